Background: an optimization exercise with open tools, aiming at small area, a short achievable clock period and few clock cycles per item. Do not read the settings as production practice.
At most, simulation tests tie the RTL to the original design; equivalence was not proved.
Runs are listed by start time; runs that overlapped did not see each other's results, and the first one shown may already differ from the original design.
The series may have gaps, and a smaller design here may also do less where the tests do not look.
No functional check of the RTL was part of runs 1 to 7 and 10 to 12.
Power is estimated from default activity; no workload was simulated.

`run.sh`:
```
#!/bin/bash
# synth_recipe.tcl (not shown) runs the flow's synth.tcl, then flattens the netlist and writes it again
# the make line also repeats each setting of config.mk as NAME=value (left out here)
make -C /OpenROAD-flow-scripts/flow DESIGN_CONFIG=/design/flow/config.mk WORK_HOME=/design/flow/orfs CLKGATE_MAP_FILE= SYNTH_SCRIPT=/design/flow/synth_recipe.tcl finish
```
`design.v`:
```
module base58_encoder #(
    parameter int MAX_LEN = 32,
    parameter int K       = 2
) (
    input  logic       i_clk,
    input  logic       i_rst_n,
    input  logic       i_valid,
    output logic       o_stall,
    input  logic [7:0] i_data_byte,
    input  logic       i_last_byte,
    output logic       o_valid,
    input  logic       i_stall,
    output logic [6:0] o_out_char,
    output logic       o_last_char,
    output logic       o_too_long
);
    localparam int ND    = 44;           
    localparam int STEPS = 8 / K;
    logic       r_full;
    logic [7:0] r_byte;
    logic       r_last;
    logic [5:0] f_cnt;       
    logic       f_ovf;       
    logic       f_inlz;      
    logic [5:0] f_lz;        
    logic       f_done;      
    logic [7:0] s_byte;
    logic       s_busy;
    logic [2:0] s_step;
    logic       clr;         
    logic [5:0] d [ND];
    logic       out_mode;
    logic       o_err;
    logic       o_zero;
    logic [5:0] o_lz;
    logic [5:0] o_p;
    logic       r_ov;
    logic [6:0] r_ch;
    logic       r_lc;
    logic       r_er;
    logic       conv;
    logic       s_free;
    logic       take;
    logic       sig_byte;
    logic       ovf_new;
    logic       accept;
    logic       start_out;
    logic       adv;
    assign o_stall = r_full;
    assign accept  = i_valid && !r_full;
    assign conv     = s_busy && !out_mode;
    assign s_free   = !s_busy || (conv && s_step == 3'(STEPS - 1));
    assign take     = r_full && !f_done && s_free;
    assign ovf_new  = f_ovf || (f_cnt == 6'(MAX_LEN));
    assign sig_byte = !ovf_new && !(f_inlz && r_byte == 8'd0);
    assign start_out = !out_mode && f_done && !s_busy;
    assign adv      = !i_stall;
    logic [5:0] dn [ND];
    logic       cy [ND];
    always_comb begin
        for (int i = 0; i < ND; i++) dn[i] = clr ? 6'd0 : d[i];
        for (int l = 0; l < K; l++) begin
            for (int i = 0; i < ND; i++) cy[i] = (dn[i] >= 6'd29);
            for (int i = 0; i < ND; i++) begin
                dn[i] = {dn[i][4:0], (i == 0) ? s_byte[7 - l] : cy[i - 1]}
                      + (cy[i] ? 6'd6 : 6'd0);
            end
        end
    end
    always_ff @(posedge i_clk) begin
        if (conv) begin
            for (int i = 0; i < ND; i++) d[i] <= dn[i];
        end
    end
    logic [5:0] top;
    always_comb begin
        top = '0;
        for (int i = 0; i < ND; i++) if (d[i] != 6'd0) top = 6'(i);
    end
    function automatic logic [6:0] b58_char(input logic [5:0] v);
        if (v < 6'd9)       b58_char = 7'h31 + {1'b0, v};
        else if (v < 6'd17) b58_char = 7'h41 + ({1'b0, v} - 7'd9);
        else if (v < 6'd22) b58_char = 7'h4A + ({1'b0, v} - 7'd17);
        else if (v < 6'd33) b58_char = 7'h50 + ({1'b0, v} - 7'd22);
        else if (v < 6'd44) b58_char = 7'h61 + ({1'b0, v} - 7'd33);
        else                b58_char = 7'h6D + ({1'b0, v} - 7'd44);
    endfunction
    logic [5:0] dsel;
    assign dsel = d[o_p];
    always_ff @(posedge i_clk) begin
        if (!i_rst_n) begin
            r_full   <= 1'b0;
            f_cnt    <= '0;
            f_ovf    <= 1'b0;
            f_inlz   <= 1'b1;
            f_lz     <= '0;
            f_done   <= 1'b0;
            s_busy   <= 1'b0;
            s_step   <= '0;
            clr      <= 1'b1;
            out_mode <= 1'b0;
            r_ov     <= 1'b0;
        end else begin
            if (accept) begin
                r_full <= 1'b1;
            end else if (take) begin
                r_full <= 1'b0;
            end
            if (conv) begin
                clr    <= 1'b0;
                s_step <= s_step + 1'b1;
                if (s_step == 3'(STEPS - 1)) begin
                    s_busy <= 1'b0;
                    s_step <= '0;
                end
            end
            if (take) begin
                if (!f_ovf) f_cnt <= f_cnt + 1'b1;
                f_ovf <= ovf_new;
                if (!ovf_new) begin
                    if (f_inlz && r_byte == 8'd0) f_lz <= f_lz + 1'b1;
                    else f_inlz <= 1'b0;
                end
                if (sig_byte) begin
                    s_busy <= 1'b1;
                    s_step <= '0;
                end
                if (r_last) f_done <= 1'b1;
            end
            if (start_out) begin
                out_mode <= 1'b1;
                f_cnt    <= '0;
                f_ovf    <= 1'b0;
                f_inlz   <= 1'b1;
                f_lz     <= '0;
                f_done   <= 1'b0;
            end
            if (adv) begin
                r_ov <= 1'b0;
                if (out_mode) begin
                    r_ov <= 1'b1;
                    if (o_err) begin
                        out_mode <= 1'b0;
                        clr      <= 1'b1;
                    end else if (o_lz != '0) begin
                        if (o_lz == 6'd1 && o_zero) begin
                            out_mode <= 1'b0;
                            clr      <= 1'b1;
                        end
                    end else begin
                        if (o_p == '0) begin
                            out_mode <= 1'b0;
                            clr      <= 1'b1;
                        end
                    end
                end
            end
        end
    end
    always_ff @(posedge i_clk) begin
        if (accept) begin
            r_byte <= i_data_byte;
            r_last <= i_last_byte;
        end
        if (take && sig_byte) begin
            s_byte <= r_byte;
        end else if (conv) begin
            s_byte <= s_byte << K;
        end
        if (start_out) begin
            o_err  <= f_ovf;
            o_zero <= clr;
            o_lz   <= f_lz;
            o_p    <= top;
        end
        if (adv && out_mode) begin
            if (o_err) begin
                r_ch <= 7'h00;
                r_lc <= 1'b1;
                r_er <= 1'b1;
            end else if (o_lz != '0) begin
                r_ch <= 7'h31;
                r_lc <= (o_lz == 6'd1) && o_zero;
                r_er <= 1'b0;
                o_lz <= o_lz - 1'b1;
            end else begin
                r_ch <= b58_char(dsel);
                r_lc <= (o_p == '0);
                r_er <= 1'b0;
                o_p  <= o_p - 1'b1;
            end
        end
    end
    assign o_valid     = r_ov;
    assign o_out_char  = r_ch;
    assign o_last_char = r_lc;
    assign o_too_long  = r_er;
endmodule
```
`constraint.sdc`:
```
create_clock -name core_clock -period 9.0 [get_ports {i_clk}]
set_input_delay 1.8000 -clock core_clock [delete_from_list [all_inputs] [get_ports {i_clk}]]
set_output_delay 1.8000 -clock core_clock [all_outputs]
set_load 0.01 [all_outputs]
```
`config.mk`:
```
export PLATFORM = sky130hd
export DESIGN_NAME = base58_encoder
export DESIGN_NICKNAME = base58_encoder
export VERILOG_FILES = /design/flow/design.v
export SDC_FILE = /design/flow/constraint.sdc
export NUM_CORES = 4
export LEC_CHECK = 0
export CAP_MARGIN = 20
export CORE_MARGIN = 2
export CORE_UTILIZATION = 40
export PLACE_DENSITY = 0.6
export SLEW_MARGIN = 20
```
==> notes.md, run 1 <==
status no timing/DRC/antenna violations; final cell count without fillers 3,653; Static Leak between 10 and 15 nW; die area 66,900 um^2; clk slew on worst S/H paths 0.07 ns; Slew Viols, Final 0; Die W 259 um; PortBufs 23; root buf cell clkbuf_16; Finished Cell Area ~28,000 um^2; worst-skew pair later-pin latency a little over 0.6 ns; YS warnings 4; largest net degree at the start of global routing 159; met2 Use GR 0.396; GR Overflow Total 0; First-pass DRT Iterations 5; switching pwr between 2 and 2.5 mW; Final period util 0.583; Post-DP HPWL around 66,000 um; Post-CTS Resized 0; Post-DP Area roughly 27,000 um^2; sequential share of power 0.363; CTS Buf Count 41; Final setup viols 0; drt total wl around 85,000 um; Worst Max-Slew Pin Slew about 1.2 ns; WP data arrival 5.58 ns; RSZ-0062 raised after global routing no; Worst EP required slightly above 9 ns; Comb power frac 0.325; RePlAce Congestion 1.00; final core occ 0.443; initial core utilization 0.404; die height about 260 um; Hold Slack between 0.4 and 0.5 ns; global-route wire length before repair 129,000 um; routed len/inst between 20 and 25 um; nets@finish ~3,000; Pwr Density just over 200 nW/um^2; met1 capacity usage during global routing 0.349; FP Rows 93; GR peak layer met2; syn nets 3,059; initial antenna violation count 3; syn avg cell area ~9.4 um^2; H-tree Lvls 2; share of cells above drive strength 1 0.0465; leading post-synthesis cells by cell area edfxtp_1, ha_1, xnor2_1, fa_1, nor2_1; Post-synth ARST share 0; DRT iter0 DRCs approximately 2,000; max_slew headroom 0.176; clock sinks 327; internal power approximately 3.6 mW; Residual DRC 0; core area approximately 64,000 um^2; fmax between 150 and 200 MHz; Placed Cells ~3,600; synthesized area approximately 26,000 um^2; fraction of the yosys area taken by sequential cells 0.365; synthesized flop and latch total between 300 and 400; Clock Skews about 0.027 ns; crit start category flip-flop; met3 Usage GRT 0.0562; top cell type's share of synthesized area 0.338; sw frac 0.378; peak supply drop roughly 0.14 mV; GRT Util Overall 0.255; hold buffer count at cts 0; Mapped Cells roughly 2,800; Post-CTS Setup Bufs 0; CP Max Fanout 43; P&R area growth vs syn 9.86%; vias in the first global route about 21,000; TNS Setup 0 ns; Hold Crit Class reg2reg; routed vias 21,100; number of failing hold endpoints at the final stage 0; area leader, netlist edfxtp_1; DR vias/cell between 5 and 6; TritonCTS clock tree built; Final ANT Viol Nets 0; Max Cap Viol 0; Min Clock Period, post-route ~5.2 ns; Ports 24; post-synthesis cell type count between 80 and 90; Synth Flop Type edfxtp_1; maximum clock path buffer count 3; EDFF count, synth ~290; CP Class reg2reg; Clock Power Share 0.312; Setup crit end kind flip-flop
## cell usage in the layout (no fill, tap or decap), types with 47 or more instances in the layout
cell and count:
nand4_1 47, inv_1 243, xnor2_1 223, nand3_1 122
a21oi_1 143, xor2_1 55, nor2b_1 107, ha_1 194
nor2_1 374, nand2b_1 113, edfxtp_1 292, fa_1 88
nand2_1 185, o21ai_0 56
## synthesized netlist by cell type, types with 18 or more instances
library cell	n
fa_1	88
edfxtp_1	292
nand3_1	122
and3_1	28
nand2_1	185
clkbuf_1	65
a21o_1	25
a21oi_1	143
o211ai_1	23
xnor2_1	223
nor4_1	44
nand2b_1	113
ha_1	194
a32oi_1	18
o21ai_0	56
nor3_1	36
nor2b_1	108
inv_1	244
nand4_1	47
o32ai_1	21
dfxtp_1	35
nor2_1	374
xor2_1	55
## final cells by class
cell class                 instances  area (um^2)
antenna                            1         2.50
clock buffer                      51         1180
clock inverter                    24          274
fill                            6154        35800
inverter                         247          937
multi-input combinational       2104        15100
sequential                       327         9480
tap                              855         1070
timing repair buffer              44          413
## metal layers
metal  share of wire  wire (um)
met1            0.44      37500
met5         0.00027         23
met2            0.44      37800
met3           0.080       6810
met4           0.037       3170
## path summary, 6_finish.rpt
kind                             endpoint  slack, ns  startpoint  cells past startpoint
worst min register to register  s_step[2]       0.44   s_step[2]                      2
worst max register to register    r_ch[5]       3.75      o_p[0]                     16
worst min-delay path            s_step[2]       0.44   s_step[2]                      2
worst max-delay path              r_ch[5]       3.75      o_p[0]                     16
## logic make-up (layout without fill, tap and decap cells)
logic type,count (synthesis),count (layout),synth area share
and+or+nand+nor,1118,1118,0.214
AOI/OAI and AO/OA,405,405,0.104
buffers and inverters,333,366,0.0517
DFF,327,327,0.365
adders and majority gates,282,282,0.162
xor gates and xnor gates,278,278,0.0939
muxes,21,21,0.00965
other,0,1,0
## through the flow
step,total power [mW],setup slack (ns)
3_3_place_gp,3.91,3.95
2_1_floorplan,3.40,2.63
4_1_cts,5.73,3.82
5_1_grt,6.02,3.51
6_report,5.73,3.75
3_5_place_dp,3.93,3.86
## state kept, by name, summed over array words and instances (netlist names), 3 cells and up
register / cells
d: 264
f_cnt: 6
f_lz: 6
o_lz: 6
o_p: 6
r_byte: 8
r_ch: 7
s_byte: 8
s_step: 3
## power groups by stage
stage | clock (mW) | sequential, mW | combinational, mW
floorplan | 0 | 1.99 | 1.41
global placement | 0 | 2.10 | 1.81
detailed placement | 0 | 2.10 | 1.83
CTS | 1.83 | 2.07 | 1.84
global route | 1.88 | 2.09 | 2.05
finish | 1.79 | 2.08 | 1.86
## critical path, stage by stage, from the launching register on
cell	delay, ns
dfxtp_1	0.42
inv_1	0.12
ha_1	0.21
buf_4	0.29
nor2b_1	0.31
and3_1	0.26
a2111o_1	0.33
a2111oi_0	0.48
nand4_1	0.31
mux2i_2	0.47
ha_1	0.36
or3b_2	0.46
nor3_1	0.15
a41oi_1	0.13
nor4b_1	0.35
a311o_1	0.17
a31oi_1	0.09
==> run 2: changes to the inputs <==
--- a/design.v
+++ b/design.v
@@ -1,5 +1,5 @@
 module base58_encoder #(
     parameter int MAX_LEN = 32,
-    parameter int K       = 2
+    parameter int K       = 4
 ) (
     input  logic       i_clk,
==> run 2 against run 1 <==
Against the previous run: still clean on timing, DRC and antenna; synthesized area rose by 37%; final cell count is 40% higher; setup slack got worse by 2.2 ns; routed wire length rose by 19%; largest cell class unchanged; largest power group is now combinational logic; highest routed layer is now met4.
==> notes.md, run 2 <==
number of flip-flops in the largest register 264 (unchanged); H-tree Lvls 2 (unchanged); top cell type's share of synthesized area 0.247 (-0.0914); routed vias 28,500 (+35%); EDFF count, synth 292 (unchanged); P&R area growth vs syn 8.34%; RSZ-0062 raised after global routing no; switching pwr 2.60 mW (+20%); Clock Power Share 0.282 (-0.030); Layout fillers 8,537 (+39%); sw frac 0.399 (+0.0206); CP Max Fanout 64 (+49%); diode count 0 (-1); clock sinks 327 (unchanged); commonest non-fill, non-tap cells in the layout xnor2_1, inv_1, nor2_1, ha_1, nand2_1; Clock Skews 0.0347 ns (+0.00789 ns); area of the multi-input gates 24,100 um^2 (+60%); Post-synth ARST share 0 (unchanged); DRT iter0 DRCs 2,673 (+30%); crit start category flip-flop; maximum clock path buffer count 3 (unchanged); die height 302 um (+17%); internal power 3.92 mW (+10%); Largest regs d (264), r_byte (8), s_byte (8); final core occ 0.436 (-0.00719); First-pass DRT Iterations 6 (+1); CTS Buf Count 43 (+4.9%); synthesized flop and latch total 327 (unchanged); syn avg cell area 9.02 um^2 (-3.8%); Die W 302 um (+17%); nets@finish 4,490 (+47%); PortBufs 23 (unchanged); area leader, netlist edfxtp_1; initial core utilization 0.403 (-0.00101); Synth Flop Type edfxtp_1; drt total wl 102,000 um (+19%); Max Cap Viol 0 (unchanged); initial antenna violation count 1 (-2); Min Clock Period, post-route 7.40 ns (+2.16 ns); Final ANT Viol Nets 0 (unchanged); Residual DRC 0 (unchanged); number of failing hold endpoints at the final stage 0 (unchanged); core area 88,200 um^2 (+37%); Hold Crit Class reg2reg; max_slew headroom 0.250 (+0.0743); fraction of the yosys area taken by sequential cells 0.267 (-0.0987); largest net degree at the start of global routing 123 (-23%); RePlAce Congestion 1.00 (+0.19%); peak supply drop 0.166 mV (+15%); final cell count without fillers 5,131 (+40%); routed len/inst 19.8 um (-15%); fmax 135 MHz (-29%); Final setup viols 0 (unchanged); Post-synth top cells xnor2_1, inv_1, nor2_1; Pwr Density 169 nW/um^2 (-16%); CP Class reg2reg; DR vias/cell 5.56 (-3.8%); Post-CTS Setup Bufs 0 (unchanged); TritonCTS clock tree built; die area 91,200 um^2 (+36%); Top reg by flops d; Ports 24 (unchanged); GRT Util Overall 0.222 (-0.0322); clk slew on worst S/H paths 0.06 ns (about the same); Placed Cells 5,052 (+41%); met2 Use GR 0.335 (-0.0608); TNS Setup 0 ns (unchanged); Static Leak 15.6 nW (+47%); Slew Viols, Final 0 (unchanged); Comb power frac 0.387 (+0.062); worst-skew pair later-pin latency 0.61 ns (about the same); met3 Usage GRT 0.0361 (-0.0202); leading post-synthesis cells by cell area edfxtp_1, ha_1, xnor2_1, fa_1, inv_1; hold buffer count at cts 0 (unchanged); Post-DP HPWL 80,500 um (+22%); dominant cell by count in the synthesized netlist xnor2_1; root buf cell clkbuf_16; most common cell after layout, fill and taps aside xnor2_1; Final period util 0.822 (+0.239); syn nets 4,496 (+47%); WP data arrival 7.73 ns (+2.15 ns); GR peak layer met2; YS warnings 4 (unchanged); Post-CTS Resized 0 (unchanged); GR Overflow Total 0 (unchanged); vias in the first global route 27,100 (+30%); Setup crit end kind flip-flop; FP Rows 109 (+17%); sequential share of power 0.331 (-0.032); post-synthesis cell type count 85 (unchanged); share of cells above drive strength 1 0.0345 (-0.0119); status no timing/DRC/antenna violations; Mapped Cells 3,938 (+42%); register area 9480 um^2 (about the same); Worst EP required 9.33 ns (about the same); Worst Max-Slew Pin Slew 1.11 ns (-0.115 ns); synthesized area 35,500 um^2 (+37%); global-route wire length before repair 159,000 um (+23%); met1 capacity usage during global routing 0.323 (-0.0262)
-- run 2: critical path: stages (launching register included) --
cell and delay, ns:
dfxtp_4 0.55, buf_4 0.32, a21oi_1 0.44, ha_1 0.28, inv_1 0.06, fa_1 0.39, xnor2_1 0.26, nand2b_1 0.12
o32ai_1 0.60, ha_1 0.29, inv_1 0.06, fa_1 0.50, o41ai_1 0.92, ha_1 0.31, inv_1 0.06, fa_1 0.40
xnor2_1 0.19, nor2_1 0.10, o211ai_1 0.09, nand2_1 0.18, ha_1 0.19, inv_1 0.06, fa_1 0.39, nor3_1 0.22
xor2_1 0.09
-- run 2: cell type report --
type	instances	share of cell area
Clock buffer	57	0.0326
Clock inverter	22	0.00663
Inverter	387	0.0379
Multi-Input combinational cell	3122	0.627
Sequential cell	327	0.246
Tap cell	1165	0.0379
Timing Repair Buffer	51	0.0118
-- run 2: path summary, 6_finish.rpt --
check	from	endpoint	slack [ns]	cells past startpoint
worst max-delay path	clr	d[12][5]	1.60	24
worst min-delay path	s_byte[4]	d[0][0]	0.43	0
worst max register to register	clr	d[12][5]	1.60	24
worst min register to register	s_byte[4]	d[0][0]	0.43	0
-- run 2: cells by family after synthesis --
logic type                 count (synthesis)  synth area share
and+or+nand+nor                         1430             0.195
AOI/OAI and AO/OA                        578             0.112
adders and majority gates                546             0.229
xor gates and xnor gates                 541             0.133
buffers and inverters                    489            0.0548
DFF                                      327             0.267
muxes                                     27           0.00821
-- run 2: power by group through the flow --
stage / clock network, mW / logic, mW / registers (mW)
6_report: 1.84 / 2.53 / 2.16
5_1_grt: 1.93 / 2.80 / 2.17
4_1_cts: 1.88 / 2.50 / 2.15
3_5_place_dp: 0 / 2.48 / 2.18
3_3_place_gp: 0 / 2.47 / 2.18
2_1_floorplan: 0 / 1.92 / 2.06
-- run 2: routing by layer --
layer	vias up	wire length (um)
met4	0	3740
met3	211	7860
met1	13600	46800
met5	-	0
met2	1012	43100
li1	13700	-
-- run 2: per-stage QoR --
step           hold slack, ns  power (mW)  cell area [um^2]  worst slack, ns
2_1_floorplan           0.400        3.99             35500             1.52
3_3_place_gp            0.413        4.65             37000             1.64
3_5_place_dp            0.416        4.65             37000             1.49
4_1_cts                 0.431        6.52             38500             1.48
5_1_grt                 0.441        6.89             38500            0.926
6_report                0.426        6.52             38500             1.60
==> run 3: changes to the inputs <==
--- a/design.v
+++ b/design.v
@@ -1,5 +1,5 @@
 module base58_encoder #(
     parameter int MAX_LEN = 32,
-    parameter int K       = 4
+    parameter int K       = 1
 ) (
     input  logic       i_clk,
@@ -30,10 +30,14 @@
     logic       clr;         
     logic [5:0] d [ND];
-    logic       out_mode;
+    logic       out_mode;    
     logic       o_err;
     logic       o_zero;
     logic [5:0] o_lz;
     logic [5:0] o_p;
-    logic       r_ov;
+    logic       b_v;         
+    logic [5:0] b_dig;
+    logic       b_last;
+    logic       b_err;
+    logic       r_ov;        
     logic [6:0] r_ch;
     logic       r_lc;
@@ -47,22 +51,35 @@
     logic       start_out;
     logic       adv;
+    logic       p_last;
     assign o_stall = r_full;
     assign accept  = i_valid && !r_full;
-    assign conv     = s_busy && !out_mode;
-    assign s_free   = !s_busy || (conv && s_step == 3'(STEPS - 1));
-    assign take     = r_full && !f_done && s_free;
-    assign ovf_new  = f_ovf || (f_cnt == 6'(MAX_LEN));
-    assign sig_byte = !ovf_new && !(f_inlz && r_byte == 8'd0);
+    assign conv      = s_busy && !out_mode;
+    assign s_free    = !s_busy || (conv && s_step == 3'(STEPS - 1));
+    assign take      = r_full && !f_done && s_free;
+    assign ovf_new   = f_ovf || (f_cnt == 6'(MAX_LEN));
+    assign sig_byte  = !ovf_new && !(f_inlz && r_byte == 8'd0);
     assign start_out = !out_mode && f_done && !s_busy;
-    assign adv      = !i_stall;
+    assign adv       = !i_stall;
+    function automatic logic [6:0] dstep(input logic [5:0] v, input logic cin);
+        logic c, k1, k2, k3;
+        c  = v[5] | (v[4] & v[3] & v[2] & (v[1] | v[0]));
+        k1 = c & (v[1] | v[0]);
+        k2 = v[2] & k1;
+        k3 = v[3] & k2;
+        dstep = {c, v[4] ^ k3, v[3] ^ k2, v[2] ^ k1, v[1] ^ (c & ~v[0]), v[0] ^ c, cin};
+    endfunction
     logic [5:0] dn [ND];
     logic       cy [ND];
+    logic [6:0] t;
     always_comb begin
         for (int i = 0; i < ND; i++) dn[i] = clr ? 6'd0 : d[i];
         for (int l = 0; l < K; l++) begin
-            for (int i = 0; i < ND; i++) cy[i] = (dn[i] >= 6'd29);
             for (int i = 0; i < ND; i++) begin
-                dn[i] = {dn[i][4:0], (i == 0) ? s_byte[7 - l] : cy[i - 1]}
-                      + (cy[i] ? 6'd6 : 6'd0);
+                t = dstep(dn[i], 1'b0);
+                cy[i] = t[6];
+            end
+            for (int i = 0; i < ND; i++) begin
+                t = dstep(dn[i], (i == 0) ? s_byte[7 - l] : cy[i - 1]);
+                dn[i] = t[5:0];
             end
         end
@@ -77,4 +94,30 @@
         top = '0;
         for (int i = 0; i < ND; i++) if (d[i] != 6'd0) top = 6'(i);
+    end
+    logic [5:0] m1 [12];
+    logic [5:0] m2 [3];
+    logic [5:0] dsel;
+    always_comb begin
+        for (int g = 0; g < 12; g++) begin
+            case (o_p[1:0])
+                2'd0:    m1[g] = d[4*g];
+                2'd1:    m1[g] = (4*g+1 < ND) ? d[(4*g+1) % ND] : 6'd0;
+                2'd2:    m1[g] = (4*g+2 < ND) ? d[(4*g+2) % ND] : 6'd0;
+                default: m1[g] = (4*g+3 < ND) ? d[(4*g+3) % ND] : 6'd0;
+            endcase
+        end
+        for (int g = 0; g < 3; g++) begin
+            case (o_p[3:2])
+                2'd0:    m2[g] = m1[4*g];
+                2'd1:    m2[g] = m1[4*g+1];
+                2'd2:    m2[g] = m1[4*g+2];
+                default: m2[g] = m1[4*g+3];
+            endcase
+        end
+        case (o_p[5:4])
+            2'd0:    dsel = m2[0];
+            2'd1:    dsel = m2[1];
+            default: dsel = m2[2];
+        endcase
     end
     function automatic logic [6:0] b58_char(input logic [5:0] v);
@@ -86,6 +129,5 @@
         else                b58_char = 7'h6D + ({1'b0, v} - 7'd44);
     endfunction
-    logic [5:0] dsel;
-    assign dsel = d[o_p];
+    assign p_last = o_err || ((o_lz != '0) ? (o_lz == 6'd1 && o_zero) : (o_p == '0));
     always_ff @(posedge i_clk) begin
         if (!i_rst_n) begin
@@ -100,4 +142,5 @@
             clr      <= 1'b1;
             out_mode <= 1'b0;
+            b_v      <= 1'b0;
             r_ov     <= 1'b0;
         end else begin
@@ -137,21 +180,9 @@
             end
             if (adv) begin
-                r_ov <= 1'b0;
-                if (out_mode) begin
-                    r_ov <= 1'b1;
-                    if (o_err) begin
-                        out_mode <= 1'b0;
-                        clr      <= 1'b1;
-                    end else if (o_lz != '0) begin
-                        if (o_lz == 6'd1 && o_zero) begin
-                            out_mode <= 1'b0;
-                            clr      <= 1'b1;
-                        end
-                    end else begin
-                        if (o_p == '0) begin
-                            out_mode <= 1'b0;
-                            clr      <= 1'b1;
-                        end
-                    end
+                b_v  <= out_mode;
+                r_ov <= b_v;
+                if (out_mode && p_last) begin
+                    out_mode <= 1'b0;
+                    clr      <= 1'b1;
                 end
             end
@@ -174,20 +205,19 @@
             o_p    <= top;
         end
-        if (adv && out_mode) begin
-            if (o_err) begin
-                r_ch <= 7'h00;
-                r_lc <= 1'b1;
-                r_er <= 1'b1;
-            end else if (o_lz != '0) begin
-                r_ch <= 7'h31;
-                r_lc <= (o_lz == 6'd1) && o_zero;
-                r_er <= 1'b0;
-                o_lz <= o_lz - 1'b1;
-            end else begin
-                r_ch <= b58_char(dsel);
-                r_lc <= (o_p == '0);
-                r_er <= 1'b0;
-                o_p  <= o_p - 1'b1;
-            end
+        if (adv) begin
+            if (out_mode) begin
+                b_last <= p_last;
+                b_err  <= o_err;
+                if (o_lz != '0) begin
+                    b_dig <= 6'd0;
+                    o_lz  <= o_lz - 1'b1;
+                end else begin
+                    b_dig <= dsel;
+                    o_p   <= o_p - 1'b1;
+                end
+            end
+            r_ch <= b_err ? 7'h00 : b58_char(b_dig);
+            r_lc <= b_last;
+            r_er <= b_err;
         end
     end
==> run 3 against run 2 <==
Against the previous run: sequential share of layout area increased by 21 points; setup slack improved by 3.9 ns; via count is 51% lower; clock skew down 0.014 ns; worst hold slack got worse by 0.0044 ns; largest cell class is now sequential cells; sequential cell count rose by 9; non-clock buffer count fell by 17; first-iteration DRC count fell by 43%; design area down 44%; routed wire length down 57%; die area is 45% lower.
==> notes.md, run 3 <==
final cell count without fillers 2,458 (-52%); Hold Crit Class reg2reg; status no timing/DRC/antenna violations; Post-synth top cells edfxtp_1, nor2_1, ha_1; Slew Viols, Final 0 (unchanged); TNS Setup 0 ns (unchanged); Post-CTS Resized 0 (unchanged); top cell type's share of synthesized area 0.464 (+0.217); synthesized area 19,400 um^2 (-45%); number of flip-flops in the largest register 264 (unchanged); CTS Buf Count 39 (-9.3%); syn avg cell area 10.7 um^2 (+18%); GR Overflow Total 0 (unchanged); root buf cell clkbuf_16; max_slew headroom 0.262 (+0.0116); maximum clock path buffer count 3 (unchanged); leading post-synthesis cells by cell area edfxtp_1, ha_1, nand2b_1, xnor2_1, nor2_1; Worst Hold Path EP r_lc; die area 50,300 um^2 (-45%); Clock Skews 0.0207 ns (-0.0140 ns); FF-to-FF path depth 9 (-63%); Post-CTS Setup Bufs 0 (unchanged); Final period util 0.394 (-0.429); initial core utilization 0.406 (+0.00349); RSZ-0062 raised after global routing no; YS warnings 6 (+2); most common cell after layout, fill and taps aside edfxtp_1; Worst Max-Slew Pin Slew 1.11 ns (-0.00293 ns); GRT Util Overall 0.173 (-0.0496); clk slew on worst S/H paths 0.06 ns (about the same); hold buffer count at cts 0 (unchanged); nets@finish 1,979 (-56%); vias in the first global route 13,100 (-52%); area leader, netlist edfxtp_1; WP data arrival 4.03 ns (-3.70 ns); fraction of the yosys area taken by sequential cells 0.501 (+0.234); post-synthesis cell type count 70 (-18%); number of failing hold endpoints at the final stage 0 (unchanged); Max Cap Viol 0 (unchanged); metal2 WL 19,400 um (-55%); peak supply drop 0.150 mV (-9.6%); Die W 224 um (-26%); DRT iter0 DRCs 1,518 (-43%); WHS Path Cells 0 (unchanged); Residual DRC 0 (unchanged); Final ANT Viol Nets 0 (unchanged); Placed Cells 2,388 (-53%); clock sinks 336 (+2.8%); global-route wire length before repair 69,800 um (-56%); Final setup viols 0 (unchanged); Hold Crit Start b_last; Largest regs d (264), r_byte (8), s_byte (8); Top reg by flops d; P&R area growth vs syn 10.6%; crit start category input pin; Synth Flop Type edfxtp_1; PortBufs 23 (unchanged); Min Clock Period, post-route 3.54 ns (-3.86 ns); core area 47,800 um^2 (-46%); Setup crit end kind flip-flop; dominant cell by count in the synthesized netlist edfxtp_1; met3 wire len 2640 um (-66%); syn nets 1,986 (-56%); die height 224 um (-26%); worst-skew pair later-pin latency 0.56 ns (-0.05 ns); DR vias/cell 5.64 (+1.4%); routed len/inst 17.7 um (-11%); CP Max Fanout 13 (-80%); Post-DP Area 20,300 um^2 (-45%); initial antenna violation count 0 (-1); Top Metal Used met4; synthesized flop and latch total 336 (+2.8%); largest net degree at the start of global routing 239 (+94%); fmax 282 MHz (+110%); share of cells above drive strength 1 0.0537 (+0.0192); met1 wire length 20,500 um (-56%); Static Leak 7.87 nW (-50%); Pwr Density 215 nW/um^2 (+27%); FP Rows 80 (-27%); commonest non-fill, non-tap cells in the layout edfxtp_1, nor2_1, ha_1, nand2b_1, nand2_1; RePlAce Congestion 0.908 (-9.4%); EDFF count, synth 300 (+2.7%); Post-synth ARST share 0 (unchanged); Post-DP HPWL 29,800 um (-63%); TritonCTS clock tree built; Worst R2R Setup Slack 5.88 ns (+4.28 ns); Hold Slack 0.422 ns (-0.00443 ns); reg2reg end b_dig[4]; drt total wl 43,500 um (-57%); total power 4.61 mW (-29%); reg-to-reg critical path startpoint o_p[0]; Ports 24 (unchanged); CP Class in2reg; Worst EP required 9.49 ns (+0.16 ns); routed vias 13,900 (-51%); H-tree Lvls 2 (unchanged); First-pass DRT Iterations 10 (+4); Mapped Cells 1,821 (-54%); Finished Cell Area 21,500 um^2 (-44%); diode count 0 (unchanged)
[run 3: cell types whose count changed in the layout (fill, tap and decap cells not counted), sizes merged, moves of 98 or more]
cell,delta
a21o,-99
nor2,-170
xor2,-98
fa,-176
nand2,-225
inv,-322
xnor2,-342
ha,-217
nand3,-182
[run 3: critical path: stages]
cell,delay (ns)
clkdlybuf4s50_1,0.45
inv_1,0.32
nand2_1,0.20
inv_1,0.37
nand3_1,0.29
nand2_1,0.22
a21oi_1,0.08
a31o_1,0.19
a21oi_1,0.11
[run 3: layer usage]
metal  up-vias  global-route usage
met5         -                   0
li1       6705                   -
met4         0              0.0523
met1      6681               0.248
met2       404               0.266
met3        69              0.0317
[run 3: power breakdown]
part	internal [mW]	switching (mW)	total, mW
registers	1.88	0.134	2.02
logic	0.413	0.641	1.05
clock network	0.892	0.649	1.54
total	3.19	1.42	4.61
[run 3: cell families (layout without fill, tap and decap cells)]
family          count (synthesis)  in the layout  synth area share
fa+ha+maj                     152            152            0.0979
flops                         336            336             0.501
xor+xnor                      101            101            0.0455
buf+inv                       148            170            0.0287
mux                            46             46            0.0244
compound gates                281            281             0.104
simple gates                  757            757             0.199
[run 3: metrics by stage]
step           utilization  setup slack, ns
5_1_grt              0.449             5.08
3_5_place_dp         0.423             4.89
6_report             0.449             5.46
4_1_cts              0.449             5.46
3_3_place_gp         0.423             4.92
2_1_floorplan            -             2.68
[run 3: layout make-up]
cell class / count / area, um^2
tap: 615 / 769
multi-input combinational: 1337 / 9150
timing repair buffer: 34 / 345
clock inverter: 17 / 85.1
inverter: 66 / 255
clock buffer: 53 / 1140
fill: 4473 / 26400
sequential: 336 / 9730
[run 3: worst max path at each step]
| stage | startpoint | end | slack (ns) | depth (start not counted) |
|---|---|---|---|---|
| 6_report | i_stall | o_p[5] | 5.46 | 9 |
| 5_1_grt | i_stall | o_p[2] | 5.08 | 9 |
| 4_1_cts | i_stall | o_p[2] | 5.46 | 9 |
| 3_5_place_dp | i_stall | o_p[2] | 4.89 | 9 |
| 3_3_place_gp | i_stall | o_p[2] | 4.92 | 9 |
| 2_1_floorplan | out_mode | d[0][0] | 2.68 | 3 |
==> run 4: changes to the inputs <==
--- a/design.v
+++ b/design.v
@@ -1,5 +1,5 @@
 module base58_encoder #(
     parameter int MAX_LEN = 32,
-    parameter int K       = 1
+    parameter int K       = 4
 ) (
     input  logic       i_clk,
==> run 4 against run 3 <==
Against the previous run: largest power group unchanged; register-to-register slack lost 2.9 ns; routed wire length is 69% higher; largest cell class is now multi-input gates; sequential power grew 6%.
==> notes.md, run 4 <==
synthesized flop and latch total 336 (unchanged); EDFF count, synth 300 (unchanged); share of cells above drive strength 1 0.0428 (-0.0109); Top reg by flops d; core area 75,800 um^2 (+58%); status no timing/DRC/antenna violations; largest net degree at the start of global routing 91 (-62%); dominant cell by count in the synthesized netlist ha_1; leading post-synthesis cells by cell area edfxtp_1, ha_1, xnor2_1, inv_1, a21oi_1; die height 280 um (+25%); Mapped Cells 3,212 (+76%); routed len/inst 17.4 um (-1.8%); Comb power frac 0.324 (+0.095); RSZ-0062 raised after global routing no; top cell type's share of synthesized area 0.295 (-0.169); Clock Power Share 0.299 (-0.035); YS warnings 6 (unchanged); GRT Util Overall 0.187 (+0.0141); Slew Viols, Final 0 (unchanged); CP cell instances clkinv_2, buf_4, o21ai_0, nor2_1, ha_1, ha_1, nand2_1, o32ai_1, a21oi_1, a21oi_1, ha_1, ha_1, nand3_1, o21a_1, nor2_1, ha_1, ha_1, a31oi_1, a21oi_1, ha_1, ha_1, xor2_1; cell repeated most along the worst path ha_1; synthesized area 30,600 um^2 (+57%); Max Cap Viol 0 (unchanged); Post-synth ARST share 0 (unchanged); Clock Skews 0.0325 ns (+0.0118 ns); Final setup viols 0 (unchanged); sequential share of power 0.377 (-0.060); Worst Max-Slew Pin Slew 1.06 ns (-0.0523 ns); nets@finish 3,774 (+91%); Worst EP required 9.33 ns (-0.16 ns); final cell count without fillers 4,225 (+72%); Die W 280 um (+25%); number of flip-flops in the largest register 264 (unchanged); Largest regs d (264), r_byte (8), s_byte (8); switching pwr 2.00 mW (+40%); syn nets 3,771 (+90%); Final period util 0.664 (+0.270); post-synthesis cell type count 65 (-7.1%); clock sinks 336 (unchanged); Ports 24 (unchanged); GR Overflow Total 0 (unchanged); syn avg cell area 9.51 um^2 (-11%); Final ANT Viol Nets 0 (unchanged); Finished Cell Area 33,200 um^2 (+55%); internal power 3.67 mW (+15%); CP max stage delay 0.82 ns (+0.37 ns); routed vias 23,500 (+70%); DRT iter0 DRCs 1,695 (+12%); maximum clock path buffer count 3 (unchanged); fraction of the yosys area taken by sequential cells 0.318 (-0.182); commonest non-fill, non-tap cells in the layout ha_1, inv_1, edfxtp_1, nor2_1, xnor2_1; max_slew headroom 0.296 (+0.0349); die area 78,600 um^2 (+56%); worst-skew pair later-pin latency 0.59 ns (+0.03 ns); crit start category flip-flop; sw frac 0.353 (+0.0437); PortBufs 23 (unchanged); peak supply drop 0.127 mV (-15%); final core occ 0.438 (-0.0112); WHS Path Cells 0 (unchanged); CTS Buf Count 43 (+10%); Post-synth top cells ha_1, inv_1, edfxtp_1; DR vias/cell 5.57 (-1.2%); Post-CTS Resized 0 (unchanged); Pwr Density 171 nW/um^2 (-20%); Post-CTS Setup Bufs 0 (unchanged); root buf cell clkbuf_16; CP Max Fanout 55 (+42); TritonCTS clock tree built; clk slew on worst S/H paths 0.06 ns (about the same); Setup crit end kind flip-flop; hold buffer count at cts 0 (unchanged); CP Class reg2reg; Synth Flop Type edfxtp_1; Residual DRC 0 (unchanged); fmax 167 MHz (-41%); global-route wire length before repair 119,000 um (+70%); drt total wl 73,400 um (+69%); diode count 0 (unchanged); H-tree Lvls 2 (unchanged); FF-to-FF path depth 22 (+13); RePlAce Congestion 0.866 (-4.6%); most common cell after layout, fill and taps aside ha_1; slowest cell on the critical path clkinv_2; P&R area growth vs syn 8.63%; Hold Slack 0.424 ns (+0.00220 ns); First-pass DRT Iterations 8 (-2); WP data arrival 6.30 ns (+2.27 ns); area leader, netlist edfxtp_1; initial core utilization 0.403 (-0.00307); Static Leak 15.8 nW (+100%); Post-DP Area 31,800 um^2 (+57%); initial antenna violation count 0 (unchanged); number of failing hold endpoints at the final stage 0 (unchanged); vias in the first global route 22,300 (+70%); TNS Setup 0 ns (unchanged); Hold Crit Class reg2reg; Min Clock Period, post-route 5.97 ns (+2.43 ns); FP Rows 101 (+26%); Post-DP HPWL 56,500 um (+90%); Placed Cells 4,148 (+74%)
run 4: cell types whose count changed after synthesis, sizes merged, moves of 46 or more:
cell,change
inv,+289
nor2,+65
ha,+394
o21ai,+62
xnor2,+132
a21oi,+150
nor2b,+46
xor2,+94
nand2b,-103
run 4: cell families after synthesis:
group,share of synthesized area
mux,0.0245
flops,0.318
compound gates,0.153
xor+xnor,0.0937
buf+inv,0.0537
fa+ha+maj,0.224
simple gates,0.134
run 4: through the flow:
step | power [mW] | setup slack (ns)
3_3_place_gp | 3.98 | 3.08
2_1_floorplan | 3.50 | 2.46
5_1_grt | 6.02 | 2.47
3_5_place_dp | 3.99 | 3.00
4_1_cts | 5.72 | 2.98
6_report | 5.67 | 3.03
run 4: area by class of cell:
type,instances,area (um^2)
clock buffers,54,1200
clock inverters,23,156
fillers,7283,42600
inverters,356,1350
multi-input cells,2441,19200
flip-flops and latches,336,9730
well taps,978,1220
repair buffers,37,335
run 4: critical path: cells and delay by family (launching register included):
| kind | cells | cell delay (ns) |
|---|---|---|
| DFF | 1 | 0.69 |
| and+or+nand+nor | 4 | 0.31 |
| AOI/OAI and AO/OA | 7 | 1.42 |
| xor gates and xnor gates | 1 | 0.14 |
| buffers and inverters | 2 | 1.36 |
| adders and majority gates | 8 | 1.77 |
run 4: routing by layer:
layer	global-route usage	vias to the layer above	wire length [um]
li1	-	11700	-
met1	0.255	11100	34000
met2	0.302	564	33100
met3	0.0307	101	4320
met4	0.0588	0	2020
met5	0	-	0
run 4: final timing paths:
| check | endpoint | startpoint | slack, ns |
|---|---|---|---|
| setup / recovery | d[35][5] | clr | 3.03 |
| hold / removal | d[0][0] | s_byte[4] | 0.42 |
| setup reg to reg | d[35][5] | clr | 3.03 |
| hold reg to reg | d[0][0] | s_byte[4] | 0.42 |
run 4: power by group through the flow:
| stage | logic [mW] | clock network [mW] | registers (mW) |
|---|---|---|---|
| floorplan | 1.40 | 0 | 2.10 |
| global placement | 1.81 | 0 | 2.17 |
| detailed placement | 1.83 | 0 | 2.16 |
| CTS | 1.84 | 1.74 | 2.13 |
| global route | 2.06 | 1.80 | 2.16 |
| finish | 1.84 | 1.69 | 2.14 |
==> run 5: changes to the inputs <==
--- a/design.v
+++ b/design.v
@@ -1,5 +1,5 @@
 module base58_encoder #(
     parameter int MAX_LEN = 32,
-    parameter int K       = 4
+    parameter int K       = 2
 ) (
     input  logic       i_clk,
@@ -28,7 +28,9 @@
     logic       s_busy;
     logic [2:0] s_step;
-    logic       clr;         
+    logic       c_dn;        
+    logic [5:0] c_n;         
     logic [5:0] d [ND];
     logic       out_mode;    
+    logic       o_dn;        
     logic       o_err;
     logic       o_zero;
@@ -43,4 +45,5 @@
     logic       r_lc;
     logic       r_er;
+    logic       room;
     logic       conv;
     logic       s_free;
@@ -54,5 +57,6 @@
     assign o_stall = r_full;
     assign accept  = i_valid && !r_full;
-    assign conv      = s_busy && !out_mode;
+    assign room      = !out_mode || (c_n < (c_dn ? 6'(ND - 1) - o_p : o_p));
+    assign conv      = s_busy && room;
     assign s_free    = !s_busy || (conv && s_step == 3'(STEPS - 1));
     assign take      = r_full && !f_done && s_free;
@@ -61,4 +65,12 @@
     assign start_out = !out_mode && f_done && !s_busy;
     assign adv       = !i_stall;
+    logic cl [ND];           
+    logic cn [ND];           
+    always_comb begin
+        for (int i = 0; i < ND; i++) begin
+            cl[i] = c_dn ? (6'(ND - 1 - i) < c_n) : (6'(i) < c_n);
+            cn[i] = c_dn ? (6'(ND - 1 - i) <= c_n) : (6'(i) <= c_n);
+        end
+    end
     function automatic logic [6:0] dstep(input logic [5:0] v, input logic cin);
         logic c, k1, k2, k3;
@@ -71,7 +83,8 @@
     logic [5:0] dn [ND];
     logic       cy [ND];
+    logic       ci;
     logic [6:0] t;
     always_comb begin
-        for (int i = 0; i < ND; i++) dn[i] = clr ? 6'd0 : d[i];
+        for (int i = 0; i < ND; i++) dn[i] = cl[i] ? d[i] : 6'd0;
         for (int l = 0; l < K; l++) begin
             for (int i = 0; i < ND; i++) begin
@@ -80,5 +93,7 @@
             end
             for (int i = 0; i < ND; i++) begin
-                t = dstep(dn[i], (i == 0) ? s_byte[7 - l] : cy[i - 1]);
+                if (c_dn) ci = (i == ND - 1) ? s_byte[7 - l] : cy[(i + 1) % ND];
+                else      ci = (i == 0)      ? s_byte[7 - l] : cy[(i + ND - 1) % ND];
+                t = dstep(dn[i], ci);
                 dn[i] = t[5:0];
             end
@@ -86,12 +101,16 @@
     end
     always_ff @(posedge i_clk) begin
-        if (conv) begin
-            for (int i = 0; i < ND; i++) d[i] <= dn[i];
+        for (int i = 0; i < ND; i++) begin
+            if (conv && cn[i]) d[i] <= dn[i];
         end
     end
     logic [5:0] top;
     always_comb begin
-        top = '0;
-        for (int i = 0; i < ND; i++) if (d[i] != 6'd0) top = 6'(i);
+        top = c_dn ? 6'(ND - 1) : 6'd0;
+        if (c_dn) begin
+            for (int i = ND - 1; i >= 0; i--) if (cl[i] && d[i] != 6'd0) top = 6'(i);
+        end else begin
+            for (int i = 0; i < ND; i++) if (cl[i] && d[i] != 6'd0) top = 6'(i);
+        end
     end
     logic [5:0] m1 [12];
@@ -129,5 +148,6 @@
         else                b58_char = 7'h6D + ({1'b0, v} - 7'd44);
     endfunction
-    assign p_last = o_err || ((o_lz != '0) ? (o_lz == 6'd1 && o_zero) : (o_p == '0));
+    assign p_last = o_err || ((o_lz != '0) ? (o_lz == 6'd1 && o_zero)
+                                           : (o_p == (o_dn ? 6'(ND - 1) : 6'd0)));
     always_ff @(posedge i_clk) begin
         if (!i_rst_n) begin
@@ -140,5 +160,6 @@
             s_busy   <= 1'b0;
             s_step   <= '0;
-            clr      <= 1'b1;
+            c_n      <= '0;
+            c_dn     <= 1'b0;
             out_mode <= 1'b0;
             b_v      <= 1'b0;
@@ -151,5 +172,5 @@
             end
             if (conv) begin
-                clr    <= 1'b0;
+                if (c_n != 6'(ND)) c_n <= c_n + 1'b1;
                 s_step <= s_step + 1'b1;
                 if (s_step == 3'(STEPS - 1)) begin
@@ -173,4 +194,6 @@
             if (start_out) begin
                 out_mode <= 1'b1;
+                c_n      <= '0;
+                c_dn     <= !c_dn;
                 f_cnt    <= '0;
                 f_ovf    <= 1'b0;
@@ -184,5 +207,4 @@
                 if (out_mode && p_last) begin
                     out_mode <= 1'b0;
-                    clr      <= 1'b1;
                 end
             end
@@ -200,6 +222,7 @@
         end
         if (start_out) begin
+            o_dn   <= c_dn;
             o_err  <= f_ovf;
-            o_zero <= clr;
+            o_zero <= (c_n == '0);
             o_lz   <= f_lz;
             o_p    <= top;
@@ -214,5 +237,5 @@
                 end else begin
                     b_dig <= dsel;
-                    o_p   <= o_p - 1'b1;
+                    o_p   <= o_dn ? o_p + 1'b1 : o_p - 1'b1;
                 end
             end
==> run 5 against run 4 <==
Against the previous run: still clean; clock power about the same; via count down 5.8%; worst hold slack better by 0.0049 ns; design area down 11%; first-iteration DRC count up 52%; setup slack better by 1.2 ns; routed wire length up 14%; sequential power down 13%; critical path depth down 9; critical path type unchanged; largest power group unchanged.
==> notes.md, run 5 <==
nets@finish 3,019 (-20%); clock sinks 343 (+2.1%); crit start category flip-flop; switching pwr 1.29 mW (-36%); share of cells above drive strength 1 0.0896 (+0.0468); YS warnings 8 (+2); Min Clock Period, post-route 4.79 ns (-1.18 ns); root buf cell clkbuf_16; syn avg cell area 9.97 um^2 (+4.8%); commonest non-fill, non-tap cells in the layout edfxtp_1, ha_1, nand2_1, nor2_1, a21oi_1; Post-synth top cells edfxtp_1, ha_1, nand2_1; core area 67,400 um^2 (-11%); Die W 265 um (-5.4%); final core occ 0.440 (+0.00184); syn nets 3,045 (-19%); DRT iter0 DRCs 2,568 (+52%); Max Cap Viol 0 (unchanged); top cell type's share of synthesized area 0.331 (+0.0365); TritonCTS clock tree built; fraction of the yosys area taken by sequential cells 0.362 (+0.0437); Placed Cells 3,537 (-15%); reg2reg end d[13][5]; vias in the first global route 21,300 (-4.1%); routed vias 22,200 (-5.8%); Hold Crit Class reg2reg; reg-to-reg critical path startpoint c_n[1]; worst-skew pair later-pin latency 0.59 ns (about the same); Comb power frac 0.174 (-0.150); Hold Crit Start b_last; initial core utilization 0.405 (+0.00184); Largest regs d (264), r_byte (8), s_byte (8); Clock Power Share 0.395 (+0.096); largest net degree at the start of global routing 67 (-26%); peak supply drop 0.127 mV (+0.63%); synthesized flop and latch total 343 (+2.1%); number of flip-flops in the largest register 264 (unchanged); initial antenna violation count 0 (unchanged); Clock Skews 0.0236 ns (-0.00886 ns); Mapped Cells 2,736 (-15%); number of failing hold endpoints at the final stage 0 (unchanged); hold buffer count at cts 0 (unchanged); total power 4.32 mW (-24%); adder and majority gate portion of the synthesized area 0.136 (-0.0876); H-tree Lvls 2 (unchanged); sw frac 0.298 (-0.0547); Setup crit end kind flip-flop; xor/xnor share of the synthesized area 0.0639 (-0.0299); Post-DP HPWL 64,300 um (+14%); Worst Hold Path EP r_lc; GR Overflow Total 0 (unchanged); GRT Util Overall 0.234 (+0.0471); WP data arrival 5.13 ns (-1.17 ns); Final period util 0.532 (-0.132); final cell count without fillers 3,618 (-14%); Worst R2R Setup Slack 4.21 ns (+1.18 ns); Post-synth ARST share 0 (unchanged); Post-CTS Setup Bufs 0 (unchanged); Static Leak 12.6 nW (-20%); simple-gate portion of the synthesized area 0.172 (+0.0384); FF-to-FF path depth 13 (-41%); WHS Path Cells 0 (unchanged); mux share of post-synthesis cell area 0.0860 (+0.0615); EDFF count, synth 301 (+0.33%); CP Max Fanout 18 (-67%); Final ANT Viol Nets 0 (unchanged); Pwr Density 146 nW/um^2 (-15%); global-route wire length before repair 128,000 um (+7.9%); First-pass DRT Iterations 8 (unchanged); PortBufs 23 (unchanged); internal power 3.03 mW (-17%); dominant cell by count in the synthesized netlist edfxtp_1; synthesized area 27,300 um^2 (-11%); DR vias/cell 6.13 (+10%); FP Rows 95 (-5.9%); maximum clock path buffer count 3 (unchanged); routed len/inst 23.1 um (+33%); Top reg by flops d; Worst Max-Slew Pin Slew 1.09 ns (+0.0348 ns); sequential share of power 0.431 (+0.054); clk slew on worst S/H paths 0.07 ns (about the same); Slew Viols, Final 0 (unchanged); Ports 24 (unchanged); Post-CTS Resized 0 (unchanged); RePlAce Congestion 0.978 (+13%); die area 70,300 um^2 (-11%); Worst EP required 9.34 ns (about the same); CTS Buf Count 44 (+2.3%); diode count 0 (unchanged); Residual DRC 0 (unchanged); max_slew headroom 0.273 (-0.0232); RSZ-0062 raised after global routing no; CP Class reg2reg; P&R area growth vs syn 8.59% (about the same); main combinational cell family by area after synthesis simple AND/OR/NAND/NOR gates; Layout fillers 6,287 (-14%); most common cell after layout, fill and taps aside edfxtp_1; post-synthesis cell type count 105 (+62%); area of the multi-input gates 16,400 um^2 (-15%); leading post-synthesis cells by cell area edfxtp_1, ha_1, mux4_2, nand2_1, xnor2_1; Final setup viols 0 (unchanged); register area 9900 um^2 (+1.7%); TNS Setup 0 ns (unchanged); fmax 209 MHz (+25%); status no timing/DRC/antenna violations; area leader, netlist edfxtp_1; Synth Flop Type edfxtp_1; drt total wl 83,600 um (+14%); Compound-Gate Fraction of Synth Area 0.142 (-0.0106); die height 265 um (-5.4%)
-- run 5: metal layers --
metal	track usage	wire length, um
met1	0.309	34800
met2	0.381	38500
met3	0.0483	7420
met4	0.0806	2850
met5	0	0
-- run 5: final cells by class --
type                            count  share of cell area
Clock buffer                       64              0.0418
Timing Repair Buffer               43              0.0128
Sequential cell                   343               0.334
Multi-Input combinational cell   2143               0.553
Tap cell                          873              0.0369
Inverter                          135              0.0173
Clock inverter                     17             0.00448
-- run 5: cell families after synthesis --
logic type               after synthesis
AND/OR/NAND/NOR                      948
AO/OA/AOI/OAI                        548
flip-flops                           343
adder cells (fa/ha/maj)              296
buffers and inverters                250
XOR/XNOR                             199
multiplexers                         152
-- run 5: worst max-delay path by stage --
stage                    end    from  cells past startpoint  slack, ns
floorplan           d[31][0]    c_dn                     17       4.30
global placement    d[13][5]  c_n[1]                     13       4.47
detailed placement   d[7][2]  o_p[4]                      8       4.37
CTS                 d[13][5]  c_n[1]                     13       4.35
global route        d[13][5]  c_n[1]                     14       3.97
finish              d[13][5]  c_n[1]                     13       4.21
-- run 5: power by group through the flow --
| stage | Sequential, mW | Combinational, mW | Clock, mW |
|---|---|---|---|
| global placement | 1.89 | 0.711 | 0 |
| detailed placement | 1.89 | 0.719 | 0 |
| floorplan | 1.84 | 0.505 | 0 |
| finish | 1.86 | 0.749 | 1.71 |
| global route | 1.87 | 0.782 | 1.79 |
| CTS | 1.86 | 0.722 | 1.73 |
-- run 5: per-stage QoR --
step | hold slack, ns | setup slack (ns) | instance area (um^2)
after global placement | 0.407 | 4.47 | 28300
final | 0.429 | 4.21 | 29600
after global routing | 0.438 | 3.97 | 29600
after CTS | 0.431 | 4.35 | 29600
after floorplan | 0.400 | 4.30 | 27300
after detailed placement | 0.417 | 4.37 | 28300
-- run 5: worst max-delay path, stage by stage (launching register included) --
cell,delay (ns)
dfxtp_1,0.44
buf_4,0.32
ha_1,0.64
nand4_1,0.20
a22oi_1,0.59
nor2b_1,0.45
and3_1,0.22
ha_1,0.14
ha_1,0.24
a41oi_1,0.61
a21oi_1,0.11
ha_1,0.23
ha_1,0.19
xor2_1,0.14
==> run 6: changes to the inputs <==
--- a/design.v
+++ b/design.v
@@ -1,5 +1,5 @@
 module base58_encoder #(
     parameter int MAX_LEN = 32,
-    parameter int K       = 2
+    parameter int K       = 4
 ) (
     input  logic       i_clk,
==> run 6 against run 5 <==
Against the previous run: synthesized area increased by 38%; sequential power is 8% higher; still clean; die area up 38%.
==> notes.md, run 6 <==
leading post-synthesis cells by cell area edfxtp_1, ha_1, xnor2_1, nand2_1, mux4_2; Post-CTS Setup Bufs 0 (unchanged); Residual DRC 0 (unchanged); max_slew headroom 0.229 (-0.0442); H-tree Lvls 2 (unchanged); GRT Util Overall 0.243 (+0.00919); reg2reg end d[19][5]; clock sinks 343 (unchanged); Clock Power Share 0.340 (-0.055); Synth Flop Type edfxtp_1; RePlAce Congestion 0.971 (-0.68%); CP Class reg2reg; synthesized flop and latch total 343 (unchanged); switching pwr 2.02 mW (+57%); Hold Crit Start b_last; TNS Setup 0 ns (unchanged); fmax 150 MHz (-28%); FP Rows 112 (+18%); top cell type's share of synthesized area 0.240 (-0.0915); slowest cell on the critical path ha_1; Worst Hold Path EP r_lc; Post-synth top cells ha_1, nand2_1, edfxtp_1; Setup crit end kind flip-flop; area of the multi-input gates 26,300 um^2 (+61%); drt total wl 121,000 um (+45%); die area 96,700 um^2 (+38%); Post-DP HPWL 96,100 um (+49%); DRT iter0 DRCs 3,520 (+37%); sw frac 0.361 (+0.0629); dominant cell by count in the synthesized netlist ha_1; Min Clock Period, post-route 6.67 ns (+1.88 ns); PortBufs 23 (unchanged); sequential share of power 0.357 (-0.074); Clock Skews 0.0247 ns (+0.00103 ns); Hold Slack 0.438 ns (+0.00925 ns); WP data arrival 7.03 ns (+1.90 ns); Worst R2R Setup Slack 2.33 ns (-1.88 ns); YS warnings 8 (unchanged); Post-CTS Resized 0 (unchanged); commonest non-fill, non-tap cells in the layout ha_1, nand2_1, edfxtp_1, nor2_1, xnor2_1; Top reg by flops d; WHS Path Cells 0 (unchanged); sum of buffers and inverters on the critical path 4 (+3); nets@finish 4,653 (+54%); DR vias/cell 6.18 (+0.81%); worst-skew pair later-pin latency 0.62 ns (+0.03 ns); GR Overflow Total 0 (unchanged); CP Depth 25 (+12); initial core utilization 0.404 (-0.000998); Mapped Cells 4,133 (+51%); routed vias 33,200 (+50%); global-route wire length before repair 186,000 um (+45%); maximum clock path buffer count 3 (unchanged); post-synthesis cell type count 125 (+19%); diode count 0 (unchanged); CP max stage delay 0.62 ns (-0.02 ns); TritonCTS clock tree built; CP Max Fanout 13 (-5); FF-to-FF path depth 25 (+12); Final ANT Viol Nets 0 (unchanged); Layout fillers 9,288 (+48%); routed len/inst 22.5 um (-2.6%); Comb power frac 0.303 (+0.129); hold buffer count at cts 0 (unchanged); Die W 311 um (+17%); Final setup viols 0 (unchanged); core area 93,300 um^2 (+38%); status no timing/DRC/antenna violations; final cell count without fillers 5,373 (+49%); number of failing hold endpoints at the final stage 0 (unchanged); P&R area growth vs syn 7.74%; fraction of the yosys area taken by sequential cells 0.262 (-0.100); crit-path leading delay family adder cells; Post-synth ARST share 0 (unchanged); area leader, netlist edfxtp_1; RSZ-0062 raised after global routing no; share of cells above drive strength 1 0.0738 (-0.0158); reg-to-reg critical path startpoint c_n[0]; Pwr Density 138 nW/um^2 (-5.5%); Slew Viols, Final 0 (unchanged); syn avg cell area 9.12 um^2 (-8.6%); Worst EP required 9.37 ns (+0.03 ns); Ports 24 (unchanged); initial antenna violation count 1 (+1); number of flip-flops in the largest register 264 (unchanged); First-pass DRT Iterations 8 (unchanged); die height 311 um (+17%); final core occ 0.435 (-0.00454); Max Cap Viol 0 (unchanged); register area 9900 um^2 (unchanged); most common cell after layout, fill and taps aside ha_1; Static Leak 18.5 nW (+47%); vias in the first global route 31,400 (+47%); crit start category flip-flop; Placed Cells 5,287 (+49%); syn nets 4,705 (+55%); Final period util 0.741 (+0.209); CTS Buf Count 46 (+4.5%); Hold Crit Class reg2reg; synthesized area 37,700 um^2 (+38%); clk slew on worst S/H paths 0.06 ns (about the same); peak supply drop 0.149 mV (+17%); Largest regs d (264), r_byte (8), s_byte (8); cell repeated most along the worst path ha_1; internal power 3.57 mW (+18%); Worst Max-Slew Pin Slew 1.15 ns (+0.0639 ns); root buf cell clkbuf_16; largest net degree at the start of global routing 107 (+60%); EDFF count, synth 301 (unchanged)
==> run 6: changes by cell type after synthesis, moves of 79 or more <==
cell     previous run  this run
nand3_1            59       146
xnor2_1           109       253
a21oi_1           155       235
nand2_1           278       364
ha_1              295       558
nor2_1            219       298
==> run 6: final cells by class <==
cell class	count	share of cell area
timing repair buffer	62	0.0133
inverter	195	0.0181
tap	1254	0.0386
multi-input combinational	3433	0.648
sequential	343	0.244
clock buffer	61	0.0331
clock inverter	25	0.00481
==> run 6: how the worst max path moves through the flow <==
stage	startpoint	to
3_5_place_dp	c_n[0]	d[19][5]
2_1_floorplan	c_n[1]	d[35][5]
6_report	c_n[0]	d[19][5]
3_3_place_gp	c_n[1]	d[19][5]
5_1_grt	c_n[1]	d[19][5]
4_1_cts	c_n[1]	d[19][5]
==> run 6: power by group through the flow <==
stage	combinational [mW]	clock, mW	sequential, mW
2_1_floorplan	1.20	0	1.90
3_3_place_gp	1.62	0	2.03
3_5_place_dp	1.63	0	2.03
4_1_cts	1.64	1.94	1.99
5_1_grt	1.78	1.99	2.01
6_report	1.69	1.90	2.00
==> run 6: metal layers <==
metal  wire [um]  track usage  vias to the layer above
met4        5120       0.0977                        0
met2       54600        0.393                     1389
met5           0            0                        -
met1       51300        0.324                    16000
li1            -            -                    15500
met3        9890       0.0388                      260
==> run 6: metrics by stage <==
step	setup slack, ns	area, um^2	power (mW)
3_3_place_gp	2.60	39000	3.65
6_report	2.33	40600	5.59
4_1_cts	2.50	40600	5.57
5_1_grt	1.97	40600	5.78
3_5_place_dp	2.52	39100	3.66
2_1_floorplan	3.31	37700	3.10
==> run 6: cells by family after synthesis <==
logic type | Yosys count | share of synthesized area
adders and majority gates | 559 | 0.186
muxes | 120 | 0.0526
DFF | 343 | 0.262
buffers and inverters | 357 | 0.0400
and+or+nand+nor | 1343 | 0.175
xor gates and xnor gates | 365 | 0.0850
AOI/OAI and AO/OA | 1046 | 0.199
==> run 7: changes to the inputs <==
--- a/design.v
+++ b/design.v
@@ -45,5 +45,4 @@
     logic       r_lc;
     logic       r_er;
-    logic       room;
     logic       conv;
     logic       s_free;
@@ -57,5 +56,5 @@
     assign o_stall = r_full;
     assign accept  = i_valid && !r_full;
-    assign room      = !out_mode || (c_n < (c_dn ? 6'(ND - 1) - o_p : o_p));
+    logic room;
     assign conv      = s_busy && room;
     assign s_free    = !s_busy || (conv && s_step == 3'(STEPS - 1));
@@ -69,6 +68,12 @@
     always_comb begin
         for (int i = 0; i < ND; i++) begin
-            cl[i] = c_dn ? (6'(ND - 1 - i) < c_n) : (6'(i) < c_n);
-            cn[i] = c_dn ? (6'(ND - 1 - i) <= c_n) : (6'(i) <= c_n);
+            if (c_dn) cn[i] = (i == ND - 1) ? 1'b1 : cl[(i + 1) % ND];
+            else      cn[i] = (i == 0)      ? 1'b1 : cl[(i + ND - 1) % ND];
+        end
+    end
+    always_ff @(posedge i_clk) begin
+        for (int i = 0; i < ND; i++) begin
+            if (!i_rst_n || start_out) cl[i] <= 1'b0;
+            else if (conv)             cl[i] <= cn[i];
         end
     end
@@ -162,8 +167,12 @@
             c_n      <= '0;
             c_dn     <= 1'b0;
+            room     <= 1'b1;
             out_mode <= 1'b0;
             b_v      <= 1'b0;
             r_ov     <= 1'b0;
         end else begin
+            room <= !out_mode || (out_mode && adv && p_last) ||
+                    (6'(c_n + 6'd1) < (c_dn ? 6'(ND - 1) - o_p : o_p));
+            if (start_out) room <= 1'b0;
             if (accept) begin
                 r_full <= 1'b1;
==> run 7 against run 6 <==
Against the previous run: still clean; utilization increased by 0.36 points; combinational power fell by 44%; setup slack gained 1.1 ns; total power down 7.5%; die area fell by 1.1%; design area down 0.68%; worst hold slack worse by 0.015 ns; register-to-register slack gained 1.1 ns; synthesized area fell by 1.1%; critical path type unchanged.
==> notes.md, run 7 <==
cell repeated most along the worst path ha_1; peak supply drop 0.138 mV (-8.0%); First-pass DRT Iterations 5 (-3); hold buffer count at cts 0 (unchanged); post-synthesis cell type count 87 (-30%); DR vias/cell 5.91 (-4.3%); slowest cell on the critical path o21ai_0; Max Cap Viol 0 (unchanged); Post-CTS Resized 0 (unchanged); GR Overflow Total 0 (unchanged); top cell type's share of synthesized area 0.242 (+0.00266); final worst slack 3.45 ns (+1.12 ns); Hold Crit Class reg2reg; global-route wire length before repair 166,000 um (-11%); share of cells above drive strength 1 0.0634 (-0.0104); dominant cell by count in the synthesized netlist ha_1; max_slew headroom 0.221 (-0.00829); H-tree Lvls 2 (unchanged); initial core utilization 0.405 (+0.00161); Mapped Cells 3,986 (-3.6%); CP Max Fanout 6 (-7); Die W 309 um (-0.54%); Top reg by flops d; CP cell instances o2111a_1, o21ai_0, inv_1, ha_1, a21boi_0, o211ai_1, o21ai_0, ha_1, xnor2_1, nand3_1, a21oi_1, or2_2, a21boi_0, ha_1, ha_1, xnor2_1, inv_1, a31oi_1, a21oi_1, ha_1, ha_1, xor2_1; vias in the first global route 29,300 (-6.8%); dpl ws 3.55 ns (+1.04 ns); YS warnings 8 (unchanged); Finished Cell Area 40,300 um^2 (-0.68%); number of flip-flops in the largest register 264 (unchanged); root buf cell clkbuf_16; Final period util 0.617 (-0.124); Setup crit end kind flip-flop; initial antenna violation count 0 (-1); Layout fillers 8,979 (-3.3%); Largest regs d (264), cl (44); fmax 180 MHz (+20%); drt total wl 105,000 um (-13%); Clock Skews 0.0420 ns (+0.0173 ns); Pwr Density 128 nW/um^2 (-6.8%); Post-DP Area 38,600 um^2 (-1.2%); synthesized area 37,300 um^2 (-1.1%); DRT iter0 DRCs 2,750 (-22%); number of failing hold endpoints at the final stage 0 (unchanged); FP Rows 111 (-0.89%); CP Class reg2reg; area leader, netlist edfxtp_1; status no timing/DRC/antenna violations; Post-synth top cells ha_1, a21oi_1, edfxtp_1; synthesized flop and latch total 388 (+13%); area of the multi-input gates 25,200 um^2 (-4.2%); diode count 0 (unchanged); TritonCTS clock tree built; register area 10,800 um^2 (+9.0%); Synth Flop Type edfxtp_1; Post-DP HPWL 80,600 um (-16%); leading post-synthesis cells by cell area edfxtp_1, ha_1, xnor2_1, a21oi_1, dfxtp_1; Slew Viols, Final 0 (unchanged); routed len/inst 20.1 um (-11%); syn avg cell area 9.35 um^2 (+2.6%); Residual DRC 0 (unchanged); TNS Setup 0 ns (unchanged); most common cell after layout, fill and taps aside ha_1; largest net degree at the start of global routing 92 (-14%); Worst EP required 9.39 ns (+0.02 ns); Min Clock Period, post-route 5.55 ns (-1.12 ns); total power 5.17 mW (-7.5%); Post-synth ARST share 0 (unchanged); worst-skew pair later-pin latency 0.66 ns (+0.04 ns); RSZ-0062 raised after global routing no; clock sinks 388 (+13%); PortBufs 23 (unchanged); routed vias 30,900 (-7.0%); core area 91,900 um^2 (-1.5%); syn nets 4,556 (-3.2%); CTS Buf Count 50 (+8.7%); P&R area growth vs syn 8.19%; maximum clock path buffer count 3 (unchanged); Post-CTS Setup Bufs 0 (unchanged); WP data arrival 5.94 ns (-1.09 ns); CP max stage delay 0.61 ns (about the same); RePlAce Congestion 0.915 (-5.8%); nets@finish 4,505 (-3.2%); fraction of the yosys area taken by sequential cells 0.289 (+0.0271); EDFF count, synth 301 (unchanged); die height 309 um (-0.54%); GRT Util Overall 0.218 (-0.0256); commonest non-fill, non-tap cells in the layout ha_1, a21oi_1, edfxtp_1, nand2_1, nor2_1; clk slew on worst S/H paths 0.06 ns (about the same); Final ANT Viol Nets 0 (unchanged); Static Leak 17.5 nW (-5.6%); Worst Max-Slew Pin Slew 1.16 ns (+0.00490 ns); Final setup viols 0 (unchanged); Ports 24 (unchanged); die area 95,600 um^2 (-1.1%); crit start category flip-flop; final core occ 0.439 (+0.00358)
## run 7: changes by cell type in the layout (fill, tap and decap cells not counted), sizes merged, moves of 42 or more
cell,previous run,this run
nor3,79,36
o211ai,27,79
dfxtp,42,87
and2,157,200
nand2,365,284
and3,59,16
o31ai,31,73
a21oi,240,396
nand3,146,86
nor4,47,3
## run 7: worst paths after layout
kind	endpoint	from	depth (start not counted)	slack [ns]
max	d[12][5]	d[12][1]	22	3.45
min	r_lc	b_last	0	0.42
max reg2reg	d[12][5]	d[12][1]	22	3.45
min reg2reg	r_lc	b_last	0	0.42
## run 7: kinds of logic (layout without fill, tap and decap cells)
logic type               Yosys count  in the layout  synth area share
AND/OR/NAND/NOR                 1098           1098             0.149
XOR/XNOR                         345            345            0.0811
AO/OA/AOI/OAI                   1128           1128             0.198
buffers and inverters            321            312            0.0346
flip-flops                       388            388             0.289
multiplexers                     149            149            0.0610
adder cells (fa/ha/maj)          557            557             0.187
## run 7: area by class of cell
| cell class | count | area share |
|---|---|---|
| repair buffers | 41 | 0.00906 |
| multi-input cells | 3277 | 0.625 |
| well taps | 1243 | 0.0386 |
| clock buffers | 68 | 0.0344 |
| flip-flops and latches | 388 | 0.268 |
| clock inverters | 26 | 0.00844 |
| inverters | 177 | 0.0166 |
## run 7: worst max-delay path: cells and delay by family (launching register included)
family / cells / cell delay [ns]
flops: 1 / 0.48
fa+ha+maj: 6 / 1.21
buf+inv: 2 / 0.26
compound gates: 9 / 2.48
simple gates: 2 / 0.31
xor+xnor: 3 / 0.56
## run 7: power by group
part	switching, mW	total [mW]	leakage [nW]	internal, mW
registers	0.114	2.09	3.34	1.97
logic	0.585	0.942	13.3	0.357
clock network	0.882	2.14	0.830	1.26
## run 7: routing by layer
layer	up-vias	track usage	share of wire
li1	15000	-	-
met1	14900	0.300	0.46
met2	824	0.358	0.46
met3	169	0.0274	0.055
met4	0	0.0601	0.026
met5	-	0	0
## run 7: metrics by stage
| step | hold slack [ns] | std cells |
|---|---|---|
| finish | 0.423 | 5220 |
| global route | 0.438 | 5220 |
| CTS | 0.425 | 5220 |
| detailed placement | 0.410 | 5126 |
| global placement | 0.405 | 5126 |
| floorplan | 0.400 | 3986 |
==> run 8: changes to the inputs <==
--- a/design.v
+++ b/design.v
@@ -1,5 +1,5 @@
 module base58_encoder #(
     parameter int MAX_LEN = 32,
-    parameter int K       = 4
+    parameter int K       = 2
 ) (
     input  logic       i_clk,
@@ -28,9 +28,7 @@
     logic       s_busy;
     logic [2:0] s_step;
-    logic       c_dn;        
-    logic [5:0] c_n;         
+    logic       clr;         
     logic [5:0] d [ND];
     logic       out_mode;    
-    logic       o_dn;        
     logic       o_err;
     logic       o_zero;
@@ -56,6 +54,5 @@
     assign o_stall = r_full;
     assign accept  = i_valid && !r_full;
-    logic room;
-    assign conv      = s_busy && room;
+    assign conv      = s_busy && !out_mode;
     assign s_free    = !s_busy || (conv && s_step == 3'(STEPS - 1));
     assign take      = r_full && !f_done && s_free;
@@ -64,18 +61,4 @@
     assign start_out = !out_mode && f_done && !s_busy;
     assign adv       = !i_stall;
-    logic cl [ND];           
-    logic cn [ND];           
-    always_comb begin
-        for (int i = 0; i < ND; i++) begin
-            if (c_dn) cn[i] = (i == ND - 1) ? 1'b1 : cl[(i + 1) % ND];
-            else      cn[i] = (i == 0)      ? 1'b1 : cl[(i + ND - 1) % ND];
-        end
-    end
-    always_ff @(posedge i_clk) begin
-        for (int i = 0; i < ND; i++) begin
-            if (!i_rst_n || start_out) cl[i] <= 1'b0;
-            else if (conv)             cl[i] <= cn[i];
-        end
-    end
     function automatic logic [6:0] dstep(input logic [5:0] v, input logic cin);
         logic c, k1, k2, k3;
@@ -88,8 +71,7 @@
     logic [5:0] dn [ND];
     logic       cy [ND];
-    logic       ci;
     logic [6:0] t;
     always_comb begin
-        for (int i = 0; i < ND; i++) dn[i] = cl[i] ? d[i] : 6'd0;
+        for (int i = 0; i < ND; i++) dn[i] = clr ? 6'd0 : d[i];
         for (int l = 0; l < K; l++) begin
             for (int i = 0; i < ND; i++) begin
@@ -98,7 +80,5 @@
             end
             for (int i = 0; i < ND; i++) begin
-                if (c_dn) ci = (i == ND - 1) ? s_byte[7 - l] : cy[(i + 1) % ND];
-                else      ci = (i == 0)      ? s_byte[7 - l] : cy[(i + ND - 1) % ND];
-                t = dstep(dn[i], ci);
+                t = dstep(dn[i], (i == 0) ? s_byte[7 - l] : cy[i - 1]);
                 dn[i] = t[5:0];
             end
@@ -106,16 +86,12 @@
     end
     always_ff @(posedge i_clk) begin
-        for (int i = 0; i < ND; i++) begin
-            if (conv && cn[i]) d[i] <= dn[i];
+        if (conv) begin
+            for (int i = 0; i < ND; i++) d[i] <= dn[i];
         end
     end
     logic [5:0] top;
     always_comb begin
-        top = c_dn ? 6'(ND - 1) : 6'd0;
-        if (c_dn) begin
-            for (int i = ND - 1; i >= 0; i--) if (cl[i] && d[i] != 6'd0) top = 6'(i);
-        end else begin
-            for (int i = 0; i < ND; i++) if (cl[i] && d[i] != 6'd0) top = 6'(i);
-        end
+        top = '0;
+        for (int i = 0; i < ND; i++) if (d[i] != 6'd0) top = 6'(i);
     end
     logic [5:0] m1 [12];
@@ -153,6 +129,5 @@
         else                b58_char = 7'h6D + ({1'b0, v} - 7'd44);
     endfunction
-    assign p_last = o_err || ((o_lz != '0) ? (o_lz == 6'd1 && o_zero)
-                                           : (o_p == (o_dn ? 6'(ND - 1) : 6'd0)));
+    assign p_last = o_err || ((o_lz != '0) ? (o_lz == 6'd1 && o_zero) : (o_p == '0));
     always_ff @(posedge i_clk) begin
         if (!i_rst_n) begin
@@ -165,14 +140,9 @@
             s_busy   <= 1'b0;
             s_step   <= '0;
-            c_n      <= '0;
-            c_dn     <= 1'b0;
-            room     <= 1'b1;
+            clr      <= 1'b1;
             out_mode <= 1'b0;
             b_v      <= 1'b0;
             r_ov     <= 1'b0;
         end else begin
-            room <= !out_mode || (out_mode && adv && p_last) ||
-                    (6'(c_n + 6'd1) < (c_dn ? 6'(ND - 1) - o_p : o_p));
-            if (start_out) room <= 1'b0;
             if (accept) begin
                 r_full <= 1'b1;
@@ -181,5 +151,5 @@
             end
             if (conv) begin
-                if (c_n != 6'(ND)) c_n <= c_n + 1'b1;
+                clr    <= 1'b0;
                 s_step <= s_step + 1'b1;
                 if (s_step == 3'(STEPS - 1)) begin
@@ -203,6 +173,4 @@
             if (start_out) begin
                 out_mode <= 1'b1;
-                c_n      <= '0;
-                c_dn     <= !c_dn;
                 f_cnt    <= '0;
                 f_ovf    <= 1'b0;
@@ -216,4 +184,5 @@
                 if (out_mode && p_last) begin
                     out_mode <= 1'b0;
+                    clr      <= 1'b1;
                 end
             end
@@ -231,7 +200,6 @@
         end
         if (start_out) begin
-            o_dn   <= c_dn;
             o_err  <= f_ovf;
-            o_zero <= (c_n == '0);
+            o_zero <= clr;
             o_lz   <= f_lz;
             o_p    <= top;
@@ -246,5 +214,5 @@
                 end else begin
                     b_dig <= dsel;
-                    o_p   <= o_dn ? o_p + 1'b1 : o_p - 1'b1;
+                    o_p   <= o_p - 1'b1;
                 end
             end
==> run 8 against run 7 <==
Against the previous run: critical path type is now in2reg; final cell count is 41% lower; clock-buffer cell count down 4; clock skew fell by 0.019 ns; register-to-register slack improved by 2.1 ns; setup slack better by 1.7 ns; still clean on timing, DRC and antenna; critical endpoint is now o_p[2].
==> notes.md, run 8 <==
Static Leak 10.4 nW (-41%); initial antenna violation count 0 (unchanged); reg-to-reg critical path startpoint clr; Largest regs d (264), r_byte (8), s_byte (8); TritonCTS clock tree built; syn nets 2,574 (-44%); Synth Flop Type edfxtp_1; total power 4.98 mW (-3.7%); CP Class in2reg; RSZ-0062 raised after global routing no; hold buffer count at cts 0 (unchanged); leading post-synthesis cells by cell area edfxtp_1, ha_1, nor2b_1, xnor2_1, nor2_1; max_slew headroom 0.280 (+0.0595); First-pass DRT Iterations 10 (+5); met2 Use GR 0.295 (-0.0631); CTS Buf Count 41 (-18%); synthesized flop and latch total 336 (-13%); maximum clock path buffer count 3 (unchanged); Top reg by flops d; Residual DRC 0 (unchanged); Min Clock Period, post-route 3.84 ns (-1.71 ns); WP data arrival 4.29 ns (-1.65 ns); H-tree Lvls 2 (unchanged); Slew Viols, Final 0 (unchanged); Pwr Density 194 nW/um^2 (+51%); core area 57,600 um^2 (-37%); slowest cell on the critical path clkdlybuf4s50_1; Final setup viols 0 (unchanged); Worst Max-Slew Pin Slew 1.08 ns (-0.0794 ns); vias in the first global route 16,700 (-43%); Setup crit end kind flip-flop; met1 capacity usage during global routing 0.232 (-0.0680); die area 60,200 um^2 (-37%); Final period util 0.427 (-0.191); routed len/inst 17.2 um (-15%); clk slew on worst S/H paths 0.06 ns (about the same); GR peak layer met2; EDFF count, synth 300 (-0.33%); DRT iter0 DRCs 1,372 (-50%); root buf cell clkbuf_16; RePlAce Congestion 0.857 (-6.3%); TNS Setup 0 ns (unchanged); nets@finish 2,566 (-43%); YS warnings 6 (-2); routed vias 16,800 (-45%); Mapped Cells 2,278 (-43%); most common cell after layout, fill and taps aside edfxtp_1; synthesized area 23,300 um^2 (-38%); die height 245 um (-21%); fmax 260 MHz (+45%); Die W 245 um (-21%); clock sinks 336 (-13%); dominant cell by count in the synthesized netlist edfxtp_1; commonest non-fill, non-tap cells in the layout edfxtp_1, ha_1, nor2b_1, nor2_1, inv_1; P&R area growth vs syn 10.3%; Worst EP required 9.45 ns (+0.06 ns); global-route wire length before repair 86,300 um (-48%); reg2reg end d[24][4]; area leader, netlist edfxtp_1; diode count 0 (unchanged); Clock Skews 0.0233 ns (-0.0187 ns); peak supply drop 0.132 mV (-3.7%); fraction of the yosys area taken by sequential cells 0.418 (+0.128); initial core utilization 0.404 (-0.000934); met3 Usage GRT 0.0230 (-0.00437); PortBufs 23 (unchanged); share of cells above drive strength 1 0.0595 (-0.00385); CP Max Fanout 14 (+8); CP cell instances clkdlybuf4s50_1, inv_1, nand2_1, inv_1, and3_1, nor2_1, o21ai_0, o21ai_0, and4b_1, nor2_1; Post-synth top cells edfxtp_1, ha_1, nor2b_1; final worst slack 5.16 ns (+1.71 ns); FP Rows 88 (-21%); Max Cap Viol 0 (unchanged); Post-CTS Setup Bufs 0 (unchanged); worst-skew pair later-pin latency 0.57 ns (-0.09 ns); end of the critical path o_p[2]; CP max stage delay 0.46 ns (-0.15 ns); post-synthesis cell type count 65 (-25%); DR vias/cell 5.48 (-7.2%); Post-DP HPWL 38,200 um (-53%); Worst R2R Setup Slack 5.56 ns (+2.11 ns); number of flip-flops in the largest register 264 (unchanged); status no timing/DRC/antenna violations; register area 9730 um^2 (-9.8%); Layout fillers 5,401 (-40%); FF-to-FF path depth 11 (-50%); area of the multi-input gates 12,600 um^2 (-50%); top cell type's share of synthesized area 0.387 (+0.144); GRT Util Overall 0.176 (-0.0411); GR Overflow Total 0 (unchanged); crit start category input pin; dpl ws 4.60 ns (+1.05 ns); Post-CTS Resized 0 (unchanged); number of failing hold endpoints at the final stage 0 (unchanged); Final ANT Viol Nets 0 (unchanged); syn avg cell area 10.2 um^2 (+9.3%); largest net degree at the start of global routing 170 (+85%); drt total wl 52,800 um (-50%); Ports 24 (unchanged); Hold Crit Class reg2reg; Critical path origin i_stall; Post-synth ARST share 0 (unchanged)
==> run 8: cell types whose count changed in the layout (fill, tap and decap cells not counted), sizes merged, moves of 57 or more <==
cell,previous run,this run
a21oi,396,63
a222oi,6,66
a31oi,99,15
and2,200,47
ha,556,283
mux2i,78,21
nand2,284,144
nor2,277,219
nor2b,12,227
o211ai,79,6
o21ai,171,33
xnor2,235,136
xor2,110,53
==> run 8: cell families (layout without fill, tap and decap cells) <==
logic type      Yosys count  after routing  share of synthesized area
simple gates            878            878                      0.196
flops                   336            336                      0.418
compound gates          289            289                     0.0919
fa+ha+maj               283            283                      0.152
buf+inv                 248            272                     0.0404
xor+xnor                189            189                     0.0711
mux                      55             55                     0.0313
==> run 8: cell type report <==
type / count / share of cell area
Clock buffer: 64 / 0.0519
Timing Repair Buffer: 32 / 0.0121
Multi-Input combinational cell: 1694 / 0.492
Tap cell: 765 / 0.0372
Inverter: 165 / 0.0244
Sequential cell: 336 / 0.379
Clock inverter: 11 / 0.00404
==> run 8: worst max-delay path: cells and delay by family <==
kind	cells	cell delay [ns]
AND/OR/NAND/NOR	5	1.00
AO/OA/AOI/OAI	2	0.32
buffers and inverters	3	1.17
==> run 8: how the worst min path moves through the flow <==
stage          startpoint        end  slack [ns]  cells after the start
2_1_floorplan   s_byte[6]    d[0][0]        0.40                      0
3_3_place_gp    s_byte[6]    d[0][0]        0.41                      0
3_5_place_dp    s_byte[6]    d[0][0]        0.41                      0
4_1_cts         s_step[2]  s_step[2]        0.43                      2
5_1_grt            b_last       r_lc        0.44                      0
6_report        s_step[2]  s_step[2]        0.43                      2
==> run 8: layer usage <==
layer	wire, um	vias up	part of all wire
met5	0	-	0
met4	1740	0	0.033
met3	2240	105	0.042
met2	25000	395	0.47
met1	23800	8083	0.45
li1	-	8239	-
==> run 8: power breakdown <==
part | internal (mW) | leakage (nW) | switching (mW)
Clock | 1.05 | 0.712 | 0.683
Sequential | 1.90 | 3.14 | 0.136
Combinational | 0.495 | 6.51 | 0.717
Total | 3.44 | 10.4 | 1.54
==> run 8: through the flow <==
stage | cells | cell area, um^2 | hold slack, ns | util
global route | 3067 | 25700 | 0.441 | 0.446
detailed placement | 2992 | 24300 | 0.406 | 0.421
CTS | 3067 | 25700 | 0.428 | 0.446
finish | 3067 | 25700 | 0.428 | 0.446
floorplan | 2278 | 23300 | 0.400 | -
global placement | 2992 | 24300 | 0.412 | 0.421
Testbench counts for the RTL of run 8, summed over its fixed seeds: cycles 21,320, bytes 3,974.
==> run 9: changes to the inputs <==
--- a/design.v
+++ b/design.v
@@ -28,7 +28,9 @@
     logic       s_busy;
     logic [2:0] s_step;
-    logic       clr;         
+    logic       c_dn;        
+    logic [5:0] c_n;         
     logic [5:0] d [ND];
     logic       out_mode;    
+    logic       o_dn;        
     logic       o_err;
     logic       o_zero;
@@ -54,5 +56,6 @@
     assign o_stall = r_full;
     assign accept  = i_valid && !r_full;
-    assign conv      = s_busy && !out_mode;
+    logic room;
+    assign conv      = s_busy && room;
     assign s_free    = !s_busy || (conv && s_step == 3'(STEPS - 1));
     assign take      = r_full && !f_done && s_free;
@@ -61,4 +64,18 @@
     assign start_out = !out_mode && f_done && !s_busy;
     assign adv       = !i_stall;
+    logic cl [ND];           
+    logic cn [ND];           
+    always_comb begin
+        for (int i = 0; i < ND; i++) begin
+            if (c_dn) cn[i] = (i == ND - 1) ? 1'b1 : cl[(i + 1) % ND];
+            else      cn[i] = (i == 0)      ? 1'b1 : cl[(i + ND - 1) % ND];
+        end
+    end
+    always_ff @(posedge i_clk) begin
+        for (int i = 0; i < ND; i++) begin
+            if (!i_rst_n || start_out) cl[i] <= 1'b0;
+            else if (conv)             cl[i] <= cn[i];
+        end
+    end
     function automatic logic [6:0] dstep(input logic [5:0] v, input logic cin);
         logic c, k1, k2, k3;
@@ -71,7 +88,8 @@
     logic [5:0] dn [ND];
     logic       cy [ND];
+    logic       ci;
     logic [6:0] t;
     always_comb begin
-        for (int i = 0; i < ND; i++) dn[i] = clr ? 6'd0 : d[i];
+        for (int i = 0; i < ND; i++) dn[i] = cl[i] ? d[i] : 6'd0;
         for (int l = 0; l < K; l++) begin
             for (int i = 0; i < ND; i++) begin
@@ -80,5 +98,7 @@
             end
             for (int i = 0; i < ND; i++) begin
-                t = dstep(dn[i], (i == 0) ? s_byte[7 - l] : cy[i - 1]);
+                if (c_dn) ci = (i == ND - 1) ? s_byte[7 - l] : cy[(i + 1) % ND];
+                else      ci = (i == 0)      ? s_byte[7 - l] : cy[(i + ND - 1) % ND];
+                t = dstep(dn[i], ci);
                 dn[i] = t[5:0];
             end
@@ -86,12 +106,16 @@
     end
     always_ff @(posedge i_clk) begin
-        if (conv) begin
-            for (int i = 0; i < ND; i++) d[i] <= dn[i];
+        for (int i = 0; i < ND; i++) begin
+            if (conv && cn[i]) d[i] <= dn[i];
         end
     end
     logic [5:0] top;
     always_comb begin
-        top = '0;
-        for (int i = 0; i < ND; i++) if (d[i] != 6'd0) top = 6'(i);
+        top = c_dn ? 6'(ND - 1) : 6'd0;
+        if (c_dn) begin
+            for (int i = ND - 1; i >= 0; i--) if (cl[i] && d[i] != 6'd0) top = 6'(i);
+        end else begin
+            for (int i = 0; i < ND; i++) if (cl[i] && d[i] != 6'd0) top = 6'(i);
+        end
     end
     logic [5:0] m1 [12];
@@ -129,5 +153,6 @@
         else                b58_char = 7'h6D + ({1'b0, v} - 7'd44);
     endfunction
-    assign p_last = o_err || ((o_lz != '0) ? (o_lz == 6'd1 && o_zero) : (o_p == '0));
+    assign p_last = o_err || ((o_lz != '0) ? (o_lz == 6'd1 && o_zero)
+                                           : (o_p == (o_dn ? 6'(ND - 1) : 6'd0)));
     always_ff @(posedge i_clk) begin
         if (!i_rst_n) begin
@@ -140,9 +165,14 @@
             s_busy   <= 1'b0;
             s_step   <= '0;
-            clr      <= 1'b1;
+            c_n      <= '0;
+            c_dn     <= 1'b0;
+            room     <= 1'b1;
             out_mode <= 1'b0;
             b_v      <= 1'b0;
             r_ov     <= 1'b0;
         end else begin
+            room <= !out_mode || (out_mode && adv && p_last) ||
+                    (6'(c_n + 6'd1) < (c_dn ? 6'(ND - 1) - o_p : o_p));
+            if (start_out) room <= 1'b0;
             if (accept) begin
                 r_full <= 1'b1;
@@ -151,5 +181,5 @@
             end
             if (conv) begin
-                clr    <= 1'b0;
+                if (c_n != 6'(ND)) c_n <= c_n + 1'b1;
                 s_step <= s_step + 1'b1;
                 if (s_step == 3'(STEPS - 1)) begin
@@ -173,4 +203,6 @@
             if (start_out) begin
                 out_mode <= 1'b1;
+                c_n      <= '0;
+                c_dn     <= !c_dn;
                 f_cnt    <= '0;
                 f_ovf    <= 1'b0;
@@ -184,5 +216,4 @@
                 if (out_mode && p_last) begin
                     out_mode <= 1'b0;
-                    clr      <= 1'b1;
                 end
             end
@@ -200,6 +231,7 @@
         end
         if (start_out) begin
+            o_dn   <= c_dn;
             o_err  <= f_ovf;
-            o_zero <= clr;
+            o_zero <= (c_n == '0);
             o_lz   <= f_lz;
             o_p    <= top;
@@ -214,5 +246,5 @@
                 end else begin
                     b_dig <= dsel;
-                    o_p   <= o_p - 1'b1;
+                    o_p   <= o_dn ? o_p + 1'b1 : o_p - 1'b1;
                 end
             end
==> run 9 against run 8 <==
Against the previous run: still clean; clock power grew 13%; design area grew 16%; synthesized cell count grew 14%; synthesized area grew 17%; total power shrank 7.0%; clock skew grew 0.012 ns; global-route usage grew 2.1 points; final cell count grew 13%; die area grew 17%; critical endpoint is now o_p[0]; highest routed layer unchanged.
==> notes.md, run 9 <==
Post-CTS Setup Bufs 0 (unchanged); sequential share of power 0.443 (+0.035); number of flip-flops in the largest register 264 (unchanged); Placed Cells 3,384 (+13%); final worst slack 5.18 ns (+0.0157 ns); Post-synth top cells edfxtp_1, ha_1, nand2_1; root buf cell clkbuf_16; top cell type's share of synthesized area 0.332 (-0.0551); met3 wire len 3870 um (+73%); DRT iter0 DRCs 1,841 (+34%); Final ANT Viol Nets 0 (unchanged); CTS Buf Count 47 (+15%); Comb power frac 0.134 (-0.109); H-tree Lvls 2 (unchanged); RePlAce Congestion 0.871 (+1.6%); YS warnings 8 (+2); Min Clock Period, post-route 3.82 ns (-0.0157 ns); hold buffer count at cts 0 (unchanged); fraction of the yosys area taken by sequential cells 0.396 (-0.0222); Post-DP Area 28,200 um^2 (+16%); syn nets 2,905 (+13%); Pwr Density 155 nW/um^2 (-20%); die height 265 um (+8.0%); Layout fillers 6,219 (+15%); FP Rows 95 (+8.0%); nets@finish 2,867 (+12%); met1 wire length 30,800 um (+29%); EDFF count, synth 301 (+0.33%); largest net degree at the start of global routing 53 (-69%); Finished Cell Area 29,800 um^2 (+16%); Synth Flop Type edfxtp_1; global-route wire length before repair 112,000 um (+30%); switching pwr 1.27 mW (-17%); metal2 WL 33,800 um (+35%); sw frac 0.275 (-0.0337); leading post-synthesis cells by cell area edfxtp_1, ha_1, dfxtp_1, mux4_2, xnor2_1; clk slew on worst S/H paths 0.07 ns (about the same); Setup crit end kind flip-flop; DR vias/cell 5.84 (+6.5%); core area 67,300 um^2 (+17%); number of failing hold endpoints at the final stage 0 (unchanged); commonest non-fill, non-tap cells in the layout edfxtp_1, ha_1, nand2_1, nor2_1, a21oi_1; CP Class in2reg; crit start category input pin; routed vias 20,300 (+21%); WP data arrival 4.30 ns (about the same); Ports 24 (unchanged); Hold Slack 0.436 ns (+0.00853 ns); area leader, netlist edfxtp_1; synthesized area 27,300 um^2 (+17%); routed len/inst 20.1 um (+17%); Worst EP required 9.48 ns (+0.03 ns); Mapped Cells 2,598 (+14%); Static Leak 12.7 nW (+23%); maximum clock path buffer count 3 (unchanged); PortBufs 23 (unchanged); TNS Setup 0 ns (unchanged); drt total wl 69,700 um (+32%); fmax 262 MHz (+0.41%); Largest regs d (264), cl (44); Clock Power Share 0.423 (+0.075); GR Overflow Total 0 (unchanged); Residual DRC 0 (unchanged); Worst Max-Slew Pin Slew 1.04 ns (-0.0364 ns); peak supply drop 0.107 mV (-19%); GRT Util Overall 0.197 (+0.0209); Post-synth ARST share 0 (unchanged); RSZ-0062 raised after global routing no; TritonCTS clock tree built; Top reg by flops d; clock sinks 388 (+15%); First-pass DRT Iterations 5 (-5); syn avg cell area 10.5 um^2 (+2.6%); Post-DP HPWL 52,000 um (+36%); max_slew headroom 0.303 (+0.0229); Final setup viols 0 (unchanged); Clock Skews 0.0354 ns (+0.0121 ns); P&R area growth vs syn 9.30%; final cell count without fillers 3,473 (+13%); most common cell after layout, fill and taps aside edfxtp_1; post-synthesis cell type count 87 (+34%); initial antenna violation count 0 (unchanged); CP Max Fanout 13 (-1); vias in the first global route 20,200 (+21%); Final period util 0.425 (-0.00175); Post-CTS Resized 0 (unchanged); Top Metal Used met4; die area 70,200 um^2 (+17%); internal power 3.36 mW (-2.5%); Max Cap Viol 0 (unchanged); dominant cell by count in the synthesized netlist edfxtp_1; share of cells above drive strength 1 0.0889 (+0.0294); synthesized flop and latch total 388 (+15%); worst-skew pair later-pin latency 0.61 ns (+0.04 ns); status no timing/DRC/antenna violations; initial core utilization 0.405 (+0.000648); Slew Viols, Final 0 (unchanged); dpl ws 4.58 ns (-0.0285 ns); Hold Crit Class reg2reg; Die W 265 um (+8.0%)
## run 9: cell count changes after synthesis, moves of 31 or more
cell,delta
a222oi_1,-64
a21oi_1,+123
dfxtp_1,+51
o21ai_0,+44
nand2_1,+117
nor3_1,-42
nor2b_1,-216
o2111a_1,+34
a41oi_1,+39
nand2b_1,-43
clkbuf_1,+31
mux4_2,+50
mux2i_1,+70
and2_1,+49
## run 9: metal layers
metal / GRT usage / vias up
li1: - / 9590
met3: 0.0307 / 91
met1: 0.263 / 10100
met2: 0.338 / 552
met4: 0.0455 / 0
met5: 0 / -
## run 9: area by class of cell
| cell class | count | area (um^2) | area share |
|---|---|---|---|
| diodes | 1 | 2.50 | 0.0000840 |
| multi-input cells | 1933 | 15400 | 0.518 |
| clock buffers | 60 | 1270 | 0.0428 |
| inverters | 159 | 599 | 0.0201 |
| repair buffers | 31 | 290 | 0.00974 |
| clock inverters | 28 | 313 | 0.0105 |
| well taps | 873 | 1090 | 0.0367 |
| flip-flops and latches | 388 | 10800 | 0.362 |
## run 9: cells by family after synthesis
kind of cell | synth area share
AND/OR/NAND/NOR | 0.124
AO/OA/AOI/OAI | 0.136
flip-flops | 0.396
adder cells (fa/ha/maj) | 0.135
buffers and inverters | 0.0390
XOR/XNOR | 0.0662
multiplexers | 0.104
## run 9: path summary, 6_finish.rpt
check,depth (start not counted),from,end,slack (ns)
hold / removal,0,b_last,r_lc,0.44
setup reg to reg,10,c_dn,d[20][5],5.21
setup / recovery,9,i_stall,o_p[0],5.18
hold reg to reg,0,b_last,r_lc,0.44
## run 9: worst max-delay path, cell delays in order
cell             delay (ns)
clkdlybuf4s50_1        0.51
nor2b_1                0.16
buf_4                  0.21
nand3_1                0.42
nand3_1                0.23
o21ai_0                0.17
or4_1                  0.56
a31oi_1                0.17
a211oi_1               0.06
## run 9: stage by stage
| step | total power, mW | utilization |
|---|---|---|
| 2_1_floorplan | 2.48 | - |
| 3_3_place_gp | 2.68 | 0.419 |
| 3_5_place_dp | 2.69 | 0.419 |
| 4_1_cts | 4.66 | 0.443 |
| 5_1_grt | 4.78 | 0.443 |
| 6_report | 4.63 | 0.443 |
## run 9: power by group through the flow
stage,clock network [mW],registers (mW),logic [mW]
finish,1.96,2.05,0.620
global route,2.07,2.06,0.660
CTS,2.00,2.05,0.613
detailed placement,0,2.08,0.608
global placement,0,2.08,0.595
floorplan,0,2.02,0.456
Testbench counts for the RTL of run 9, summed over its fixed seeds: cycles 16,772, bytes 3,974.
==> run 10: changes to the inputs <==
--- a/design.v
+++ b/design.v
@@ -1,5 +1,5 @@
 module base58_encoder #(
     parameter int MAX_LEN = 32,
-    parameter int K       = 2
+    parameter int K       = 4
 ) (
     input  logic       i_clk,
@@ -17,4 +17,5 @@
     localparam int ND    = 44;           
     localparam int STEPS = 8 / K;
+    localparam int NG    = 6;            
     logic       r_full;
     logic [7:0] r_byte;
@@ -29,4 +30,5 @@
     logic [2:0] s_step;
     logic       c_dn;        
+    logic [NG-1:0] c_dg;     
     logic [5:0] c_n;         
     logic [5:0] d [ND];
@@ -37,8 +39,8 @@
     logic [5:0] o_lz;
     logic [5:0] o_p;
-    logic       b_v;         
-    logic [5:0] b_dig;
-    logic       b_last;
-    logic       b_err;
+    logic [7:0] q_d [2];     
+    logic       q_wp;
+    logic       q_rp;
+    logic [1:0] q_cnt;
     logic       r_ov;        
     logic [6:0] r_ch;
@@ -52,5 +54,6 @@
     logic       accept;
     logic       start_out;
-    logic       adv;
+    logic       pa;          
+    logic       pop;
     logic       p_last;
     assign o_stall = r_full;
@@ -63,10 +66,11 @@
     assign sig_byte  = !ovf_new && !(f_inlz && r_byte == 8'd0);
     assign start_out = !out_mode && f_done && !s_busy;
-    assign adv       = !i_stall;
+    assign pa        = out_mode && (q_cnt != 2'd2);
+    assign pop       = (q_cnt != 2'd0) && (!r_ov || !i_stall);
     logic cl [ND];           
     logic cn [ND];           
     always_comb begin
         for (int i = 0; i < ND; i++) begin
-            if (c_dn) cn[i] = (i == ND - 1) ? 1'b1 : cl[(i + 1) % ND];
+            if (c_dg[i * NG / ND]) cn[i] = (i == ND - 1) ? 1'b1 : cl[(i + 1) % ND];
             else      cn[i] = (i == 0)      ? 1'b1 : cl[(i + ND - 1) % ND];
         end
@@ -98,5 +102,5 @@
             end
             for (int i = 0; i < ND; i++) begin
-                if (c_dn) ci = (i == ND - 1) ? s_byte[7 - l] : cy[(i + 1) % ND];
+                if (c_dg[i * NG / ND]) ci = (i == ND - 1) ? s_byte[7 - l] : cy[(i + 1) % ND];
                 else      ci = (i == 0)      ? s_byte[7 - l] : cy[(i + ND - 1) % ND];
                 t = dstep(dn[i], ci);
@@ -167,10 +171,13 @@
             c_n      <= '0;
             c_dn     <= 1'b0;
+            c_dg     <= '0;
             room     <= 1'b1;
             out_mode <= 1'b0;
-            b_v      <= 1'b0;
+            q_wp     <= 1'b0;
+            q_rp     <= 1'b0;
+            q_cnt    <= '0;
             r_ov     <= 1'b0;
         end else begin
-            room <= !out_mode || (out_mode && adv && p_last) ||
+            room <= !out_mode || (pa && p_last) ||
                     (6'(c_n + 6'd1) < (c_dn ? 6'(ND - 1) - o_p : o_p));
             if (start_out) room <= 1'b0;
@@ -205,4 +212,5 @@
                 c_n      <= '0;
                 c_dn     <= !c_dn;
+                c_dg     <= ~c_dg;
                 f_cnt    <= '0;
                 f_ovf    <= 1'b0;
@@ -211,11 +219,10 @@
                 f_done   <= 1'b0;
             end
-            if (adv) begin
-                b_v  <= out_mode;
-                r_ov <= b_v;
-                if (out_mode && p_last) begin
-                    out_mode <= 1'b0;
-                end
-            end
+            if (pa && p_last) out_mode <= 1'b0;
+            if (pa) q_wp <= !q_wp;
+            if (pop) q_rp <= !q_rp;
+            q_cnt <= q_cnt + {1'b0, pa} - {1'b0, pop};
+            if (pop) r_ov <= 1'b1;
+            else if (!i_stall) r_ov <= 1'b0;
         end
     end
@@ -237,19 +244,17 @@
             o_p    <= top;
         end
-        if (adv) begin
-            if (out_mode) begin
-                b_last <= p_last;
-                b_err  <= o_err;
-                if (o_lz != '0) begin
-                    b_dig <= 6'd0;
-                    o_lz  <= o_lz - 1'b1;
-                end else begin
-                    b_dig <= dsel;
-                    o_p   <= o_dn ? o_p + 1'b1 : o_p - 1'b1;
-                end
-            end
-            r_ch <= b_err ? 7'h00 : b58_char(b_dig);
-            r_lc <= b_last;
-            r_er <= b_err;
+        if (pa) begin
+            if (o_lz != '0) begin
+                q_d[q_wp] <= {o_err, p_last, 6'd0};
+                o_lz      <= o_lz - 1'b1;
+            end else begin
+                q_d[q_wp] <= {o_err, p_last, dsel};
+                o_p       <= o_dn ? o_p + 1'b1 : o_p - 1'b1;
+            end
+        end
+        if (pop) begin
+            r_ch <= q_d[q_rp][7] ? 7'h00 : b58_char(q_d[q_rp][5:0]);
+            r_lc <= q_d[q_rp][6];
+            r_er <= q_d[q_rp][7];
         end
     end
==> run 10 against run 9 <==
Against the previous run: clock-buffer cell count down 1; still clean; critical path type is now reg2reg; first-iteration DRC count up 20%; synthesized area up 39%; combinational power up 140%.
==> notes.md, run 10 <==
status no timing/DRC/antenna violations; Post-synth top cells ha_1, nand2_1, edfxtp_1; share of cells above drive strength 1 0.0657 (-0.0232); Residual DRC 0 (unchanged); H-tree Lvls 2 (unchanged); Min Clock Period, post-route 5.88 ns (+2.05 ns); Worst Max-Slew Pin Slew 1.16 ns (+0.118 ns); core area 94,600 um^2 (+41%); CP Max Fanout 7 (-6); Post-CTS Resized 0 (unchanged); Final period util 0.653 (+0.228); syn nets 4,644 (+60%); DR vias/cell 5.82 (-0.46%); number of flip-flops in the largest register 264 (unchanged); number of failing hold endpoints at the final stage 0 (unchanged); Slew Viols, Final 0 (unchanged); RePlAce Congestion 0.900 (+3.3%); FP Rows 113 (+19%); Static Leak 19.0 nW (+49%); Post-DP HPWL 79,500 um (+53%); P&R area growth vs syn 8.90%; die height 312 um (+18%); final worst slack 3.12 ns (-2.05 ns); most common cell after layout, fill and taps aside ha_1; fraction of the yosys area taken by sequential cells 0.295 (-0.100); nets@finish 4,605 (+61%); Mapped Cells 4,072 (+57%); routed len/inst 19.5 um (-2.9%); diode count 0 (-1); CP Class reg2reg; RSZ-0062 raised after global routing no; Final ANT Viol Nets 0 (unchanged); dominant cell by count in the synthesized netlist ha_1; initial core utilization 0.402 (-0.00333); area leader, netlist edfxtp_1; Setup crit end kind flip-flop; clock sinks 406 (+4.6%); hold buffer count at cts 0 (unchanged); synthesized area 38,000 um^2 (+39%); peak supply drop 0.133 mV (+24%); TNS Setup 0 ns (unchanged); initial antenna violation count 0 (unchanged); post-synthesis cell type count 85 (-2.3%); Hold Slack 0.455 ns (+0.0191 ns); YS warnings 8 (unchanged); First-pass DRT Iterations 6 (+1); die area 97,500 um^2 (+39%); commonest non-fill, non-tap cells in the layout ha_1, nand2_1, edfxtp_1, a21oi_1, nor2_1; WP data arrival 6.30 ns (+2.00 ns); vias in the first global route 29,700 (+47%); largest net degree at the start of global routing 66 (+25%); GRT Util Overall 0.211 (+0.0132); PortBufs 23 (unchanged); syn avg cell area 9.33 um^2 (-11%); TritonCTS clock tree built; EDFF count, synth 309 (+2.7%); Layout fillers 9,078 (+46%); root buf cell clkbuf_16; Top reg by flops d; GR Overflow Total 0 (unchanged); Final setup viols 0 (unchanged); max_slew headroom 0.226 (-0.0776); clk slew on worst S/H paths 0.06 ns (about the same); Synth Flop Type edfxtp_1; Die W 312 um (+18%); fmax 170 MHz (-35%); maximum clock path buffer count 3 (unchanged); CTS Buf Count 53 (+13%); worst-skew pair later-pin latency 0.67 ns (+0.06 ns); Worst EP required 9.43 ns (-0.05 ns); Ports 24 (unchanged); global-route wire length before repair 166,000 um (+48%); dpl ws 3.18 ns (-1.40 ns); Pwr Density 146 nW/um^2 (-5.9%); leading post-synthesis cells by cell area edfxtp_1, ha_1, xnor2_1, dfxtp_1, nand2_1; DRT iter0 DRCs 2,206 (+20%); Max Cap Viol 0 (unchanged); synthesized flop and latch total 406 (+4.6%); Post-CTS Setup Bufs 0 (unchanged); crit start category flip-flop; routed vias 31,100 (+53%); Clock Skews 0.0365 ns (+0.00112 ns); drt total wl 104,000 um (+49%); top cell type's share of synthesized area 0.244 (-0.0875); Largest regs d (264), cl (44), q_d (16); Post-synth ARST share 0 (unchanged); Hold Crit Class reg2reg
run 10: cell count changes after synthesis, sizes merged, moves of 44 or more:
cell	previous run	this run
ha	293	558
nand2	261	427
a21oi	186	302
xnor2	147	253
and2	98	199
nor2	195	294
o21ai	77	168
o211ai	10	71
a31oi	9	60
xor2	59	110
nand3	28	76
a21boi	11	55
run 10: logic make-up (layout without fill, tap and decap cells):
| family | Yosys count | after routing | share of synthesized area |
|---|---|---|---|
| AOI/OAI and AO/OA | 1045 | 1045 | 0.187 |
| muxes | 168 | 168 | 0.0644 |
| DFF | 406 | 406 | 0.295 |
| xor gates and xnor gates | 363 | 363 | 0.0837 |
| and+or+nand+nor | 1209 | 1209 | 0.153 |
| adders and majority gates | 559 | 559 | 0.184 |
| buffers and inverters | 322 | 328 | 0.0328 |
run 10: metrics by stage:
| step | total power, mW | util | instances | area, um^2 |
|---|---|---|---|---|
| 4_1_cts | 6.10 | 0.437 | 5343 | 41400 |
| 5_1_grt | 6.31 | 0.438 | 5343 | 41400 |
| 3_3_place_gp | 3.71 | 0.417 | 5243 | 39500 |
| 2_1_floorplan | 3.27 | - | 4072 | 38000 |
| 6_report | 6.05 | 0.438 | 5343 | 41400 |
| 3_5_place_dp | 3.72 | 0.417 | 5243 | 39500 |
run 10: cell type report:
type | instances | area, um^2 | area share
clock buffers | 59 | 1400 | 0.0338
clock inverters | 41 | 514 | 0.0124
inverters | 180 | 676 | 0.0163
multi-input cells | 3344 | 25600 | 0.618
flip-flops and latches | 406 | 11200 | 0.271
well taps | 1265 | 1580 | 0.0382
repair buffers | 48 | 422 | 0.0102
run 10: worst paths after layout:
path                                from       end  slack (ns)  cells after the start
worst max register to register  d[30][1]  d[30][5]        3.12                     22
worst min-delay path              f_inlz    f_inlz        0.46                      1
worst min register to register    f_inlz    f_inlz        0.46                      1
worst max-delay path            d[30][1]  d[30][5]        3.12                     22
run 10: critical path, stage by stage, from the launching register on:
cell and delay, ns:
edfxtp_1 0.50, o2111a_1 0.27, o21ai_0 0.60, nor2_1 0.12, ha_1 0.21, ha_1 0.30, nand2_1 0.07, a21oi_1 0.05
a21oi_1 0.35, a21oi_1 0.09, ha_1 0.20, ha_1 0.18, xnor2_1 0.25, nand2_1 0.11, a2111oi_0 0.47, a211oi_1 0.24
ha_1 0.42, or3b_2 0.47, o21ai_0 0.11, a21oi_1 0.08, ha_1 0.23, ha_1 0.20, xor2_1 0.14
run 10: layer usage:
metal / global-route usage / share of wire
met1: 0.288 / 0.46
met4: 0.0528 / 0.022
met2: 0.348 / 0.46
met5: 0 / 0
met3: 0.0319 / 0.058
run 10: power by group:
part / switching (mW) / internal [mW]
Sequential: 0.132 / 2.10
Combinational: 0.856 / 0.615
Clock: 0.955 / 1.39
==> run 11: changes to the inputs <==
--- a/design.v
+++ b/design.v
@@ -1,5 +1,5 @@
 module base58_encoder #(
     parameter int MAX_LEN = 32,
-    parameter int K       = 4
+    parameter int K       = 2
 ) (
     input  logic       i_clk,
@@ -48,4 +48,5 @@
     logic       r_er;
     logic       conv;
+    logic       first;       
     logic       s_free;
     logic       take;
@@ -61,8 +62,17 @@
     logic room;
     assign conv      = s_busy && room;
-    assign s_free    = !s_busy || (conv && s_step == 3'(STEPS - 1));
-    assign take      = r_full && !f_done && s_free;
-    assign ovf_new   = f_ovf || (f_cnt == 6'(MAX_LEN));
-    assign sig_byte  = !ovf_new && !(f_inlz && r_byte == 8'd0);
+    assign first     = (c_n == 6'd0);
+    assign s_free    = !s_busy || (conv && (s_step == 3'(STEPS - 1) || first));
+    assign take      = r_full && (!f_done || start_out) && s_free;
+    logic [5:0] e_cnt;
+    logic       e_ovf;
+    logic       e_inlz;
+    logic [5:0] e_lz;
+    assign e_cnt     = start_out ? 6'd0 : f_cnt;
+    assign e_ovf     = !start_out && f_ovf;
+    assign e_inlz    = start_out || f_inlz;
+    assign e_lz      = start_out ? 6'd0 : f_lz;
+    assign ovf_new   = e_ovf || (e_cnt == 6'(MAX_LEN));
+    assign sig_byte  = !ovf_new && !(e_inlz && r_byte == 8'd0);
     assign start_out = !out_mode && f_done && !s_busy;
     assign pa        = out_mode && (q_cnt != 2'd2);
@@ -72,6 +82,6 @@
     always_comb begin
         for (int i = 0; i < ND; i++) begin
-            if (c_dg[i * NG / ND]) cn[i] = (i == ND - 1) ? 1'b1 : cl[(i + 1) % ND];
-            else      cn[i] = (i == 0)      ? 1'b1 : cl[(i + ND - 1) % ND];
+            if (c_dg[i * NG / ND]) cn[i] = (i >= ND - 2 && first) || ((i == ND - 1) ? 1'b1 : cl[(i + 1) % ND]);
+            else                   cn[i] = (i <= 1 && first)      || ((i == 0)      ? 1'b1 : cl[(i + ND - 1) % ND]);
         end
     end
@@ -109,7 +119,30 @@
         end
     end
+    logic [2:0] fq;
+    logic [5:0] fr;
+    always_comb begin
+        if (s_byte >= 8'd232)      fq = 3'd4;
+        else if (s_byte >= 8'd174) fq = 3'd3;
+        else if (s_byte >= 8'd116) fq = 3'd2;
+        else if (s_byte >= 8'd58)  fq = 3'd1;
+        else                       fq = 3'd0;
+        fr = 6'(s_byte - 8'(fq) * 8'd58);
+    end
+    logic [5:0] dw [ND];
+    always_comb begin
+        for (int i = 0; i < ND; i++) dw[i] = dn[i];
+        if (first) begin
+            if (c_dn) begin
+                dw[ND - 1] = fr;
+                dw[ND - 2] = {3'd0, fq};
+            end else begin
+                dw[0] = fr;
+                dw[1] = {3'd0, fq};
+            end
+        end
+    end
     always_ff @(posedge i_clk) begin
         for (int i = 0; i < ND; i++) begin
-            if (conv && cn[i]) d[i] <= dn[i];
+            if (conv && cn[i]) d[i] <= dw[i];
         end
     end
@@ -181,5 +214,6 @@
             room <= !out_mode || (pa && p_last) ||
                     (6'(c_n + 6'd1) < (c_dn ? 6'(ND - 1) - o_p : o_p));
-            if (start_out) room <= 1'b0;
+            if (start_out) room <= c_dn ? !((cl[0] && d[0] != 6'd0) || (cl[1] && d[1] != 6'd0))
+                                        : !((cl[ND - 1] && d[ND - 1] != 6'd0) || (cl[ND - 2] && d[ND - 2] != 6'd0));
             if (accept) begin
                 r_full <= 1'b1;
@@ -188,23 +222,11 @@
             end
             if (conv) begin
-                if (c_n != 6'(ND)) c_n <= c_n + 1'b1;
+                if (first)              c_n <= 6'd2;
+                else if (c_n != 6'(ND)) c_n <= c_n + 1'b1;
                 s_step <= s_step + 1'b1;
-                if (s_step == 3'(STEPS - 1)) begin
+                if (s_step == 3'(STEPS - 1) || first) begin
                     s_busy <= 1'b0;
                     s_step <= '0;
                 end
-            end
-            if (take) begin
-                if (!f_ovf) f_cnt <= f_cnt + 1'b1;
-                f_ovf <= ovf_new;
-                if (!ovf_new) begin
-                    if (f_inlz && r_byte == 8'd0) f_lz <= f_lz + 1'b1;
-                    else f_inlz <= 1'b0;
-                end
-                if (sig_byte) begin
-                    s_busy <= 1'b1;
-                    s_step <= '0;
-                end
-                if (r_last) f_done <= 1'b1;
             end
             if (start_out) begin
@@ -219,4 +241,17 @@
                 f_done   <= 1'b0;
             end
+            if (take) begin
+                if (!e_ovf) f_cnt <= e_cnt + 1'b1;
+                f_ovf <= ovf_new;
+                if (!ovf_new) begin
+                    if (e_inlz && r_byte == 8'd0) f_lz <= e_lz + 1'b1;
+                    else f_inlz <= 1'b0;
+                end
+                if (sig_byte) begin
+                    s_busy <= 1'b1;
+                    s_step <= '0;
+                end
+                if (r_last) f_done <= 1'b1;
+            end
             if (pa && p_last) out_mode <= 1'b0;
             if (pa) q_wp <= !q_wp;
==> run 11 against run 10 <==
Against the previous run: synthesized cell count down 32%; critical endpoint is now q_d[0][3]; still clean; combinational power down 44%; sequential share of layout area up 8.6 points; largest power group is now registers; clock-buffer cell count up 26; sequential cell count unchanged; via count down 31%.
==> notes.md, run 11 <==
status no timing/DRC/antenna violations; initial antenna violation count 0 (unchanged); commonest non-fill, non-tap cells in the layout edfxtp_1, ha_1, nand2_1, a21oi_1, nor2_1; Worst EP required 9.30 ns (-0.13 ns); Static Leak 12.9 nW (-32%); RSZ-0062 raised after global routing no; nets@finish 3,047 (-34%); synthesized area 28,600 um^2 (-25%); Setup crit end kind flip-flop; vias in the first global route 21,300 (-28%); DR vias/cell 5.76 (-0.88%); Residual DRC 0 (unchanged); initial core utilization 0.402 (about the same); number of failing hold endpoints at the final stage 0 (unchanged); Synth Flop Type edfxtp_1; CTS Buf Count 50 (-5.7%); EDFF count, synth 309 (unchanged); Clock Skews 0.0162 ns (-0.0203 ns); routed len/inst 19.7 um (+0.88%); P&R area growth vs syn 9.54%; Post-DP Area 29,700 um^2 (-25%); die height 272 um (-13%); fmax 282 MHz (+66%); GRT Util Overall 0.196 (-0.0146); core area 71,200 um^2 (-25%); Final period util 0.394 (-0.259); Min Clock Period, post-route 3.55 ns (-2.33 ns); largest net degree at the start of global routing 57 (-14%); First-pass DRT Iterations 6 (unchanged); number of flip-flops in the largest register 264 (unchanged); switching pwr 1.39 mW (-29%); Post-DP HPWL 54,500 um (-31%); Comb power frac 0.161 (-0.082); Worst Max-Slew Pin Slew 1.06 ns (-0.106 ns); maximum clock path buffer count 3 (unchanged); leading post-synthesis cells by cell area edfxtp_1, ha_1, dfxtp_1, xnor2_1, mux4_2; Post-synth top cells edfxtp_1, ha_1, nand2_1; most common cell after layout, fill and taps aside edfxtp_1; dpl ws 4.89 ns (+1.72 ns); die area 73,800 um^2 (-24%); Top reg by flops d; Final setup viols 0 (unchanged); Post-CTS Setup Bufs 0 (unchanged); FP Rows 98 (-13%); clock sinks 406 (unchanged); dominant cell by count in the synthesized netlist edfxtp_1; drt total wl 73,100 um (-30%); Post-synth ARST share 0 (unchanged); RePlAce Congestion 0.881 (-2.1%); syn nets 3,081 (-34%); TritonCTS clock tree built; sequential share of power 0.428 (+0.059); max_slew headroom 0.276 (+0.0507); synthesized flop and latch total 406 (unchanged); CP Max Fanout 53 (+46); fraction of the yosys area taken by sequential cells 0.392 (+0.0965); Largest regs d (264), cl (44), q_d (16); DRT iter0 DRCs 1,679 (-24%); post-synthesis cell type count 100 (+18%); Post-CTS Resized 0 (unchanged); syn avg cell area 10.4 um^2 (+11%); root buf cell clkbuf_16; final worst slack 5.45 ns (+2.33 ns); WP data arrival 3.85 ns (-2.45 ns); Slew Viols, Final 0 (unchanged); share of cells above drive strength 1 0.0856 (+0.0198); worst-skew pair later-pin latency 0.60 ns (-0.07 ns); hold buffer count at cts 0 (unchanged); Pwr Density 162 nW/um^2 (+11%); diode count 0 (unchanged); Final ANT Viol Nets 0 (unchanged); global-route wire length before repair 118,000 um (-29%); Max Cap Viol 0 (unchanged); final core occ 0.440 (+0.00283); GR Overflow Total 0 (unchanged); Clock Power Share 0.411 (+0.023); H-tree Lvls 2 (unchanged); TNS Setup 0 ns (unchanged); peak supply drop 0.123 mV (-7.4%); top cell type's share of synthesized area 0.324 (+0.0798); sw frac 0.273 (-0.0480); area leader, netlist edfxtp_1; CP Class reg2reg; Finished Cell Area 31,400 um^2 (-24%); YS warnings 9 (+1); Mapped Cells 2,764 (-32%); Ports 24 (unchanged); crit start category flip-flop; routed vias 21,400 (-31%); internal power 3.69 mW (-10%); Hold Crit Class reg2reg; Die W 272 um (-13%); PortBufs 23 (unchanged); clk slew on worst S/H paths 0.06 ns (about the same)
==> run 11: changes by cell type after synthesis, moves of 39 or more <==
cell | before | now
a21oi_1 | 302 | 208
ha_1 | 558 | 302
o211ai_1 | 71 | 8
a31oi_1 | 60 | 10
nor2_1 | 294 | 193
xnor2_1 | 253 | 167
nand3_1 | 76 | 37
and2_1 | 198 | 115
o21ai_0 | 159 | 99
xor2_1 | 110 | 48
nand2_1 | 427 | 273
a21boi_0 | 55 | 13
==> run 11: path summary, 6_finish.rpt <==
| check | start | end | slack [ns] | depth (start not counted) |
|---|---|---|---|---|
| setup reg to reg | o_p[0] | q_d[0][3] | 5.45 | 8 |
| hold reg to reg | f_ovf | o_err | 0.46 | 0 |
| hold / removal | f_ovf | o_err | 0.46 | 0 |
| setup / recovery | o_p[0] | q_d[0][3] | 5.45 | 8 |
==> run 11: power by group through the flow <==
stage	combinational, mW	clock (mW)	sequential (mW)
3_3_place_gp	0.800	0	2.21
4_1_cts	0.816	2.13	2.17
5_1_grt	0.902	2.20	2.18
6_report	0.819	2.09	2.17
3_5_place_dp	0.809	0	2.21
2_1_floorplan	0.602	0	2.17
==> run 11: stage by stage <==
step	power, mW	instances	hold slack [ns]
after floorplan	2.77	2764	0.408
after global placement	3.01	3628	0.432
after detailed placement	3.02	3628	0.423
after CTS	5.12	3720	0.459
after global routing	5.29	3720	0.480
final	5.08	3720	0.456
==> run 11: layout make-up <==
| cell class | count | area (um^2) |
|---|---|---|
| clock buffer | 85 | 1620 |
| clock inverter | 7 | 85.1 |
| fill | 6663 | 39900 |
| inverter | 167 | 627 |
| multi-input combinational | 2068 | 16300 |
| sequential | 406 | 11200 |
| tap | 950 | 1190 |
| timing repair buffer | 37 | 335 |
==> run 11: cell families after synthesis <==
kind of cell             share of synthesized area
AO/OA/AOI/OAI                                0.144
flip-flops                                   0.392
AND/OR/NAND/NOR                              0.127
XOR/XNOR                                    0.0657
buffers and inverters                       0.0400
other                                     0.000131
adder cells (fa/ha/maj)                      0.133
multiplexers                                0.0985
==> run 11: layer usage <==
layer | global-route usage | vias up | wire, um
li1 | - | 10200 | -
met1 | 0.260 | 10600 | 32300
met2 | 0.335 | 585 | 35300
met3 | 0.0260 | 119 | 3680
met4 | 0.0548 | 0 | 1860
met5 | 0 | - | 0
==> run 11: critical path, stage by stage, from the launching register on <==
cell and delay [ns]:
dfxtp_4 0.66, buf_4 0.78, mux4_2 0.60, a222oi_1 0.43
nor2_1 0.08, a21oi_1 0.30, nor2_1 0.07, a211oi_1 0.23
a211oi_1 0.09
==> run 12: changes to the inputs <==
--- a/design.v
+++ b/design.v
@@ -93,10 +93,11 @@
     end
     function automatic logic [6:0] dstep(input logic [5:0] v, input logic cin);
-        logic c, k1, k2, k3;
-        c  = v[5] | (v[4] & v[3] & v[2] & (v[1] | v[0]));
-        k1 = c & (v[1] | v[0]);
-        k2 = v[2] & k1;
-        k3 = v[3] & k2;
-        dstep = {c, v[4] ^ k3, v[3] ^ k2, v[2] ^ k1, v[1] ^ (c & ~v[0]), v[0] ^ c, cin};
+        logic p1, p2, p3, c;
+        p1 = v[1] | v[0];
+        p2 = v[2] & p1;
+        p3 = v[3] & p2;
+        c  = v[5] | (v[4] & p3);
+        dstep = {c, v[4] ^ (c & p3), v[3] ^ (c & p2), v[2] ^ (c & p1),
+                 v[1] ^ (c & ~v[0]), v[0] ^ c, cin};
     endfunction
     logic [5:0] dn [ND];
==> run 12 against run 11 <==
Against the previous run: utilization increased by 0.12 points; clock-buffer cell count is 17 lower; final cell count is 19% higher; via count grew 22%; clock skew increased by 0.030 ns; maximum frequency fell by 3.6%; worst hold slack better by 0.021 ns; critical path depth down 1; non-clock buffer count up 1; sequential cell count is the same; first-iteration DRC count increased by 35%; die area grew 7.9%; largest cell class unchanged; highest routed layer unchanged.
==> notes.md, run 12 <==
status no timing/DRC/antenna violations; synthesized area 30,900 um^2 (+8.0%); initial antenna violation count 0 (unchanged); H-tree Lvls 2 (unchanged); internal power 3.76 mW (+1.9%); most common cell after layout, fill and taps aside nand2_1; clock sinks 406 (unchanged); max_slew headroom 0.299 (+0.0223); Die W 282 um (+3.9%); routed vias 26,200 (+22%); Post-synth ARST share 0 (unchanged); Max Cap Viol 0 (unchanged); Min Clock Period, post-route 3.68 ns (+0.132 ns); Worst EP required 9.35 ns (+0.05 ns); RSZ-0062 raised after global routing no; switching pwr 1.50 mW (+8.0%); Comb power frac 0.163 (+0.002); reg-to-reg critical path startpoint o_p[0]; area leader, netlist edfxtp_1; Pwr Density 156 nW/um^2 (-3.4%); Post-CTS Setup Bufs 0 (unchanged); Placed Cells 4,330 (+19%); DR vias/cell 5.91 (+2.6%); Final ANT Viol Nets 0 (unchanged); number of flip-flops in the largest register 264 (unchanged); top cell type's share of synthesized area 0.300 (-0.0240); CP Class reg2reg; maximum clock path buffer count 3 (unchanged); Clock Power Share 0.422 (+0.011); worst-skew pair later-pin latency 0.64 ns (+0.04 ns); vias in the first global route 24,400 (+14%); YS warnings 9 (unchanged); EDFF count, synth 309 (unchanged); syn nets 3,585 (+16%); routed len/inst 19.4 um (-1.1%); diode count 0 (unchanged); CP cell instances buf_4, mux4_2, a222oi_1, o21ai_0, mux2i_1, o22ai_1, and2_1; FF-to-FF path depth 7 (-1); PortBufs 23 (unchanged); commonest non-fill, non-tap cells in the layout nand2_1, nor2_1, edfxtp_1, a21oi_1, o21ai_0; end of the critical path q_d[0][3]; Post-CTS Resized 0 (unchanged); post-synthesis cell type count 102 (+2.0%); leading post-synthesis cells by cell area edfxtp_1, dfxtp_1, ha_1, nand2_1, mux4_2; Mapped Cells 3,444 (+25%); Final setup viols 0 (unchanged); CP max stage delay 0.80 ns (+0.02 ns); number of failing hold endpoints at the final stage 0 (unchanged); GRT Util Overall 0.214 (+0.0179); Setup crit end kind flip-flop; CTS Buf Count 52 (+4.0%); dominant cell by count in the synthesized netlist nand2_1; drt total wl 86,000 um (+18%); sw frac 0.285 (+0.0116); crit start category flip-flop; FP Rows 101 (+3.1%); die area 79,600 um^2 (+7.9%); Final period util 0.409 (+0.0146); slowest cell on the critical path buf_4; synthesized flop and latch total 406 (unchanged); fmax 272 MHz (-3.6%); Static Leak 11.9 nW (-7.4%); RePlAce Congestion 0.868 (-1.4%); Residual DRC 0 (unchanged); Critical path origin o_p[0]; Slew Viols, Final 0 (unchanged); die height 282 um (+3.9%); largest net degree at the start of global routing 59 (+3.5%); Largest regs d (264), cl (44), q_d (16); Synth Flop Type edfxtp_1; syn avg cell area 8.98 um^2 (-13%); WP data arrival 4.03 ns (+0.18 ns); CP Max Fanout 49 (-7.5%); DRT iter0 DRCs 2,268 (+35%); Clock Skews 0.0466 ns (+0.0304 ns); sequential share of power 0.415 (-0.013); share of cells above drive strength 1 0.0798 (-0.00578); Post-synth top cells nand2_1, nor2_1, edfxtp_1; root buf cell clkbuf_16; clk slew on worst S/H paths 0.06 ns (about the same); Post-DP HPWL 61,900 um (+14%); fraction of the yosys area taken by sequential cells 0.363 (-0.0291); Hold Crit Class reg2reg; hold buffer count at cts 0 (unchanged); GR Overflow Total 0 (unchanged); initial core utilization 0.406 (+0.00394); peak supply drop 0.139 mV (+13%); TNS Setup 0 ns (unchanged); First-pass DRT Iterations 6 (unchanged); Worst Max-Slew Pin Slew 1.05 ns (-0.00330 ns); final cell count without fillers 4,427 (+19%); nets@finish 3,495 (+15%); Top reg by flops d; core area 76,200 um^2 (+7.0%); TritonCTS clock tree built; P&R area growth vs syn 8.78%; Ports 24 (unchanged); Worst R2R Setup Slack 5.32 ns (-0.13 ns); global-route wire length before repair 137,000 um (+17%); reg2reg end q_d[0][3]
## run 12: cell families after synthesis
family	after synthesis	share of synthesized area
AOI/OAI and AO/OA	1019	0.221
xor gates and xnor gates	176	0.0498
adders and majority gates	133	0.0539
buffers and inverters	362	0.0459
DFF	406	0.363
muxes	179	0.0852
other	1	0.000121
and+or+nand+nor	1168	0.181
## run 12: layout make-up
| cell class | instances | area [um^2] |
|---|---|---|
| clock inverter | 29 | 409 |
| clock buffer | 68 | 1400 |
| inverter | 180 | 676 |
| tap | 1030 | 1290 |
| fill | 7442 | 42600 |
| multi-input combinational | 2676 | 18300 |
| timing repair buffer | 38 | 343 |
| sequential | 406 | 11200 |
## run 12: how the worst min path moves through the flow
| stage | from | end | slack (ns) | depth (start not counted) |
|---|---|---|---|---|
| after floorplan | c_dn | o_dn | 0.41 | 0 |
| after global placement | f_lz[5] | o_lz[5] | 0.46 | 2 |
| after detailed placement | f_lz[5] | o_lz[5] | 0.47 | 2 |
| after CTS | f_lz[5] | o_lz[5] | 0.48 | 2 |
| after global routing | f_lz[0] | o_lz[0] | 0.52 | 1 |
| final | f_lz[5] | o_lz[5] | 0.48 | 2 |
## run 12: critical path: cells and delay by family, from the launching register on
family | cells | cell delay (ns)
AO/OA/AOI/OAI | 3 | 0.86
AND/OR/NAND/NOR | 1 | 0.20
flip-flops | 1 | 0.70
buffers and inverters | 1 | 0.80
multiplexers | 2 | 0.78
## run 12: metal layers
| metal | global-route usage | wire length, um | vias to the layer above |
|---|---|---|---|
| met5 | 0 | 0 | - |
| li1 | - | - | 12700 |
| met1 | 0.299 | 39500 | 12600 |
| met4 | 0.0698 | 2680 | 0 |
| met3 | 0.0295 | 5000 | 143 |
| met2 | 0.340 | 38900 | 728 |
## run 12: power groups by stage
stage | clock [mW] | combinational, mW | sequential, mW
floorplan | 0 | 0.609 | 2.17
detailed placement | 0 | 0.846 | 2.22
CTS | 2.28 | 0.851 | 2.18
global route | 2.34 | 0.937 | 2.19
finish | 2.22 | 0.860 | 2.18
global placement | 0 | 0.846 | 2.22
## run 12: stage by stage
stage / total power, mW / hold slack, ns / util / worst slack (ns) / cell area [um^2]
floorplan: 2.78 / 0.406 / - / 5.59 / 30900
global placement: 3.06 / 0.461 / 0.418 / 4.81 / 31800
detailed placement: 3.06 / 0.474 / 0.418 / 4.83 / 31800
CTS: 5.31 / 0.476 / 0.442 / 5.28 / 33700
global route: 5.46 / 0.518 / 0.442 / 5.10 / 33700
finish: 5.26 / 0.478 / 0.442 / 5.32 / 33700
==> run 13: changes to the inputs <==
--- a/design.v
+++ b/design.v
@@ -48,5 +48,4 @@
     logic       r_er;
     logic       conv;
-    logic       first;       
     logic       s_free;
     logic       take;
@@ -62,17 +61,8 @@
     logic room;
     assign conv      = s_busy && room;
-    assign first     = (c_n == 6'd0);
-    assign s_free    = !s_busy || (conv && (s_step == 3'(STEPS - 1) || first));
-    assign take      = r_full && (!f_done || start_out) && s_free;
-    logic [5:0] e_cnt;
-    logic       e_ovf;
-    logic       e_inlz;
-    logic [5:0] e_lz;
-    assign e_cnt     = start_out ? 6'd0 : f_cnt;
-    assign e_ovf     = !start_out && f_ovf;
-    assign e_inlz    = start_out || f_inlz;
-    assign e_lz      = start_out ? 6'd0 : f_lz;
-    assign ovf_new   = e_ovf || (e_cnt == 6'(MAX_LEN));
-    assign sig_byte  = !ovf_new && !(e_inlz && r_byte == 8'd0);
+    assign s_free    = !s_busy || (conv && s_step == 3'(STEPS - 1));
+    assign take      = r_full && !f_done && s_free;
+    assign ovf_new   = f_ovf || (f_cnt == 6'(MAX_LEN));
+    assign sig_byte  = !ovf_new && !(f_inlz && r_byte == 8'd0);
     assign start_out = !out_mode && f_done && !s_busy;
     assign pa        = out_mode && (q_cnt != 2'd2);
@@ -82,6 +72,6 @@
     always_comb begin
         for (int i = 0; i < ND; i++) begin
-            if (c_dg[i * NG / ND]) cn[i] = (i >= ND - 2 && first) || ((i == ND - 1) ? 1'b1 : cl[(i + 1) % ND]);
-            else                   cn[i] = (i <= 1 && first)      || ((i == 0)      ? 1'b1 : cl[(i + ND - 1) % ND]);
+            if (c_dg[i * NG / ND]) cn[i] = (i == ND - 1) ? 1'b1 : cl[(i + 1) % ND];
+            else      cn[i] = (i == 0)      ? 1'b1 : cl[(i + ND - 1) % ND];
         end
     end
@@ -93,11 +83,10 @@
     end
     function automatic logic [6:0] dstep(input logic [5:0] v, input logic cin);
-        logic p1, p2, p3, c;
-        p1 = v[1] | v[0];
-        p2 = v[2] & p1;
-        p3 = v[3] & p2;
-        c  = v[5] | (v[4] & p3);
-        dstep = {c, v[4] ^ (c & p3), v[3] ^ (c & p2), v[2] ^ (c & p1),
-                 v[1] ^ (c & ~v[0]), v[0] ^ c, cin};
+        logic c, k1, k2, k3;
+        c  = v[5] | (v[4] & v[3] & v[2] & (v[1] | v[0]));
+        k1 = c & (v[1] | v[0]);
+        k2 = v[2] & k1;
+        k3 = v[3] & k2;
+        dstep = {c, v[4] ^ k3, v[3] ^ k2, v[2] ^ k1, v[1] ^ (c & ~v[0]), v[0] ^ c, cin};
     endfunction
     logic [5:0] dn [ND];
@@ -120,30 +109,7 @@
         end
     end
-    logic [2:0] fq;
-    logic [5:0] fr;
-    always_comb begin
-        if (s_byte >= 8'd232)      fq = 3'd4;
-        else if (s_byte >= 8'd174) fq = 3'd3;
-        else if (s_byte >= 8'd116) fq = 3'd2;
-        else if (s_byte >= 8'd58)  fq = 3'd1;
-        else                       fq = 3'd0;
-        fr = 6'(s_byte - 8'(fq) * 8'd58);
-    end
-    logic [5:0] dw [ND];
-    always_comb begin
-        for (int i = 0; i < ND; i++) dw[i] = dn[i];
-        if (first) begin
-            if (c_dn) begin
-                dw[ND - 1] = fr;
-                dw[ND - 2] = {3'd0, fq};
-            end else begin
-                dw[0] = fr;
-                dw[1] = {3'd0, fq};
-            end
-        end
-    end
     always_ff @(posedge i_clk) begin
         for (int i = 0; i < ND; i++) begin
-            if (conv && cn[i]) d[i] <= dw[i];
+            if (conv && cn[i]) d[i] <= dn[i];
         end
     end
@@ -215,6 +181,5 @@
             room <= !out_mode || (pa && p_last) ||
                     (6'(c_n + 6'd1) < (c_dn ? 6'(ND - 1) - o_p : o_p));
-            if (start_out) room <= c_dn ? !((cl[0] && d[0] != 6'd0) || (cl[1] && d[1] != 6'd0))
-                                        : !((cl[ND - 1] && d[ND - 1] != 6'd0) || (cl[ND - 2] && d[ND - 2] != 6'd0));
+            if (start_out) room <= 1'b0;
             if (accept) begin
                 r_full <= 1'b1;
@@ -223,11 +188,23 @@
             end
             if (conv) begin
-                if (first)              c_n <= 6'd2;
-                else if (c_n != 6'(ND)) c_n <= c_n + 1'b1;
+                if (c_n != 6'(ND)) c_n <= c_n + 1'b1;
                 s_step <= s_step + 1'b1;
-                if (s_step == 3'(STEPS - 1) || first) begin
+                if (s_step == 3'(STEPS - 1)) begin
                     s_busy <= 1'b0;
                     s_step <= '0;
                 end
+            end
+            if (take) begin
+                if (!f_ovf) f_cnt <= f_cnt + 1'b1;
+                f_ovf <= ovf_new;
+                if (!ovf_new) begin
+                    if (f_inlz && r_byte == 8'd0) f_lz <= f_lz + 1'b1;
+                    else f_inlz <= 1'b0;
+                end
+                if (sig_byte) begin
+                    s_busy <= 1'b1;
+                    s_step <= '0;
+                end
+                if (r_last) f_done <= 1'b1;
             end
             if (start_out) begin
@@ -242,17 +219,4 @@
                 f_done   <= 1'b0;
             end
-            if (take) begin
-                if (!e_ovf) f_cnt <= e_cnt + 1'b1;
-                f_ovf <= ovf_new;
-                if (!ovf_new) begin
-                    if (e_inlz && r_byte == 8'd0) f_lz <= e_lz + 1'b1;
-                    else f_inlz <= 1'b0;
-                end
-                if (sig_byte) begin
-                    s_busy <= 1'b1;
-                    s_step <= '0;
-                end
-                if (r_last) f_done <= 1'b1;
-            end
             if (pa && p_last) out_mode <= 1'b0;
             if (pa) q_wp <= !q_wp;
==> run 13 against run 12 <==
Against the previous run: still clean; worst hold slack worse by 0.039 ns; register-to-register slack better by 0.18 ns; sequential cell count stayed put; maximum frequency is 5.0% higher; total power is 3.0% lower; critical path type unchanged.
==> notes.md, run 13 <==
Hold Slack 0.438 ns (-0.0394 ns); First-pass DRT Iterations 5 (-1); root buf cell clkbuf_16; area leader, netlist edfxtp_1; CP Class reg2reg; routed len/inst 19.6 um (+0.73%); leading post-synthesis cells by cell area edfxtp_1, ha_1, dfxtp_1, xnor2_1, mux4_2; Placed Cells 3,528 (-19%); Final ANT Viol Nets 0 (unchanged); Post-synth ARST share 0 (unchanged); RSZ-0062 raised after global routing no; synthesized area 27,700 um^2 (-10%); Static Leak 12.7 nW (+6.7%); CTS Buf Count 48 (-7.7%); vias in the first global route 20,600 (-15%); worst-skew pair later-pin latency 0.61 ns (-0.03 ns); Post-synth top cells edfxtp_1, ha_1, nand2_1; Finished Cell Area 30,300 um^2 (-10%); number of failing hold endpoints at the final stage 0 (unchanged); TNS Setup 0 ns (unchanged); Slew Viols, Final 0 (unchanged); initial core utilization 0.404 (-0.00215); EDFF count, synth 309 (unchanged); Pwr Density 169 nW/um^2 (+7.8%); synthesized flop and latch total 406 (unchanged); P&R area growth vs syn 9.27%; initial antenna violation count 0 (unchanged); largest net degree at the start of global routing 77 (+31%); hold buffer count at cts 0 (unchanged); fraction of the yosys area taken by sequential cells 0.405 (+0.0424); Mapped Cells 2,680 (-22%); reg-to-reg critical path startpoint o_p[0]; die height 267 um (-5.3%); Worst Max-Slew Pin Slew 1.09 ns (+0.0354 ns); diode count 0 (unchanged); Post-CTS Resized 0 (unchanged); GR Overflow Total 0 (unchanged); YS warnings 8 (-1); Worst R2R Setup Slack 5.49 ns (+0.18 ns); Layout fillers 6,408 (-14%); final cell count without fillers 3,617 (-18%); FF-to-FF path depth 8 (+1); global-route wire length before repair 113,000 um (-17%); drt total wl 70,800 um (-18%); PortBufs 23 (unchanged); Critical path origin o_p[0]; RePlAce Congestion 0.878 (+1.1%); Hold Crit Class reg2reg; nets@finish 2,956 (-15%); FP Rows 96 (-5.0%); CP cell instances buf_4, mux4_2, a222oi_1, o21ai_0, mux2i_1, nor2_1, a31oi_1, nor2_1; Die W 267 um (-5.3%); slowest cell on the critical path buf_4; Final setup viols 0 (unchanged); CP Max Fanout 53 (+8.2%); max_slew headroom 0.275 (-0.0236); Post-DP Area 28,700 um^2 (-9.7%); WP data arrival 3.83 ns (-0.20 ns); Largest regs d (264), cl (44), q_d (16); number of flip-flops in the largest register 264 (unchanged); CP max stage delay 0.80 ns (about the same); most common cell after layout, fill and taps aside edfxtp_1; total power 5.10 mW (-3.0%); Setup crit end kind flip-flop; GRT Util Overall 0.198 (-0.0155); Post-CTS Setup Bufs 0 (unchanged); crit start category flip-flop; post-synthesis cell type count 82 (-20%); share of cells above drive strength 1 0.0678 (-0.0120); Final period util 0.390 (-0.0195); Residual DRC 0 (unchanged); Worst EP required 9.32 ns (-0.03 ns); maximum clock path buffer count 3 (unchanged); Synth Flop Type edfxtp_1; fmax 285 MHz (+5.0%); die area 71,400 um^2 (-10%); peak supply drop 0.124 mV (-10%); end of the critical path q_d[1][2]; DR vias/cell 5.73 (-3.1%); clk slew on worst S/H paths 0.06 ns (about the same); DRT iter0 DRCs 1,558 (-31%); core area 68,600 um^2 (-10%); syn avg cell area 10.3 um^2 (+15%); reg2reg end q_d[1][2]; H-tree Lvls 2 (unchanged); dominant cell by count in the synthesized netlist edfxtp_1; clock sinks 406 (unchanged); syn nets 2,989 (-17%); status no timing/DRC/antenna violations; Clock Skews 0.0284 ns (-0.0182 ns); Top reg by flops d; Max Cap Viol 0 (unchanged); Post-DP HPWL 53,200 um (-14%); top cell type's share of synthesized area 0.335 (+0.0351); Min Clock Period, post-route 3.51 ns (-0.175 ns); commonest non-fill, non-tap cells in the layout edfxtp_1, ha_1, nand2_1, a21oi_1, nor2_1; cell repeated most along the worst path nor2_1; TritonCTS clock tree built; routed vias 20,700 (-21%); Ports 24 (unchanged)
[run 13: cell count changes after synthesis, moves of 38 or more]
| cell | change |
|---|---|
| a21oi_1 | -49 |
| a31oi_1 | -42 |
| and2_1 | +41 |
| clkbuf_1 | -55 |
| ha_1 | +169 |
| nand2_1 | -110 |
| nand3_1 | -58 |
| nor2_1 | -107 |
| nor3_1 | -38 |
| o21a_1 | -86 |
| o21ai_0 | -89 |
| xnor2_1 | +44 |
[run 13: through the flow]
step                utilization  worst slack (ns)
CTS                       0.441              5.43
finish                    0.441              5.49
global placement          0.419              4.87
floorplan                     -              5.59
global route              0.441              5.25
detailed placement        0.419              4.85
[run 13: layout make-up]
class,count,area [um^2],area share
Inverter,163,612,0.0202
Clock inverter,19,140,0.00463
Tap cell,931,1160,0.0385
Timing Repair Buffer,38,343,0.0113
Clock buffer,70,1390,0.0458
Sequential cell,406,11200,0.371
Multi-Input combinational cell,1990,15400,0.509
[run 13: worst max-delay path, delay by kind of cell (launching register included)]
kind | cells | cell delay [ns]
simple gates | 2 | 0.15
mux | 2 | 0.91
compound gates | 3 | 0.68
buf+inv | 1 | 0.80
flops | 1 | 0.66
[run 13: cell families (layout without fill, tap and decap cells)]
logic type | count (synthesis) | after routing | share of synthesized area
simple gates | 737 | 737 | 0.125
compound gates | 570 | 570 | 0.138
flops | 406 | 406 | 0.405
fa+ha+maj | 296 | 296 | 0.134
buf+inv | 284 | 290 | 0.0397
xor+xnor | 214 | 214 | 0.0677
mux | 173 | 173 | 0.0902
[run 13: power by group]
part / switching (mW) / total [mW] / internal [mW] / leakage [nW]
sequential: 0.127 / 2.21 / 2.08 / 3.47
clock: 0.814 / 1.91 / 1.10 / 0.752
combinational: 0.555 / 0.978 / 0.423 / 8.50
total: 1.50 / 5.10 / 3.60 / 12.7
[run 13: metal layers]
layer,global-route usage,up-vias,wire (um)
met1,0.269,10200,31900
met4,0.0536,2,1510
met3,0.0259,105,3670
met5,0.00832,-,79
met2,0.332,536,33600
li1,-,9870,-
[run 13: how the worst min path moves through the flow]
stage                         start   endpoint  slack, ns  depth (start not counted)
after detailed placement  s_step[2]  s_step[2]       0.43                          2
after global routing      s_step[2]  s_step[2]       0.49                          2
final                     s_step[2]  s_step[2]       0.44                          2
after CTS                 s_step[2]  s_step[2]       0.44                          2
after global placement    s_step[2]  s_step[2]       0.42                          2
after floorplan           s_step[2]  s_step[2]       0.41                          2
Testbench counts for the RTL of run 13, summed over its fixed seeds: cycles 16,772, bytes 3,974.
==> run 14: changes to the inputs <==
--- a/config.mk
+++ b/config.mk
@@ -8,5 +8,5 @@
 export CAP_MARGIN = 20
 export CORE_MARGIN = 2
-export CORE_UTILIZATION = 40
-export PLACE_DENSITY = 0.6
+export CORE_UTILIZATION = 55
+export PLACE_DENSITY = 0.75
 export SLEW_MARGIN = 20
==> run 14 against run 13 <==
Against the previous run: largest cell class unchanged; routed wire length is 6.1% lower; total power is 0.25% higher; clock power is 2% higher; maximum frequency is 1.4% lower; clock skew is 0.0025 ns lower; combinational power is 3.2% lower; largest power group unchanged; still clean on timing, DRC and antenna; die area is 27% lower; design area is 0.95% lower.
==> notes.md, run 14 <==
reg2reg end q_d[0][2]; core area 50,000 um^2 (-27%); Finished Cell Area 30,000 um^2 (-0.95%); final cell count without fillers 3,355 (-7.2%); Slew Viols, Final 0 (unchanged); Layout fillers 4,014 (-37%); Worst Hold Path EP s_step[2]; Die W 228 um (-14%); Residual DRC 0 (unchanged); Final setup viols 0 (unchanged); crit-path leading delay family multiplexers; largest net degree at the start of global routing 77 (unchanged); nets@finish 2,954 (-0.068%); Post-CTS Resized 0 (unchanged); Hold Slack 0.433 ns (-0.00518 ns); diode count 0 (unchanged); global-route wire length before repair 108,000 um (-4.8%); initial core utilization 0.554 (+0.150); CTS Buf Count 46 (-4.2%); WHS Path Cells 2 (unchanged); post-synthesis cell type count 82 (unchanged); top cell type's share of synthesized area 0.335 (unchanged); max_slew headroom 0.285 (+0.00965); number of flip-flops in the largest register 264 (unchanged); reg-to-reg critical path startpoint o_p[0]; Worst EP required 9.31 ns (about the same); status no timing/DRC/antenna violations; internal power 3.68 mW (+2.0%); root buf cell clkbuf_16; area leader, netlist edfxtp_1; CP Depth 8 (unchanged); P&R area growth vs syn 8.24%; Post-CTS Setup Bufs 0 (unchanged); RePlAce Congestion 0.920 (+4.8%); Placed Cells 3,269 (-7.3%); PortBufs 23 (unchanged); FP Rows 82 (-15%); EDFF count, synth 309 (unchanged); clock sinks 406 (unchanged); Post-synth top cells edfxtp_1, ha_1, nand2_1; crit start category flip-flop; routed len/inst 19.8 um (+1.2%); Post-synth ARST share 0 (unchanged); maximum clock path buffer count 3 (unchanged); leading post-synthesis cells by cell area edfxtp_1, ha_1, dfxtp_1, xnor2_1, mux4_2; clk slew on worst S/H paths 0.06 ns (about the same); H-tree Lvls 2 (unchanged); vias in the first global route 20,700 (+0.53%); Mapped Cells 2,680 (unchanged); FF-to-FF path depth 8 (unchanged); Setup crit end kind flip-flop; DRT iter0 DRCs 2,269 (+46%); Clock Skews 0.0259 ns (-0.00252 ns); Pwr Density 171 nW/um^2 (+1.2%); DR vias/cell 6.27 (+9.5%); Final ANT Viol Nets 0 (unchanged); synthesized area 27,700 um^2 (unchanged); Static Leak 12.7 nW (about the same); TritonCTS clock tree built; commonest non-fill, non-tap cells in the layout edfxtp_1, ha_1, nand2_1, a21oi_1, nor2_1; switching pwr 1.44 mW (-4.0%); number of failing hold endpoints at the final stage 0 (unchanged); Ports 24 (unchanged); die height 228 um (-14%); fmax 281 MHz (-1.4%); YS warnings 8 (unchanged); CP Max Fanout 43 (-19%); Worst R2R Setup Slack 5.44 ns (-0.05 ns); most common cell after layout, fill and taps aside edfxtp_1; Top reg by flops d; Synth Flop Type edfxtp_1; routed vias 21,000 (+1.5%); Hold Crit Class reg2reg; CP cell instances buf_4, mux4_2, a222oi_1, o21ai_0, mux2i_1, nor2_1, a31oi_1, nor2_1; WP data arrival 3.87 ns (+0.04 ns); Post-DP HPWL 49,600 um (-6.8%); fraction of the yosys area taken by sequential cells 0.405 (unchanged); Post-DP Area 28,400 um^2 (-1.1%); RSZ-0062 raised after global routing no; syn nets 2,989 (unchanged); Min Clock Period, post-route 3.56 ns (+0.0506 ns); die area 52,200 um^2 (-27%); syn avg cell area 10.3 um^2 (unchanged); Comb power frac 0.185 (-0.007); CP max stage delay 0.72 ns (-0.08 ns); Hold Crit Start s_step[2]; Final period util 0.395 (+0.00562); Clock Power Share 0.382 (+0.007); synthesized flop and latch total 406 (unchanged); GR Overflow Total 0 (unchanged); TNS Setup 0 ns (unchanged); GRT Util Overall 0.253 (+0.0547); worst-skew pair later-pin latency 0.59 ns (-0.02 ns); Max Cap Viol 0 (unchanged); slowest cell on the critical path buf_4; initial antenna violation count 0 (unchanged); sum of buffers and inverters on the critical path 1 (unchanged); cell repeated most along the worst path nor2_1; sequential share of power 0.433 (about the same); drt total wl 66,500 um (-6.1%); Largest regs d (264), cl (44), q_d (16); CP Class reg2reg; share of cells above drive strength 1 0.0690 (+0.00119); peak supply drop 0.144 mV (+16%); hold buffer count at cts 0 (unchanged); dominant cell by count in the synthesized netlist edfxtp_1; Worst Max-Slew Pin Slew 1.07 ns (-0.0145 ns); sw frac 0.281 (-0.0124); First-pass DRT Iterations 9 (+4)
## run 14: worst max-delay path by stage
stage                       start         to  slack, ns
final                      o_p[0]  q_d[0][2]       5.44
after global placement    i_stall   q_cnt[1]       4.90
after detailed placement  i_stall   q_cnt[1]       4.96
after CTS                  o_p[0]  q_d[0][5]       5.45
after floorplan           i_stall   q_cnt[1]       5.59
after global routing       o_p[0]  q_d[1][1]       5.24
## run 14: metrics by stage
step	total power [mW]	util	worst slack, ns
floorplan	2.91	-	5.59
CTS	5.13	0.600	5.45
global placement	3.16	0.569	4.90
global route	5.30	0.600	5.24
detailed placement	3.18	0.569	4.96
finish	5.11	0.600	5.44
## run 14: power groups by stage
| stage | registers, mW | logic (mW) | clock network, mW |
|---|---|---|---|
| floorplan | 2.17 | 0.737 | 0 |
| global placement | 2.25 | 0.915 | 0 |
| detailed placement | 2.25 | 0.931 | 0 |
| CTS | 2.21 | 0.938 | 1.98 |
| global route | 2.23 | 1.02 | 2.05 |
| finish | 2.21 | 0.947 | 1.95 |
## run 14: final cells by class
class | instances | area [um^2] | share of cell area
Clock buffer | 74 | 1390 | 0.0462
Clock inverter | 12 | 181 | 0.00605
Inverter | 163 | 612 | 0.0204
Multi-Input combinational cell | 1990 | 15400 | 0.513
Sequential cell | 406 | 11200 | 0.375
Tap cell | 672 | 841 | 0.0280
Timing Repair Buffer | 38 | 343 | 0.0114
## run 14: worst register-to-register path, stage by stage, from the launching register on
cell,delay [ns]
dfxtp_4,0.70
buf_4,0.72
mux4_2,0.67
a222oi_1,0.39
o21ai_0,0.20
mux2i_1,0.21
nor2_1,0.10
a31oi_1,0.21
nor2_1,0.08
## run 14: metal layers
layer	track usage	vias to the layer above	wire length (um)
met5	0	-	0
met4	0.0952	0	2230
met3	0.0362	159	5330
met2	0.420	929	31200
met1	0.338	10100	27700
li1	-	9871	-
## run 14: cells by family (layout without fill, tap and decap cells)
kind of cell | count (synthesis) | in the layout | synth area share
compound gates | 570 | 570 | 0.138
xor+xnor | 214 | 214 | 0.0677
fa+ha+maj | 296 | 296 | 0.134
buf+inv | 284 | 287 | 0.0397
flops | 406 | 406 | 0.405
mux | 173 | 173 | 0.0902
simple gates | 737 | 737 | 0.125
==> run 15: changes to the inputs <==
--- a/config.mk
+++ b/config.mk
@@ -6,7 +6,8 @@
 export NUM_CORES = 4
 export LEC_CHECK = 0
+export ABC_AREA = 1
 export CAP_MARGIN = 20
 export CORE_MARGIN = 2
-export CORE_UTILIZATION = 55
-export PLACE_DENSITY = 0.75
+export CORE_UTILIZATION = 40
+export PLACE_DENSITY = 0.6
 export SLEW_MARGIN = 20
==> run 15 against run 14 <==
Against the previous run: still clean; non-clock buffer count is 2 lower; design area is 3.2% higher; via count is 8.6% higher; combinational power is 96% higher; first-iteration DRC count is 24% lower; sequential cell count stayed put; worst hold slack better by 0.022 ns; setup slack worse by 0.26 ns; maximum frequency is 6.8% lower; sequential power is 4% higher; clock skew is 0.0041 ns higher; register-to-register slack worse by 0.26 ns; critical endpoint is now o_p[0]; largest power group unchanged.
==> notes.md, run 15 <==
Comb power frac 0.301 (+0.116); initial antenna violation count 0 (unchanged); leading post-synthesis cells by cell area edfxtp_1, ha_1, nand2_1, dfxtp_1, xor2_1; status no timing/DRC/antenna violations; Placed Cells 4,215 (+29%); sum of buffers and inverters on the critical path 0 (-1); Largest regs d (264), cl (44), q_d (16); clk slew on worst S/H paths 0.06 ns (about the same); Synth Flop Type edfxtp_1; internal power 3.89 mW (+5.8%); Post-DP HPWL 56,100 um (+13%); die height 271 um (+19%); drt total wl 75,000 um (+13%); EDFF count, synth 309 (unchanged); Top reg by flops d; core area 70,300 um^2 (+41%); crit-path leading delay family simple AND/OR/NAND/NOR gates; CP Class reg2reg; post-synthesis cell type count 62 (-24%); CTS Buf Count 49 (+6.5%); Ports 24 (unchanged); Die W 271 um (+19%); syn avg cell area 8.45 um^2 (-18%); dominant cell by count in the synthesized netlist nand2_1; YS warnings 8 (unchanged); Post-synth top cells nand2_1, edfxtp_1, inv_1; Worst Max-Slew Pin Slew 1.01 ns (-0.0653 ns); fraction of the yosys area taken by sequential cells 0.394 (-0.0107); Max Cap Viol 0 (unchanged); H-tree Lvls 2 (unchanged); crit start category flip-flop; synthesized flop and latch total 406 (unchanged); largest net degree at the start of global routing 54 (-30%); GR Overflow Total 0 (unchanged); Post-CTS Resized 0 (unchanged); worst-skew pair later-pin latency 0.62 ns (+0.03 ns); Slew Viols, Final 0 (unchanged); root buf cell clkbuf_16; maximum clock path buffer count 3 (unchanged); Worst EP required 9.51 ns (+0.20 ns); RSZ-0062 raised after global routing no; Clock Skews 0.0300 ns (+0.00408 ns); DR vias/cell 5.31 (-15%); GRT Util Overall 0.205 (-0.0483); max_slew headroom 0.326 (+0.0410); commonest non-fill, non-tap cells in the layout nand2_1, edfxtp_1, inv_1, ha_1, a21oi_1; Pwr Density 199 nW/um^2 (+17%); global-route wire length before repair 120,000 um (+12%); routed vias 22,900 (+8.6%); area leader, netlist edfxtp_1; number of flip-flops in the largest register 264 (unchanged); final worst slack 5.18 ns (-0.260 ns); routed len/inst 17.4 um (-12%); hold buffer count at cts 0 (unchanged); dpl ws 5.17 ns (+0.208 ns); syn nets 3,676 (+23%); share of cells above drive strength 1 0.0751 (+0.00619); top cell type's share of synthesized area 0.326 (-0.00884); diode count 0 (unchanged); Mapped Cells 3,367 (+26%); Hold Slack 0.455 ns (+0.0216 ns); clock sinks 406 (unchanged); total power 6.17 mW (+21%); vias in the first global route 22,100 (+6.6%); Final period util 0.424 (+0.0288); FP Rows 97 (+18%); final cell count without fillers 4,307 (+28%); Residual DRC 0 (unchanged); synthesized area 28,400 um^2 (+2.7%); DRT iter0 DRCs 1,731 (-24%); peak supply drop 0.149 mV (+3.6%); switching pwr 2.28 mW (+59%); most common cell after layout, fill and taps aside nand2_1; RePlAce Congestion 0.899 (-2.3%); Post-synth ARST share 0 (unchanged); fmax 262 MHz (-6.8%); P&R area growth vs syn 8.74%; Hold Crit Class reg2reg; Setup crit end kind flip-flop; First-pass DRT Iterations 6 (-3); CP Max Fanout 3 (-93%); slowest cell on the critical path edfxtp_1; sw frac 0.369 (+0.0884); CP max stage delay 0.41 ns (-0.31 ns); Post-CTS Setup Bufs 0 (unchanged); die area 73,300 um^2 (+40%); WP data arrival 4.32 ns (+0.45 ns); nets@finish 3,635 (+23%); Clock Power Share 0.326 (-0.056); Min Clock Period, post-route 3.82 ns (+0.260 ns); cell repeated most along the worst path nand2_1; TNS Setup 0 ns (unchanged); sequential share of power 0.373 (-0.060); TritonCTS clock tree built; Final ANT Viol Nets 0 (unchanged); number of failing hold endpoints at the final stage 0 (unchanged); Layout fillers 6,891 (+72%); Static Leak 14.6 nW (+15%); PortBufs 23 (unchanged); initial core utilization 0.405 (-0.149); Final setup viols 0 (unchanged)
-- run 15: changes by cell type after synthesis, sizes merged, moves of 47 or more --
cell / change
nand4: +83
nor2: -47
mux4: -60
xnor2: -103
o21ai: +84
xor2: +81
inv: +254
mux2i: -103
nand2: +652
and2: -100
-- run 15: cell type report --
class | instances | area (um^2) | share of cell area
clock buffers | 74 | 1400 | 0.0453
clock inverters | 18 | 211 | 0.00684
inverters | 425 | 1600 | 0.0516
multi-input cells | 2408 | 15000 | 0.485
flip-flops and latches | 406 | 11200 | 0.363
well taps | 940 | 1180 | 0.0380
repair buffers | 36 | 328 | 0.0106
-- run 15: worst reg2reg max path, delay by kind of cell, from the launching register on --
| family | cells | cell delay, ns |
|---|---|---|
| AND/OR/NAND/NOR | 44 | 2.88 |
| AO/OA/AOI/OAI | 2 | 0.43 |
| flip-flops | 1 | 0.41 |
-- run 15: cell families (layout without fill, tap and decap cells) --
group	after synthesis	in the layout	synth area share
xor gates and xnor gates	192	192	0.0591
adders and majority gates	296	296	0.130
and+or+nand+nor	1280	1280	0.184
buffers and inverters	553	553	0.0797
AOI/OAI and AO/OA	640	640	0.152
DFF	406	406	0.394
-- run 15: stage by stage --
step	instance area [um^2]	utilization
after floorplan	28400	-
after global placement	29300	0.417
after detailed placement	29300	0.417
after CTS	30900	0.440
after global routing	30900	0.440
final	30900	0.440
-- run 15: worst paths after layout --
| path | start | endpoint | slack (ns) | depth (start not counted) |
|---|---|---|---|---|
| worst min register to register | q_rp | q_rp | 0.45 | 1 |
| worst min-delay path | q_rp | q_rp | 0.45 | 1 |
| worst max register to register | d[39][1] | o_p[0] | 5.18 | 46 |
| worst max-delay path | d[39][1] | o_p[0] | 5.18 | 46 |
-- run 15: power by group through the flow --
stage	logic [mW]	registers, mW	clock network (mW)
floorplan	1.21	2.28	0
global placement	1.84	2.33	0
detailed placement	1.83	2.34	0
CTS	1.84	2.30	2.06
global route	2.04	2.31	2.13
finish	1.86	2.30	2.01
-- run 15: layer usage --
metal | GRT usage | part of all wire | wire length (um) | up-vias
met5 | 0 | 0 | 0 | -
met4 | 0.0659 | 0.029 | 2190 | 0
met3 | 0.0352 | 0.059 | 4450 | 140
met2 | 0.330 | 0.45 | 34000 | 587
met1 | 0.279 | 0.46 | 34400 | 10700
li1 | - | - | - | 11400
==> run 16: changes to the inputs <==
--- a/design.v
+++ b/design.v
@@ -62,7 +62,15 @@
     assign conv      = s_busy && room;
     assign s_free    = !s_busy || (conv && s_step == 3'(STEPS - 1));
-    assign take      = r_full && !f_done && s_free;
-    assign ovf_new   = f_ovf || (f_cnt == 6'(MAX_LEN));
-    assign sig_byte  = !ovf_new && !(f_inlz && r_byte == 8'd0);
+    assign take      = r_full && (!f_done || start_out) && s_free;
+    logic [5:0] e_cnt;
+    logic       e_ovf;
+    logic       e_inlz;
+    logic [5:0] e_lz;
+    assign e_cnt     = start_out ? 6'd0 : f_cnt;
+    assign e_ovf     = !start_out && f_ovf;
+    assign e_inlz    = start_out || f_inlz;
+    assign e_lz      = start_out ? 6'd0 : f_lz;
+    assign ovf_new   = e_ovf || (e_cnt == 6'(MAX_LEN));
+    assign sig_byte  = !ovf_new && !(e_inlz && r_byte == 8'd0);
     assign start_out = !out_mode && f_done && !s_busy;
     assign pa        = out_mode && (q_cnt != 2'd2);
@@ -72,6 +80,6 @@
     always_comb begin
         for (int i = 0; i < ND; i++) begin
-            if (c_dg[i * NG / ND]) cn[i] = (i == ND - 1) ? 1'b1 : cl[(i + 1) % ND];
-            else      cn[i] = (i == 0)      ? 1'b1 : cl[(i + ND - 1) % ND];
+            if (c_dg[i * NG / ND]) cn[i] = ((i == ND - 1) ? 1'b1 : cl[(i + 1) % ND]);
+            else                   cn[i] = ((i == 0)      ? 1'b1 : cl[(i + ND - 1) % ND]);
         end
     end
@@ -181,5 +189,6 @@
             room <= !out_mode || (pa && p_last) ||
                     (6'(c_n + 6'd1) < (c_dn ? 6'(ND - 1) - o_p : o_p));
-            if (start_out) room <= 1'b0;
+            if (start_out) room <= c_dn ? !(cl[0] && d[0] != 6'd0)
+                                        : !(cl[ND - 1] && d[ND - 1] != 6'd0);
             if (accept) begin
                 r_full <= 1'b1;
@@ -194,17 +203,4 @@
                     s_step <= '0;
                 end
-            end
-            if (take) begin
-                if (!f_ovf) f_cnt <= f_cnt + 1'b1;
-                f_ovf <= ovf_new;
-                if (!ovf_new) begin
-                    if (f_inlz && r_byte == 8'd0) f_lz <= f_lz + 1'b1;
-                    else f_inlz <= 1'b0;
-                end
-                if (sig_byte) begin
-                    s_busy <= 1'b1;
-                    s_step <= '0;
-                end
-                if (r_last) f_done <= 1'b1;
             end
             if (start_out) begin
@@ -219,4 +215,17 @@
                 f_done   <= 1'b0;
             end
+            if (take) begin
+                if (!e_ovf) f_cnt <= e_cnt + 1'b1;
+                f_ovf <= ovf_new;
+                if (!ovf_new) begin
+                    if (e_inlz && r_byte == 8'd0) f_lz <= e_lz + 1'b1;
+                    else f_inlz <= 1'b0;
+                end
+                if (sig_byte) begin
+                    s_busy <= 1'b1;
+                    s_step <= '0;
+                end
+                if (r_last) f_done <= 1'b1;
+            end
             if (pa && p_last) out_mode <= 1'b0;
             if (pa) q_wp <= !q_wp;
--- a/config.mk
+++ b/config.mk
@@ -6,5 +6,4 @@
 export NUM_CORES = 4
 export LEC_CHECK = 0
-export ABC_AREA = 1
 export CAP_MARGIN = 20
 export CORE_MARGIN = 2
==> run 16 against run 15 <==
Against the previous run: setup slack improved by 0.075 ns; largest power group unchanged; non-clock buffer count is 1 higher; critical path depth decreased by 38.
==> notes.md, run 16 <==
CP cell instances buf_4, mux4_2, a222oi_1, o21ai_0, mux2i_1, nor2_1, a21oi_1, nor2_1; total power 5.54 mW (-10%); internal power 3.90 mW (+0.27%); final core occ 0.446 (+0.00579); routed vias 20,900 (-8.4%); met1 capacity usage during global routing 0.259 (-0.0192); DRT iter0 DRCs 1,697 (-2.0%); Post-DP Area 29,100 um^2 (-0.91%); Final ANT Viol Nets 0 (unchanged); reg2reg end q_d[1][2]; top cell type's share of synthesized area 0.332 (+0.00543); sequential share of power 0.402 (+0.029); met2 Use GR 0.331 (+0.000928); Ports 24 (unchanged); fraction of the yosys area taken by sequential cells 0.401 (+0.00656); reg-to-reg critical path startpoint o_p[0]; leading post-synthesis cells by cell area edfxtp_1, ha_1, dfxtp_1, xnor2_1, mux4_2; CTS Buf Count 50 (+2.0%); root buf cell clkbuf_16; CP Max Fanout 42 (+39); routed len/inst 19.6 um (+12%); most common cell after layout, fill and taps aside edfxtp_1; commonest non-fill, non-tap cells in the layout edfxtp_1, ha_1, nand2_1, nor2_1, a21oi_1; PortBufs 23 (unchanged); hold buffer count at cts 0 (unchanged); FP Rows 96 (-1.0%); P&R area growth vs syn 9.89%; Hold Crit Class reg2reg; Largest regs d (264), cl (44), q_d (16); Worst Max-Slew Pin Slew 1.07 ns (+0.0648 ns); WHS Path Cells 2 (+1); Clock Skews 0.0206 ns (-0.00942 ns); Worst R2R Setup Slack 5.26 ns (+0.08 ns); Setup crit end kind flip-flop; initial core utilization 0.406 (+0.00103); met3 Usage GRT 0.0299 (-0.00537); Worst EP required 9.33 ns (-0.18 ns); First-pass DRT Iterations 7 (+1); clk slew on worst S/H paths 0.07 ns (about the same); Post-CTS Setup Bufs 0 (unchanged); DR vias/cell 5.78 (+8.8%); dominant cell by count in the synthesized netlist edfxtp_1; core area 68,900 um^2 (-1.9%); final worst slack 5.26 ns (+0.0751 ns); Mapped Cells 2,680 (-20%); global-route wire length before repair 113,000 um (-6.2%); fmax 267 MHz (+2.0%); H-tree Lvls 2 (unchanged); FF-to-FF path depth 8 (-83%); cell repeated most along the worst path nor2_1; drt total wl 70,900 um (-5.5%); nets@finish 2,961 (-19%); RSZ-0062 raised after global routing no; area leader, netlist edfxtp_1; Clock Power Share 0.378 (+0.052); max_slew headroom 0.279 (-0.0471); Residual DRC 0 (unchanged); Hold Crit Start s_step[2]; synthesized flop and latch total 406 (unchanged); Comb power frac 0.221 (-0.080); TNS Setup 0 ns (unchanged); slowest cell on the critical path buf_4; number of failing hold endpoints at the final stage 0 (unchanged); maximum clock path buffer count 3 (unchanged); dpl ws 4.81 ns (-0.358 ns); CP max stage delay 0.74 ns (+0.33 ns); Placed Cells 3,531 (-16%); sw frac 0.296 (-0.0731); post-synthesis cell type count 80 (+29%); Max Cap Viol 0 (unchanged); YS warnings 8 (unchanged); largest net degree at the start of global routing 55 (+1.9%); GRT Util Overall 0.196 (-0.00877); switching pwr 1.64 mW (-28%); Post-CTS Resized 0 (unchanged); Static Leak 12.8 nW (-13%); synthesized area 28,000 um^2 (-1.6%); Top reg by flops d; Slew Viols, Final 0 (unchanged); Final period util 0.416 (-0.00835); worst-skew pair later-pin latency 0.59 ns (-0.03 ns); Pwr Density 180 nW/um^2 (-9.6%); Layout fillers 6,486 (-5.9%); RePlAce Congestion 0.886 (-1.5%); WP data arrival 4.07 ns (-0.25 ns); die height 268 um (-0.81%); Hold Slack 0.462 ns (+0.00704 ns); Synth Flop Type edfxtp_1; peak supply drop 0.119 mV (-20%); GR Overflow Total 0 (unchanged); crit start category flip-flop; Min Clock Period, post-route 3.74 ns (-0.0751 ns); diode count 0 (unchanged); Worst Hold Path EP s_step[2]; die area 72,100 um^2 (-1.6%); vias in the first global route 20,800 (-5.8%); syn avg cell area 10.4 um^2 (+24%); clock sinks 406 (unchanged); status no timing/DRC/antenna violations; Post-synth top cells edfxtp_1, ha_1, nand2_1; EDFF count, synth 309 (unchanged); GR peak layer met2; syn nets 2,989 (-19%); CP Class reg2reg; final cell count without fillers 3,624 (-16%); Finished Cell Area 30,700 um^2 (-0.59%); Post-synth ARST share 0 (unchanged); initial antenna violation count 0 (unchanged); Post-DP HPWL 53,000 um (-5.6%); share of cells above drive strength 1 0.0865 (+0.0114); TritonCTS clock tree built; Final setup viols 0 (unchanged); Die W 268 um (-0.81%); number of flip-flops in the largest register 264 (unchanged)
==> run 16: worst max path at each step <==
stage | from | endpoint | slack (ns) | depth (start not counted)
floorplan | i_stall | q_cnt[1] | 5.59 | 7
global placement | i_stall | q_cnt[1] | 4.77 | 8
detailed placement | i_stall | q_cnt[1] | 4.81 | 8
CTS | o_p[0] | q_d[0][2] | 5.26 | 8
global route | o_p[0] | q_d[1][2] | 5.11 | 8
finish | o_p[0] | q_d[1][2] | 5.26 | 8
==> run 16: layout make-up <==
cell class / count / area, um^2 / area share
Multi-Input combinational cell: 1992 / 15700 / 0.511
Inverter: 165 / 619 / 0.0201
Sequential cell: 406 / 11200 / 0.365
Tap cell: 931 / 1160 / 0.0379
Clock buffer: 71 / 1430 / 0.0466
Timing Repair Buffer: 37 / 335 / 0.0109
Clock inverter: 22 / 256 / 0.00834
==> run 16: critical path, delay by kind of cell, from the launching register on <==
| kind | cells | cell delay [ns] |
|---|---|---|
| AND/OR/NAND/NOR | 2 | 0.16 |
| flip-flops | 1 | 0.73 |
| multiplexers | 2 | 0.96 |
| buffers and inverters | 1 | 0.74 |
| AO/OA/AOI/OAI | 3 | 0.87 |
==> run 16: metal layers <==
| layer | share of wire | routed length [um] | up-vias |
|---|---|---|---|
| li1 | - | - | 9888 |
| met1 | 0.44 | 31500 | 10400 |
| met2 | 0.48 | 33700 | 571 |
| met3 | 0.054 | 3840 | 126 |
| met4 | 0.026 | 1810 | 0 |
| met5 | 0 | 0 | - |
==> run 16: kinds of logic after synthesis <==
group           Yosys count  synth area share
simple gates            735             0.124
compound gates          534             0.132
flops                   406             0.401
fa+ha+maj               296             0.133
buf+inv                 282            0.0383
xor+xnor                215            0.0673
mux                     212             0.105
==> run 16: power by group through the flow <==
stage / clock network, mW / logic [mW] / registers [mW]
after floorplan: 0 / 0.930 / 2.18
after global placement: 0 / 1.19 / 2.26
after detailed placement: 0 / 1.21 / 2.26
after CTS: 2.13 / 1.21 / 2.22
after global routing: 2.20 / 1.32 / 2.24
final: 2.09 / 1.22 / 2.22
Testbench counts for the RTL of run 16, summed over its fixed seeds: cycles 16,611, bytes 3,974.

re-timing with driven ports:
Ports are ideal in the flow. The routed layouts listed here were re-timed in OpenROAD. Step 1 (the two cells are an assumption about what drives the block):
set clk [get_ports {i_clk}]
set_driving_cell -lib_cell sky130_fd_sc_hd__clkbuf_16 $clk
set_driving_cell -lib_cell sky130_fd_sc_hd__buf_2 [delete_from_list [all_inputs] $clk]
Step 2, shift: input delay + t, output delay - t, t = (earliest + latest rising clock arrival at the registers) / 2. This alone moves slack from input paths to output paths. Three values: ideal, step 1, step 2; two values: the first two.
run | shift t [ns] | slack for setup (ns) | worst setup path after step 2 | slew at the worst register clock pin (ns)
run 1 | 0.657 | 3.754 / 3.754 / 3.754 | register to register | 0.07 / 0.07
run 2 | 0.667 | 1.599 / 1.599 / 1.599 | register to register | 0.06 / 0.06
run 3 | 0.607 | 5.457 / 5.490 / 4.883 | input to register | 0.06 / 0.06
run 4 | 0.640 | 3.028 / 3.028 / 3.028 | register to register | 0.06 / 0.06
run 5 | 0.645 | 4.212 / 4.212 / 4.212 | register to register | 0.07 / 0.07
run 6 | 0.680 | 2.331 / 2.331 / 2.331 | register to register | 0.07 / 0.07
run 7 | 0.716 | 3.446 / 3.446 / 3.446 | register to register | 0.07 / 0.07
run 8 | 0.621 | 5.160 / 5.201 / 4.580 | input to register | 0.06 / 0.06
run 9 | 0.655 | 5.176 / 5.210 / 4.557 | input to register | 0.07 / 0.07
run 10 | 0.722 | 3.122 / 3.122 / 3.122 | register to register | 0.07 / 0.07
run 11 | 0.649 | 5.450 / 5.450 / 4.928 | input to register | 0.06 / 0.06
run 12 | 0.684 | 5.319 / 5.319 / 4.908 | input to register | 0.06 / 0.06
run 13 | 0.661 | 5.494 / 5.494 / 4.918 | input to register | 0.06 / 0.06
run 14 | 0.639 | 5.443 / 5.443 / 4.961 | input to register | 0.06 / 0.06
run 15 | 0.669 | 5.184 / 5.184 / 5.165 | input to register | 0.07 / 0.07
run 16 | 0.645 | 5.259 / 5.259 / 5.203 | input to register | 0.07 / 0.07
After both steps every run listed still meets setup and hold. For run 9, which loses most, drivers alone change the setup slack by +0.034 ns; drivers and shift together by -0.619 ns.
